From an optimization exercise on the open Yosys and OpenROAD flow, aimed at small area, a short achievable clock period and few clock cycles per item; shortcuts taken in it are not production practice. The RTL was checked by simulation tests, not by an equivalence proof against the original design. The runs stand in the order in which they began. Some may have run side by side, so a run need not build on the results above it, and the first need not be the original design. The series may have gaps, and a smaller design here may also do less where the tests do not look. No activity file was given, so power comes from the tool's default toggle rates.

[design.v]
package teq_pkg;
  localparam int QUEUE_DEPTH = 16;
  localparam int MAX_POPS    = 16;
  localparam int IDX_W       = $clog2(QUEUE_DEPTH);
  localparam int CNT_W       = $clog2(QUEUE_DEPTH + 1);
  typedef logic [IDX_W-1:0] idx_t;
  typedef logic [CNT_W-1:0] cnt_t;
  typedef logic [2:0]  func_t;
  typedef logic [2:0]  status_t;
  typedef logic [31:0] qtime_t;
  typedef logic [31:0] seq_t;
  typedef logic [15:0] tag_t;
  typedef logic [4:0]  removed_t;
  localparam func_t FN_POST       = 3'd0;
  localparam func_t FN_CANCEL_ID  = 3'd1;
  localparam func_t FN_CANCEL_OBJ = 3'd2;
  localparam func_t FN_QUERY      = 3'd3;
  localparam func_t FN_ADVANCE    = 3'd4;
  localparam func_t FN_EXEC       = 3'd5;
  localparam status_t ST_OK         = 3'd0;
  localparam status_t ST_FULL       = 3'd1;
  localparam status_t ST_NOT_FOUND  = 3'd2;
  localparam status_t ST_PAST       = 3'd3;
  localparam status_t ST_NONE_READY = 3'd4;
  localparam int ENTRY_W     = 32 + 32 + 32 + 16 + 16 + 1;
  typedef struct packed {
    qtime_t due;
    qtime_t start;
    seq_t   seq;
    tag_t   object;
    tag_t   payload;
    logic   ready;
  } entry_t;
endpackage
module teq_mem (
  input  logic              clk,
  input  logic              we,
  input  teq_pkg::idx_t     waddr,
  input  teq_pkg::entry_t   wdata,
  input  logic              re,
  input  teq_pkg::idx_t     raddr,
  output teq_pkg::entry_t   rdata
);
  logic [teq_pkg::ENTRY_W-1:0] mem [0:teq_pkg::QUEUE_DEPTH-1];
  always_ff @(posedge clk) begin
    if (we) begin
      mem[waddr] <= wdata;
    end
    if (re) begin
      rdata <= mem[raddr];
    end
  end
endmodule
module timed_event_queue (
  input  logic                clk,
  input  logic                rst,
  input  logic                cmd_valid,
  output logic                cmd_ready,
  input  teq_pkg::func_t      cmd_func,
  input  teq_pkg::qtime_t     cmd_time_value,
  input  teq_pkg::seq_t       cmd_event_id,
  input  teq_pkg::tag_t       cmd_object_id,
  input  teq_pkg::tag_t       cmd_payload_handle,
  output logic                rsp_valid,
  input  logic                rsp_ready,
  output teq_pkg::status_t    rsp_status,
  output teq_pkg::seq_t       rsp_result_id,
  output logic                rsp_pending,
  output teq_pkg::qtime_t     rsp_time_left,
  output teq_pkg::qtime_t     rsp_duration,
  output teq_pkg::qtime_t     rsp_elapsed,
  output teq_pkg::tag_t       rsp_out_object,
  output teq_pkg::tag_t       rsp_out_payload,
  output teq_pkg::removed_t   rsp_removed_count,
  output logic                rsp_last
);
  typedef enum logic [3:0] {
    S_IDLE   = 4'b0001,
    S_SCAN   = 4'b0010,
    S_POST   = 4'b0100,
    S_FINISH = 4'b1000
  } state_t;
  typedef struct packed {
    teq_pkg::status_t  status;
    teq_pkg::seq_t     result_id;
    logic              pending;
    teq_pkg::qtime_t   time_left;
    teq_pkg::qtime_t   duration;
    teq_pkg::qtime_t   elapsed;
    teq_pkg::tag_t     out_object;
    teq_pkg::tag_t     out_payload;
    teq_pkg::removed_t removed_count;
    logic              last;
  } result_t;
  state_t            state;
  teq_pkg::cnt_t     count;
  teq_pkg::qtime_t   cur_time;
  teq_pkg::seq_t     next_seq;
  teq_pkg::func_t    func_r;
  teq_pkg::qtime_t   tv_r;
  teq_pkg::seq_t     eid_r;
  teq_pkg::tag_t     obj_r;
  teq_pkg::tag_t     pay_r;
  teq_pkg::qtime_t   post_t;
  teq_pkg::seq_t     post_id;
  teq_pkg::cnt_t     i;
  teq_pkg::cnt_t     cnt;
  logic              rv;
  teq_pkg::idx_t     ridx;
  logic              found;
  logic              run;
  logic              hold_valid;
  teq_pkg::entry_t   hold;
  result_t           res;
  result_t           pop_r;
  logic              o_valid;
  result_t           o_data;
  teq_pkg::entry_t   rdata;
  teq_pkg::entry_t   wdata;
  teq_pkg::idx_t     raddr;
  teq_pkg::idx_t     waddr;
  logic              re;
  logic              we;
  logic              out_free;
  logic              accept;
  logic              hit_seq;
  logic              hit_obj;
  logic              drop;
  logic              stall;
  logic              scan_issue;
  logic              scan_done;
  logic              post_place;
  logic              post_issue;
  teq_pkg::cnt_t     i_dec;
  teq_pkg::entry_t   new_entry;
  logic [32:0]       due_sum;
  always_comb begin
    pop_r             = '0;
    pop_r.result_id   = hold.seq;
    pop_r.out_object  = hold.object;
    pop_r.out_payload = hold.payload;
  end
  teq_mem u_mem (
    .clk   (clk),
    .we    (we),
    .waddr (waddr),
    .wdata (wdata),
    .re    (re),
    .raddr (raddr),
    .rdata (rdata)
  );
  assign out_free  = !o_valid || rsp_ready;
  assign cmd_ready = (state == S_IDLE);
  assign accept    = cmd_valid && cmd_ready;
  assign due_sum   = {1'b0, cur_time} + {1'b0, cmd_time_value};
  assign i_dec     = i - 1'b1;
  always_comb begin
    hit_seq = (rdata.seq == eid_r);
    hit_obj = (rdata.object == obj_r);
    unique case (func_r)
      teq_pkg::FN_CANCEL_ID:  drop = !found && hit_seq;
      teq_pkg::FN_CANCEL_OBJ: drop = hit_obj;
      teq_pkg::FN_EXEC:       drop = run && rdata.ready && (32'(cnt) < teq_pkg::MAX_POPS);
      default:                drop = 1'b0;
    endcase
    stall      = (state == S_SCAN) && rv && drop && (func_r == teq_pkg::FN_EXEC)
                 && hold_valid && !out_free;
    scan_issue = (state == S_SCAN) && !stall && (i < count);
    scan_done  = (state == S_SCAN) && !rv && !(i < count);
    post_place = (state == S_POST) && (rv ? !(rdata.due > post_t) : (i == '0));
    post_issue = (state == S_POST) && !post_place && (i != '0);
    new_entry  = {post_t, cur_time, post_id, obj_r, pay_r, 1'b0};
    re    = scan_issue || post_issue;
    raddr = scan_issue ? i[teq_pkg::IDX_W-1:0] : i_dec[teq_pkg::IDX_W-1:0];
    we    = 1'b0;
    waddr = ridx;
    wdata = rdata;
    if (state == S_SCAN) begin
      we          = rv && !stall && !drop && (func_r != teq_pkg::FN_QUERY);
      waddr       = ridx - cnt[teq_pkg::IDX_W-1:0];
      wdata.ready = rdata.ready
                    || ((func_r == teq_pkg::FN_ADVANCE) && (rdata.due <= tv_r));
    end else if (state == S_POST) begin
      we    = 1'b1;
      waddr = rv ? (ridx + 1'b1) : '0;
      wdata = (rv && !post_place) ? rdata : new_entry;
      if (!rv && !post_place) begin
        we = 1'b0;
      end
    end
  end
  always_ff @(posedge clk) begin
    if (rst) begin
      state      <= S_IDLE;
      count      <= '0;
      cur_time   <= '0;
      next_seq   <= 32'd1;
      o_valid    <= 1'b0;
      rv         <= 1'b0;
      hold_valid <= 1'b0;
    end else begin
      if (o_valid && rsp_ready) begin
        o_valid <= 1'b0;
      end
      if (!stall) begin
        rv   <= re;
        ridx <= raddr;
      end
      unique case (state)
        S_IDLE: begin
          if (accept) begin
            func_r     <= cmd_func;
            tv_r       <= cmd_time_value;
            eid_r      <= cmd_event_id;
            obj_r      <= cmd_object_id;
            pay_r      <= cmd_payload_handle;
            cnt        <= '0;
            found      <= 1'b0;
            run        <= 1'b1;
            hold_valid <= 1'b0;
            res        <= '0;
            i          <= '0;
            unique case (cmd_func)
              teq_pkg::FN_POST: begin
                if (count == teq_pkg::CNT_W'(teq_pkg::QUEUE_DEPTH)) begin
                  res.status <= teq_pkg::ST_FULL;
                  state      <= S_FINISH;
                end else begin
                  post_t   <= due_sum[32] ? '1 : due_sum[31:0];
                  post_id  <= next_seq;
                  next_seq <= (next_seq == '1) ? 32'd1 : next_seq + 32'd1;
                  i        <= count;
                  state    <= S_POST;
                end
              end
              teq_pkg::FN_CANCEL_ID, teq_pkg::FN_CANCEL_OBJ, teq_pkg::FN_EXEC: begin
                state <= S_SCAN;
              end
              teq_pkg::FN_QUERY: begin
                res.status <= teq_pkg::ST_NOT_FOUND;
                state      <= S_SCAN;
              end
              teq_pkg::FN_ADVANCE: begin
                if (cmd_time_value < cur_time) begin
                  res.status <= teq_pkg::ST_PAST;
                  state      <= S_FINISH;
                end else begin
                  state <= S_SCAN;
                end
              end
              default: state <= S_FINISH;
            endcase
          end
        end
        S_SCAN: begin
          if (!stall) begin
            if (scan_issue) begin
              i <= i + 1'b1;
            end
            if (rv) begin
              if ((func_r == teq_pkg::FN_QUERY) && !found && hit_seq) begin
                found         <= 1'b1;
                res.status    <= teq_pkg::ST_OK;
                res.pending   <= 1'b1;
                res.time_left <= (rdata.due > cur_time) ? rdata.due - cur_time : '0;
                res.duration  <= (rdata.due >= rdata.start) ? rdata.due - rdata.start : '0;
                res.elapsed   <= (cur_time >= rdata.start) ? cur_time - rdata.start : '0;
              end
              if ((func_r == teq_pkg::FN_CANCEL_ID) && drop) begin
                found <= 1'b1;
              end
              if (func_r == teq_pkg::FN_EXEC) begin
                if (drop) begin
                  hold       <= rdata;
                  hold_valid <= 1'b1;
                  if (hold_valid) begin
                    o_valid <= 1'b1;
                    o_data  <= pop_r;
                  end
                end else begin
                  run <= 1'b0;
                end
              end
              if (drop) begin
                cnt <= cnt + 1'b1;
              end
            end
            if (scan_done) begin
              count <= count - cnt;
              state <= S_FINISH;
              unique case (func_r)
                teq_pkg::FN_CANCEL_ID: begin
                  res.status        <= found ? teq_pkg::ST_OK : teq_pkg::ST_NOT_FOUND;
                  res.removed_count <= found ? 5'd1 : 5'd0;
                end
                teq_pkg::FN_CANCEL_OBJ: begin
                  res.status        <= (cnt != '0) ? teq_pkg::ST_OK : teq_pkg::ST_NOT_FOUND;
                  res.removed_count <= (32'(cnt) > 31) ? 5'd31 : 5'(cnt);
                end
                teq_pkg::FN_ADVANCE: cur_time <= tv_r;
                teq_pkg::FN_EXEC: begin
                  if (cnt == '0) begin
                    res.status <= teq_pkg::ST_NONE_READY;
                  end
                end
                default: ;
              endcase
            end
          end
        end
        S_POST: begin
          if (post_issue) begin
            i <= i_dec;
          end
          if (post_place) begin
            count         <= count + 1'b1;
            res.result_id <= post_id;
            state         <= S_FINISH;
          end
        end
        S_FINISH: begin
          if (out_free) begin
            o_valid <= 1'b1;
            if ((func_r == teq_pkg::FN_EXEC) && hold_valid) begin
              o_data      <= pop_r;
              o_data.last <= 1'b1;
            end else begin
              o_data      <= res;
              o_data.last <= 1'b1;
            end
            hold_valid <= 1'b0;
            state      <= S_IDLE;
          end
        end
        default: state <= S_IDLE;
      endcase
    end
  end
  assign rsp_valid         = o_valid;
  assign rsp_status        = o_data.status;
  assign rsp_result_id     = o_data.result_id;
  assign rsp_pending       = o_data.pending;
  assign rsp_time_left     = o_data.time_left;
  assign rsp_duration      = o_data.duration;
  assign rsp_elapsed       = o_data.elapsed;
  assign rsp_out_object    = o_data.out_object;
  assign rsp_out_payload   = o_data.out_payload;
  assign rsp_removed_count = o_data.removed_count;
  assign rsp_last          = o_data.last;
endmodule
[run.sh]
#!/bin/bash
# synth_recipe.tcl (not shown) runs the flow's synth.tcl, then flattens the netlist and writes it again
# the make line also repeats each setting of config.mk as NAME=value (left out here)
make -C /OpenROAD-flow-scripts/flow DESIGN_CONFIG=/design/flow/config.mk WORK_HOME=/design/flow/orfs CLKGATE_MAP_FILE= SYNTH_SCRIPT=/design/flow/synth_recipe.tcl finish
[config.mk]
export PLATFORM = sky130hd
export DESIGN_NAME = timed_event_queue
export DESIGN_NICKNAME = timed_event_queue
export VERILOG_FILES = /design/flow/design.v
export SDC_FILE = /design/flow/constraint.sdc
export NUM_CORES = 4
export LEC_CHECK = 0
export CAP_MARGIN = 20
export CORE_MARGIN = 2
export CORE_UTILIZATION = 40
export SLEW_MARGIN = 20
[constraint.sdc]
create_clock -name core_clock -period 8.0 [get_ports {clk}]
set_input_delay 1.6000 -clock core_clock [delete_from_list [all_inputs] [get_ports {clk}]]
set_output_delay 1.6000 -clock core_clock [all_outputs]
set_load 0.01 [all_outputs]
==> results.txt, run 1 <==
- Status: finished clean
- DR pass1 iterations: 6
- Max IR drop VDD: between 0.3 and 0.4 mV
- Postcts setup bufs: 0
- Detailed Route Iter0 Violations: 9,107
- Sequential power share: 0.444
- CTS max path bufs: 4
- # IOs: 275
- Post-Syn Area: 0.117 sq mm
- First-pass GRT wire length: 494,000 um
- Worst r2r src: u_mem.rdata[23]$_DFFE_PP_
- Number of synthesized flops with an enable pin: about 2,700
- FFs w/ async S/R, synth: 0
- CTS Buf Count: between 200 and 300
- Post-detail-place hpwl: 189,000 um
- Pre-CTS setup slack: around 1.7 ns
- Syn. warnings: 2
- Site Rows: 198
- DRC violations left: 0
- Core ar.: roughly 0.29 sq mm
- Crit end category: register
- Per-cell routed wire length: 26.4 um
- CTS tree: done
- CP endpoint: u_mem.rdata[113]$_DFFE_PP_
- Number of synthesized register bits: roughly 2,800
- Static Leakage: 46.1 nW
- Die area: 0.297 sq mm
- Final global-route overflow total: 0
- R2r setup slk: 1.75 ns
- WL final: approximately 340,000 um
- Synthesized area per cell: 13.6 sq um
- Critical path's largest stage delay: between 0.9 and 1 ns
- Fin crit share: 0.781
- Vias/cell: approximately 5.7
- Clock slew seen by the registers of the worst setup and hold paths: 0.06 ns
- Register area share after synthesis: 0.717
- Worst Setup Start Kind: register
- Power per cell area: 281 mW/mm^2
- Cts repair resizes: 0
- Gate power share: 0.187
- Final count of negative-setup-slack endpoints: 0
- Setup CP Type: register to register
- Clock power frac: 0.369
- Die span in x: about 540 um
- Share of cells above drive strength 1: 0.0915
- RSZ-0062 raised after global routing: no
- Root Buffer Master: clkbuf_16
- Synthesized Nets: between 8,000 and 9,000
- Register-to-Register Path Depth: 13
- Worst clock skew: between 0.07 and 0.08 ns
- Vias: 73,900
- Net Sw Frac: 0.290
- Initial Utilization: 0.402
- Setup TNS: 0 ns
- Worst path slowest cell: nor4_1
- Primary FF master, synth: edfxtp_1
- P&R area growth vs syn: 15.2%
- Worst path cell trace: xor2_1 -> nor4_1 -> nand3_1 -> nor4_2 -> o31ai_2 -> o31a_4 -> xnor2_4 -> inv_8 -> nor2_4 -> buf_4 -> a32oi_1 -> a31oi_1 -> a21oi_1
- Maximum number of pins on one net before global-route repair: about 210
- GPL Wtd Cong: 0.892
- Worst Max-Slew Pin Slew: around 1.2 ns
- CP startpoint: u_mem.rdata[23]$_DFFE_PP_
- TritonCTS Sinks: 2,819
- Final hold vios: 0
- CP required: 8.63 ns
- Internal power: 26.9 mW
- Fill count: 25,300
- Antenna-violating nets left: 0
- Crit path arrival time: slightly below 7 ns
- Pins Over Slew Limit: 0
- Vias in the first global route: around 70,000
- Min-delay worst type: register to register
- Max Cap Viol: 0
- Initial antenna violation count: 20
- Tot GR Track Use: 0.227
- Clk latency of the worst-skew pair: 0.92 ns
- Area of the multi-input gates: around 0.031 sq mm
- Crit path time final: 6.25 ns
- Max-slew headroom: 0.203
- Sw Pwr: 11.0 mW
- Netlist cell types: 75
- Hold buffers post-CTS: 0
- Nets: 9,257
- Final Power: 37.8 mW
- CP Max Fanout: 110
- F_max: between 150 and 200 MHz
- Register Area: 0.0839 sq mm
- Final worst slack: 1.75 ns
- Critical R2R Capture: u_mem.rdata[113]$_DFFE_PP_
- Syn Inst Count: 8,620
- CTS HTree Levels: 5
- Port Buf Inserts: 274
- Die Height: roughly 540 um
[per-stage QoR]
step           hold slack, ns   util  cells  area (sq um)
5_1_grt                 0.473  0.463  13000        135000
3_5_place_dp            0.445  0.429  12500        125000
2_1_floorplan           0.408      -   8620        117000
3_3_place_gp            0.448  0.429  12500        125000
6_report                0.465  0.463  13000        135000
4_1_cts                 0.461  0.463  13000        135000
[power by group through the flow]
stage               Clock, mW  Sequential (mW)  Combinational (mW)
floorplan                   0             17.0                4.69
detailed placement          0             17.1                7.00
global placement            0             17.1                6.89
global route             14.7             16.8                7.65
CTS                      14.2             16.8                7.03
finish                   14.0             16.8                7.07
[flip-flops by register name, indices dropped and copies added (netlist names), 3 cells and up]
register and count:
i 5, obj_r 16, u_mem.mem 2064, post_id 32, next_seq 32, state 4, func_r 3, count 5
res 137, pay_r 16, tv_r 32, eid_r 32, u_mem.rdata 129, o_data 170, cur_time 32, cnt 5
ridx 4, hold 64, post_t 32
[worst min-delay path by stage]
stage	endpoint	slack [ns]	startpoint	cells past startpoint
floorplan	post_id[21]$_DFFE_PP_	0.41	next_seq[21]$_SDFFE_PP0P_	0
global placement	hold[2]$_DFFE_PP_	0.45	u_mem.rdata[2]$_DFFE_PP_	0
detailed placement	hold[3]$_DFFE_PP_	0.45	u_mem.rdata[3]$_DFFE_PP_	0
CTS	hold[2]$_DFFE_PP_	0.46	u_mem.rdata[2]$_DFFE_PP_	0
global route	hold[2]$_DFFE_PP_	0.47	u_mem.rdata[2]$_DFFE_PP_	0
finish	hold[2]$_DFFE_PP_	0.47	u_mem.rdata[2]$_DFFE_PP_	0
[cells in the mapped netlist, drive strengths merged (10+ instances only)]
| master | n | area [sq um] |
|---|---|---|
| nor2b | 65 | 407 |
| clkbuf | 258 | 968 |
| a211oi | 15 | 113 |
| mux2 | 128 | 1440 |
| o21bai | 26 | 195 |
| nor3b | 12 | 101 |
| xor2 | 83 | 727 |
| o21a | 22 | 165 |
| a31oi | 87 | 544 |
| ha | 244 | 3050 |
| o22ai | 36 | 225 |
| and2 | 145 | 907 |
| mux2i | 133 | 1330 |
| nand3 | 919 | 4600 |
| a32oi | 98 | 866 |
| nand2 | 1770 | 6640 |
| nand2b | 27 | 169 |
| nand4 | 71 | 444 |
| a21o | 64 | 480 |
| mux4 | 66 | 1490 |
| dfxtp | 76 | 1520 |
| or2 | 13 | 81.3 |
| nor3 | 80 | 400 |
| o21ai | 165 | 826 |
| or3 | 16 | 100 |
| inv | 207 | 777 |
| and3 | 21 | 131 |
| nor4 | 18 | 119 |
| xnor2 | 113 | 1030 |
| nor2 | 303 | 1140 |
| buf | 179 | 940 |
| o31ai | 18 | 140 |
| a2111oi | 10 | 87.6 |
| edfxtp | 2743 | 82400 |
| a21oi | 289 | 1450 |
| a221oi | 14 | 123 |
[worst max-delay path: cells and delay by family, from the launching register on]
kind	cells	cell delay (ns)
and+or+nand+nor	4	2.22
AOI/OAI and AO/OA	5	1.17
DFF	1	0.46
xor gates and xnor gates	2	0.80
buffers and inverters	2	1.16
[metal layers]
| layer | track usage | share of wire | vias to the layer above |
|---|---|---|---|
| met1 | 0.333 | 0.43 | 37400 |
| met3 | 0.0387 | 0.095 | 566 |
| met4 | 0.0605 | 0.025 | 6 |
| met2 | 0.348 | 0.45 | 3577 |
| met5 | 0 | 0.00011 | - |
| li1 | - | - | 32400 |
[area by class of cell]
cell class,instances,area share
inverters,207,0.00595
diodes,8,0.000149
well taps,3900,0.0362
repair buffers,421,0.0338
clock buffers,357,0.0582
clock inverters,178,0.0149
multi-input cells,5157,0.228
flip-flops and latches,2819,0.623
[cell usage in the layout, fill, tap and decap left out, types with 90 or more instances in the layout]
cell type / n
nor2_1: 281
buf_4: 90
mux2_2: 128
a32oi_1: 97
nand2_1: 1768
mux2i_1: 133
nand3_1: 919
inv_1: 202
xnor2_1: 111
ha_1: 244
clkbuf_16: 304
a21oi_1: 287
and2_1: 144
edfxtp_1: 2743
clkdlybuf4s50_1: 273
[cell families after synthesis]
| family | synth area share |
|---|---|
| compound gates | 0.0490 |
| xor+xnor | 0.0150 |
| fa+ha+maj | 0.0271 |
| buf+inv | 0.0230 |
| flops | 0.717 |
| mux | 0.0364 |
| simple gates | 0.132 |
Testbench counts, summed over its fixed seeds: cycles 28,305, commands 3,200.
==> run 2, diff against run 1 <==
==> design.v (replaced) <==
package teq_pkg;
  localparam int QUEUE_DEPTH = 16;
  localparam int MAX_POPS    = 16;
  localparam int IDX_W       = $clog2(QUEUE_DEPTH);
  localparam int CNT_W       = $clog2(QUEUE_DEPTH + 1);
  typedef logic [IDX_W-1:0] idx_t;
  typedef logic [CNT_W-1:0] cnt_t;
  typedef logic [2:0]  func_t;
  typedef logic [2:0]  status_t;
  typedef logic [31:0] qtime_t;
  typedef logic [31:0] seq_t;
  typedef logic [15:0] tag_t;
  typedef logic [4:0]  removed_t;
  localparam func_t FN_POST       = 3'd0;
  localparam func_t FN_CANCEL_ID  = 3'd1;
  localparam func_t FN_CANCEL_OBJ = 3'd2;
  localparam func_t FN_QUERY      = 3'd3;
  localparam func_t FN_ADVANCE    = 3'd4;
  localparam func_t FN_EXEC       = 3'd5;
  localparam status_t ST_OK         = 3'd0;
  localparam status_t ST_FULL       = 3'd1;
  localparam status_t ST_NOT_FOUND  = 3'd2;
  localparam status_t ST_PAST       = 3'd3;
  localparam status_t ST_NONE_READY = 3'd4;
  localparam int ENTRY_W     = 32 + 32 + 32 + 16 + 16 + 1;
  typedef struct packed {
    qtime_t due;
    qtime_t start;
    seq_t   seq;
    tag_t   object;
    tag_t   payload;
    logic   ready;
  } entry_t;
endpackage
module teq_mem (
  input  logic              clk,
  input  logic              we,
  input  teq_pkg::idx_t     waddr,
  input  teq_pkg::entry_t   wdata,
  input  logic              re,
  input  teq_pkg::idx_t     raddr,
  output teq_pkg::entry_t   rdata
);
  logic [teq_pkg::ENTRY_W-1:0] mem [0:teq_pkg::QUEUE_DEPTH-1];
  always_ff @(posedge clk) begin
    if (we) begin
      mem[waddr] <= wdata;
    end
    if (re) begin
      rdata <= mem[raddr];
    end
  end
endmodule
module timed_event_queue (
  input  logic                clk,
  input  logic                rst,
  input  logic                cmd_valid,
  output logic                cmd_ready,
  input  teq_pkg::func_t      cmd_func,
  input  teq_pkg::qtime_t     cmd_time_value,
  input  teq_pkg::seq_t       cmd_event_id,
  input  teq_pkg::tag_t       cmd_object_id,
  input  teq_pkg::tag_t       cmd_payload_handle,
  output logic                rsp_valid,
  input  logic                rsp_ready,
  output teq_pkg::status_t    rsp_status,
  output teq_pkg::seq_t       rsp_result_id,
  output logic                rsp_pending,
  output teq_pkg::qtime_t     rsp_time_left,
  output teq_pkg::qtime_t     rsp_duration,
  output teq_pkg::qtime_t     rsp_elapsed,
  output teq_pkg::tag_t       rsp_out_object,
  output teq_pkg::tag_t       rsp_out_payload,
  output teq_pkg::removed_t   rsp_removed_count,
  output logic                rsp_last
);
  localparam int N = teq_pkg::QUEUE_DEPTH;
  logic              c_valid;
  teq_pkg::func_t    c_func;
  logic [31:0]       c_a;       
  teq_pkg::tag_t     c_obj;
  teq_pkg::tag_t     c_pay;
  logic [31:0]       e_due   [N];
  logic [31:0]       e_start [N];
  logic [31:0]       e_seq   [N];
  logic [15:0]       e_obj   [N];
  logic [15:0]       e_pay   [N];
  logic [N-1:0]      e_v;
  logic [N-1:0]      e_rdy;
  logic [N-1:0]      ord [N];
  logic [31:0]       cur_time;
  logic [31:0]       next_seq;
  logic              r_valid;
  teq_pkg::status_t  r_status;
  logic [N-1:0]      r_sel_id;    
  logic [N-1:0]      r_sel_q;     
  logic              r_pop;
  logic [4:0]        r_removed;
  logic              r_last;
  logic is_post, is_cid, is_cobj, is_query, is_adv, is_exec;
  assign is_post  = (c_func == teq_pkg::FN_POST);
  assign is_cid   = (c_func == teq_pkg::FN_CANCEL_ID);
  assign is_cobj  = (c_func == teq_pkg::FN_CANCEL_OBJ);
  assign is_query = (c_func == teq_pkg::FN_QUERY);
  assign is_adv   = (c_func == teq_pkg::FN_ADVANCE);
  assign is_exec  = (c_func == teq_pkg::FN_EXEC);
  logic [N-1:0] bef [N];
  always_comb begin
    for (int i = 0; i < N; i++) begin
      for (int j = 0; j < N; j++) begin
        if (i < j)      bef[i][j] = ord[i][j];
        else if (i > j) bef[i][j] = !ord[j][i];
        else            bef[i][j] = 1'b1;
      end
    end
  end
  logic [32:0]  due_sum;
  logic [31:0]  due_new;
  logic [32:0]  cmp_x;
  logic [N-1:0] le;         
  logic [N-1:0] hit_id;
  logic [N-1:0] hit_obj;
  logic [N-1:0] first_id;
  logic [N-1:0] front;
  logic [N-1:0] free1;      
  logic [N-1:0] rv;
  logic         full;
  logic         past;
  logic         pop_ok;
  logic         two_ready;
  logic         found;
  logic [4:0]   n_obj;
  assign due_sum = {1'b0, cur_time} + {1'b0, c_a};
  assign due_new = due_sum[32] ? 32'hFFFF_FFFF : due_sum[31:0];
  assign cmp_x   = is_post ? due_sum : {1'b0, c_a};
  assign past    = (c_a < cur_time);
  assign full    = &e_v;
  assign rv      = e_v & e_rdy;
  always_comb begin
    for (int i = 0; i < N; i++) begin
      le[i]      = ({1'b0, e_due[i]} <= cmp_x);
      hit_id[i]  = e_v[i] && (e_seq[i] == c_a);
      hit_obj[i] = e_v[i] && (e_obj[i] == c_obj);
    end
    for (int i = 0; i < N; i++) begin
      first_id[i] = hit_id[i];
      front[i]    = e_v[i];
      for (int j = 0; j < N; j++) begin
        if (hit_id[j] && !bef[i][j]) first_id[i] = 1'b0;
        if (e_v[j]    && !bef[i][j]) front[i]    = 1'b0;
      end
    end
    free1 = '0;
    for (int i = N - 1; i >= 0; i--) begin
      if (!e_v[i]) free1 = N'(1) << i;
    end
    n_obj = '0;
    for (int i = 0; i < N; i++) n_obj = n_obj + 5'(hit_obj[i]);
  end
  assign found  = |hit_id;
  assign pop_ok = |(front & e_rdy);
  always_comb begin
    logic any;
    any       = 1'b0;
    two_ready = 1'b0;
    for (int i = 0; i < N; i++) begin
      two_ready = two_ready || (any && rv[i]);
      any       = any || rv[i];
    end
  end
  logic out_free;
  logic fire;
  logic more;
  logic c_done;
  logic accept;
  logic do_post;
  assign out_free  = !r_valid || rsp_ready;
  assign fire      = c_valid && out_free;
  assign more      = is_exec && pop_ok && two_ready;
  assign c_done    = fire && !more;
  assign cmd_ready = !c_valid || c_done;
  assign accept    = cmd_valid && cmd_ready;
  assign do_post   = fire && is_post && !full;
  always_ff @(posedge clk) begin
    if (accept) begin
      c_func <= cmd_func;
      c_a    <= ((cmd_func == teq_pkg::FN_CANCEL_ID) || (cmd_func == teq_pkg::FN_QUERY))
                ? cmd_event_id : cmd_time_value;
      c_obj  <= cmd_object_id;
      c_pay  <= cmd_payload_handle;
    end
    if (fire) begin
      r_status  <= teq_pkg::ST_OK;
      r_sel_id  <= '0;
      r_sel_q   <= '0;
      r_pop     <= 1'b0;
      r_removed <= '0;
      r_last    <= 1'b1;
      unique case (c_func)
        teq_pkg::FN_POST: begin
          if (full) r_status <= teq_pkg::ST_FULL;
          else      r_sel_id <= free1;
        end
        teq_pkg::FN_CANCEL_ID: begin
          if (found) r_removed <= 5'd1;
          else       r_status  <= teq_pkg::ST_NOT_FOUND;
        end
        teq_pkg::FN_CANCEL_OBJ: begin
          r_removed <= n_obj;
          if (n_obj == '0) r_status <= teq_pkg::ST_NOT_FOUND;
        end
        teq_pkg::FN_QUERY: begin
          if (found) r_sel_q  <= first_id;
          else       r_status <= teq_pkg::ST_NOT_FOUND;
        end
        teq_pkg::FN_ADVANCE: begin
          if (past) r_status <= teq_pkg::ST_PAST;
        end
        teq_pkg::FN_EXEC: begin
          if (pop_ok) begin
            r_sel_id <= front;
            r_pop    <= 1'b1;
            r_last   <= !two_ready;
          end else begin
            r_status <= teq_pkg::ST_NONE_READY;
          end
        end
        default: ;
      endcase
    end
    for (int i = 0; i < N; i++) begin
      if (do_post && free1[i]) begin
        e_due[i]   <= due_new;
        e_start[i] <= cur_time;
        e_seq[i]   <= next_seq;
        e_obj[i]   <= c_obj;
        e_pay[i]   <= c_pay;
      end
    end
    for (int i = 0; i < N; i++) begin
      for (int j = i + 1; j < N; j++) begin
        if (do_post && free1[j]) ord[i][j] <= le[i];
        else if (do_post && free1[i]) ord[i][j] <= !le[j];
      end
    end
    if (fire && is_adv && !past) e_rdy <= e_rdy | le;
    else if (do_post) e_rdy <= e_rdy & ~free1;
    if (rst) begin
      c_valid  <= 1'b0;
      r_valid  <= 1'b0;
      e_v      <= '0;
      cur_time <= '0;
      next_seq <= 32'd1;
    end else begin
      if (accept) c_valid <= 1'b1;
      else if (c_done) c_valid <= 1'b0;
      if (fire) r_valid <= 1'b1;
      else if (rsp_ready) r_valid <= 1'b0;
      if (fire) begin
        unique case (c_func)
          teq_pkg::FN_POST: begin
            if (!full) begin
              e_v      <= e_v | free1;
              next_seq <= (next_seq == 32'hFFFF_FFFF) ? 32'd1 : next_seq + 32'd1;
            end
          end
          teq_pkg::FN_CANCEL_ID:  e_v <= e_v & ~first_id;
          teq_pkg::FN_CANCEL_OBJ: e_v <= e_v & ~hit_obj;
          teq_pkg::FN_ADVANCE:    if (!past) cur_time <= c_a;
          teq_pkg::FN_EXEC:       if (pop_ok) e_v <= e_v & ~front;
          default: ;
        endcase
      end
    end
  end
  logic [31:0] m_seq, m_due, m_start;
  logic [15:0] m_obj, m_pay;
  logic        r_qry;
  always_comb begin
    m_seq   = '0;
    m_obj   = '0;
    m_pay   = '0;
    m_due   = '0;
    m_start = '0;
    for (int i = 0; i < N; i++) begin
      m_seq   = m_seq   | (e_seq[i]   & {32{r_sel_id[i]}});
      m_obj   = m_obj   | (e_obj[i]   & {16{r_sel_id[i]}});
      m_pay   = m_pay   | (e_pay[i]   & {16{r_sel_id[i]}});
      m_due   = m_due   | (e_due[i]   & {32{r_sel_q[i]}});
      m_start = m_start | (e_start[i] & {32{r_sel_q[i]}});
    end
  end
  assign r_qry = |r_sel_q;
  assign rsp_valid         = r_valid;
  assign rsp_status        = r_status;
  assign rsp_result_id     = m_seq;
  assign rsp_pending       = r_qry;
  assign rsp_time_left     = (m_due > cur_time) ? m_due - cur_time : '0;
  assign rsp_duration      = m_due - m_start;
  assign rsp_elapsed       = r_qry ? cur_time - m_start : '0;
  assign rsp_out_object    = r_pop ? m_obj : '0;
  assign rsp_out_payload   = r_pop ? m_pay : '0;
  assign rsp_removed_count = r_removed;
  assign rsp_last          = r_last;
endmodule
==> results.txt, run 2 <==
- Synth top cells by count: edfxtp_1 (2,293), ha_1 (666), xnor2_1 (532) (was edfxtp_1 (2,743), nand2_1 (1,770), nand3_1 (919))
- DRC violations left: 0 (unchanged)
- Hold Path Sink: cur_time[15]$_SDFFE_PP0P_ (was hold[2]$_DFFE_PP_)
- Netlist cell types: 97 (was 75)
- Die area: 0.297 sq mm (about the same)
- Port Buf Inserts: 274 (unchanged)
- Antenna-violating nets left: 0 (unchanged)
- Synth top area share: 0.588 (was 0.704)
- Post-Syn Area: 0.117 sq mm (about the same)
- Die Height: 545 um (about the same)
- Clk latency of the worst-skew pair: 0.94 ns (was 0.92 ns)
- Fin crit share: 1.01 (was 0.781)
- Hold buffers post-CTS: 0 (unchanged)
- Vias in the first global route: 85,900 (was 70,200)
- Crit path arrival time: 6.47 ns (was 6.87 ns)
- Worst Setup Start Kind: register (unchanged)
- Die span in x: 545 um (about the same)
- Internal power: 21.6 mW (was 26.9 mW)
- Critical R2R Capture: ord[1][3]$_DFFE_PP_ (was u_mem.rdata[113]$_DFFE_PP_)
- Synthesized Nets: 9,699 (was 8,973)
- Maximum number of pins on one net before global-route repair: 86 (was 212)
- Core ar.: 0.291 sq mm (about the same)
- Final Power: 28.9 mW (was 37.8 mW)
- Cell taking the most area after synthesis: edfxtp_1 (unchanged)
- R2r setup slk: 0.45 ns (was 1.75 ns)
- Worst r2r src: c_a[9]$_DFFE_PP_ (was u_mem.rdata[23]$_DFFE_PP_)
- GPL Wtd Cong: 1.02 (was 0.892)
- Max Cap Viol: 0 (unchanged)
- Net Sw Frac: 0.251 (was 0.290)
- Failing Checks: setup timing
- Setup CP Type: register to primary output (was register to register)
- Min-delay worst type: register to register (unchanged)
- Clock slew seen by the registers of the worst setup and hold paths: 0.07 ns (was 0.06 ns)
- Vias/cell: 6.63 (was 5.66)
- Synthesized area per cell: 13.1 sq um (was 13.6 sq um)
- CTS HTree Levels: 5 (unchanged)
- Commonest non-fill, non-tap cell in the layout: edfxtp_1 (unchanged)
- Sw Pwr: 7.24 mW (was 11.0 mW)
- Hold path startpoint: cur_time[15]$_SDFFE_PP0P_ (was u_mem.rdata[2]$_DFFE_PP_)
- Max-slew headroom: 0.106 (was 0.203)
- Per-cell routed wire length: 40.9 um (was 26.4 um)
- Final hold vios: 0 (unchanged)
- Initial Utilization: 0.402 (about the same)
- DR pass1 iterations: 8 (was 6)
- Share of cells above drive strength 1: 0.103 (was 0.0915)
- Final Instance Area: 0.136 sq mm (was 0.135 sq mm)
- Detailed Route Iter0 Violations: 13,800 (was 9,107)
- Initial antenna violation count: 41 (was 20)
- Crit end category: primary output (was register)
- Worst Max-Slew Pin Slew: 1.33 ns (was 1.16 ns)
- Tot GR Track Use: 0.365 (was 0.227)
- CP required: 6.40 ns (was 8.63 ns)
- WL final: 555,000 um (was 344,000 um)
- RSZ-0062 raised after global routing: yes (was no)
- Hold depth: 2 (was 0)
- Site Rows: 198 (unchanged)
- Final global-route overflow total: 0 (unchanged)
- Vias: 90,000 (was 73,900)
- F_max: 124 MHz (was 160 MHz)
- CTS max path bufs: 4 (unchanged)
- Power per cell area: 212 mW/mm^2 (was 281 mW/mm^2)
- P&R area growth vs syn: 16.3% (was 15.2%)
- FFs w/ async S/R, synth: 0 (unchanged)
- Crit path time final: 8.07 ns (was 6.25 ns)
- First-pass GRT wire length: 744,000 um (was 494,000 um)
- Static Leakage: 49.4 nW (was 46.1 nW)
- CTS tree: done (unchanged)
- Top-count cell post-synth: edfxtp_1 (unchanged)
- Gate power share: 0.088 (was 0.187)
- Primary FF master, synth: edfxtp_1 (unchanged)
- Post-layout util: 0.468 (was 0.463)
- Pins Over Slew Limit: 0 (unchanged)
- Clock power frac: 0.437 (was 0.369)
- Most frequent cells in the layout: edfxtp_1 (2,293), ha_1 (665), xnor2_1 (531) (was edfxtp_1 (2,743), nand2_1 (1,768), nand3_1 (919))
- Syn. warnings: 8 (was 2)
- Post-detail-place hpwl: 382,000 um (was 189,000 um)
- Largest regs: e_due: 512 flops, e_seq: 512 flops, e_start: 512 flops (was u_mem.mem: 2064 flops, o_data: 170 flops, res: 137 flops)
- Number of synthesized register bits: 2,375 (was 2,819)
- Nets: 10,200 (was 9,257)
- Max IR drop VDD: 0.181 mV (was 0.328 mV)
- CP Max Fanout: 47 (was 110)
- Register-to-Register Path Depth: 25 (was 13)
- Register area share after synthesis: 0.602 (was 0.717)
- Sequential power share: 0.475 (was 0.444)
- TritonCTS Sinks: 2,375 (was 2,819)
- Syn Inst Count: 8,918 (was 8,620)
- Number of synthesized flops with an enable pin: 2,293 (was 2,743)
- Final count of negative-setup-slack endpoints: 1 (was 0)
- # IOs: 275 (unchanged)
- Placed cell areas: 0.127 sq mm (was 0.125 sq mm)
- Worst clock skew: 0.0962 ns (was 0.0725 ns)
- Root Buffer Master: clkbuf_16 (unchanged)
- CTS Buf Count: 273 (was 298)
- Status: failed layout checks (was finished clean)
- Area contributors post-synth: edfxtp_1 (59%), ha_1 (7.1%), xnor2_1 (4.0%) (was edfxtp_1 (70%), nand2_1 (5.7%), nand3_1 (3.9%))
- Final worst slack: -0.0720 ns (was 1.75 ns)
## run 2: cell type report
class                      count  area (sq um)
clock inverter               147          1480
sequential                  2375         70500
clock buffer                 344          7250
multi-input combinational   5866         44300
timing repair buffer         727          6970
inverter                     190           833
tap                         3900          4880
antenna                       23          57.6
fill                       25800        155000
## run 2: worst max-delay path: stages, from the launching register on
cell and delay (ns):
edfxtp_1 0.51, buf_12 0.22, a22o_1 0.31, a221oi_1 0.41
nand4_1 0.58, ha_1 0.45, a21o_1 0.19, a21o_1 0.18
a21oi_1 0.18, o21bai_1 0.08, a21o_1 0.18, a21oi_1 0.13
inv_1 0.05, a21oi_1 0.30, a31oi_1 0.19, o31a_1 0.31
a221oi_1 0.34, xor2_1 0.11, nor2_1 0.11, clkdlybuf4s50_1 0.55
## run 2: worst max path at each step
stage,end,slack [ns],cells past startpoint,from
3_3_place_gp,rsp_time_left[3],-0.29,21,r_sel_q[4]$_SDFFCE_PN0P_
3_5_place_dp,rsp_time_left[3],-0.09,21,r_sel_q[4]$_SDFFCE_PN0P_
5_1_grt,rsp_time_left[31],-0.13,19,r_sel_q[1]$_SDFFCE_PN0P_
4_1_cts,rsp_time_left[31],0.001,18,r_sel_q[5]$_SDFFCE_PN0P_
2_1_floorplan,ord[10][12]$_DFFE_PP_,1.16,8,rsp_ready
6_report,rsp_time_left[31],-0.07,19,r_sel_q[1]$_SDFFCE_PN0P_
## run 2: logic make-up after synthesis
group / count (synthesis) / synth area share
AO/OA/AOI/OAI: 2362 / 0.147
XOR/XNOR: 908 / 0.0679
adder cells (fa/ha/maj): 688 / 0.0741
buffers and inverters: 677 / 0.0233
flip-flops: 2375 / 0.602
multiplexers: 66 / 0.00598
AND/OR/NAND/NOR: 1842 / 0.0799
## run 2: through the flow
stage / setup TNS [ns] / cells / setup WS [ns] / hold slack (ns)
3_3_place_gp: -0.305 / 13000 / -0.295 / 0.444
2_1_floorplan: 0 / 8918 / 1.16 / 0.456
4_1_cts: 0 / 13500 / 0.000982 / 0.465
6_report: -0.0720 / 13600 / -0.0720 / 0.465
5_1_grt: -0.209 / 13600 / -0.126 / 0.492
3_5_place_dp: -0.0919 / 13000 / -0.0919 / 0.455
## run 2: layer usage
| layer | global-route usage | routed length [um] |
|---|---|---|
| met5 | 0 | 179 |
| met4 | 0.239 | 43400 |
| met3 | 0.0702 | 57900 |
| met2 | 0.564 | 247000 |
| met1 | 0.469 | 206000 |
## run 2: repair_timing
action / 4_1_cts / 5_1_grt
cloned: 0 / 0
endpoints found under the setup margin: 37 / 42
setup buffers: 5 / 5
pin swaps: 1 / 6
gates resized for setup: 15 / 15
## run 2: power groups by stage
stage | logic (mW) | registers (mW) | clock network [mW]
finish | 2.53 | 13.7 | 12.6
detailed placement | 2.44 | 14.0 | 0
CTS | 2.45 | 13.7 | 12.7
global route | 2.61 | 13.7 | 13.1
global placement | 2.43 | 14.0 | 0
floorplan | 1.21 | 13.9 | 0
Testbench counts for the RTL of run 2, summed over its fixed seeds: cycles 3,809, commands 3,200.
==> run 3, diff against run 2 <==
--- a/design.v
+++ b/design.v
@@ -75,6 +75,11 @@
   output logic                rsp_last
 );
   localparam int N = teq_pkg::QUEUE_DEPTH;
+  logic              s_valid;
+  teq_pkg::func_t    s_func;
+  logic [31:0]       s_a;       
+  teq_pkg::tag_t     s_obj;
+  teq_pkg::tag_t     s_pay;
   logic              c_valid;
   teq_pkg::func_t    c_func;
   logic [31:0]       c_a;       
@@ -97,6 +102,17 @@
   logic              r_pop;
   logic [4:0]        r_removed;
   logic              r_last;
+  logic              o_valid;
+  teq_pkg::status_t  o_status;
+  logic [31:0]       o_result_id;
+  logic              o_pending;
+  logic [31:0]       o_time_left;
+  logic [31:0]       o_duration;
+  logic [31:0]       o_elapsed;
+  logic [15:0]       o_object;
+  logic [15:0]       o_payload;
+  logic [4:0]        o_removed;
+  logic              o_last;
   logic is_post, is_cid, is_cobj, is_query, is_adv, is_exec;
   assign is_post  = (c_func == teq_pkg::FN_POST);
   assign is_cid   = (c_func == teq_pkg::FN_CANCEL_ID);
@@ -114,9 +130,6 @@
       end
     end
   end
-  logic [32:0]  due_sum;
-  logic [31:0]  due_new;
-  logic [32:0]  cmp_x;
   logic [N-1:0] le;         
   logic [N-1:0] hit_id;
   logic [N-1:0] hit_obj;
@@ -126,19 +139,16 @@
   logic [N-1:0] rv;
   logic         full;
   logic         past;
-  logic         pop_ok;
+  logic         any_ready;
   logic         two_ready;
   logic         found;
   logic [4:0]   n_obj;
-  assign due_sum = {1'b0, cur_time} + {1'b0, c_a};
-  assign due_new = due_sum[32] ? 32'hFFFF_FFFF : due_sum[31:0];
-  assign cmp_x   = is_post ? due_sum : {1'b0, c_a};
-  assign past    = (c_a < cur_time);
-  assign full    = &e_v;
-  assign rv      = e_v & e_rdy;
+  assign past = (c_a < cur_time);
+  assign full = &e_v;
+  assign rv   = e_v & e_rdy;
   always_comb begin
     for (int i = 0; i < N; i++) begin
-      le[i]      = ({1'b0, e_due[i]} <= cmp_x);
+      le[i]      = (e_due[i] <= c_a);
       hit_id[i]  = e_v[i] && (e_seq[i] == c_a);
       hit_obj[i] = e_v[i] && (e_obj[i] == c_obj);
     end
@@ -157,37 +167,55 @@
     n_obj = '0;
     for (int i = 0; i < N; i++) n_obj = n_obj + 5'(hit_obj[i]);
   end
-  assign found  = |hit_id;
-  assign pop_ok = |(front & e_rdy);
+  assign found = |hit_id;
   always_comb begin
-    logic any;
-    any       = 1'b0;
+    any_ready = 1'b0;
     two_ready = 1'b0;
     for (int i = 0; i < N; i++) begin
-      two_ready = two_ready || (any && rv[i]);
-      any       = any || rv[i];
+      two_ready = two_ready || (any_ready && rv[i]);
+      any_ready = any_ready || rv[i];
     end
   end
-  logic out_free;
-  logic fire;
-  logic more;
-  logic c_done;
-  logic accept;
-  logic do_post;
-  assign out_free  = !r_valid || rsp_ready;
-  assign fire      = c_valid && out_free;
-  assign more      = is_exec && pop_ok && two_ready;
-  assign c_done    = fire && !more;
-  assign cmd_ready = !c_valid || c_done;
-  assign accept    = cmd_valid && cmd_ready;
+  logic        o_free;
+  logic        r_move;
+  logic        fire;
+  logic        more;
+  logic        c_take;
+  logic        src_valid;
+  logic        do_post;
+  logic        adv_ok;
+  logic [31:0] time_nx;
+  teq_pkg::func_t src_func;
+  logic [31:0] src_a;
+  logic [32:0] due_sum;
+  assign o_free    = !o_valid || rsp_ready;
+  assign r_move    = r_valid && o_free;
+  assign fire      = c_valid && (!r_valid || o_free);
+  assign more      = is_exec && two_ready;
+  assign c_take    = !c_valid || (fire && !more);
+  assign cmd_ready = !s_valid;
+  assign src_valid = s_valid || cmd_valid;
+  assign src_func  = s_valid ? s_func : cmd_func;
+  assign src_a     = s_valid ? s_a
+                   : (((cmd_func == teq_pkg::FN_CANCEL_ID) || (cmd_func == teq_pkg::FN_QUERY))
+                      ? cmd_event_id : cmd_time_value);
   assign do_post   = fire && is_post && !full;
+  assign adv_ok    = fire && is_adv && !past;
+  assign time_nx   = adv_ok ? c_a : cur_time;
+  assign due_sum   = {1'b0, time_nx} + {1'b0, src_a};
   always_ff @(posedge clk) begin
-    if (accept) begin
-      c_func <= cmd_func;
-      c_a    <= ((cmd_func == teq_pkg::FN_CANCEL_ID) || (cmd_func == teq_pkg::FN_QUERY))
-                ? cmd_event_id : cmd_time_value;
-      c_obj  <= cmd_object_id;
-      c_pay  <= cmd_payload_handle;
+    if (cmd_valid && !s_valid) begin
+      s_func <= cmd_func;
+      s_a    <= src_a;
+      s_obj  <= cmd_object_id;
+      s_pay  <= cmd_payload_handle;
+    end
+    if (c_take && src_valid) begin
+      c_func <= src_func;
+      if (src_func == teq_pkg::FN_POST) c_a <= due_sum[32] ? 32'hFFFF_FFFF : due_sum[31:0];
+      else                              c_a <= src_a;
+      c_obj  <= s_valid ? s_obj : cmd_object_id;
+      c_pay  <= s_valid ? s_pay : cmd_payload_handle;
     end
     if (fire) begin
       r_status  <= teq_pkg::ST_OK;
@@ -217,7 +245,7 @@
           if (past) r_status <= teq_pkg::ST_PAST;
         end
         teq_pkg::FN_EXEC: begin
-          if (pop_ok) begin
+          if (any_ready) begin
             r_sel_id <= front;
             r_pop    <= 1'b1;
             r_last   <= !two_ready;
@@ -228,9 +256,21 @@
         default: ;
       endcase
     end
+    if (r_move) begin
+      o_status    <= r_status;
+      o_result_id <= m_seq;
+      o_pending   <= r_qry;
+      o_time_left <= (m_due > cur_time) ? m_due - cur_time : '0;
+      o_duration  <= m_due - m_start;
+      o_elapsed   <= r_qry ? cur_time - m_start : '0;
+      o_object    <= r_pop ? m_obj : '0;
+      o_payload   <= r_pop ? m_pay : '0;
+      o_removed   <= r_removed;
+      o_last      <= r_last;
+    end
     for (int i = 0; i < N; i++) begin
       if (do_post && free1[i]) begin
-        e_due[i]   <= due_new;
+        e_due[i]   <= c_a;
         e_start[i] <= cur_time;
         e_seq[i]   <= next_seq;
         e_obj[i]   <= c_obj;
@@ -243,19 +283,25 @@
         else if (do_post && free1[i]) ord[i][j] <= !le[j];
       end
     end
-    if (fire && is_adv && !past) e_rdy <= e_rdy | le;
+    if (adv_ok) e_rdy <= e_rdy | le;
     else if (do_post) e_rdy <= e_rdy & ~free1;
     if (rst) begin
+      s_valid  <= 1'b0;
       c_valid  <= 1'b0;
       r_valid  <= 1'b0;
+      o_valid  <= 1'b0;
       e_v      <= '0;
       cur_time <= '0;
       next_seq <= 32'd1;
     end else begin
-      if (accept) c_valid <= 1'b1;
-      else if (c_done) c_valid <= 1'b0;
+      if (c_take) s_valid <= 1'b0;
+      else if (cmd_valid) s_valid <= 1'b1;
+      if (c_take) c_valid <= src_valid;
       if (fire) r_valid <= 1'b1;
-      else if (rsp_ready) r_valid <= 1'b0;
+      else if (r_move) r_valid <= 1'b0;
+      if (r_move) o_valid <= 1'b1;
+      else if (rsp_ready) o_valid <= 1'b0;
+      cur_time <= time_nx;
       if (fire) begin
         unique case (c_func)
           teq_pkg::FN_POST: begin
@@ -266,8 +312,7 @@
           end
           teq_pkg::FN_CANCEL_ID:  e_v <= e_v & ~first_id;
           teq_pkg::FN_CANCEL_OBJ: e_v <= e_v & ~hit_obj;
-          teq_pkg::FN_ADVANCE:    if (!past) cur_time <= c_a;
-          teq_pkg::FN_EXEC:       if (pop_ok) e_v <= e_v & ~front;
+          teq_pkg::FN_EXEC:       if (any_ready) e_v <= e_v & ~front;
           default: ;
         endcase
       end
@@ -291,15 +336,15 @@
     end
   end
   assign r_qry = |r_sel_q;
-  assign rsp_valid         = r_valid;
-  assign rsp_status        = r_status;
-  assign rsp_result_id     = m_seq;
-  assign rsp_pending       = r_qry;
-  assign rsp_time_left     = (m_due > cur_time) ? m_due - cur_time : '0;
-  assign rsp_duration      = m_due - m_start;
-  assign rsp_elapsed       = r_qry ? cur_time - m_start : '0;
-  assign rsp_out_object    = r_pop ? m_obj : '0;
-  assign rsp_out_payload   = r_pop ? m_pay : '0;
-  assign rsp_removed_count = r_removed;
-  assign rsp_last          = r_last;
+  assign rsp_valid         = o_valid;
+  assign rsp_status        = o_status;
+  assign rsp_result_id     = o_result_id;
+  assign rsp_pending       = o_pending;
+  assign rsp_time_left     = o_time_left;
+  assign rsp_duration      = o_duration;
+  assign rsp_elapsed       = o_elapsed;
+  assign rsp_out_object    = o_object;
+  assign rsp_out_payload   = o_payload;
+  assign rsp_removed_count = o_removed;
+  assign rsp_last          = o_last;
 endmodule
==> results.txt, run 3 <==
- CTS tree: done (unchanged)
- Register area share after synthesis: 0.622 (was 0.602)
- Crit path buffers/inverters: 5 (was 3)
- Register-to-Register Path Depth: 31 (was 25)
- TritonCTS Sinks: 2,614 (was 2,375)
- Non-filler cells, final: 14,100 (was 13,600)
- Antenna-violating nets left: 0 (unchanged)
- Max Cap Viol: 0 (unchanged)
- Setup TNS: 0 ns (was -0.0720 ns)
- Die span in x: 563 um (was 545 um)
- # IOs: 275 (unchanged)
- DR pass1 iterations: 6 (was 8)
- Die Height: 563 um (was 545 um)
- Syn Inst Count: 9,159 (was 8,918)
- GPL Wtd Cong: 1.02 (about the same)
- Number of synthesized flops with an enable pin: 2,530 (was 2,293)
- CTS max path bufs: 4 (unchanged)
- Number of synthesized register bits: 2,614 (was 2,375)
- Dpl cells: 13,500 (was 13,000)
- P&R area growth vs syn: 16.1% (was 16.3%)
- Final worst slack: 0.297 ns (was -0.0720 ns)
- Worst Setup Start Kind: register (unchanged)
- Tot GR Track Use: 0.350 (was 0.365)
- Post-detail-place hpwl: 389,000 um (was 382,000 um)
- Share of cells above drive strength 1: 0.0983 (was 0.103)
- Fin crit share: 0.963 (was 1.01)
- Post-Syn Area: 0.125 sq mm (was 0.117 sq mm)
- Setup CP Type: register to register (was register to primary output)
- Pre-CTS setup slack: 0.276 ns (was -0.0919 ns)
- Vias/cell: 6.57 (was 6.63)
- Area contributors post-synth: edfxtp_1 (61%), ha_1 (6.7%), xor2_1 (3.8%) (was edfxtp_1 (59%), ha_1 (7.1%), xnor2_1 (4.0%))
- Detailed Route Iter0 Violations: 13,700 (was 13,800)
- Placed cell areas: 0.135 sq mm (was 0.127 sq mm)
- Cell taking the most area after synthesis: edfxtp_1 (unchanged)
- Die area: 0.317 sq mm (was 0.297 sq mm)
- Port Buf Inserts: 274 (unchanged)
- Per-cell routed wire length: 40.5 um (was 40.9 um)
- Root Buffer Master: clkbuf_16 (unchanged)
- Maximum number of pins on one net before global-route repair: 98 (was 86)
- Largest regs: e_due: 512 flops, e_seq: 512 flops, e_start: 512 flops (unchanged)
- First-pass GRT wire length: 764,000 um (was 744,000 um)
- Vias in the first global route: 88,100 (was 85,900)
- Postcts setup bufs: 0 (was 5)
- DRC violations left: 0 (unchanged)
- Max-slew headroom: 0.143 (was 0.106)
- Primary FF master, synth: edfxtp_1 (unchanged)
- Initial Utilization: 0.401 (was 0.402)
- Vias: 92,300 (was 90,000)
- Hold depth: 0 (was 2)
- Synth top cells by count: edfxtp_1 (2,530), ha_1 (665), xor2_1 (543) (was edfxtp_1 (2,293), ha_1 (666), xnor2_1 (532))
- Clk latency of the worst-skew pair: 0.97 ns (was 0.94 ns)
- Status: finished clean (was failed layout checks)
- Synthesized area per cell: 13.6 sq um (was 13.1 sq um)
- Final count of negative-setup-slack endpoints: 0 (was 1)
- CP required: 8.65 ns (was 6.40 ns)
- Clock slew seen by the registers of the worst setup and hold paths: 0.06 ns (was 0.07 ns)
- Power per cell area: 219 mW/mm^2 (was 212 mW/mm^2)
- Synthesized Nets: 9,939 (was 9,699)
- Critical R2R Capture: c_a[19]$_DFFE_PP_ (was ord[1][3]$_DFFE_PP_)
- Worst r2r src: cur_time[17]$_SDFF_PP0_ (was c_a[9]$_DFFE_PP_)
- Min-delay worst type: register to register (unchanged)
- Final Instance Area: 0.145 sq mm (was 0.136 sq mm)
- R2r setup slk: 0.30 ns (was 0.45 ns)
- Commonest non-fill, non-tap cell in the layout: edfxtp_1 (unchanged)
- CTS HTree Levels: 5 (unchanged)
- Hold Path Sink: o_status[0]$_DFFE_PP_ (was cur_time[15]$_SDFFE_PP0P_)
- Hold Slack: 0.420 ns (was 0.465 ns)
- Most frequent cells in the layout: edfxtp_1 (2,530), ha_1 (665), xor2_1 (543) (was edfxtp_1 (2,293), ha_1 (665), xnor2_1 (531))
- Site Rows: 205 (was 198)
- Crit path arrival time: 8.35 ns (was 6.47 ns)
- Initial antenna violation count: 33 (was 41)
- Final Power: 31.7 mW (was 28.9 mW)
- Final global-route overflow total: 0 (unchanged)
- Final hold vios: 0 (unchanged)
- Top-count cell post-synth: edfxtp_1 (unchanged)
- CP Max Fanout: 18 (was 47)
- Syn. warnings: 8 (unchanged)
- CTS Buf Count: 301 (was 273)
- Synth top area share: 0.608 (was 0.588)
- Post-layout util: 0.466 (was 0.468)
- Netlist cell types: 92 (was 97)
- Nets: 10,400 (was 10,200)
- Static Leakage: 52.3 nW (was 49.4 nW)
- Crit end category: register (was primary output)
- Fill count: 27,500 (was 25,800)
- Crit path top cell by count: a21o_1
- Pins Over Slew Limit: 0 (unchanged)
- Worst clock skew: 0.0747 ns (was 0.0962 ns)
- F_max: 130 MHz (was 124 MHz)
- Worst path slowest cell: fa_1 (was nand4_1)
- Worst Max-Slew Pin Slew: 1.27 ns (was 1.33 ns)
- Hold path startpoint: r_status[0]$_DFFE_PP_ (was cur_time[15]$_SDFFE_PP0P_)
- Max IR drop VDD: 0.233 mV (was 0.181 mV)
- Family with the most delay on the worst path: compound AO/OA/AOI/OAI gates (unchanged)
- Core ar.: 0.311 sq mm (was 0.291 sq mm)
- Critical path's largest stage delay: 0.42 ns (was 0.58 ns)
- RSZ-0062 raised after global routing: no (was yes)
- FFs w/ async S/R, synth: 0 (unchanged)
- Crit path time final: 7.70 ns (was 8.07 ns)
- WL final: 568,000 um (was 555,000 um)
run 3: area by class of cell:
| class | instances | area (sq um) | share of cell area |
|---|---|---|---|
| multi-input cells | 5849 | 44900 | 0.309 |
| diodes | 15 | 37.5 | 0.000259 |
| repair buffers | 668 | 6420 | 0.0443 |
| well taps | 4140 | 5180 | 0.0357 |
| inverters | 212 | 916 | 0.00632 |
| flip-flops and latches | 2614 | 77700 | 0.536 |
| clock inverters | 166 | 1860 | 0.0128 |
| clock buffers | 388 | 8040 | 0.0555 |
run 3: logic make-up after synthesis:
group           after synthesis  synth area share
compound gates             2415             0.142
xor+xnor                    907            0.0637
fa+ha+maj                   685            0.0692
buf+inv                     696            0.0217
flops                      2614             0.622
mux                         102           0.00853
simple gates               1740            0.0730
run 3: power by group:
| group | internal, mW | switching (mW) |
|---|---|---|
| Sequential | 15.1 | 0.0956 |
| Combinational | 0.749 | 1.76 |
| Clock | 7.98 | 6.09 |
| Total | 23.8 | 7.95 |
run 3: worst max-delay path by stage:
stage	to	depth (start not counted)	start	slack [ns]
2_1_floorplan	ord[0][8]$_DFFE_PP_	10	rsp_ready	0.31
3_3_place_gp	c_a[18]$_DFFE_PP_	20	cmd_func[2]	0.24
3_5_place_dp	c_a[30]$_DFFE_PP_	20	cmd_func[2]	0.28
4_1_cts	c_a[19]$_DFFE_PP_	29	cur_time[18]$_SDFF_PP0_	0.24
5_1_grt	c_a[25]$_DFFE_PP_	31	cur_time[17]$_SDFF_PP0_	0.07
6_report	c_a[19]$_DFFE_PP_	31	cur_time[17]$_SDFF_PP0_	0.30
run 3: repair_timing:
item                       4_1_cts  5_1_grt
setup endpoints to repair        0       15
hold buffers                     0        0
gates resized for setup          0        1
run 3: metal layers:
layer  GRT usage  part of all wire  routed length [um]  vias up
li1            -                 -                   -    37300
met1       0.452              0.38              213000    46900
met2       0.545              0.45              255000     6657
met3      0.0713              0.11               59900     1370
met4       0.209             0.072               40700       18
met5           0           0.00020                 114        -
Testbench counts for the RTL of run 3, summed over its fixed seeds: cycles 3,817, commands 3,200.
==> run 4, diff against run 3 <==
--- a/design.v
+++ b/design.v
@@ -100,7 +100,9 @@
   logic [N-1:0]      r_sel_id;    
   logic [N-1:0]      r_sel_q;     
   logic              r_pop;
-  logic [4:0]        r_removed;
+  logic              r_qry;       
+  logic              r_cobj;      
+  logic              r_cid;       
   logic              r_last;
   logic              o_valid;
   teq_pkg::status_t  o_status;
@@ -113,6 +115,35 @@
   logic [15:0]       o_payload;
   logic [4:0]        o_removed;
   logic              o_last;
+  function automatic logic [32:0] add_pp(logic [31:0] a, logic [31:0] b, logic cin);
+    logic [31:0] g, p, gg, pp;
+    g  = a & b;
+    p  = a ^ b;
+    gg = g;
+    pp = p;
+    gg[0] = g[0] | (p[0] & cin);
+    for (int l = 0; l < 5; l++) begin
+      for (int i = 0; i < 32; i++) begin
+        if ((i >> l) & 1) begin
+          gg[i] = gg[i] | (pp[i] & gg[((i >> l) << l) - 1]);
+          pp[i] = pp[i] & pp[((i >> l) << l) - 1];
+        end
+      end
+    end
+    add_pp = {gg[31], p ^ {gg[30:0], cin}};
+  endfunction
+  function automatic logic le_pp(logic [31:0] a, logic [31:0] b);
+    logic [31:0] gt, lt;
+    gt = a & ~b;
+    lt = b & ~a;
+    for (int w = 1; w < 32; w = w * 2) begin
+      for (int k = 0; k < 32; k = k + 2 * w) begin
+        gt[k] = gt[k + w] | (!lt[k + w] & gt[k]);
+        lt[k] = lt[k + w] | (!gt[k + w] & lt[k]);
+      end
+    end
+    le_pp = !gt[0];
+  endfunction
   logic is_post, is_cid, is_cobj, is_query, is_adv, is_exec;
   assign is_post  = (c_func == teq_pkg::FN_POST);
   assign is_cid   = (c_func == teq_pkg::FN_CANCEL_ID);
@@ -142,13 +173,12 @@
   logic         any_ready;
   logic         two_ready;
   logic         found;
-  logic [4:0]   n_obj;
-  assign past = (c_a < cur_time);
+  assign past = !le_pp(cur_time, c_a);
   assign full = &e_v;
   assign rv   = e_v & e_rdy;
   always_comb begin
     for (int i = 0; i < N; i++) begin
-      le[i]      = (e_due[i] <= c_a);
+      le[i]      = le_pp(e_due[i], c_a);
       hit_id[i]  = e_v[i] && (e_seq[i] == c_a);
       hit_obj[i] = e_v[i] && (e_obj[i] == c_obj);
     end
@@ -164,8 +194,6 @@
     for (int i = N - 1; i >= 0; i--) begin
       if (!e_v[i]) free1 = N'(1) << i;
     end
-    n_obj = '0;
-    for (int i = 0; i < N; i++) n_obj = n_obj + 5'(hit_obj[i]);
   end
   assign found = |hit_id;
   always_comb begin
@@ -188,6 +216,10 @@
   teq_pkg::func_t src_func;
   logic [31:0] src_a;
   logic [32:0] due_sum;
+  logic [32:0] sum_cur;
+  logic [31:0] src_tv;
+  logic [32:0] sum_adv;
+  logic        base_adv;
   assign o_free    = !o_valid || rsp_ready;
   assign r_move    = r_valid && o_free;
   assign fire      = c_valid && (!r_valid || o_free);
@@ -202,7 +234,11 @@
   assign do_post   = fire && is_post && !full;
   assign adv_ok    = fire && is_adv && !past;
   assign time_nx   = adv_ok ? c_a : cur_time;
-  assign due_sum   = {1'b0, time_nx} + {1'b0, src_a};
+  assign src_tv    = s_valid ? s_a : cmd_time_value;
+  assign sum_cur   = add_pp(cur_time, src_tv, 1'b0);
+  assign sum_adv   = add_pp(c_a, src_tv, 1'b0);
+  assign base_adv  = c_valid && is_adv && !past;
+  assign due_sum   = base_adv ? sum_adv : sum_cur;
   always_ff @(posedge clk) begin
     if (cmd_valid && !s_valid) begin
       s_func <= cmd_func;
@@ -222,7 +258,9 @@
       r_sel_id  <= '0;
       r_sel_q   <= '0;
       r_pop     <= 1'b0;
-      r_removed <= '0;
+      r_qry     <= 1'b0;
+      r_cobj    <= 1'b0;
+      r_cid     <= 1'b0;
       r_last    <= 1'b1;
       unique case (c_func)
         teq_pkg::FN_POST: begin
@@ -230,16 +268,21 @@
           else      r_sel_id <= free1;
         end
         teq_pkg::FN_CANCEL_ID: begin
-          if (found) r_removed <= 5'd1;
-          else       r_status  <= teq_pkg::ST_NOT_FOUND;
+          if (found) r_cid    <= 1'b1;
+          else       r_status <= teq_pkg::ST_NOT_FOUND;
         end
         teq_pkg::FN_CANCEL_OBJ: begin
-          r_removed <= n_obj;
-          if (n_obj == '0) r_status <= teq_pkg::ST_NOT_FOUND;
+          r_sel_q <= hit_obj;
+          r_cobj  <= 1'b1;
+          if (hit_obj == '0) r_status <= teq_pkg::ST_NOT_FOUND;
         end
         teq_pkg::FN_QUERY: begin
-          if (found) r_sel_q  <= first_id;
-          else       r_status <= teq_pkg::ST_NOT_FOUND;
+          if (found) begin
+            r_sel_q <= first_id;
+            r_qry   <= 1'b1;
+          end else begin
+            r_status <= teq_pkg::ST_NOT_FOUND;
+          end
         end
         teq_pkg::FN_ADVANCE: begin
           if (past) r_status <= teq_pkg::ST_PAST;
@@ -260,12 +303,12 @@
       o_status    <= r_status;
       o_result_id <= m_seq;
       o_pending   <= r_qry;
-      o_time_left <= (m_due > cur_time) ? m_due - cur_time : '0;
-      o_duration  <= m_due - m_start;
-      o_elapsed   <= r_qry ? cur_time - m_start : '0;
+      o_time_left <= (r_qry && !d_left[32]) ? d_left[31:0] : '0;
+      o_duration  <= r_qry ? d_dur[31:0] : '0;
+      o_elapsed   <= r_qry ? d_elap[31:0] : '0;
       o_object    <= r_pop ? m_obj : '0;
       o_payload   <= r_pop ? m_pay : '0;
-      o_removed   <= r_removed;
+      o_removed   <= r_cobj ? n_rem : {4'd0, r_cid};
       o_last      <= r_last;
     end
     for (int i = 0; i < N; i++) begin
@@ -320,7 +363,10 @@
   end
   logic [31:0] m_seq, m_due, m_start;
   logic [15:0] m_obj, m_pay;
-  logic        r_qry;
+  logic [32:0] d_left;    
+  logic [32:0] d_dur;
+  logic [32:0] d_elap;
+  logic [4:0]  n_rem;
   always_comb begin
     m_seq   = '0;
     m_obj   = '0;
@@ -335,7 +381,15 @@
       m_start = m_start | (e_start[i] & {32{r_sel_q[i]}});
     end
   end
-  assign r_qry = |r_sel_q;
+  logic [32:0] s_left;
+  assign s_left = add_pp(m_due, ~cur_time, 1'b1);
+  assign d_left = {!s_left[32], s_left[31:0]};
+  assign d_dur  = add_pp(m_due, ~m_start, 1'b1);
+  assign d_elap = add_pp(cur_time, ~m_start, 1'b1);
+  always_comb begin
+    n_rem = '0;
+    for (int i = 0; i < N; i++) n_rem = n_rem + 5'(r_sel_q[i]);
+  end
   assign rsp_valid         = o_valid;
   assign rsp_status        = o_status;
   assign rsp_result_id     = o_result_id;
==> results.txt, run 4 <==
- DR pass1 iterations: 26 (was 6)
- Syn. warnings: 8 (unchanged)
- Core ar.: 0.312 sq mm (was 0.311 sq mm)
- Synthesized area per cell: 12.8 sq um (was 13.6 sq um)
- Pins Over Slew Limit: 0 (unchanged)
- Antenna-violating nets left: 0 (unchanged)
- Setup TNS: 0 ns (unchanged)
- Crit path time final: 5.84 ns (was 7.70 ns)
- Max IR drop VDD: 0.159 mV (was 0.233 mV)
- CP Max Fanout: 31 (was 18)
- Static Leakage: 48.7 nW (was 52.3 nW)
- Largest regs: e_due: 512 flops, e_seq: 512 flops, e_start: 512 flops (unchanged)
- Clock power frac: 0.432 (was 0.443)
- WL final: 567,000 um (was 568,000 um)
- Root Buffer Master: clkbuf_16 (unchanged)
- Sw Pwr: 7.70 mW (was 7.95 mW)
- Initial Utilization: 0.402 (was 0.401)
- Adder-Cell Fraction of Synth Area: 0.0418 (was 0.0692)
- Fin crit share: 0.729 (was 0.963)
- Register area share after synthesis: 0.619 (was 0.622)
- Share of cells above drive strength 1: 0.0916 (was 0.0983)
- Maximum number of pins on one net before global-route repair: 90 (was 98)
- Synth top area share: 0.606 (was 0.608)
- Setup CP Type: register to register (unchanged)
- Post-synthesis simple-gate area fraction: 0.0873 (was 0.0730)
- Net Sw Frac: 0.248 (was 0.251)
- CTS HTree Levels: 5 (unchanged)
- Port Buf Inserts: 274 (unchanged)
- Min-delay worst type: register to register (unchanged)
- Power per cell area: 217 mW/mm^2 (was 219 mW/mm^2)
- Most frequent cells in the layout: edfxtp_1 (2,528), nand2_1 (592), xor2_1 (552) (was edfxtp_1 (2,530), ha_1 (665), xor2_1 (543))
- Initial antenna violation count: 35 (was 33)
- F_max: 171 MHz (was 130 MHz)
- RSZ-0062 raised after global routing: no (unchanged)
- Crit path arrival time: 6.46 ns (was 8.35 ns)
- CTS Buf Count: 292 (was 301)
- Clk latency of the worst-skew pair: 0.93 ns (was 0.97 ns)
- Final global-route overflow total: 0 (unchanged)
- Site Rows: 205 (unchanged)
- GPL Wtd Cong: 1.06 (was 1.02)
- Number of synthesized register bits: 2,612 (was 2,614)
- Cts repair resizes: 0 (unchanged)
- Tot GR Track Use: 0.348 (was 0.350)
- Nets: 10,400 (about the same)
- Dpl cells: 14,000 (was 13,500)
- Vias/cell: 6.66 (was 6.57)
- Final worst slack: 2.16 ns (was 0.297 ns)
- First-pass GRT wire length: 766,000 um (was 764,000 um)
- FFs w/ async S/R, synth: 0 (unchanged)
- Worst Setup Start Kind: register (unchanged)
- Max-slew headroom: 0.135 (was 0.143)
- Syn Inst Count: 9,785 (was 9,159)
- Synth top cells by count: edfxtp_1 (2,528), nand2_1 (592), xor2_1 (552) (was edfxtp_1 (2,530), ha_1 (665), xor2_1 (543))
- Final Power: 31.1 mW (was 31.7 mW)
- Area contributors post-synth: edfxtp_1 (61%), xor2_1 (3.9%), a22oi_1 (2.7%) (was edfxtp_1 (61%), ha_1 (6.7%), xor2_1 (3.8%))
- Cell taking the most area after synthesis: edfxtp_1 (unchanged)
- Post-Syn Area: 0.125 sq mm (about the same)
- # IOs: 275 (unchanged)
- Postcts setup bufs: 0 (unchanged)
- Vias in the first global route: 90,700 (was 88,100)
- Worst Max-Slew Pin Slew: 1.30 ns (was 1.27 ns)
- P&R area growth vs syn: 14.6% (was 16.1%)
- Clock slew seen by the registers of the worst setup and hold paths: 0.06 ns (about the same)
- Netlist cell types: 97 (was 92)
- TritonCTS Sinks: 2,612 (was 2,614)
- Xor-xnor portion of the synthesized cell area: 0.0616 (was 0.0637)
- DRC violations left: 0 (unchanged)
- Detailed Route Iter0 Violations: 16,100 (was 13,700)
- Gate power share: 0.082 (was 0.079)
- Mux contribution to synthesized area: 0.00502 (was 0.00853)
- Per-cell routed wire length: 39.1 um (was 40.5 um)
- CTS max path bufs: 4 (unchanged)
- Top-count cell post-synth: edfxtp_1 (unchanged)
- Primary FF master, synth: edfxtp_1 (unchanged)
- Number of synthesized flops with an enable pin: 2,528 (was 2,530)
- Non-filler cells, final: 14,500 (was 14,100)
- Max Cap Viol: 0 (unchanged)
- Largest family of logic cells by synthesized area: compound AO/OA/AOI/OAI gates (unchanged)
- Final count of negative-setup-slack endpoints: 0 (unchanged)
- Hold buffers post-CTS: 0 (unchanged)
- Status: finished clean (unchanged)
- Compound-Gate Fraction of Synth Area: 0.152 (was 0.142)
- CP required: 8.63 ns (was 8.65 ns)
- Die Height: 564 um (was 563 um)
- Sequential power share: 0.487 (was 0.477)
- Final hold vios: 0 (unchanged)
- Crit end category: register (unchanged)
- CTS tree: done (unchanged)
- Die span in x: 564 um (was 563 um)
- Worst clock skew: 0.0587 ns (was 0.0747 ns)
- Synthesized Nets: 10,100 (was 9,939)
- Vias: 96,600 (was 92,300)
- Post-detail-place hpwl: 384,000 um (was 389,000 um)
- Die area: 0.318 sq mm (was 0.317 sq mm)
- Pre-CTS setup slack: 1.35 ns (was 0.276 ns)
- Commonest non-fill, non-tap cell in the layout: edfxtp_1 (unchanged)
- Internal power: 23.4 mW (was 23.8 mW)
run 4: cell types whose count changed in the layout (fill, tap and decap cells not counted), moves of 111 or more:
| cell | before | now |
|---|---|---|
| ha_1 | 665 | 159 |
| inv_1 | 192 | 335 |
| a21o_1 | 213 | 58 |
| nand4_1 | 345 | 199 |
| nand2_1 | 353 | 592 |
| nand2b_1 | 67 | 178 |
| nor2_1 | 279 | 419 |
| maj3_1 | 7 | 255 |
run 4: layout make-up:
class                           instances  area (sq um)
Inverter                              383          1560
Tap cell                             4140          5180
Clock buffer                          370          7800
Timing Repair Buffer                  649          5910
Antenna cell                           18          45.0
Clock inverter                        156          1550
Multi-Input combinational cell       6174         43900
Sequential cell                      2612         77600
Fill cell                           27800        168000
run 4: path summary, 6_finish.rpt:
kind,slack [ns],endpoint,cells after the start,from
worst max-delay path,2.16,o_time_left[29]$_SDFFCE_PN0P_,18,r_sel_q[14]$_DFFE_PP_
worst min-delay path,0.42,o_status[2]$_DFFE_PP_,0,r_status[2]$_DFFE_PP_
worst max register to register,2.16,o_time_left[29]$_SDFFCE_PN0P_,18,r_sel_q[14]$_DFFE_PP_
worst min register to register,0.42,o_status[2]$_DFFE_PP_,0,r_status[2]$_DFFE_PP_
run 4: logic make-up (layout without fill, tap and decap cells):
| group | count (synthesis) | after routing |
|---|---|---|
| flops | 2612 | 2612 |
| xor+xnor | 881 | 881 |
| other cells | 0 | 18 |
| mux | 58 | 58 |
| buf+inv | 999 | 1558 |
| compound gates | 2621 | 2621 |
| simple gates | 2165 | 2165 |
| fa+ha+maj | 449 | 449 |
run 4: power by group through the flow:
stage / Clock, mW / Combinational, mW / Sequential, mW
floorplan: 0 / 1.33 / 15.4
global placement: 0 / 2.42 / 15.4
detailed placement: 0 / 2.44 / 15.4
CTS: 13.5 / 2.45 / 15.1
global route: 14.0 / 2.61 / 15.1
finish: 13.4 / 2.54 / 15.1
run 4: worst max-delay path, cell delays in order, from the launching register on:
cell       delay, ns
edfxtp_1        0.58
buf_4           0.33
a22o_1          0.27
a221oi_1        0.27
nand3_1         0.11
nor2_1          0.50
ha_1            0.25
inv_1           0.06
fa_1            0.41
a21o_1          0.20
a221oi_1        0.50
nor3_1          0.20
o2111ai_1       0.38
a41oi_1         0.37
nand4_1         0.24
a31oi_1         0.19
o31ai_4         0.20
buf_4           0.34
nor2_1          0.12
run 4: stage by stage:
stage	utilization	hold slack, ns	cell area [sq um]
3_5_place_dp	0.430	0.406	134000
2_1_floorplan	-	0.400	125000
5_1_grt	0.460	0.429	143000
6_report	0.460	0.421	144000
3_3_place_gp	0.430	0.405	134000
4_1_cts	0.460	0.418	143000
run 4: layer usage:
layer | vias up | GRT usage | wire length, um | share of wire
met1 | 48900 | 0.464 | 217000 | 0.38
met4 | 18 | 0.209 | 40500 | 0.072
li1 | 38800 | - | - | -
met5 | - | 0 | 117 | 0.00021
met3 | 1555 | 0.0762 | 65000 | 0.11
met2 | 7411 | 0.518 | 244000 | 0.43
Testbench counts for the RTL of run 4, summed over its fixed seeds: cycles 3,817, commands 3,200.
==> run 5, diff against run 4 <==
--- a/config.mk
+++ b/config.mk
@@ -8,4 +8,5 @@
 export CAP_MARGIN = 20
 export CORE_MARGIN = 2
 export CORE_UTILIZATION = 40
+export SETUP_SLACK_MARGIN = 4.0
 export SLEW_MARGIN = 20
==> results.txt, run 5 <==
- Worst path slowest cell: a221oi_1 (was edfxtp_1)
- Root Buffer Master: clkbuf_16 (unchanged)
- Port Buf Inserts: 274 (unchanged)
- Primary FF master, synth: edfxtp_1 (unchanged)
- Worst clock skew: 0.0756 ns (was 0.0587 ns)
- Crit end category: register (unchanged)
- Adder-Cell Fraction of Synth Area: 0.0418 (unchanged)
- Sw Pwr: 7.94 mW (was 7.70 mW)
- Final global-route overflow total: 0 (unchanged)
- Die span in x: 564 um (unchanged)
- RSZ-0062 raised after global routing: yes (was no)
- CTS max path bufs: 4 (unchanged)
- Synth top cells by count: edfxtp_1 (2,528), nand2_1 (592), xor2_1 (552) (unchanged)
- Worst r2r src: r_sel_q[4]$_DFFE_PP_ (was r_sel_q[14]$_DFFE_PP_)
- Hold Slack: 0.427 ns (was 0.421 ns)
- Die area: 0.318 sq mm (unchanged)
- # IOs: 275 (unchanged)
- Gate power share: 0.092 (was 0.082)
- Post-synthesis simple-gate area fraction: 0.0873 (unchanged)
- Antenna-violating nets left: 0 (unchanged)
- Share of cells above drive strength 1: 0.164 (was 0.0916)
- CTS Buf Count: 291 (was 292)
- Nets: 10,700 (was 10,400)
- Syn. warnings: 8 (unchanged)
- F_max: 221 MHz (was 171 MHz)
- Cell taking the most area after synthesis: edfxtp_1 (unchanged)
- First-pass GRT wire length: 785,000 um (was 766,000 um)
- Xor-xnor portion of the synthesized cell area: 0.0616 (unchanged)
- Top-count cell post-synth: edfxtp_1 (unchanged)
- Detailed Route Iter0 Violations: 17,300 (was 16,100)
- Final Power: 31.9 mW (was 31.1 mW)
- Vias in the first global route: 93,600 (was 90,700)
- Hold path startpoint: r_last$_SDFFCE_PN1P_ (was r_status[2]$_DFFE_PP_)
- Vias: 99,500 (was 96,600)
- Max-slew headroom: 0.147 (was 0.135)
- Max IR drop VDD: 0.200 mV (was 0.159 mV)
- Min-delay worst type: register to register (unchanged)
- R2r setup slk: 3.47 ns (was 2.16 ns)
- Core ar.: 0.312 sq mm (unchanged)
- Final hold vios: 0 (unchanged)
- Clock power frac: 0.433 (was 0.432)
- DR pass1 iterations: 7 (was 26)
- Synthesized area per cell: 12.8 sq um (unchanged)
- Post-detail-place hpwl: 377,000 um (was 384,000 um)
- Initial antenna violation count: 50 (was 35)
- Status: finished clean (unchanged)
- Internal power: 23.9 mW (was 23.4 mW)
- Number of synthesized flops with an enable pin: 2,528 (unchanged)
- Worst Setup Start Kind: register (unchanged)
- Final count of negative-setup-slack endpoints: 0 (unchanged)
- Critical path's largest stage delay: 0.57 ns (was 0.58 ns)
- DRC violations left: 0 (unchanged)
- Mux contribution to synthesized area: 0.00502 (unchanged)
- Clock slew seen by the registers of the worst setup and hold paths: 0.06 ns (about the same)
- Site Rows: 205 (unchanged)
- Pins Over Slew Limit: 0 (unchanged)
- Fin crit share: 0.566 (was 0.729)
- Tot GR Track Use: 0.356 (was 0.348)
- Post-Syn Area: 0.125 sq mm (unchanged)
- Crit path time final: 4.53 ns (was 5.84 ns)
- Synth top area share: 0.606 (unchanged)
- Clk latency of the worst-skew pair: 0.95 ns (was 0.93 ns)
- Sequential power share: 0.474 (was 0.487)
- CP required: 8.65 ns (was 8.63 ns)
- Largest regs: e_due: 512 flops, e_seq: 512 flops, e_start: 512 flops (unchanged)
- Vias/cell: 6.70 (was 6.66)
- Crit path top cell by count: buf_6
- CP startpoint: r_sel_q[4]$_DFFE_PP_ (was r_sel_q[14]$_DFFE_PP_)
- Area contributors post-synth: edfxtp_1 (61%), xor2_1 (3.9%), a22oi_1 (2.7%) (unchanged)
- Compound-Gate Fraction of Synth Area: 0.152 (unchanged)
- CTS tree: done (unchanged)
- TritonCTS Sinks: 2,612 (unchanged)
- Syn Inst Count: 9,785 (unchanged)
- CTS HTree Levels: 5 (unchanged)
- Setup TNS: 0 ns (unchanged)
- P&R area growth vs syn: 21.0% (was 14.6%)
- Register area share after synthesis: 0.619 (unchanged)
- FFs w/ async S/R, synth: 0 (unchanged)
- Initial Utilization: 0.402 (unchanged)
- Largest family of logic cells by synthesized area: compound AO/OA/AOI/OAI gates (unchanged)
- GPL Wtd Cong: 1.06 (about the same)
- Most frequent cells in the layout: edfxtp_1 (2,528), nand2_1 (570), xor2_1 (539) (was edfxtp_1 (2,528), nand2_1 (592), xor2_1 (552))
- Static Leakage: 51.7 nW (was 48.7 nW)
- Final worst slack: 3.47 ns (was 2.16 ns)
- Pre-CTS setup slack: 1.33 ns (was 1.35 ns)
- Net Sw Frac: 0.249 (was 0.248)
- WL final: 583,000 um (was 567,000 um)
- Power per cell area: 210 mW/mm^2 (was 217 mW/mm^2)
- Worst path cell trace: buf_6 -> buf_4 -> buf_6 -> a221oi_1 -> nand4_1 -> buf_4 -> ha_1 -> a21o_1 -> a21oi_1 -> nand2_1 -> a21oi_1 -> a41oi_2 -> nand4_1 -> a31oi_4 -> o31ai_4 -> buf_6 -> buf_12 -> nor2_2 (was buf_4 -> a22o_1 -> a221oi_1 -> nand3_1 -> nor2_1 -> ha_1 -> inv_1 -> fa_1 -> a21o_1 -> a221oi_1 -> nor3_1 -> o2111ai_1 -> a41oi_1 -> nand4_1 -> a31oi_1 -> o31ai_4 -> buf_4 -> nor2_1)
- Die Height: 564 um (unchanged)
- Number of synthesized register bits: 2,612 (unchanged)
- Synthesized Nets: 10,100 (unchanged)
- Max Cap Viol: 0 (unchanged)
- Per-cell routed wire length: 39.2 um (was 39.1 um)
- Netlist cell types: 97 (unchanged)
- Commonest non-fill, non-tap cell in the layout: edfxtp_1 (unchanged)
- Setup CP Type: register to register (unchanged)
- Crit path arrival time: 5.18 ns (was 6.46 ns)
- CP Max Fanout: 27 (was 31)
- Worst Max-Slew Pin Slew: 1.28 ns (was 1.30 ns)
- Maximum number of pins on one net before global-route repair: 84 (was 90)
==> run 5: through the flow <==
step / instances / util / cell area, sq um
after global routing: 14800 / 0.486 / 152000
after floorplan: 9785 / - / 125000
after CTS: 14700 / 0.477 / 149000
after detailed placement: 13900 / 0.429 / 134000
final: 14900 / 0.486 / 152000
after global placement: 13900 / 0.429 / 134000
==> run 5: logic make-up after synthesis <==
family	Yosys count
AO/OA/AOI/OAI	2621
XOR/XNOR	881
adder cells (fa/ha/maj)	449
flip-flops	2612
AND/OR/NAND/NOR	2165
multiplexers	58
buffers and inverters	999
==> run 5: final cells by class <==
class	count	area [sq um]
antenna	39	97.6
timing repair buffer	970	10300
clock inverter	170	1810
timing repair inverter	3	18.8
sequential	2612	77600
multi-input combinational	6179	47100
tap	4140	5180
inverter	383	1670
clock buffer	365	7800
fill	27100	160000
==> run 5: power groups by stage <==
stage	Sequential, mW	Combinational (mW)	Clock (mW)
5_1_grt	15.1	3.01	14.3
2_1_floorplan	15.4	1.33	0
6_report	15.1	2.94	13.8
3_3_place_gp	15.4	2.39	0
3_5_place_dp	15.4	2.41	0
4_1_cts	15.1	2.69	13.8
==> run 5: final timing paths <==
check / to / cells after the start
worst min register to register: o_last$_DFFE_PP_ / 0
worst max register to register: o_time_left[13]$_SDFFCE_PN0P_ / 18
worst max-delay path: o_time_left[13]$_SDFFCE_PN0P_ / 18
worst min-delay path: o_last$_DFFE_PP_ / 0
==> run 5: routing by layer <==
metal / track usage / up-vias / share of wire / wire (um)
li1: - / 39500 / - / -
met1: 0.457 / 49800 / 0.36 / 210000
met4: 0.237 / 32 / 0.083 / 48100
met2: 0.510 / 8350 / 0.42 / 242000
met3: 0.119 / 1944 / 0.14 / 81900
met5: 0.000744 / - / 0.00041 / 237
==> run 5: timing repair <==
action	in CTS	in global routing
hold buffers	0	0
endpoints found under the hold margin	0	0
resized for setup	641	384
pin swaps	160	152
cloned	25	7
setup buffers	227	93
setup endpoints to repair	2376	779
==> run 5: critical path: cells and delay by family, from the launching register on <==
| family | cells | cell delay [ns] |
|---|---|---|
| fa+ha+maj | 1 | 0.35 |
| flops | 1 | 0.53 |
| buf+inv | 6 | 1.11 |
| simple gates | 4 | 0.53 |
| compound gates | 7 | 1.71 |
==> run 6, diff against run 5 <==
--- a/design.v
+++ b/design.v
@@ -75,7 +75,46 @@
   output logic                rsp_last
 );
   localparam int N = teq_pkg::QUEUE_DEPTH;
+  function automatic logic [32:0] add_pp(logic [31:0] a, logic [31:0] b, logic cin);
+    logic [31:0] g, p, gg, pp;
+    g  = a & b;
+    p  = a ^ b;
+    gg = g;
+    pp = p;
+    gg[0] = g[0] | (p[0] & cin);
+    for (int l = 0; l < 5; l++) begin
+      for (int i = 0; i < 32; i++) begin
+        if ((i >> l) & 1) begin
+          gg[i] = gg[i] | (pp[i] & gg[((i >> l) << l) - 1]);
+          pp[i] = pp[i] & pp[((i >> l) << l) - 1];
+        end
+      end
+    end
+    add_pp = {gg[31], p ^ {gg[30:0], cin}};
+  endfunction
+  function automatic logic le_pp(logic [31:0] a, logic [31:0] b);
+    logic [31:0] gt, lt;
+    gt = a & ~b;
+    lt = b & ~a;
+    for (int w = 1; w < 32; w = w * 2) begin
+      for (int k = 0; k < 32; k = k + 2 * w) begin
+        gt[k] = gt[k + w] | (!lt[k + w] & gt[k]);
+        lt[k] = lt[k + w] | (!gt[k + w] & lt[k]);
+      end
+    end
+    le_pp = !gt[0];
+  endfunction
+  function automatic logic two_of(logic [N-1:0] x);
+    logic any;
+    any    = 1'b0;
+    two_of = 1'b0;
+    for (int i = 0; i < N; i++) begin
+      two_of = two_of || (any && x[i]);
+      any    = any || x[i];
+    end
+  endfunction
   logic              s_valid;
+  logic              s_free;    
   teq_pkg::func_t    s_func;
   logic [31:0]       s_a;       
   teq_pkg::tag_t     s_obj;
@@ -83,8 +122,14 @@
   logic              c_valid;
   teq_pkg::func_t    c_func;
   logic [31:0]       c_a;       
+  logic [31:0]       c_id;      
+  logic              c_ovf;     
+  logic              c_past;    
+  logic              c_res;     
+  logic [N-1:0]      c_fid;
   teq_pkg::tag_t     c_obj;
   teq_pkg::tag_t     c_pay;
+  logic [31:0]       t_c;
   logic [31:0]       e_due   [N];
   logic [31:0]       e_start [N];
   logic [31:0]       e_seq   [N];
@@ -95,10 +140,13 @@
   logic [N-1:0]      ord [N];
   logic [31:0]       cur_time;
   logic [31:0]       next_seq;
+  logic              wrapped;   
   logic              r_valid;
   teq_pkg::status_t  r_status;
   logic [N-1:0]      r_sel_id;    
-  logic [N-1:0]      r_sel_q;     
+  logic [N-1:0]      r_sel_o;     
+  logic [31:0]       r_due;       
+  logic [31:0]       r_start;
   logic              r_pop;
   logic              r_qry;       
   logic              r_cobj;      
@@ -115,35 +163,6 @@
   logic [15:0]       o_payload;
   logic [4:0]        o_removed;
   logic              o_last;
-  function automatic logic [32:0] add_pp(logic [31:0] a, logic [31:0] b, logic cin);
-    logic [31:0] g, p, gg, pp;
-    g  = a & b;
-    p  = a ^ b;
-    gg = g;
-    pp = p;
-    gg[0] = g[0] | (p[0] & cin);
-    for (int l = 0; l < 5; l++) begin
-      for (int i = 0; i < 32; i++) begin
-        if ((i >> l) & 1) begin
-          gg[i] = gg[i] | (pp[i] & gg[((i >> l) << l) - 1]);
-          pp[i] = pp[i] & pp[((i >> l) << l) - 1];
-        end
-      end
-    end
-    add_pp = {gg[31], p ^ {gg[30:0], cin}};
-  endfunction
-  function automatic logic le_pp(logic [31:0] a, logic [31:0] b);
-    logic [31:0] gt, lt;
-    gt = a & ~b;
-    lt = b & ~a;
-    for (int w = 1; w < 32; w = w * 2) begin
-      for (int k = 0; k < 32; k = k + 2 * w) begin
-        gt[k] = gt[k + w] | (!lt[k + w] & gt[k]);
-        lt[k] = lt[k + w] | (!gt[k + w] & lt[k]);
-      end
-    end
-    le_pp = !gt[0];
-  endfunction
   logic is_post, is_cid, is_cobj, is_query, is_adv, is_exec;
   assign is_post  = (c_func == teq_pkg::FN_POST);
   assign is_cid   = (c_func == teq_pkg::FN_CANCEL_ID);
@@ -164,81 +183,80 @@
   logic [N-1:0] le;         
   logic [N-1:0] hit_id;
   logic [N-1:0] hit_obj;
-  logic [N-1:0] first_id;
+  logic [N-1:0] first_id;   
+  logic [N-1:0] sel_id;     
   logic [N-1:0] front;
+  logic [N-1:0] ord_in;
+  logic [N-1:0] ord_first;
   logic [N-1:0] free1;      
   logic [N-1:0] rv;
   logic         full;
-  logic         past;
   logic         any_ready;
   logic         two_ready;
   logic         found;
-  assign past = !le_pp(cur_time, c_a);
+  logic         need_res;
   assign full = &e_v;
   assign rv   = e_v & e_rdy;
   always_comb begin
     for (int i = 0; i < N; i++) begin
-      le[i]      = le_pp(e_due[i], c_a);
-      hit_id[i]  = e_v[i] && (e_seq[i] == c_a);
+      le[i]      = c_ovf || le_pp(e_due[i], c_a);
+      hit_id[i]  = e_v[i] && (e_seq[i] == c_id);
       hit_obj[i] = e_v[i] && (e_obj[i] == c_obj);
     end
+    ord_in = need_res ? hit_id : e_v;
     for (int i = 0; i < N; i++) begin
-      first_id[i] = hit_id[i];
-      front[i]    = e_v[i];
+      ord_first[i] = ord_in[i];
       for (int j = 0; j < N; j++) begin
-        if (hit_id[j] && !bef[i][j]) first_id[i] = 1'b0;
-        if (e_v[j]    && !bef[i][j]) front[i]    = 1'b0;
+        if (ord_in[j] && !bef[i][j]) ord_first[i] = 1'b0;
       end
     end
+    front    = ord_first;
+    first_id = ord_first;
     free1 = '0;
     for (int i = N - 1; i >= 0; i--) begin
       if (!e_v[i]) free1 = N'(1) << i;
     end
   end
-  assign found = |hit_id;
-  always_comb begin
-    any_ready = 1'b0;
-    two_ready = 1'b0;
-    for (int i = 0; i < N; i++) begin
-      two_ready = two_ready || (any_ready && rv[i]);
-      any_ready = any_ready || rv[i];
-    end
-  end
+  assign sel_id   = c_res ? c_fid : hit_id;
+  assign found    = |hit_id;
+  assign need_res = (is_cid || is_query) && !c_res && wrapped;
+  assign any_ready = |rv;
+  assign two_ready = two_of(rv);
   logic        o_free;
   logic        r_move;
-  logic        fire;
+  logic        fire;        
+  logic        done;        
   logic        more;
   logic        c_take;
+  logic        c_load;
   logic        src_valid;
+  logic        src_post;
+  logic        src_adv;
+  logic        src_past;
   logic        do_post;
-  logic        adv_ok;
-  logic [31:0] time_nx;
   teq_pkg::func_t src_func;
   logic [31:0] src_a;
-  logic [32:0] due_sum;
-  logic [32:0] sum_cur;
   logic [31:0] src_tv;
-  logic [32:0] sum_adv;
-  logic        base_adv;
+  logic [32:0] due_sum;
   assign o_free    = !o_valid || rsp_ready;
   assign r_move    = r_valid && o_free;
   assign fire      = c_valid && (!r_valid || o_free);
+  assign done      = fire && !need_res;
   assign more      = is_exec && two_ready;
-  assign c_take    = !c_valid || (fire && !more);
-  assign cmd_ready = !s_valid;
+  assign c_take    = !c_valid || (done && !more);
+  assign cmd_ready = s_free;
   assign src_valid = s_valid || cmd_valid;
+  assign c_load    = c_take && src_valid;
   assign src_func  = s_valid ? s_func : cmd_func;
   assign src_a     = s_valid ? s_a
                    : (((cmd_func == teq_pkg::FN_CANCEL_ID) || (cmd_func == teq_pkg::FN_QUERY))
                       ? cmd_event_id : cmd_time_value);
-  assign do_post   = fire && is_post && !full;
-  assign adv_ok    = fire && is_adv && !past;
-  assign time_nx   = adv_ok ? c_a : cur_time;
+  assign src_post  = (src_func == teq_pkg::FN_POST);
+  assign src_adv   = (src_func == teq_pkg::FN_ADVANCE);
   assign src_tv    = s_valid ? s_a : cmd_time_value;
-  assign sum_cur   = add_pp(cur_time, src_tv, 1'b0);
-  assign sum_adv   = add_pp(c_a, src_tv, 1'b0);
-  assign base_adv  = c_valid && is_adv && !past;
-  assign due_sum   = base_adv ? sum_adv : sum_cur;
+  assign due_sum   = add_pp(t_c, src_tv, 1'b0);
+  assign src_past  = !le_pp(t_c, src_a);
+  assign do_post   = fire && is_post && !full;
   always_ff @(posedge clk) begin
     if (cmd_valid && !s_valid) begin
       s_func <= cmd_func;
@@ -246,17 +264,22 @@
       s_obj  <= cmd_object_id;
       s_pay  <= cmd_payload_handle;
     end
-    if (c_take && src_valid) begin
+    if (c_load) begin
       c_func <= src_func;
-      if (src_func == teq_pkg::FN_POST) c_a <= due_sum[32] ? 32'hFFFF_FFFF : due_sum[31:0];
-      else                              c_a <= src_a;
+      c_a    <= src_post ? due_sum[31:0] : src_tv;
+      c_id   <= src_a;
+      c_ovf  <= src_post && due_sum[32];
+      c_past <= src_past;
       c_obj  <= s_valid ? s_obj : cmd_object_id;
       c_pay  <= s_valid ? s_pay : cmd_payload_handle;
     end
+    if (c_load) c_res <= 1'b0;
+    else if (need_res && fire) c_res <= 1'b1;
+    if (need_res) c_fid <= first_id;
     if (fire) begin
       r_status  <= teq_pkg::ST_OK;
       r_sel_id  <= '0;
-      r_sel_q   <= '0;
+      r_sel_o   <= hit_obj;
       r_pop     <= 1'b0;
       r_qry     <= 1'b0;
       r_cobj    <= 1'b0;
@@ -272,20 +295,15 @@
           else       r_status <= teq_pkg::ST_NOT_FOUND;
         end
         teq_pkg::FN_CANCEL_OBJ: begin
-          r_sel_q <= hit_obj;
-          r_cobj  <= 1'b1;
+          r_cobj <= 1'b1;
           if (hit_obj == '0) r_status <= teq_pkg::ST_NOT_FOUND;
         end
         teq_pkg::FN_QUERY: begin
-          if (found) begin
-            r_sel_q <= first_id;
-            r_qry   <= 1'b1;
-          end else begin
-            r_status <= teq_pkg::ST_NOT_FOUND;
-          end
+          if (found) r_qry    <= 1'b1;
+          else       r_status <= teq_pkg::ST_NOT_FOUND;
         end
         teq_pkg::FN_ADVANCE: begin
-          if (past) r_status <= teq_pkg::ST_PAST;
+          if (c_past) r_status <= teq_pkg::ST_PAST;
         end
         teq_pkg::FN_EXEC: begin
           if (any_ready) begin
@@ -298,12 +316,14 @@
         end
         default: ;
       endcase
+      r_due   <= q_due;
+      r_start <= q_start;
     end
     if (r_move) begin
       o_status    <= r_status;
       o_result_id <= m_seq;
       o_pending   <= r_qry;
-      o_time_left <= (r_qry && !d_left[32]) ? d_left[31:0] : '0;
+      o_time_left <= (r_qry && q_gt) ? d_left[31:0] : '0;
       o_duration  <= r_qry ? d_dur[31:0] : '0;
       o_elapsed   <= r_qry ? d_elap[31:0] : '0;
       o_object    <= r_pop ? m_obj : '0;
@@ -313,7 +333,7 @@
     end
     for (int i = 0; i < N; i++) begin
       if (do_post && free1[i]) begin
-        e_due[i]   <= c_a;
+        e_due[i]   <= c_a | {32{c_ovf}};
         e_start[i] <= cur_time;
         e_seq[i]   <= next_seq;
         e_obj[i]   <= c_obj;
@@ -326,34 +346,44 @@
         else if (do_post && free1[i]) ord[i][j] <= !le[j];
       end
     end
-    if (adv_ok) e_rdy <= e_rdy | le;
+    if (fire && is_adv && !c_past) e_rdy <= e_rdy | le;
     else if (do_post) e_rdy <= e_rdy & ~free1;
     if (rst) begin
       s_valid  <= 1'b0;
+      s_free   <= 1'b1;
       c_valid  <= 1'b0;
       r_valid  <= 1'b0;
       o_valid  <= 1'b0;
       e_v      <= '0;
+      t_c      <= '0;
       cur_time <= '0;
       next_seq <= 32'd1;
+      wrapped  <= 1'b0;
     end else begin
-      if (c_take) s_valid <= 1'b0;
-      else if (cmd_valid) s_valid <= 1'b1;
+      if (c_take) begin
+        s_valid <= 1'b0;
+        s_free  <= 1'b1;
+      end else if (cmd_valid) begin
+        s_valid <= 1'b1;
+        s_free  <= 1'b0;
+      end
       if (c_take) c_valid <= src_valid;
-      if (fire) r_valid <= 1'b1;
+      if (c_load && src_adv && !src_past) t_c <= src_a;
+      if (done) r_valid <= 1'b1;
       else if (r_move) r_valid <= 1'b0;
       if (r_move) o_valid <= 1'b1;
       else if (rsp_ready) o_valid <= 1'b0;
-      cur_time <= time_nx;
-      if (fire) begin
+      if (fire && is_adv && !c_past) cur_time <= c_a;
+      if (done) begin
         unique case (c_func)
           teq_pkg::FN_POST: begin
             if (!full) begin
               e_v      <= e_v | free1;
               next_seq <= (next_seq == 32'hFFFF_FFFF) ? 32'd1 : next_seq + 32'd1;
+              if (next_seq == 32'hFFFF_FFFF) wrapped <= 1'b1;
             end
           end
-          teq_pkg::FN_CANCEL_ID:  e_v <= e_v & ~first_id;
+          teq_pkg::FN_CANCEL_ID:  e_v <= e_v & ~sel_id;
           teq_pkg::FN_CANCEL_OBJ: e_v <= e_v & ~hit_obj;
           teq_pkg::FN_EXEC:       if (any_ready) e_v <= e_v & ~front;
           default: ;
@@ -361,35 +391,33 @@
       end
     end
   end
-  logic [31:0] m_seq, m_due, m_start;
+  logic [31:0] m_seq, q_due, q_start;
   logic [15:0] m_obj, m_pay;
-  logic [32:0] d_left;    
+  logic [32:0] d_left;
   logic [32:0] d_dur;
   logic [32:0] d_elap;
+  logic        q_gt;      
   logic [4:0]  n_rem;
   always_comb begin
     m_seq   = '0;
     m_obj   = '0;
     m_pay   = '0;
-    m_due   = '0;
-    m_start = '0;
+    q_due   = '0;
+    q_start = '0;
     for (int i = 0; i < N; i++) begin
+      q_due   = q_due   | (e_due[i]   & {32{sel_id[i]}});
+      q_start = q_start | (e_start[i] & {32{sel_id[i]}});
       m_seq   = m_seq   | (e_seq[i]   & {32{r_sel_id[i]}});
       m_obj   = m_obj   | (e_obj[i]   & {16{r_sel_id[i]}});
       m_pay   = m_pay   | (e_pay[i]   & {16{r_sel_id[i]}});
-      m_due   = m_due   | (e_due[i]   & {32{r_sel_q[i]}});
-      m_start = m_start | (e_start[i] & {32{r_sel_q[i]}});
     end
-  end
-  logic [32:0] s_left;
-  assign s_left = add_pp(m_due, ~cur_time, 1'b1);
-  assign d_left = {!s_left[32], s_left[31:0]};
-  assign d_dur  = add_pp(m_due, ~m_start, 1'b1);
-  assign d_elap = add_pp(cur_time, ~m_start, 1'b1);
-  always_comb begin
     n_rem = '0;
-    for (int i = 0; i < N; i++) n_rem = n_rem + 5'(r_sel_q[i]);
+    for (int i = 0; i < N; i++) n_rem = n_rem + 5'(r_sel_o[i]);
   end
+  assign d_left = add_pp(r_due, ~cur_time, 1'b1);
+  assign d_dur  = add_pp(r_due, ~r_start, 1'b1);
+  assign d_elap = add_pp(cur_time, ~r_start, 1'b1);
+  assign q_gt   = !le_pp(r_due, cur_time);
   assign rsp_valid         = o_valid;
   assign rsp_status        = o_status;
   assign rsp_result_id     = o_result_id;
--- a/config.mk
+++ b/config.mk
@@ -7,6 +7,6 @@
 export LEC_CHECK = 0
 export CAP_MARGIN = 20
 export CORE_MARGIN = 2
-export CORE_UTILIZATION = 40
+export CORE_UTILIZATION = 60
 export SETUP_SLACK_MARGIN = 4.0
 export SLEW_MARGIN = 20
==> results.txt, run 6 <==
- Worst path cell trace: buf_6 -> xnor2_2 -> nand4_1 -> nor4_4 -> nand3_4 -> o21ai_4 -> buf_12 -> buf_6 -> a221oi_1 -> nand4_1 (was buf_6 -> buf_4 -> buf_6 -> a221oi_1 -> nand4_1 -> buf_4 -> ha_1 -> a21o_1 -> a21oi_1 -> nand2_1 -> a21oi_1 -> a41oi_2 -> nand4_1 -> a31oi_4 -> o31ai_4 -> buf_6 -> buf_12 -> nor2_2)
- Syn Inst Count: 9,586 (was 9,785)
- Crit end category: register (unchanged)
- Vias/cell: 7.29 (was 6.70)
- Critical path's largest stage delay: 0.73 ns (was 0.57 ns)
- Root Buffer Master: clkbuf_16 (unchanged)
- Worst Setup Start Kind: register (unchanged)
- Pins Over Slew Limit: 0 (unchanged)
- CTS tree: done (unchanged)
- DRC violations left: 0 (unchanged)
- Gate power share: 0.089 (was 0.092)
- Max Cap Viol: 0 (unchanged)
- Final worst slack: 3.75 ns (was 3.47 ns)
- Setup CP Type: register to register (unchanged)
- Crit path buffers/inverters: 3 (was 6)
- RSZ-0062 raised after global routing: yes (unchanged)
- Die span in x: 465 um (was 564 um)
- Post-Syn Area: 0.128 sq mm (was 0.125 sq mm)
- Post-detail-place hpwl: 310,000 um (was 377,000 um)
- P&R area growth vs syn: 15.5% (was 21.0%)
- Synthesized area per cell: 13.3 sq um (was 12.8 sq um)
- Initial Utilization: 0.603 (was 0.402)
- Vias in the first global route: 89,800 (was 93,600)
- Hold depth: 0 (unchanged)
- Setup TNS: 0 ns (unchanged)
- Worst Max-Slew Pin Slew: 1.33 ns (was 1.28 ns)
- Most frequent cells in the layout: edfxtp_1 (2,642), nand2_1 (521), a221oi_1 (450) (was edfxtp_1 (2,528), nand2_1 (570), xor2_1 (539))
- Die Height: 465 um (was 564 um)
- Most Crowded Layer GR: met2 (unchanged)
- Initial antenna violation count: 25 (was 50)
- Synth top area share: 0.622 (was 0.606)
- Port Buf Inserts: 274 (unchanged)
- Site Rows: 169 (was 205)
- Commonest non-fill, non-tap cell in the layout: edfxtp_1 (unchanged)
- Register area share after synthesis: 0.641 (was 0.619)
- Fin crit share: 0.531 (was 0.566)
- Die area: 0.216 sq mm (was 0.318 sq mm)
- Worst clock skew: 0.0786 ns (was 0.0756 ns)
- Final count of negative-setup-slack endpoints: 0 (unchanged)
- Nets: 10,300 (was 10,700)
- WL final: 490,000 um (was 583,000 um)
- Internal power: 25.1 mW (was 23.9 mW)
- CTS Buf Count: 303 (was 291)
- Net Sw Frac: 0.241 (was 0.249)
- Cell taking the most area after synthesis: edfxtp_1 (unchanged)
- Worst path depth: 10 (was 18)
- Power per cell area: 224 mW/mm^2 (was 210 mW/mm^2)
- Clock power frac: 0.423 (was 0.433)
- Number of synthesized flops with an enable pin: 2,642 (was 2,528)
- Syn. warnings: 8 (unchanged)
- TritonCTS Sinks: 2,761 (was 2,612)
- First-pass GRT wire length: 675,000 um (was 785,000 um)
- Final global-route overflow total: 0 (unchanged)
- FFs w/ async S/R, synth: 0 (unchanged)
- CTS HTree Levels: 5 (unchanged)
- # IOs: 275 (unchanged)
- Primary FF master, synth: edfxtp_1 (unchanged)
- Core ar.: 0.212 sq mm (was 0.312 sq mm)
- Netlist cell types: 97 (unchanged)
- Clock slew seen by the registers of the worst setup and hold paths: 0.07 ns (was 0.06 ns)
- Met3 usage: 0.166 (was 0.119)
- CTS max path bufs: 4 (unchanged)
- Clk latency of the worst-skew pair: 1.00 ns (was 0.95 ns)
- Min-delay worst type: register to register (unchanged)
- Share of cells above drive strength 1: 0.121 (was 0.164)
- Pre-CTS setup slack: 1.60 ns (was 1.33 ns)
- Worst path slowest cell: nor4_4 (was a221oi_1)
- Met2 GRT Util: 0.622 (was 0.510)
- DR pass1 iterations: 10 (was 7)
- Crit path time final: 4.25 ns (was 4.53 ns)
- Synth top cells by count: edfxtp_1 (2,642), nand2_1 (529), xor2_1 (454) (was edfxtp_1 (2,528), nand2_1 (592), xor2_1 (552))
- Max IR drop VDD: 0.258 mV (was 0.200 mV)
- Synthesized Nets: 9,880 (was 10,100)
- Maximum number of pins on one net before global-route repair: 121 (was 84)
- CP required: 8.73 ns (was 8.65 ns)
- Final hold vios: 0 (unchanged)
- Status: finished clean (unchanged)
- GPL Wtd Cong: 1.07 (was 1.06)
- Top-count cell post-synth: edfxtp_1 (unchanged)
- Family with the most delay on the worst path: simple AND/OR/NAND/NOR gates (was compound AO/OA/AOI/OAI gates)
- Grt met1 use: 0.605 (was 0.457)
- Sw Pwr: 7.96 mW (was 7.94 mW)
- Area contributors post-synth: edfxtp_1 (62%), xor2_1 (3.1%), a221oi_1 (3.1%) (was edfxtp_1 (61%), xor2_1 (3.9%), a22oi_1 (2.7%))
- Number of synthesized register bits: 2,761 (was 2,612)
- CP Max Fanout: 16 (was 27)
- Vias: 95,200 (was 99,500)
- F_max: 235 MHz (was 221 MHz)
- Sequential power share: 0.489 (was 0.474)
- Per-cell routed wire length: 37.5 um (was 39.2 um)
- Tot GR Track Use: 0.441 (was 0.356)
- Detailed Route Iter0 Violations: 16,800 (was 17,300)
- Antenna-violating nets left: 0 (unchanged)
- Largest regs: e_due: 512 flops, e_seq: 512 flops, e_start: 512 flops (unchanged)
- Crit path arrival time: 4.98 ns (was 5.18 ns)
- Max-slew headroom: 0.115 (was 0.147)
- Static Leakage: 50.2 nW (was 51.7 nW)
- Register-to-Register Path Depth: 10 (was 18)
## run 6: final timing paths
| kind | slack [ns] | to | start |
|---|---|---|---|
| worst max-delay path | 3.75 | r_due[25]$_DFFE_PP_ | c_id[12]$_DFFE_PP_ |
| worst min register to register | 0.43 | o_status[0]$_DFFE_PP_ | r_status[0]$_DFFE_PP_ |
| worst min-delay path | 0.43 | o_status[0]$_DFFE_PP_ | r_status[0]$_DFFE_PP_ |
| worst max register to register | 3.75 | r_due[25]$_DFFE_PP_ | c_id[12]$_DFFE_PP_ |
## run 6: metrics by stage
step	hold WS, ns	power (mW)	util	instances	instance area (sq um)
final	0.434	33.1	0.696	13100	147000
after global routing	0.451	33.7	0.696	13100	147000
after CTS	0.438	32.8	0.689	13000	146000
after detailed placement	0.425	19.1	0.633	12300	134000
after global placement	0.444	19.0	0.633	12300	134000
after floorplan	0.400	18.0	-	9586	128000
## run 6: timing repair
action | CTS | global route
setup buffers | 116 | 53
pin swaps | 48 | 68
endpoints found under the setup margin | 1521 | 639
cloned | 13 | 4
gates resized for setup | 211 | 197
hold buffers | 0 | 0
## run 6: final cells by class
cell class                      instances  area (sq um)
Sequential cell                      2761         81700
Fill cell                           14500         64400
Multi-Input combinational cell       5823         43700
Clock buffer                          381          8140
Timing Repair Buffer                  696          6820
Tap cell                             2821          3530
Inverter                              416          1710
Clock inverter                        148          1570
Timing Repair inverter                  8          47.5
Antenna cell                           16          40.0
## run 6: cell families (layout without fill, tap and decap cells)
family,after synthesis,in the layout,synth area share
buffers and inverters,1007,1649,0.0310
muxes,105,105,0.00878
DFF,2761,2761,0.641
other,0,16,0
AOI/OAI and AO/OA,2430,2431,0.141
adders and majority gates,453,453,0.0411
and+or+nand+nor,1955,1959,0.0773
xor gates and xnor gates,875,875,0.0601
## run 6: power groups by stage
stage               registers, mW  clock network (mW)  logic (mW)
floorplan                    16.4                   0        1.53
CTS                          16.2                13.9        2.72
detailed placement           16.5                   0        2.54
finish                       16.2                14.0        2.93
global placement             16.5                   0        2.52
global route                 16.2                14.5        3.02
## run 6: per-layer routing
| layer | part of all wire | vias to the layer above |
|---|---|---|
| met3 | 0.16 | 1727 |
| met5 | 0.0012 | - |
| li1 | - | 38100 |
| met4 | 0.058 | 34 |
| met2 | 0.42 | 8739 |
| met1 | 0.36 | 46700 |
Testbench counts for the RTL of run 6, summed over its fixed seeds: cycles 3,817, commands 3,200.
==> run 7, diff against run 6 <==
--- a/config.mk
+++ b/config.mk
@@ -7,6 +7,8 @@
 export LEC_CHECK = 0
 export CAP_MARGIN = 20
 export CORE_MARGIN = 2
-export CORE_UTILIZATION = 60
+export CORE_UTILIZATION = 68
+export CTS_CLUSTER_DIAMETER = 60
+export CTS_CLUSTER_SIZE = 20
 export SETUP_SLACK_MARGIN = 4.0
 export SLEW_MARGIN = 20
==> results.txt, run 7 <==
- Initial Utilization: 0.686 (was 0.603)
- Power per cell area: 204 mW/mm^2 (was 224 mW/mm^2)
- Register area share after synthesis: 0.641 (unchanged)
- Pins Over Slew Limit: 0 (unchanged)
- Compound-Gate Fraction of Synth Area: 0.141 (unchanged)
- CTS HTree Levels: 4 (was 5)
- Vias/cell: 7.67 (was 7.29)
- Vias in the first global route: 90,600 (was 89,800)
- Synth top cells by count: edfxtp_1 (2,642), nand2_1 (529), xor2_1 (454) (unchanged)
- Xor-xnor portion of the synthesized cell area: 0.0601 (unchanged)
- Detailed Route Iter0 Violations: 19,800 (was 16,800)
- Max IR drop VDD: 0.216 mV (was 0.258 mV)
- Share of cells above drive strength 1: 0.108 (was 0.121)
- # IOs: 275 (unchanged)
- Tot GR Track Use: 0.484 (was 0.441)
- RSZ-0062 raised after global routing: yes (unchanged)
- Clk latency of the worst-skew pair: 0.93 ns (was 1.00 ns)
- Per-cell routed wire length: 38.0 um (was 37.5 um)
- Critical path's largest stage delay: 0.71 ns (was 0.73 ns)
- Die Height: 437 um (was 465 um)
- Post-Syn Area: 0.128 sq mm (unchanged)
- CTS Buf Count: 186 (was 303)
- Largest regs: e_due: 512 flops, e_seq: 512 flops, e_start: 512 flops (unchanged)
- Final hold vios: 0 (unchanged)
- Worst Max-Slew Pin Slew: 1.24 ns (was 1.33 ns)
- CTS tree: done (unchanged)
- Antenna-violating nets left: 0 (unchanged)
- Pre-CTS setup slack: 1.68 ns (was 1.60 ns)
- Crit path arrival time: 4.98 ns (about the same)
- DRC violations left: 0 (unchanged)
- Post-synthesis simple-gate area fraction: 0.0773 (unchanged)
- Hold Slack: 0.439 ns (was 0.434 ns)
- Final global-route overflow total: 0 (unchanged)
- GPL Wtd Cong: 1.09 (was 1.07)
- Synth top area share: 0.622 (unchanged)
- WL final: 476,000 um (was 490,000 um)
- Final worst slack: 3.59 ns (was 3.75 ns)
- Min-delay worst type: register to register (unchanged)
- Fill count: 11,100 (was 14,500)
- Gate power share: 0.101 (was 0.089)
- TritonCTS Sinks: 2,761 (unchanged)
- Worst clock skew: 0.0521 ns (was 0.0786 ns)
- Static Leakage: 48.4 nW (was 50.2 nW)
- Crit path time final: 4.41 ns (was 4.25 ns)
- Net Sw Frac: 0.254 (was 0.241)
- Dpl cells: 12,000 (was 12,300)
- Max-slew headroom: 0.172 (was 0.115)
- Adder-Cell Fraction of Synth Area: 0.0411 (unchanged)
- Top-count cell post-synth: edfxtp_1 (unchanged)
- Hold buffers post-CTS: 0 (unchanged)
- Mux contribution to synthesized area: 0.00878 (unchanged)
- Crit end category: register (unchanged)
- Largest family of logic cells by synthesized area: compound AO/OA/AOI/OAI gates (unchanged)
- Post-detail-place hpwl: 300,000 um (was 310,000 um)
- Syn. warnings: 8 (unchanged)
- Max Cap Viol: 0 (unchanged)
- Number of synthesized flops with an enable pin: 2,642 (unchanged)
- Die area: 0.191 sq mm (was 0.216 sq mm)
- Root Buffer Master: clkbuf_16 (unchanged)
- Synthesized Nets: 9,880 (unchanged)
- Worst path slowest cell: nand4_1 (was nor4_4)
- CP required: 8.57 ns (was 8.73 ns)
- Primary FF master, synth: edfxtp_1 (unchanged)
- Nets: 10,200 (was 10,300)
- Clock power frac: 0.347 (was 0.423)
- Area contributors post-synth: edfxtp_1 (62%), xor2_1 (3.1%), a221oi_1 (3.1%) (unchanged)
- Most frequent cells in the layout: edfxtp_1 (2,642), nand2_1 (523), a221oi_1 (453) (was edfxtp_1 (2,642), nand2_1 (521), a221oi_1 (450))
- CP Max Fanout: 20 (was 16)
- Port Buf Inserts: 274 (unchanged)
- Vias: 96,100 (was 95,200)
- Synthesized area per cell: 13.3 sq um (unchanged)
- Status: finished clean (unchanged)
- Number of synthesized register bits: 2,761 (unchanged)
- Setup TNS: 0 ns (unchanged)
- Internal power: 21.8 mW (was 25.1 mW)
- Initial antenna violation count: 25 (unchanged)
- Sw Pwr: 7.43 mW (was 7.96 mW)
- P&R area growth vs syn: 12.4% (was 15.5%)
- F_max: 227 MHz (was 235 MHz)
- Netlist cell types: 97 (unchanged)
- CTS max path bufs: 3 (was 4)
- Site Rows: 158 (was 169)
- Setup CP Type: register to register (unchanged)
- Worst path cell trace: buf_12 -> buf_4 -> xnor2_2 -> nand4_1 -> nor4_1 -> nand3_2 -> o21ai_4 -> buf_12 -> buf_6 -> a22o_1 -> a221oi_1 -> nand4_1 (was buf_6 -> xnor2_2 -> nand4_1 -> nor4_4 -> nand3_4 -> o21ai_4 -> buf_12 -> buf_6 -> a221oi_1 -> nand4_1)
- Clock slew seen by the registers of the worst setup and hold paths: 0.08 ns (was 0.07 ns)
- Commonest non-fill, non-tap cell in the layout: edfxtp_1 (unchanged)
- Cell taking the most area after synthesis: edfxtp_1 (unchanged)
- Maximum number of pins on one net before global-route repair: 122 (was 121)
- Non-filler cells, final: 12,500 (was 13,100)
- First-pass GRT wire length: 656,000 um (was 675,000 um)
- Die span in x: 437 um (was 465 um)
- Final count of negative-setup-slack endpoints: 0 (unchanged)
- Worst Setup Start Kind: register (unchanged)
- Fin crit share: 0.551 (was 0.531)
- Core ar.: 0.186 sq mm (was 0.212 sq mm)
- Sequential power share: 0.552 (was 0.489)
- FFs w/ async S/R, synth: 0 (unchanged)
- DR pass1 iterations: 8 (was 10)
- Syn Inst Count: 9,586 (unchanged)
## run 7: area by class of cell
cell class,count,area [sq um],area share
Timing Repair Buffer,692,6950,0.0484
Clock buffer,239,4980,0.0347
Inverter,416,1720,0.0120
Tap cell,2480,3100,0.0216
Antenna cell,17,42.5,0.000297
Sequential cell,2761,81700,0.570
Clock inverter,95,1170,0.00814
Timing Repair inverter,10,52.6,0.000367
Multi-Input combinational cell,5822,43600,0.304
## run 7: repair_timing
item                        CTS  global route
pin swaps                    44            60
setup buffers               113            48
setup endpoints to repair  1375          1020
resized for setup           234           201
cloned                       14            11
## run 7: kinds of logic (layout without fill, tap and decap cells)
kind of cell,Yosys count,after routing
DFF,2761,2761
xor gates and xnor gates,875,875
and+or+nand+nor,1955,1959
adders and majority gates,453,453
buffers and inverters,1007,1452
muxes,105,105
AOI/OAI and AO/OA,2430,2430
other,0,17
## run 7: path summary, 6_finish.rpt
| kind | cells past startpoint | endpoint | slack [ns] | startpoint |
|---|---|---|---|---|
| worst max-delay path | 12 | r_due[13]$_DFFE_PP_ | 3.59 | c_id[16]$_DFFE_PP_ |
| worst min register to register | 0 | o_status[1]$_DFFE_PP_ | 0.44 | r_status[1]$_DFFE_PP_ |
| worst max register to register | 12 | r_due[13]$_DFFE_PP_ | 3.59 | c_id[16]$_DFFE_PP_ |
| worst min-delay path | 0 | o_status[1]$_DFFE_PP_ | 0.44 | r_status[1]$_DFFE_PP_ |
## run 7: routing by layer
| layer | track usage | routed length, um | vias to the layer above | share of wire |
|---|---|---|---|---|
| li1 | - | - | 37700 | - |
| met1 | 0.634 | 157000 | 46200 | 0.33 |
| met2 | 0.671 | 194000 | 9908 | 0.41 |
| met3 | 0.224 | 91100 | 2201 | 0.19 |
| met4 | 0.262 | 34000 | 28 | 0.071 |
| met5 | 0.00907 | 600 | - | 0.0013 |
## run 7: power groups by stage
| stage | clock network (mW) | logic, mW | registers [mW] |
|---|---|---|---|
| finish | 10.1 | 2.94 | 16.1 |
| global route | 10.5 | 2.99 | 16.2 |
| CTS | 10.0 | 2.68 | 16.1 |
| detailed placement | 0 | 2.48 | 16.5 |
| floorplan | 0 | 1.53 | 16.4 |
| global placement | 0 | 2.43 | 16.5 |
## run 7: stage by stage
stage | utilization | cell area, sq um | power [mW]
finish | 0.771 | 143000 | 29.2
global route | 0.771 | 143000 | 29.7
CTS | 0.763 | 142000 | 28.9
detailed placement | 0.718 | 133000 | 19.0
global placement | 0.718 | 133000 | 19.0
floorplan | - | 128000 | 18.0
## run 7: worst max-delay path, delay by kind of cell (launching register included)
kind,cells,cell delay [ns]
AOI/OAI and AO/OA,3,0.48
xor gates and xnor gates,1,0.34
buffers and inverters,4,0.86
DFF,1,0.47
and+or+nand+nor,4,1.87
==> run 8, diff against run 7 <==
--- a/config.mk
+++ b/config.mk
@@ -7,8 +7,6 @@
 export LEC_CHECK = 0
 export CAP_MARGIN = 20
 export CORE_MARGIN = 2
-export CORE_UTILIZATION = 68
-export CTS_CLUSTER_DIAMETER = 60
-export CTS_CLUSTER_SIZE = 20
-export SETUP_SLACK_MARGIN = 4.0
+export CORE_UTILIZATION = 60
+export SETUP_SLACK_MARGIN = 4.3
 export SLEW_MARGIN = 20
==> results.txt, run 8 <==
- P&R area growth vs syn: 18.7% (was 12.4%)
- Die Height: 465 um (was 437 um)
- Number of synthesized flops with an enable pin: 2,642 (unchanged)
- Number of synthesized register bits: 2,761 (unchanged)
- Largest regs: e_due: 512 flops, e_seq: 512 flops, e_start: 512 flops (unchanged)
- Post-detail-place hpwl: 310,000 um (was 300,000 um)
- Register area share after synthesis: 0.641 (unchanged)
- CTS HTree Levels: 5 (was 4)
- Site Rows: 169 (was 158)
- Nets: 10,500 (was 10,200)
- Final count of negative-setup-slack endpoints: 0 (unchanged)
- Most frequent cells in the layout: edfxtp_1 (2,642), nand2_1 (517), a22o_1 (443) (was edfxtp_1 (2,642), nand2_1 (523), a221oi_1 (453))
- Hold Path Sink: o_status[0]$_DFFE_PP_ (was o_status[1]$_DFFE_PP_)
- CTS tree: done (unchanged)
- Area contributors post-synth: edfxtp_1 (62%), xor2_1 (3.1%), a221oi_1 (3.1%) (unchanged)
- Share of cells above drive strength 1: 0.156 (was 0.108)
- CTS max path bufs: 4 (was 3)
- Antenna-violating nets left: 0 (unchanged)
- Synth top area share: 0.622 (unchanged)
- Register-to-Register Path Depth: 10 (was 12)
- Top-count cell post-synth: edfxtp_1 (unchanged)
- Max IR drop VDD: 0.260 mV (was 0.216 mV)
- First-pass GRT wire length: 679,000 um (was 656,000 um)
- Max-slew headroom: 0.0955 (was 0.172)
- DR pass1 iterations: 8 (unchanged)
- Hold path startpoint: r_status[0]$_DFFE_PP_ (was r_status[1]$_DFFE_PP_)
- Commonest non-fill, non-tap cell in the layout: edfxtp_1 (unchanged)
- Clk latency of the worst-skew pair: 1.00 ns (was 0.93 ns)
- Fin crit share: 0.499 (was 0.551)
- Core ar.: 0.212 sq mm (was 0.186 sq mm)
- Max Cap Viol: 0 (unchanged)
- Initial antenna violation count: 31 (was 25)
- Netlist cell types: 97 (unchanged)
- Port Buf Inserts: 274 (unchanged)
- Root Buffer Master: clkbuf_16 (unchanged)
- Final hold vios: 0 (unchanged)
- Vias: 97,000 (was 96,100)
- Clock slew seen by the registers of the worst setup and hold paths: 0.06 ns (was 0.08 ns)
- Power per cell area: 220 mW/mm^2 (was 204 mW/mm^2)
- Worst path slowest cell: nor4_4 (was nand4_1)
- Crit path buffers/inverters: 2 (was 4)
- CP Max Fanout: 8 (was 20)
- RSZ-0062 raised after global routing: yes (unchanged)
- Synth top cells by count: edfxtp_1 (2,642), nand2_1 (529), xor2_1 (454) (unchanged)
- Static Leakage: 51.9 nW (was 48.4 nW)
- Primary FF master, synth: edfxtp_1 (unchanged)
- Crit end category: register (unchanged)
- Die area: 0.216 sq mm (was 0.191 sq mm)
- Per-cell routed wire length: 38.0 um (about the same)
- Worst Setup Start Kind: register (unchanged)
- Worst r2r src: c_id[12]$_DFFE_PP_ (was c_id[16]$_DFFE_PP_)
- Final global-route overflow total: 0 (unchanged)
- Setup TNS: 0 ns (unchanged)
- GPL Wtd Cong: 1.07 (was 1.09)
- # IOs: 275 (unchanged)
- Hold Slack: 0.437 ns (was 0.439 ns)
- Pins Over Slew Limit: 0 (unchanged)
- Min-delay worst type: register to register (unchanged)
- Crit path time final: 3.99 ns (was 4.41 ns)
- WL final: 503,000 um (was 476,000 um)
- R2r setup slk: 4.01 ns (was 3.59 ns)
- Synthesized Nets: 9,880 (unchanged)
- Status: finished clean (unchanged)
- Maximum number of pins on one net before global-route repair: 121 (was 122)
- Syn Inst Count: 9,586 (unchanged)
- Cell taking the most area after synthesis: edfxtp_1 (unchanged)
- Worst path cell trace: buf_12 -> xnor2_4 -> nand4_1 -> nor4_4 -> nand3_4 -> o21ai_4 -> clkbuf_16 -> a22o_1 -> a221oi_1 -> nand4_1 (was buf_12 -> buf_4 -> xnor2_2 -> nand4_1 -> nor4_1 -> nand3_2 -> o21ai_4 -> buf_12 -> buf_6 -> a22o_1 -> a221oi_1 -> nand4_1)
- CTS Buf Count: 303 (was 186)
- TritonCTS Sinks: 2,761 (unchanged)
- Tot GR Track Use: 0.445 (was 0.484)
- Syn. warnings: 8 (unchanged)
- Die span in x: 465 um (was 437 um)
- Family with the most delay on the worst path: simple AND/OR/NAND/NOR gates (unchanged)
- Worst clock skew: 0.0794 ns (was 0.0521 ns)
- Vias in the first global route: 90,600 (about the same)
- Fill count: 14,000 (was 11,100)
- Crit path top cell by count: nand4_1
- Crit path arrival time: 4.66 ns (was 4.98 ns)
- Detailed Route Iter0 Violations: 17,700 (was 19,800)
- Worst Max-Slew Pin Slew: 1.35 ns (was 1.24 ns)
- CP required: 8.67 ns (was 8.57 ns)
- Post-Syn Area: 0.128 sq mm (unchanged)
- Synthesized area per cell: 13.3 sq um (unchanged)
- Initial Utilization: 0.603 (was 0.686)
- Critical path's largest stage delay: 0.72 ns (was 0.71 ns)
- Hold depth: 0 (unchanged)
- Critical R2R Capture: r_due[11]$_DFFE_PP_ (was r_due[13]$_DFFE_PP_)
- F_max: 251 MHz (was 227 MHz)
- DRC violations left: 0 (unchanged)
- Vias/cell: 7.31 (was 7.67)
- Setup CP Type: register to register (unchanged)
- FFs w/ async S/R, synth: 0 (unchanged)
==> run 8: cell counts after synthesis <==
Identical to the previous run, type by type.
==> run 8: worst max-delay path by stage <==
stage / startpoint / endpoint / slack (ns) / depth (start not counted)
2_1_floorplan: rsp_ready / ord[0][9]$_DFFE_PP_ / 1.61 / 9
3_3_place_gp: cmd_time_value[0] / c_a[30]$_DFFE_PP_ / 1.63 / 16
3_5_place_dp: cmd_time_value[0] / c_a[30]$_DFFE_PP_ / 1.60 / 16
4_1_cts: rsp_ready / e_v[3]$_SDFFE_PP0P_ / 4.14 / 9
5_1_grt: cmd_time_value[10] / c_a[22]$_DFFE_PP_ / 4.03 / 14
6_report: c_id[12]$_DFFE_PP_ / r_due[11]$_DFFE_PP_ / 4.01 / 10
==> run 8: cells by family (layout without fill, tap and decap cells) <==
family          Yosys count  in the layout  share of synthesized area
compound gates         2430           2432                      0.141
xor+xnor                875            875                     0.0601
fa+ha+maj               453            453                     0.0411
buf+inv                1007           1843                     0.0310
flops                  2761           2761                      0.641
mux                     105            105                    0.00878
other cells               0             12                          0
simple gates           1955           1960                     0.0773
==> run 8: worst register-to-register path, cell delays in order, from the launching register on <==
cell       delay, ns
edfxtp_1        0.47
buf_12          0.21
xnor2_4         0.21
nand4_1         0.52
nor4_4          0.72
nand3_4         0.25
o21ai_4         0.32
clkbuf_16       0.27
a22o_1          0.18
a221oi_1        0.06
nand4_1         0.48
==> run 8: area by class of cell <==
class	instances	area, sq um	area share
inverter	416	1750	0.0116
antenna	12	30.0	0.000198
sequential	2761	81800	0.540
tap	2821	3530	0.0233
clock buffer	381	8140	0.0538
multi-input combinational	5825	45200	0.299
timing repair buffer	885	9350	0.0618
clock inverter	148	1570	0.0103
timing repair inverter	13	86.3	0.000570
==> run 8: routing by layer <==
layer / part of all wire / track usage / routed length (um)
met3: 0.17 / 0.172 / 87200
met5: 0.0011 / 0.00725 / 548
met2: 0.41 / 0.625 / 208000
met1: 0.35 / 0.606 / 176000
met4: 0.064 / 0.219 / 32000
==> run 8: what timing repair did <==
action | in CTS | in global routing
hold buffers | 0 | 0
endpoints found under the setup margin | 2100 | 998
setup buffers | 187 | 151
pin swaps | 108 | 184
gates cloned | 19 | 25
resized for setup | 457 | 418
==> run 8: metrics by stage <==
| stage | cell area, sq um | util | cells | power (mW) | worst slack, ns |
|---|---|---|---|---|---|
| after global placement | 134000 | 0.633 | 12300 | 19.0 | 1.63 |
| final | 151000 | 0.715 | 13300 | 33.3 | 4.01 |
| after global routing | 151000 | 0.715 | 13300 | 33.9 | 4.03 |
| after CTS | 148000 | 0.697 | 13100 | 32.9 | 4.14 |
| after detailed placement | 134000 | 0.633 | 12300 | 19.1 | 1.60 |
| after floorplan | 128000 | - | 9586 | 18.0 | 1.61 |
==> run 8: power by group <==
group	internal, mW	total, mW	switching (mW)
clock network	8.15	14.0	5.83
logic	1.08	3.16	2.08
registers	16.0	16.2	0.146
total	25.2	33.3	8.05
==> run 9, diff against run 8 <==
--- a/config.mk
+++ b/config.mk
@@ -8,5 +8,7 @@
 export CAP_MARGIN = 20
 export CORE_MARGIN = 2
 export CORE_UTILIZATION = 60
-export SETUP_SLACK_MARGIN = 4.3
+export CTS_CLUSTER_DIAMETER = 60
+export CTS_CLUSTER_SIZE = 20
+export SETUP_SLACK_MARGIN = 4.0
 export SLEW_MARGIN = 20
==> results.txt, run 9 <==
- Final worst slack: 3.77 ns (was 4.01 ns)
- Maximum number of pins on one net before global-route repair: 121 (unchanged)
- Max IR drop VDD: 0.262 mV (was 0.260 mV)
- Synth top cells by count: edfxtp_1 (2,642), nand2_1 (529), xor2_1 (454) (unchanged)
- # IOs: 275 (unchanged)
- Worst path slowest cell: or4_1 (was nor4_4)
- Number of synthesized flops with an enable pin: 2,642 (unchanged)
- Initial Utilization: 0.603 (unchanged)
- Die span in x: 465 um (unchanged)
- Vias: 94,400 (was 97,000)
- Syn. warnings: 8 (unchanged)
- Crit path buffers/inverters: 2 (unchanged)
- Per-cell routed wire length: 37.8 um (was 38.0 um)
- Static Leakage: 48.4 nW (was 51.9 nW)
- Crit path time final: 4.23 ns (was 3.99 ns)
- Max Cap Viol: 0 (unchanged)
- R2r setup slk: 3.77 ns (was 4.01 ns)
- Synth top area share: 0.622 (unchanged)
- Grt met1 use: 0.606 (about the same)
- Worst path depth: 10 (unchanged)
- Critical R2R Capture: r_due[6]$_DFFE_PP_ (was r_due[11]$_DFFE_PP_)
- Met2 GRT Util: 0.620 (was 0.625)
- Detailed Route Iter0 Violations: 17,300 (was 17,700)
- CP startpoint: c_id[15]$_DFFE_PP_ (was c_id[12]$_DFFE_PP_)
- Final hold vios: 0 (unchanged)
- Largest regs: e_due: 512 flops, e_seq: 512 flops, e_start: 512 flops (unchanged)
- Non-filler cells, final: 12,900 (was 13,300)
- Register area share after synthesis: 0.641 (unchanged)
- Worst Setup Start Kind: register (unchanged)
- Antenna-violating nets left: 0 (unchanged)
- Vias/cell: 7.32 (was 7.31)
- Primary FF master, synth: edfxtp_1 (unchanged)
- Port Buf Inserts: 274 (unchanged)
- FFs w/ async S/R, synth: 0 (unchanged)
- CTS Buf Count: 190 (was 303)
- Die Height: 465 um (unchanged)
- RSZ-0062 raised after global routing: yes (unchanged)
- Crit end category: register (unchanged)
- Worst r2r src: c_id[15]$_DFFE_PP_ (was c_id[12]$_DFFE_PP_)
- DR pass1 iterations: 8 (unchanged)
- Worst clock skew: 0.0424 ns (was 0.0794 ns)
- Most Crowded Layer GR: met2 (unchanged)
- Final Power: 29.4 mW (was 33.3 mW)
- Final Instance Area: 0.144 sq mm (was 0.151 sq mm)
- TritonCTS Sinks: 2,761 (unchanged)
- Pins Over Slew Limit: 0 (unchanged)
- Crit path arrival time: 4.84 ns (was 4.66 ns)
- CP Max Fanout: 25 (was 8)
- Clock slew seen by the registers of the worst setup and hold paths: 0.08 ns (was 0.06 ns)
- Family with the most delay on the worst path: simple AND/OR/NAND/NOR gates (unchanged)
- Area contributors post-synth: edfxtp_1 (62%), xor2_1 (3.1%), a221oi_1 (3.1%) (unchanged)
- Setup TNS: 0 ns (unchanged)
- Synthesized area per cell: 13.3 sq um (unchanged)
- Commonest non-fill, non-tap cell in the layout: edfxtp_1 (unchanged)
- Dpl cells: 12,300 (unchanged)
- CTS HTree Levels: 4 (was 5)
- Die area: 0.216 sq mm (unchanged)
- Placed cell areas: 0.134 sq mm (unchanged)
- Hold Slack: 0.443 ns (was 0.437 ns)
- Final global-route overflow total: 0 (unchanged)
- Met3 usage: 0.157 (was 0.172)
- Number of synthesized register bits: 2,761 (unchanged)
- CP endpoint: r_due[6]$_DFFE_PP_ (was r_due[11]$_DFFE_PP_)
- Top-count cell post-synth: edfxtp_1 (unchanged)
- Tot GR Track Use: 0.439 (was 0.445)
- DRC violations left: 0 (unchanged)
- Pre-CTS setup slack: 1.60 ns (unchanged)
- Setup CP Type: register to register (unchanged)
- Final count of negative-setup-slack endpoints: 0 (unchanged)
- Initial antenna violation count: 22 (was 31)
- Root Buffer Master: clkbuf_16 (unchanged)
- Worst Max-Slew Pin Slew: 1.36 ns (was 1.35 ns)
- CTS max path bufs: 3 (was 4)
- Max-slew headroom: 0.0933 (was 0.0955)
- GPL Wtd Cong: 1.07 (unchanged)
- Register-to-Register Path Depth: 10 (unchanged)
- P&R area growth vs syn: 12.8% (was 18.7%)
- First-pass GRT wire length: 670,000 um (was 679,000 um)
- Post-layout util: 0.680 (was 0.715)
- Clk latency of the worst-skew pair: 0.92 ns (was 1.00 ns)
- Netlist cell types: 97 (unchanged)
- Worst path cell trace: buf_4 -> xor2_1 -> nor4_2 -> nand4_1 -> or4_1 -> o21ai_4 -> clkbuf_8 -> a22o_1 -> a221oi_1 -> nand4_1 (was buf_12 -> xnor2_4 -> nand4_1 -> nor4_4 -> nand3_4 -> o21ai_4 -> clkbuf_16 -> a22o_1 -> a221oi_1 -> nand4_1)
- Min-delay worst type: register to register (unchanged)
- Hold buffers post-CTS: 0 (unchanged)
- Power per cell area: 204 mW/mm^2 (was 220 mW/mm^2)
- Share of cells above drive strength 1: 0.108 (was 0.156)
- Synthesized Nets: 9,880 (unchanged)
- Vias in the first global route: 88,500 (was 90,600)
- Post-detail-place hpwl: 310,000 um (unchanged)
- Critical path's largest stage delay: 0.77 ns (was 0.72 ns)
- CTS tree: done (unchanged)
- Status: finished clean (unchanged)
- F_max: 236 MHz (was 251 MHz)
- Cell taking the most area after synthesis: edfxtp_1 (unchanged)
- Crit path top cell by count: nand4_1 (unchanged)
- Most frequent cells in the layout: edfxtp_1 (2,642), nand2_1 (520), a221oi_1 (451) (was edfxtp_1 (2,642), nand2_1 (517), a22o_1 (443))
- Fin crit share: 0.529 (was 0.499)
- CP required: 8.61 ns (was 8.67 ns)
- Nets: 10,200 (was 10,500)
- WL final: 487,000 um (was 503,000 um)
- Post-Syn Area: 0.128 sq mm (unchanged)
- Site Rows: 169 (unchanged)
- Core ar.: 0.212 sq mm (unchanged)
- Syn Inst Count: 9,586 (unchanged)
[run 9: layout make-up]
| type | instances | area (sq um) |
|---|---|---|
| Sequential cell | 2761 | 81700 |
| Inverter | 416 | 1710 |
| Clock inverter | 96 | 1180 |
| Clock buffer | 256 | 5120 |
| Tap cell | 2821 | 3530 |
| Timing Repair Buffer | 697 | 6960 |
| Multi-Input combinational cell | 5823 | 43500 |
| Antenna cell | 14 | 35.0 |
| Timing Repair inverter | 10 | 57.6 |
| Fill cell | 14900 | 67800 |
[run 9: worst reg2reg max path, cell delays in order (launching register included)]
cell and delay, ns:
edfxtp_1 0.38, buf_4 0.26, xor2_1 0.24, nor4_2 0.53, nand4_1 0.25, or4_1 0.77
o21ai_4 0.20, clkbuf_8 0.36, a22o_1 0.30, a221oi_1 0.09, nand4_1 0.55
[run 9: per-layer routing]
layer	vias up	part of all wire
li1	37800	-
met5	-	0.0011
met1	46500	0.36
met2	8374	0.41
met4	24	0.058
met3	1661	0.16
[run 9: timing repair]
item,4_1_cts,5_1_grt
resized for setup,231,177
pin swaps,59,67
setup endpoints to repair,1611,975
gates cloned,13,9
setup buffers,120,47
[run 9: power breakdown]
part	internal, mW	total [mW]	switching (mW)
Combinational	0.950	2.93	1.98
Sequential	16.0	16.1	0.148
Clock	4.94	10.3	5.40
[run 9: how the worst min path moves through the flow]
stage | from | to | slack (ns) | cells past startpoint
6_report | r_status[0]$_DFFE_PP_ | o_status[0]$_DFFE_PP_ | 0.44 | 0
5_1_grt | r_status[0]$_DFFE_PP_ | o_status[0]$_DFFE_PP_ | 0.46 | 0
4_1_cts | r_status[0]$_DFFE_PP_ | o_status[0]$_DFFE_PP_ | 0.44 | 0
3_5_place_dp | r_status[0]$_DFFE_PP_ | o_status[0]$_DFFE_PP_ | 0.42 | 0
3_3_place_gp | r_status[0]$_DFFE_PP_ | o_status[0]$_DFFE_PP_ | 0.44 | 0
2_1_floorplan | r_last$_SDFFCE_PN1P_ | o_last$_DFFE_PP_ | 0.40 | 0
[run 9: logic make-up after synthesis]
| family | share of synthesized area |
|---|---|
| adder cells (fa/ha/maj) | 0.0411 |
| XOR/XNOR | 0.0601 |
| AND/OR/NAND/NOR | 0.0773 |
| flip-flops | 0.641 |
| multiplexers | 0.00878 |
| AO/OA/AOI/OAI | 0.141 |
| buffers and inverters | 0.0310 |
==> run 10, diff against run 9 <==
--- a/config.mk
+++ b/config.mk
@@ -10,5 +10,5 @@
 export CORE_UTILIZATION = 60
 export CTS_CLUSTER_DIAMETER = 60
 export CTS_CLUSTER_SIZE = 20
-export SETUP_SLACK_MARGIN = 4.0
+export SETUP_SLACK_MARGIN = 4.3
 export SLEW_MARGIN = 20
==> results.txt, run 10 <==
- CP Max Fanout: 16 (was 25)
- Syn. warnings: 8 (unchanged)
- Final count of negative-setup-slack endpoints: 0 (unchanged)
- Die Height: 465 um (unchanged)
- Number of synthesized register bits: 2,761 (unchanged)
- WL final: 501,000 um (was 487,000 um)
- Min-delay worst type: register to register (unchanged)
- Setup TNS: 0 ns (unchanged)
- Die span in x: 465 um (unchanged)
- First-pass GRT wire length: 678,000 um (was 670,000 um)
- CP required: 8.42 ns (was 8.61 ns)
- CTS tree: done (unchanged)
- Crit end category: register (unchanged)
- Top-count cell post-synth: edfxtp_1 (unchanged)
- Root Buffer Master: clkbuf_16 (unchanged)
- Sequential power share: 0.543 (was 0.549)
- Fin crit share: 0.504 (was 0.529)
- Crit path arrival time: 4.45 ns (was 4.84 ns)
- Worst path cell trace: buf_6 -> xor2_1 -> nor4_2 -> nand4_1 -> or3_4 -> o21ai_4 -> buf_6 -> clkbuf_16 -> a22o_1 -> a221oi_1 -> nand4_1 (was buf_4 -> xor2_1 -> nor4_2 -> nand4_1 -> or4_1 -> o21ai_4 -> clkbuf_8 -> a22o_1 -> a221oi_1 -> nand4_1)
- Largest regs: e_due: 512 flops, e_seq: 512 flops, e_start: 512 flops (unchanged)
- Setup CP Type: register to register (unchanged)
- Syn Inst Count: 9,586 (unchanged)
- Vias/cell: 7.30 (was 7.32)
- Antenna-violating nets left: 0 (unchanged)
- Synthesized Nets: 9,880 (unchanged)
- Gate power share: 0.108 (was 0.100)
- Final hold vios: 0 (unchanged)
- Worst Setup Start Kind: register (unchanged)
- Max Cap Viol: 0 (unchanged)
- Initial Utilization: 0.603 (unchanged)
- Most frequent cells in the layout: edfxtp_1 (2,642), nand2_1 (517), a22o_1 (442) (was edfxtp_1 (2,642), nand2_1 (520), a221oi_1 (451))
- Post-Syn Area: 0.128 sq mm (unchanged)
- Area contributors post-synth: edfxtp_1 (62%), xor2_1 (3.1%), a221oi_1 (3.1%) (unchanged)
- Max-slew headroom: 0.0637 (was 0.0933)
- Post-layout util: 0.704 (was 0.680)
- F_max: 248 MHz (was 236 MHz)
- Post-detail-place hpwl: 310,000 um (unchanged)
- Vias in the first global route: 89,600 (was 88,500)
- Sw Pwr: 7.66 mW (was 7.53 mW)
- Number of synthesized flops with an enable pin: 2,642 (unchanged)
- Vias: 95,900 (was 94,400)
- Hold buffers post-CTS: 0 (unchanged)
- Status: finished clean (unchanged)
- Die area: 0.216 sq mm (unchanged)
- Critical path's largest stage delay: 0.66 ns (was 0.77 ns)
- Initial antenna violation count: 35 (was 22)
- TritonCTS Sinks: 2,761 (unchanged)
- Clk latency of the worst-skew pair: 0.92 ns (about the same)
- Synth top cells by count: edfxtp_1 (2,642), nand2_1 (529), xor2_1 (454) (unchanged)
- GPL Wtd Cong: 1.07 (unchanged)
- Per-cell routed wire length: 38.1 um (was 37.8 um)
- Crit path buffers/inverters: 3 (was 2)
- Site Rows: 169 (unchanged)
- Max IR drop VDD: 0.261 mV (was 0.262 mV)
- Port Buf Inserts: 274 (unchanged)
- Static Leakage: 50.4 nW (was 48.4 nW)
- DR pass1 iterations: 8 (unchanged)
- Pins Over Slew Limit: 0 (unchanged)
- CTS HTree Levels: 4 (unchanged)
- Primary FF master, synth: edfxtp_1 (unchanged)
- Internal power: 22.0 mW (was 21.9 mW)
- CTS max path bufs: 3 (unchanged)
- FFs w/ async S/R, synth: 0 (unchanged)
- Critical R2R Capture: r_due[24]$_DFFE_PP_ (was r_due[6]$_DFFE_PP_)
- Family with the most delay on the worst path: simple AND/OR/NAND/NOR gates (unchanged)
- Cell taking the most area after synthesis: edfxtp_1 (unchanged)
- Worst path depth: 11 (was 10)
- R2r setup slk: 3.97 ns (was 3.77 ns)
- Worst r2r src: c_id[27]$_DFFE_PP_ (was c_id[15]$_DFFE_PP_)
- Register area share after synthesis: 0.641 (unchanged)
- Share of cells above drive strength 1: 0.154 (was 0.108)
- Worst Max-Slew Pin Slew: 1.39 ns (was 1.36 ns)
- Core ar.: 0.212 sq mm (unchanged)
- Detailed Route Iter0 Violations: 18,100 (was 17,300)
- Worst path slowest cell: nand4_1 (was or4_1)
- Tot GR Track Use: 0.444 (was 0.439)
- P&R area growth vs syn: 16.8% (was 12.8%)
- Worst clock skew: 0.0456 ns (was 0.0424 ns)
- Hold path startpoint: r_status[0]$_DFFE_PP_ (unchanged)
- Power per cell area: 199 mW/mm^2 (was 204 mW/mm^2)
- Synthesized area per cell: 13.3 sq um (unchanged)
- # IOs: 275 (unchanged)
- Hold Path Sink: o_status[0]$_DFFE_PP_ (unchanged)
- Hold depth: 0 (unchanged)
- Commonest non-fill, non-tap cell in the layout: edfxtp_1 (unchanged)
- Clock power frac: 0.349 (was 0.352)
- Final global-route overflow total: 0 (unchanged)
- Register-to-Register Path Depth: 11 (was 10)
- RSZ-0062 raised after global routing: yes (unchanged)
- Synth top area share: 0.622 (unchanged)
- Maximum number of pins on one net before global-route repair: 121 (unchanged)
- CTS Buf Count: 190 (unchanged)
- Crit path time final: 4.03 ns (was 4.23 ns)
- Netlist cell types: 97 (unchanged)
- Clock slew seen by the registers of the worst setup and hold paths: 0.09 ns (was 0.08 ns)
- Nets: 10,400 (was 10,200)
- Net Sw Frac: 0.258 (was 0.256)
- DRC violations left: 0 (unchanged)
[run 10: cell counts after synthesis]
No cell type changed its count.
[run 10: logic make-up (layout without fill, tap and decap cells)]
group           count (synthesis)  count (layout)  share of synthesized area
other cells                     0              20                          0
fa+ha+maj                     453             453                     0.0411
xor+xnor                      875             875                     0.0601
simple gates                 1955            1960                     0.0773
flops                        2761            2761                      0.641
compound gates               2430            2433                      0.141
mux                           105             105                    0.00878
buf+inv                      1007            1706                     0.0310
[run 10: area by class of cell]
type | instances | area [sq um]
well taps | 2821 | 3530
multi-input cells | 5826 | 45600
repair buffers | 925 | 9910
inverters | 416 | 1760
clock inverters | 96 | 1180
flip-flops and latches | 2761 | 81800
clock buffers | 256 | 5120
diodes | 20 | 50.0
repair inverters | 13 | 83.8
fillers | 14300 | 62700
[run 10: worst max path at each step]
stage	startpoint	end	slack [ns]
6_report	c_id[27]$_DFFE_PP_	r_due[24]$_DFFE_PP_	3.97
2_1_floorplan	rsp_ready	ord[0][9]$_DFFE_PP_	1.61
5_1_grt	cmd_time_value[10]	c_a[31]$_DFFE_PP_	3.96
3_3_place_gp	cmd_time_value[0]	c_a[30]$_DFFE_PP_	1.63
4_1_cts	cmd_time_value[0]	c_a[22]$_DFFE_PP_	4.10
3_5_place_dp	cmd_time_value[0]	c_a[30]$_DFFE_PP_	1.60
[run 10: what timing repair did]
item	4_1_cts	5_1_grt
cloned	25	21
pin swaps	130	214
resized for setup	507	498
setup endpoints to repair	2157	1182
hold endpoints to repair	0	0
setup buffers	211	166
[run 10: power groups by stage]
| stage | clock [mW] | combinational (mW) | sequential (mW) |
|---|---|---|---|
| 2_1_floorplan | 0 | 1.53 | 16.4 |
| 3_3_place_gp | 0 | 2.52 | 16.5 |
| 3_5_place_dp | 0 | 2.54 | 16.5 |
| 4_1_cts | 10.3 | 2.84 | 16.1 |
| 5_1_grt | 10.8 | 3.30 | 16.1 |
| 6_report | 10.4 | 3.22 | 16.1 |
[run 10: per-layer routing]
layer  up-vias  part of all wire  GRT usage
met5         -            0.0010    0.00483
met4        32             0.064      0.216
met3      1806              0.17      0.170
met2      8892              0.41      0.626
met1     46900              0.35      0.606
li1      38300                 -          -
[run 10: through the flow]
stage          std cells  worst slack (ns)  hold WS [ns]  instance area [sq um]  power [mW]
2_1_floorplan       9586              1.61         0.400                 128000        18.0
4_1_cts            12900              4.10         0.443                 145000        29.3
3_3_place_gp       12300              1.63         0.444                 134000        19.0
6_report           13100              3.97         0.440                 149000        29.7
5_1_grt            13100              3.96         0.457                 149000        30.2
3_5_place_dp       12300              1.60         0.425                 134000        19.1
==> run 11, diff against run 10 <==
--- a/config.mk
+++ b/config.mk
@@ -10,5 +10,5 @@
 export CORE_UTILIZATION = 60
 export CTS_CLUSTER_DIAMETER = 60
 export CTS_CLUSTER_SIZE = 20
-export SETUP_SLACK_MARGIN = 4.3
+export SETUP_SLACK_MARGIN = 4.5
 export SLEW_MARGIN = 20
==> results.txt, run 11 <==
- CTS Buf Count: 190 (unchanged)
- FFs w/ async S/R, synth: 0 (unchanged)
- Metal3 WL: 95,500 um (was 84,900 um)
- Placed cell areas: 0.134 sq mm (unchanged)
- Power per cell area: 193 mW/mm^2 (was 199 mW/mm^2)
- Synth top area share: 0.622 (unchanged)
- DR pass1 iterations: 8 (unchanged)
- CTS HTree Levels: 4 (unchanged)
- GPL Wtd Cong: 1.07 (unchanged)
- Clk latency of the worst-skew pair: 0.91 ns (was 0.92 ns)
- Commonest non-fill, non-tap cell in the layout: edfxtp_1 (unchanged)
- Fin crit share: 0.501 (was 0.504)
- Final Instance Area: 0.156 sq mm (was 0.149 sq mm)
- DRC violations left: 0 (unchanged)
- Area contributors post-synth: edfxtp_1 (62%), xor2_1 (3.1%), a221oi_1 (3.1%) (unchanged)
- CP required: 8.41 ns (was 8.42 ns)
- Family with the most delay on the worst path: simple AND/OR/NAND/NOR gates (unchanged)
- Max Cap Viol: 0 (unchanged)
- Max-slew headroom: 0.106 (was 0.0637)
- Number of synthesized flops with an enable pin: 2,642 (unchanged)
- Pre-CTS setup slack: 1.60 ns (unchanged)
- Status: finished clean (unchanged)
- Critical path's largest stage delay: 0.64 ns (was 0.66 ns)
- First-pass GRT wire length: 706,000 um (was 678,000 um)
- # IOs: 275 (unchanged)
- Setup CP Type: register to register (unchanged)
- Synth top cells by count: edfxtp_1 (2,642), nand2_1 (529), xor2_1 (454) (unchanged)
- Netlist cell types: 97 (unchanged)
- Initial Utilization: 0.603 (unchanged)
- Per-cell routed wire length: 39.8 um (was 38.1 um)
- CTS tree: done (unchanged)
- Syn Inst Count: 9,586 (unchanged)
- Largest regs: e_due: 512 flops, e_seq: 512 flops, e_start: 512 flops (unchanged)
- Cell taking the most area after synthesis: edfxtp_1 (unchanged)
- Crit path time final: 4.01 ns (was 4.03 ns)
- Max IR drop VDD: 0.255 mV (was 0.261 mV)
- Synthesized area per cell: 13.3 sq um (unchanged)
- P&R area growth vs syn: 22.0% (was 16.8%)
- Post-Syn Area: 0.128 sq mm (unchanged)
- Root Buffer Master: clkbuf_16 (unchanged)
- Crit path arrival time: 4.42 ns (was 4.45 ns)
- Top-count cell post-synth: edfxtp_1 (unchanged)
- TritonCTS Sinks: 2,761 (unchanged)
- Detailed Route Iter0 Violations: 19,800 (was 18,100)
- Crit path buffers/inverters: 4 (was 3)
- Vias in the first global route: 91,900 (was 89,600)
- Number of synthesized register bits: 2,761 (unchanged)
- WL final: 533,000 um (was 501,000 um)
- Worst Setup Start Kind: register (unchanged)
- F_max: 249 MHz (was 248 MHz)
- Final global-route overflow total: 0 (unchanged)
- Nets: 10,700 (was 10,400)
- Maximum number of pins on one net before global-route repair: 121 (unchanged)
- Most frequent cells in the layout: edfxtp_1 (2,642), nand2_1 (511), buf_4 (446) (was edfxtp_1 (2,642), nand2_1 (517), a22o_1 (442))
- Register area share after synthesis: 0.641 (unchanged)
- Post-detail-place hpwl: 310,000 um (unchanged)
- DR WL met2: 217,000 um (was 207,000 um)
- Dpl cells: 12,300 (unchanged)
- Register Area: 0.0818 sq mm (about the same)
- Vias/cell: 7.46 (was 7.30)
- CP Max Fanout: 16 (unchanged)
- Min-delay worst type: register to register (unchanged)
- Final count of negative-setup-slack endpoints: 0 (unchanged)
- Worst clock skew: 0.0504 ns (was 0.0456 ns)
- Antenna-violating nets left: 0 (unchanged)
- Setup TNS: 0 ns (unchanged)
- Die area: 0.216 sq mm (unchanged)
- Crit end category: register (unchanged)
- Final worst slack: 3.99 ns (was 3.97 ns)
- Tot GR Track Use: 0.467 (was 0.444)
- Met1 WL: 180,000 um (was 177,000 um)
- Core ar.: 0.212 sq mm (unchanged)
- Final hold vios: 0 (unchanged)
- Worst path cell trace: buf_6 -> xor2_1 -> nor4_2 -> nand4_1 -> or4_4 -> o21ai_4 -> buf_12 -> buf_12 -> buf_16 -> a22o_1 -> a221oi_2 -> nand4_1 (was buf_6 -> xor2_1 -> nor4_2 -> nand4_1 -> or3_4 -> o21ai_4 -> buf_6 -> clkbuf_16 -> a22o_1 -> a221oi_1 -> nand4_1)
- Clock slew seen by the registers of the worst setup and hold paths: 0.08 ns (was 0.09 ns)
- CTS max path bufs: 3 (unchanged)
- Area of the multi-input gates: 0.0475 sq mm (was 0.0456 sq mm)
- Primary FF master, synth: edfxtp_1 (unchanged)
- Share of cells above drive strength 1: 0.201 (was 0.154)
- Non-filler cells, final: 13,400 (was 13,100)
- Syn. warnings: 8 (unchanged)
- Site Rows: 169 (unchanged)
- Die span in x: 465 um (unchanged)
- Pins Over Slew Limit: 0 (unchanged)
- Fill count: 13,400 (was 14,300)
- Top Metal Used: met5 (unchanged)
- Worst Max-Slew Pin Slew: 1.34 ns (was 1.39 ns)
- Die Height: 465 um (unchanged)
- Post-layout util: 0.735 (was 0.704)
- Port Buf Inserts: 274 (unchanged)
- Vias: 99,800 (was 95,900)
- Worst path slowest cell: nand4_1 (unchanged)
- Hold buffers post-CTS: 0 (unchanged)
- Initial antenna violation count: 33 (was 35)
- Static Leakage: 53.1 nW (was 50.4 nW)
- Synthesized Nets: 9,880 (unchanged)
- RSZ-0062 raised after global routing: yes (unchanged)
run 11: cell count changes in the layout (fill, tap and decap cells not counted), moves of 20 or more:
cell,previous run,this run
xor2_1,404,384
buf_6,61,149
a221oi_2,20,64
buf_12,93,148
buf_16,18,70
a221oi_1,431,380
o21ai_0,223,174
o21ai_2,39,80
run 11: logic make-up (layout without fill, tap and decap cells):
| group | count (synthesis) | in the layout | share of synthesized area |
|---|---|---|---|
| DFF | 2761 | 2761 | 0.641 |
| and+or+nand+nor | 1955 | 1964 | 0.0773 |
| muxes | 105 | 105 | 0.00878 |
| xor gates and xnor gates | 875 | 875 | 0.0601 |
| AOI/OAI and AO/OA | 2430 | 2431 | 0.141 |
| adders and majority gates | 453 | 453 | 0.0411 |
| buffers and inverters | 1007 | 1956 | 0.0310 |
| other | 0 | 15 | 0 |
run 11: per-layer routing:
layer	GRT usage	vias up
met4	0.267	30
li1	-	38800
met2	0.645	10000
met1	0.618	48600
met3	0.197	2347
met5	0.00264	-
run 11: worst reg2reg max path: cells and delay by family, from the launching register on:
family / cells / cell delay, ns
DFF: 1 / 0.36
xor gates and xnor gates: 1 / 0.62
buffers and inverters: 4 / 0.75
AOI/OAI and AO/OA: 3 / 0.62
and+or+nand+nor: 4 / 1.20
run 11: timing repair:
item,4_1_cts,5_1_grt
setup buffers,348,208
endpoints found under the setup margin,2437,1374
gates cloned,73,45
resized for setup,955,720
pin swaps,245,364
run 11: layout make-up:
cell class,instances,area share
timing repair inverter,18,0.000788
multi-input combinational,5828,0.306
clock buffer,256,0.0329
antenna,15,0.000241
sequential,2761,0.526
clock inverter,96,0.00758
tap,2821,0.0227
inverter,416,0.0114
timing repair buffer,1170,0.0931
run 11: power by group:
part | leakage, nW | switching (mW) | internal (mW)
Combinational | 25.2 | 2.23 | 1.25
Clock | 3.01 | 5.43 | 4.94
Sequential | 24.9 | 0.141 | 16.0
Total | 53.1 | 7.81 | 22.2
run 11: path summary, 6_finish.rpt:
| path | from | to | slack, ns | cells past startpoint |
|---|---|---|---|---|
| max | c_id[11]$_DFFE_PP_ | r_due[3]$_DFFE_PP_ | 3.99 | 12 |
| min | r_status[0]$_DFFE_PP_ | o_status[0]$_DFFE_PP_ | 0.44 | 0 |
| max reg2reg | c_id[11]$_DFFE_PP_ | r_due[3]$_DFFE_PP_ | 3.99 | 12 |
| min reg2reg | r_status[0]$_DFFE_PP_ | o_status[0]$_DFFE_PP_ | 0.44 | 0 |
run 11: per-stage QoR:
| step | hold WS (ns) | power (mW) |
|---|---|---|
| after floorplan | 0.400 | 18.0 |
| after global placement | 0.444 | 19.0 |
| after detailed placement | 0.425 | 19.1 |
| after CTS | 0.443 | 29.4 |
| after global routing | 0.457 | 30.5 |
| final | 0.444 | 30.0 |

re-timing with driven ports:
No port has a modelled driver above. Below, the same layouts with a new extraction and two added sets of constraints.
Step 1 (the two cells are an assumption about what drives the block):
set clk [get_ports {clk}]
set_driving_cell -lib_cell sky130_fd_sc_hd__clkbuf_16 $clk
set_driving_cell -lib_cell sky130_fd_sc_hd__buf_2 [delete_from_list [all_inputs] $clk]
Step 2 also shifts input and output timing later by t, the mid clock arrival at the registers, as if the neighbouring blocks saw the same clock.
a / b / c = no drivers / after step 1 / after step 2; a / b = the first two.
run	t (ns)	setup WS [ns]	worst setup path at the end
run 1	0.986	1.753 / 1.753 / 1.753	register to register
run 2	0.994	-0.072 / -0.172 / 0.449	register to register
run 3	1.040	0.297 / 0.297 / 0.175	input to register
run 4	1.015	2.164 / 2.164 / 1.341	input to register
run 5	1.026	3.470 / 3.470 / 3.075	input to register
run 6	1.071	3.750 / 3.750 / 2.924	input to register
run 7	0.990	3.589 / 3.589 / 3.009	input to register
run 8	1.063	4.010 / 4.010 / 3.155	input to register
run 9	0.996	3.771 / 3.771 / 2.943	input to register
run 10	0.992	3.968 / 3.968 / 3.152	input to register
run 11	0.987	3.989 / 3.989 / 3.122	input to register
The setup slack of run 11, which loses most, moves by 0.000 ns with the drivers and by -0.867 ns with both steps.
